From an optimization exercise on the open Yosys and OpenROAD flow, aimed at small area and few clock cycles; shortcuts taken in it are not production practice. At most, simulation tests tie the RTL to the original design; equivalence was not proved. Runs are listed by start time; runs that overlapped did not see each other's results, and the first one shown may already differ from the original design. Some runs may be left out. An edit can pass the tests and still lose a function that they never use. Only the layout flow was run in runs 2, 6, 9, 10, 18, 21, 23 and 27; the RTL was not checked for function there. No activity file was given, so power comes from the tool's default toggle rates.

$ cat flow/design.v
package spq_pkg;
  localparam int DEPTH    = 16;
  localparam int KEY_BITS = 16;
  localparam int ID_BITS  = 16;
  localparam int KEY_FIELD_BITS = 16;
  localparam int ID_FIELD_BITS  = 16;
  localparam int OCC_BITS       = 5;
  localparam int CNT_W = $clog2(DEPTH + 1);
  localparam logic       CMD_INSERT = 1'b0;
  localparam logic       CMD_REMOVE = 1'b1;
  localparam logic [1:0] ST_OK    = 2'd0;
  localparam logic [1:0] ST_EMPTY = 2'd1;
  localparam logic [1:0] ST_FULL  = 2'd2;
  typedef struct packed {
    logic                      command;
    logic [KEY_FIELD_BITS-1:0] key_value;
    logic [ID_FIELD_BITS-1:0]  entry_id;
  } cmd_t;
  typedef struct packed {
    logic [1:0]               status;
    logic [ID_FIELD_BITS-1:0] removed_id;
    logic [OCC_BITS-1:0]      occupancy;
  } res_t;
  typedef enum logic [1:0] {
    OP_HOLD,
    OP_INSERT,
    OP_REMOVE
  } cell_op_t;
  typedef struct packed {
    cell_op_t            op;
    logic [KEY_BITS-1:0] key;
    logic [ID_BITS-1:0]  id;
  } cell_ctl_t;
endpackage
module spq_cell (
  input  logic                         clk,
  input  spq_pkg::cell_ctl_t           ctl,
  input  logic                         occupied,
  input  logic                         lower_lt,
  input  logic [spq_pkg::KEY_BITS-1:0] lower_key,
  input  logic [spq_pkg::ID_BITS-1:0]  lower_id,
  input  logic [spq_pkg::KEY_BITS-1:0] upper_key,
  input  logic [spq_pkg::ID_BITS-1:0]  upper_id,
  output logic                         lt,
  output logic [spq_pkg::KEY_BITS-1:0] key,
  output logic [spq_pkg::ID_BITS-1:0]  id
);
  assign lt = occupied && (key < ctl.key);
  always_ff @(posedge clk) begin
    case (ctl.op)
      spq_pkg::OP_INSERT: begin
        if (!lt) begin
          if (lower_lt) begin
            key <= ctl.key;
            id  <= ctl.id;
          end else begin
            key <= lower_key;
            id  <= lower_id;
          end
        end
      end
      spq_pkg::OP_REMOVE: begin
        key <= upper_key;
        id  <= upper_id;
      end
      default: begin
      end
    endcase
  end
endmodule
module sorted_priority_queue (
  input  logic          clk,
  input  logic          rst,
  input  logic          cmd_valid,
  output logic          cmd_ready,
  input  logic [32:0]   cmd,
  output logic          res_valid,
  input  logic          res_ready,
  output logic [22:0]   res
);
  spq_pkg::cmd_t cmd_w;
  spq_pkg::res_t res_q;
  assign cmd_w = cmd;
  assign res   = res_q;
  logic [spq_pkg::CNT_W-1:0] count;
  logic [spq_pkg::CNT_W-1:0] count_next;
  spq_pkg::res_t             res_next;
  spq_pkg::cell_ctl_t        ctl;
  logic                      accept;
  logic                      is_full;
  logic                      is_empty;
  logic                         lt_chain  [0:spq_pkg::DEPTH];
  logic [spq_pkg::KEY_BITS-1:0] key_chain [0:spq_pkg::DEPTH];
  logic [spq_pkg::ID_BITS-1:0]  id_chain  [0:spq_pkg::DEPTH];
  assign cmd_ready = !res_valid || res_ready;
  assign accept    = cmd_valid && cmd_ready;
  assign is_full   = (count == spq_pkg::CNT_W'(spq_pkg::DEPTH));
  assign is_empty  = (count == '0);
  assign lt_chain[0]  = 1'b1;
  assign key_chain[0] = '0;
  assign id_chain[0]  = '0;
  always_comb begin
    ctl.key    = spq_pkg::KEY_BITS'(cmd_w.key_value);
    ctl.id     = spq_pkg::ID_BITS'(cmd_w.entry_id);
    ctl.op     = spq_pkg::OP_HOLD;
    count_next = count;
    res_next.status     = spq_pkg::ST_OK;
    res_next.removed_id = '0;
    if (accept) begin
      if (cmd_w.command == spq_pkg::CMD_INSERT) begin
        if (is_full) begin
          res_next.status = spq_pkg::ST_FULL;
        end else begin
          ctl.op     = spq_pkg::OP_INSERT;
          count_next = count + spq_pkg::CNT_W'(1);
        end
      end else begin
        if (is_empty) begin
          res_next.status = spq_pkg::ST_EMPTY;
        end else begin
          ctl.op              = spq_pkg::OP_REMOVE;
          count_next          = count - spq_pkg::CNT_W'(1);
          res_next.removed_id = spq_pkg::ID_FIELD_BITS'(id_chain[1]);
        end
      end
    end
    res_next.occupancy = spq_pkg::OCC_BITS'(count_next);
  end
  for (genvar i = 0; i < spq_pkg::DEPTH; i++) begin : g_cell
    localparam int UP = (i + 2 > spq_pkg::DEPTH) ? spq_pkg::DEPTH : i + 2;
    logic occupied;
    assign occupied = (count > spq_pkg::CNT_W'(i));
    spq_cell u_cell (
      .clk       (clk),
      .ctl       (ctl),
      .occupied  (occupied),
      .lower_lt  (lt_chain[i]),
      .lower_key (key_chain[i]),
      .lower_id  (id_chain[i]),
      .upper_key (key_chain[UP]),
      .upper_id  (id_chain[UP]),
      .lt        (lt_chain[i+1]),
      .key       (key_chain[i+1]),
      .id        (id_chain[i+1])
    );
  end
  always_ff @(posedge clk) begin
    if (rst) begin
      count     <= '0;
      res_valid <= 1'b0;
    end else begin
      count <= count_next;
      if (accept) begin
        res_valid <= 1'b1;
      end else if (res_ready) begin
        res_valid <= 1'b0;
      end
    end
  end
  always_ff @(posedge clk) begin
    if (accept) begin
      res_q <= res_next;
    end
  end
endmodule
$ cat flow/run.sh
#!/bin/bash
# synth_recipe.tcl (not shown) runs the flow's synth.tcl, then flattens the netlist and writes it again
# the make line also repeats each setting of config.mk as NAME=value (left out here)
make -C /OpenROAD-flow-scripts/flow DESIGN_CONFIG=/design/flow/config.mk WORK_HOME=/design/flow/orfs CLKGATE_MAP_FILE= SYNTH_SCRIPT=/design/flow/synth_recipe.tcl finish
$ cat flow/config.mk
export PLATFORM = sky130hd
export DESIGN_NAME = sorted_priority_queue
export DESIGN_NICKNAME = sorted_priority_queue
export VERILOG_FILES = /design/flow/design.v
export SDC_FILE = /design/flow/constraint.sdc
export NUM_CORES = 4
export LEC_CHECK = 0
export CAP_MARGIN = 20
export CORE_MARGIN = 2
export CORE_UTILIZATION = 40
export SLEW_MARGIN = 20
$ cat flow/constraint.sdc
create_clock -name core_clock -period 5.0 [get_ports {clk}]
set_input_delay 1.0000 -clock core_clock [delete_from_list [all_inputs] [get_ports {clk}]]
set_output_delay 1.0000 -clock core_clock [all_outputs]
set_load 0.01 [all_outputs]
==> results of run 1 <==
[logic make-up after synthesis]
kind of cell | share of synthesized area (%)
compound gates | 17.0
xor+xnor | 0.0523
mux | 5.23
fa+ha+maj | 9.16
simple gates | 15.2
buf+inv | 4.99
flops | 48.3
[area by class of cell]
class                           instances  area (um^2)  area share [%]
Clock buffer                           71         1590            4.15
Clock inverter                         42          397            1.04
Inverter                               93          349           0.915
Multi-Input combinational cell       2360        15900            41.7
Sequential cell                       541        16200            42.4
Tap cell                             1080         1350            3.54
Timing Repair Buffer                  243         2370            6.21
[worst min path at each step]
stage | endpoint | depth (start not counted)
finish | res_valid$_SDFFE_PP0P_ | 2
CTS | res_valid$_SDFFE_PP0P_ | 2
floorplan | g_cell[0].u_cell.id[15]$_DFFE_PP_ | 2
global placement | res_valid$_SDFFE_PP0P_ | 2
global route | g_cell[0].u_cell.id[7]$_DFFE_PP_ | 2
detailed placement | res_valid$_SDFFE_PP0P_ | 2
[flip-flops by register name, summed over array words and instances (netlist names)]
signal	flops
count	5
g_cell.u_cell.id	256
g_cell.u_cell.key	256
res_q	23
res_valid	1
[worst max-delay path: cells and delay by family]
kind | cells | cell delay (ns)
adder cells (fa/ha/maj) | 1 | 0.28
multiplexers | 1 | 0.22
AO/OA/AOI/OAI | 4 | 1.47
AND/OR/NAND/NOR | 1 | 0.07
buffers and inverters | 5 | 1.71
[through the flow]
step / area (um^2) / std cells / util, % / setup TNS, ns
6_report: 38200 / 4430 / 45.8 / 0
5_1_grt: 38200 / 4430 / 45.8 / 0
4_1_cts: 38200 / 4429 / 45.8 / 0
3_5_place_dp: 36200 / 4316 / 43.4 / -0.0708
3_3_place_gp: 36200 / 4316 / 43.4 / 0
2_1_floorplan: 33500 / 3261 / - / -154.10
[power by group]
| part | switching [uW] | internal (uW) | total (uW) | leakage [uW] |
|---|---|---|---|---|
| registers | 552 | 6030 | 6580 | 0.00511 |
| clock network | 1970 | 2610 | 4580 | 0.000969 |
| logic | 2530 | 1520 | 4050 | 0.00829 |
| total | 5050 | 10200 | 15200 | 0.0144 |
[cell usage in the layout (no fill, tap or decap), drive strengths merged, types with 101 or more instances in the layout]
master and instances:
nand3 139, o21ai 137, a21oi 222, buf 182, nand2 357, edfxtp 535, ha 245, mux2i 139
a221oi 101, nor2 339, o211ai 136
[per-layer routing]
layer | wire, um | share of wire [%] | vias to the layer above | GRT usage, %
li1 | - | - | 12500 | -
met1 | 50500 | 42 | 13900 | 39.2
met2 | 52700 | 44 | 1599 | 42.2
met3 | 13100 | 11 | 278 | 5.74
met4 | 4530 | 3.7 | 0 | 9.99
met5 | 0 | 0 | - | 0
==> results.json, run 1 <==
{
  "synthArstFlopShare_pct": 0,
  "yosys_warnings": 8,
  "drc_errors": 0,
  "antennaDiodeCount": 0,
  "cts_setup_buffers": 0,
  "period_needed_ns": 4.44,
  "p_leak_uw": 0.0144,
  "grt_max_degree": 161,
  "tritoncts": "done",
  "nFillCells": 7807,
  "startpoint": "cmd[21]",
  "syn_inst": 3261,
  "drv_cap": 0,
  "synth.distinct_cells": 67,
  "post_cts_resize_count": 0,
  "cts.sink_count": 541,
  "maxSlewViolCount": 0,
  "viasPerCell": 6.37,
  "htreeDepth": 2,
  "dieArea_um2": 86000,
  "avgSynthCellArea_um2": 10.3,
  "wl_um": 121000,
  "crit_top_cell": "buf_4",
  "clock_skew_ns": 0.0413,
  "endpoint_kind": "register",
  "final_layout_size_suffix_gt1_share_pct": 11.4,
  "grt_setup_unrepaired": "no",
  "core_area_um2": 83300,
  "gp_congestion": 0.931,
  "cp_slowest_stage_delay_ns": 0.95,
  "yosysMostFrequentCell": "edfxtp_1",
  "setup_ws_ns": 0.561,
  "ys_seq_elements": 541,
  "syn_to_final_growth_pct": 14.0,
  "setup_violations": 0,
  "reg2reg_depth": 8,
  "io-pin-count": 62,
  "ys_top_cells_by_area": "edfxtp_1, ha_1, mux2i_1",
  "antenna_found_initial": 3,
  "drt_iter0_drc": 3736,
  "outcome": "finished clean",
  "tightest_slew_ns": 1.15,
  "hp-class": "reg -> reg",
  "overflow": 0,
  "insertion_delay_ns": 0.66,
  "avgRoutedWirePerCell_um": 27.3,
  "required_ns": 5.38,
  "vias": 28200,
  "netlist_top_cells_count": "edfxtp_1, nand2_1, nor2_1",
  "r2r-start": "count[0]$_SDFF_PP0_",
  "ant_nets": 0,
  "cts_buffers": 61,
  "r2r_end": "g_cell[4].u_cell.key[3]$_DFFE_PP_",
  "fin_nets": 3582,
  "postCtsHoldBufs": 0,
  "fmax_mhz": 225,
  "die_w_um": 293,
  "hpwl_um": 82900,
  "synthFlopType": "edfxtp_1",
  "peakVddDrop_mv": 0.303,
  "hold_ws_ns": 0.529,
  "startpoint_type": "input pin",
  "die_h_um": 293,
  "netlist_area_um2": 33500,
  "p_per_area_nw_per_um2": 399,
  "grt_pass1_wl_um": 179000,
  "crit_type": "in -> reg",
  "synth_top_cell_by_area": "edfxtp_1",
  "cp_max_fo": 21,
  "clkTransAtPathRegs_ns": 0.07,
  "maxSlewHeadroom_pct": 22.5,
  "grt_pass1_vias": 26900,
  "cp-endpoint": "g_cell[2].u_cell.key[7]$_DFFE_PP_",
  "fp-row-count": 106,
  "cp.arrival_ns": 4.82,
  "r2r_setup_slack_ns": 1.07,
  "detail_route.first_pass.iterations": 5,
  "cp_cell_sequence": "clkdlybuf4s50_1, inv_1, buf_4, ha_1, a211oi_1, nor2_1, a2111oi_0, buf_4, o211ai_1, buf_4, mux2i_1, o21ai_0",
  "synth_seq_area_share_pct": 48.3,
  "final_hold_viol_count": 0,
  "cts_root_buf": "clkbuf_16",
  "finalCritPeriodShare_pct": 88.8,
  "start_util_pct": 40.2,
  "hp-start": "res_valid$_SDFFE_PP0P_",
  "clockBufferDepth": 3,
  "slowest_stage": "a2111oi_0",
  "track_usage_pct": 27.8,
  "portBuffers": 61,
  "dp_slack_ns": -0.0289,
  "synth.top_cell.area_share_pct": 48.0,
  "power_uw": 15200,
  "synth_edf_count": 535
}
Testbench counts, summed over its fixed seeds: cycles 24,008.
==> run 2: changes to the inputs <==
==> flow/design.v (replaced) <==
package spq_pkg;
  localparam int DEPTH    = 16;
  localparam int KEY_BITS = 16;
  localparam int ID_BITS  = 16;
  localparam int OCC_BITS = 5;
  localparam int RANK_W   = 4;
  localparam int INJ_STEP = 4;
endpackage
module spq_cell (
  input  logic                         do_ins,
  input  logic                         do_rm,
  input  logic                         inject,
  input  logic [spq_pkg::OCC_BITS-1:0] count,
  input  logic [spq_pkg::KEY_BITS-1:0] new_key,
  input  logic [spq_pkg::RANK_W-1:0]   new_rank,
  input  logic [spq_pkg::KEY_BITS-1:0] key,
  input  logic [spq_pkg::RANK_W-1:0]   rank,
  output logic                         free,
  output logic                         below,
  output logic [spq_pkg::RANK_W-1:0]   rank_next
);
  logic occ;
  logic bump;
  function automatic logic key_lt(input logic [spq_pkg::KEY_BITS-1:0] a,
                                  input logic [spq_pkg::KEY_BITS-1:0] b);
    logic c;
    c = 1'b1;
    for (int j = 0; j < spq_pkg::KEY_BITS; j++) begin
      c = (a[j] & ~b[j]) | (a[j] & c) | (~b[j] & c);
    end
    key_lt = ~c;
  endfunction
  assign occ   = {1'b0, rank} < count;
  assign free  = !occ;
  assign below = occ && key_lt(key, new_key);
  assign bump  = occ ? !below : (rank == count[spq_pkg::RANK_W-1:0]);
  always_comb begin
    rank_next = rank;
    if (do_rm) begin
      rank_next = rank - 1'b1;
    end else if (do_ins) begin
      if (inject) begin
        rank_next = new_rank;
      end else if (bump) begin
        rank_next = rank + 1'b1;
      end
    end
  end
endmodule
module sorted_priority_queue (
  input  logic          clk,
  input  logic          rst,
  input  logic          cmd_valid,
  output logic          cmd_ready,
  input  logic [32:0]   cmd,
  output logic          res_valid,
  input  logic          res_ready,
  output logic [22:0]   res
);
  localparam int N = spq_pkg::DEPTH;
  logic [spq_pkg::OCC_BITS-1:0] count;
  logic [1:0]                   kind;
  logic                         res_free;
  logic                         accept;
  logic                         is_ins;
  logic                         is_full;
  logic                         is_empty;
  logic                         can_ins;
  logic                         do_ins;
  logic                         do_rm;
  logic [spq_pkg::RANK_W-1:0]   new_rank;
  logic [N-1:0]                 free;
  logic [N-1:0]                 below;
  logic [N-1:0]                 inject;
  logic [spq_pkg::KEY_BITS-1:0] key       [N];
  logic [spq_pkg::ID_BITS-1:0]  id        [N];
  logic [spq_pkg::RANK_W-1:0]   rank      [N];
  logic [spq_pkg::RANK_W-1:0]   rank_next [N];
  logic [spq_pkg::ID_BITS-1:0]  removed_id;
  always_comb begin
    inject  = '0;
    can_ins = 1'b0;
    for (int i = spq_pkg::INJ_STEP - 1; i < N; i += spq_pkg::INJ_STEP) begin
      inject[i] = free[i] && !can_ins;
      can_ins   = can_ins || free[i];
    end
  end
  assign res_free  = !res_valid || res_ready;
  assign is_ins    = !cmd[32];
  assign is_full   = count[spq_pkg::OCC_BITS-1];
  assign is_empty  = (count == '0);
  assign cmd_ready = res_free && (!is_ins || is_full || can_ins);
  assign accept    = cmd_valid && cmd_ready;
  assign do_ins    = accept && is_ins && !is_full;
  assign do_rm     = accept && !is_ins && !is_empty;
  assign new_rank = spq_pkg::RANK_W'($countones(below));
  for (genvar i = 0; i < N; i++) begin : g_cell
    localparam int NX = (i + 1) % N;
    spq_cell u_cell (
      .do_ins    (do_ins),
      .do_rm     (do_rm),
      .inject    (inject[i]),
      .count     (count),
      .new_key   (cmd[31:16]),
      .new_rank  (new_rank),
      .key       (key[i]),
      .rank      (rank[i]),
      .free      (free[i]),
      .below     (below[i]),
      .rank_next (rank_next[i])
    );
    always_ff @(posedge clk) begin
      if (rst) begin
        rank[NX] <= spq_pkg::RANK_W'(NX);
      end else begin
        rank[NX] <= rank_next[i];
      end
    end
    if ((i + 1) % spq_pkg::INJ_STEP == 0) begin : g_inj
      always_ff @(posedge clk) begin
        if (do_ins && inject[i]) begin
          key[NX] <= cmd[31:16];
          id[NX]  <= cmd[15:0];
        end else begin
          key[NX] <= key[i];
          id[NX]  <= id[i];
        end
      end
    end else begin : g_pass
      always_ff @(posedge clk) begin
        key[NX] <= key[i];
        id[NX]  <= id[i];
      end
    end
  end
  always_comb begin
    removed_id = '0;
    for (int i = 0; i < N; i++) begin
      if (&rank[i]) removed_id = removed_id | id[i];
    end
  end
  assign res = {kind[1] && !kind[0], kind[0] && !kind[1],
                (&kind) ? removed_id : spq_pkg::ID_BITS'(0), count};
  always_ff @(posedge clk) begin
    if (rst) begin
      count     <= '0;
      res_valid <= 1'b0;
    end else begin
      if (do_ins) count <= count + 1'b1;
      if (do_rm)  count <= count - 1'b1;
      if (accept) begin
        res_valid <= 1'b1;
      end else if (res_ready) begin
        res_valid <= 1'b0;
      end
    end
  end
  always_ff @(posedge clk) begin
    if (accept) begin
      kind <= is_ins ? {is_full, 1'b0} : {!is_empty, 1'b1};
    end
  end
endmodule
==> results.json, run 2 <==
{
  "startpoint_type": "input pin",
  "drt_iter0_drc": 1633,
  "endpoint_kind": "register",
  "ys_top_cells_by_area": "dfxtp_1, ha_1, mux2_2",
  "avgSynthCellArea_um2": 10.2,
  "grt_pass1_wl_um": 121000,
  "antenna_found_initial": 0,
  "p_leak_uw": 0.0131,
  "cp.arrival_ns": 6.01,
  "antennaDiodeCount": 0,
  "ys_seq_elements": 584,
  "netlist_top_cells_count": "dfxtp_1, nand2_1, nor2b_1",
  "fin_nets": 2938,
  "startpoint": "cmd[27]",
  "postCtsHoldBufs": 0,
  "crit_type": "in -> reg",
  "peakVddDrop_mv": 1.03,
  "syn_inst": 2392,
  "final_core_util_pct": 52.1,
  "viasPerCell": 5.55,
  "place_inst": 3452,
  "synthFlopType": "dfxtp_1",
  "final_hold_viol_count": 0,
  "clkTransAtPathRegs_ns": 0.07,
  "cts.sink_count": 584,
  "period_needed_ns": 5.52,
  "tightest_slew_ns": 1.07,
  "yosys_warnings": 9,
  "setup_ws_ns": -0.517,
  "insertion_delay_ns": 0.65,
  "ant_nets": 0,
  "r2r-start": "count[1]$_SDFFE_PP0P_",
  "detail_route.first_pass.iterations": 5,
  "avgRoutedWirePerCell_um": 21.7,
  "synth_edf_count": 2,
  "setup_violations": 12,
  "maxSlewViolCount": 0,
  "dp_slack_ns": -1.82,
  "dieArea_um2": 62700,
  "portBuffers": 61,
  "tritoncts": "done",
  "start_util_pct": 40.3,
  "grt_setup_unrepaired": "yes",
  "finalNonFillerCells": 3620,
  "synth.distinct_cells": 97,
  "finalCritPeriodShare_pct": 110,
  "grt_pass1_vias": 20400,
  "multi_input_area_um2": 12200,
  "required_ns": 5.49,
  "netlist_area_um2": 24300,
  "grt_max_degree": 65,
  "final_layout_size_suffix_gt1_share_pct": 27.8,
  "gp_congestion": 0.913,
  "die_w_um": 250,
  "nFillCells": 5235,
  "io-pin-count": 62,
  "final_common_cell": "dfxtp_1",
  "reg_top3": "id: 256 flops, key: 256 flops, rank: 64 flops",
  "outcome": "finished with violations",
  "clock_skew_ns": 0.0384,
  "whs_endpoint": "id[15][14]$_DFF_P_",
  "hpwl_um": 56100,
  "final_cell_mix": "dfxtp_1, buf_4, nand2_1",
  "tns_ns": -4.92,
  "fmax_mhz": 181,
  "maxSlewHeadroom_pct": 28.7,
  "cts_buffers": 60,
  "seqCellArea_um2": 11700,
  "clockBufferDepth": 3,
  "cp_max_fo": 14,
  "drc_errors": 0,
  "wl_um": 78700,
  "hp-start": "id[14][14]$_DFF_P_",
  "fp-row-count": 90,
  "die_h_um": 250,
  "hold_depth": 0,
  "synth_seq_area_share_pct": 48.2,
  "hold_ws_ns": 0.334,
  "r2r_setup_slack_ns": -0.45,
  "cts_root_buf": "clkbuf_16",
  "htreeDepth": 2,
  "core_area_um2": 60200,
  "synth.top_cell.area_share_pct": 47.9,
  "vias": 20100,
  "overflow": 0,
  "synth_top_cell_by_area": "dfxtp_1",
  "p_per_area_nw_per_um2": 707,
  "syn_to_final_growth_pct": 29.2,
  "synthArstFlopShare_pct": 0,
  "violatedChecks": "setup timing",
  "reg2reg_depth": 19,
  "r2r_end": "rank[0][1]$_SDFF_PP0_",
  "track_usage_pct": 24.7,
  "yosysMostFrequentCell": "dfxtp_1",
  "hp-class": "reg -> reg",
  "drv_cap": 0
}
## run 2: changes by cell type in the layout (fill, tap and decap cells not counted), moves of 119 or more
cell      previous run  this run
nand2_1            349       153
edfxtp_1           535         2
ha_1               245        98
buf_4              150       365
o211ai_1           136        17
a21oi_1            188        45
dfxtp_1              6       581
nor2_1             338        72
mux2i_1            139        13
## run 2: metrics by stage
stage	instance area, um^2	power [uW]
2_1_floorplan	24400	12400
3_3_place_gp	28200	15700
3_5_place_dp	28200	16000
4_1_cts	31100	21700
5_1_grt	31400	23300
6_report	31400	22200
## run 2: critical path: stages
cell	delay [ns]
clkbuf_4	0.17
buf_4	0.13
inv_1	0.08
buf_12	0.16
o21a_1	0.10
o22ai_1	0.15
a221oi_1	0.10
o21a_1	0.17
or3_4	0.39
fa_1	0.56
inv_2	0.05
fa_1	0.53
inv_2	0.05
fa_2	0.56
inv_2	0.04
fa_2	0.54
ha_4	0.13
inv_2	0.04
fa_2	0.55
a21oi_2	0.05
a222oi_1	0.37
a211oi_1	0.09
## run 2: logic make-up after synthesis
| kind of cell | count (synthesis) | share of synthesized area, % |
|---|---|---|
| and+or+nand+nor | 670 | 15.0 |
| buffers and inverters | 255 | 4.40 |
| AOI/OAI and AO/OA | 577 | 17.8 |
| muxes | 102 | 4.66 |
| DFF | 584 | 48.2 |
| xor gates and xnor gates | 12 | 0.432 |
| adders and majority gates | 192 | 9.54 |
## run 2: what timing repair did
item,CTS,global route
pin swaps,52,44
gates cloned,2,0
setup buffers,37,16
setup endpoints to repair,16,14
resized for setup,150,56
## run 2: worst max-delay path by stage
stage,slack (ns),to
2_1_floorplan,-0.70,rank[0][1]$_SDFF_PP0_
4_1_cts,-0.50,rank[0][1]$_SDFF_PP0_
5_1_grt,-0.65,rank[0][1]$_SDFF_PP0_
6_report,-0.52,rank[0][1]$_SDFF_PP0_
3_3_place_gp,-1.75,rank[8][3]$_SDFF_PP1_
3_5_place_dp,-1.82,rank[0][1]$_SDFF_PP0_
## run 2: cell type report
| type | count | share of cell area [%] |
|---|---|---|
| timing repair buffer | 460 | 12.3 |
| inverter | 127 | 1.57 |
| clock inverter | 35 | 1.52 |
| tap | 782 | 3.12 |
| sequential | 584 | 37.3 |
| clock buffer | 79 | 5.45 |
| multi-input combinational | 1553 | 38.8 |
## run 2: power breakdown
part | switching [uW] | internal (uW) | total (uW)
registers | 1510 | 6920 | 8430
clock network | 2010 | 2850 | 4860
logic | 4280 | 4640 | 8920
## run 2: metal layers
layer	track usage [%]	vias up	share of wire, %
li1	-	9502	-
met1	33.1	9838	44
met2	40.9	605	47
met3	3.01	158	5.5
met4	8.69	0	3.4
met5	0	-	0
==> run 3: changes to the inputs <==
--- a/flow/design.v
+++ b/flow/design.v
@@ -25,8 +25,13 @@
                                   input logic [spq_pkg::KEY_BITS-1:0] b);
-    logic c;
-    c = 1'b1;
-    for (int j = 0; j < spq_pkg::KEY_BITS; j++) begin
-      c = (a[j] & ~b[j]) | (a[j] & c) | (~b[j] & c);
+    logic [spq_pkg::KEY_BITS-1:0] l;
+    logic [spq_pkg::KEY_BITS-1:0] g;
+    l = ~a & b;
+    g = a & ~b;
+    for (int w = 1; w < spq_pkg::KEY_BITS; w = w * 2) begin
+      for (int j = 0; j + w < spq_pkg::KEY_BITS; j = j + 2 * w) begin
+        l[j] = l[j + w] | (~g[j + w] & l[j]);
+        g[j] = g[j + w] | (~l[j + w] & g[j]);
+      end
     end
-    key_lt = ~c;
+    key_lt = l[0];
   endfunction
@@ -95,3 +100,6 @@
   assign do_rm     = accept && !is_ins && !is_empty;
-  assign new_rank = spq_pkg::RANK_W'($countones(below));
+  always_comb begin
+    new_rank = '0;
+    for (int i = 0; i < N; i++) new_rank = new_rank + spq_pkg::RANK_W'(below[i]);
+  end
   for (genvar i = 0; i < N; i++) begin : g_cell
==> results.json, run 3 <==
{
  "outcome": "finished with violations",
  "violatedChecks": "setup timing",
  "drt_iter0_drc": 1165,
  "final_layout_size_suffix_gt1_share_pct": 22.9,
  "netlist_top_cells_count": "dfxtp_1, nand2_1, o21ai_0",
  "insertion_delay_ns": 0.66,
  "ant_nets": 0,
  "syn_to_final_growth_pct": 26.0,
  "synthArstFlopShare_pct": 0,
  "core_area_um2": 60200,
  "grt_max_degree": 58,
  "comb_power_share_pct": 41.1,
  "intPower_uw": 13600,
  "gp_congestion": 0.947,
  "yosysMostFrequentCell": "dfxtp_1",
  "grt_setup_unrepaired": "yes",
  "htreeDepth": 2,
  "cts_buffers": 58,
  "clockBufferDepth": 3,
  "fp-row-count": 90,
  "dieArea_um2": 62700,
  "synthFlopType": "dfxtp_1",
  "avgRoutedWirePerCell_um": 20.2,
  "ys_top_cells_by_area": "dfxtp_1, ha_1, maj3_1",
  "fmax_mhz": 173,
  "cp.arrival_ns": 6.34,
  "synth_edf_count": 2,
  "place_inst": 3510,
  "cts_root_buf": "clkbuf_16",
  "grt_pass1_vias": 20700,
  "finalCritPeriodShare_pct": 115,
  "pwr-share-seq_pct": 38.0,
  "antenna_found_initial": 1,
  "hp-class": "reg -> reg",
  "detail_route.first_pass.iterations": 5,
  "final_hold_viol_count": 0,
  "viasPerCell": 5.52,
  "wl_um": 73900,
  "hpwl_um": 52200,
  "start_util_pct": 40.3,
  "drc_errors": 0,
  "switching_share_pct": 36.2,
  "finalNonFillerCells": 3652,
  "final_cell_mix": "dfxtp_1, buf_4, nand2_1",
  "tightest_slew_ns": 1.04,
  "maxSlewViolCount": 0,
  "final_core_util_pct": 50.8,
  "tritoncts": "done",
  "crit_type": "in -> reg",
  "final_common_cell": "dfxtp_1",
  "required_ns": 5.57,
  "clkTransAtPathRegs_ns": 0.06,
  "ys_seq_elements": 584,
  "track_usage_pct": 23.4,
  "p_leak_uw": 0.0126,
  "maxSlewHeadroom_pct": 30.2,
  "yosys_warnings": 9,
  "die_w_um": 250,
  "cts.sink_count": 584,
  "drv_cap": 0,
  "p_clk_share_pct": 21.0,
  "overflow": 0,
  "netlist_area_um2": 24300,
  "avgSynthCellArea_um2": 9.82,
  "cp_max_fo": 4,
  "synth.top_cell.area_share_pct": 48.0,
  "vias": 20200,
  "p_sw_uw": 7720,
  "io-pin-count": 62,
  "portBuffers": 61,
  "period_needed_ns": 5.76,
  "clock_skew_ns": 0.0473,
  "reg_top3": "id: 256 flops, key: 256 flops, rank: 64 flops",
  "endpoint_kind": "register",
  "synth.distinct_cells": 77,
  "synth_top_cell_by_area": "dfxtp_1",
  "setup_violations": 16,
  "grt_pass1_wl_um": 115000,
  "synth_seq_area_share_pct": 48.2,
  "die_h_um": 250,
  "p_per_area_nw_per_um2": 696,
  "peakVddDrop_mv": 1.09,
  "startpoint_type": "input pin",
  "syn_inst": 2475,
  "fin_nets": 2971,
  "setup_ws_ns": -0.764
}
-- run 3: cell count changes after synthesis, moves of 18 or more --
cell / before / now
a21oi_1: 60 / 100
clkbuf_1: 79 / 107
maj3_1: 56 / 119
mux2_2: 88 / 70
nand2_1: 154 / 199
nor2_1: 77 / 95
nor2b_1: 129 / 92
o21ai_0: 80 / 140
-- run 3: worst paths after layout --
check / start / to / slack [ns] / cells past startpoint
setup reg to reg: key[15][0]$_DFF_P_ / rank[12][2]$_SDFF_PP1_ / -0.59 / 21
hold reg to reg: id[14][0]$_DFF_P_ / id[15][0]$_DFF_P_ / 0.32 / 0
hold / removal: id[14][0]$_DFF_P_ / id[15][0]$_DFF_P_ / 0.32 / 0
setup / recovery: cmd[16] / rank[12][2]$_SDFF_PP1_ / -0.76 / 23
-- run 3: logic make-up after synthesis --
| kind of cell | count (synthesis) | share of synthesized area (%) |
|---|---|---|
| XOR/XNOR | 30 | 1.08 |
| AND/OR/NAND/NOR | 687 | 14.6 |
| adder cells (fa/ha/maj) | 238 | 11.4 |
| AO/OA/AOI/OAI | 613 | 17.3 |
| flip-flops | 584 | 48.2 |
| multiplexers | 77 | 3.58 |
| buffers and inverters | 246 | 3.88 |
-- run 3: metrics by stage --
stage	instance area [um^2]	TNS, ns	setup slack, ns	total power [uW]	hold slack [ns]
after floorplan	24400	-12.26	-0.976	12500	0.323
after global placement	28000	-30.53	-2.08	15500	0.327
after detailed placement	28000	-33.88	-2.27	15700	0.327
after CTS	30500	-11.08	-0.766	21000	0.324
after global routing	30600	-12.39	-0.940	22600	0.333
final	30600	-9.75	-0.764	21300	0.321
-- run 3: repair_timing --
action,CTS,global route
setup buffers,37,3
resized for setup,132,35
endpoints found under the setup margin,16,20
gates cloned,0,0
pin swaps,64,48
hold buffers,0,0
-- run 3: cell type report --
class | count | area [um^2]
Fill cell | 5451 | 29600
Multi-Input combinational cell | 1645 | 12200
Sequential cell | 584 | 11700
Timing Repair Buffer | 414 | 3350
Clock buffer | 84 | 1680
Tap cell | 782 | 978
Inverter | 116 | 448
Clock inverter | 26 | 295
Antenna cell | 1 | 2.50
-- run 3: worst max-delay path, stage by stage --
cell and delay [ns]:
buf_8 0.08, buf_6 0.10, nand2b_4 0.04, maj3_2 0.29, maj3_2 0.30, maj3_2 0.35
o2111a_2 0.30, o21a_1 0.20, maj3_2 0.31, nor2_2 0.10, fa_1 0.43, inv_2 0.07
fa_1 0.43, fa_1 0.56, inv_2 0.04, fa_2 0.54, ha_4 0.13, inv_2 0.04
fa_2 0.38, buf_6 0.14, xnor2_4 0.20, o21ai_1 0.09, a32oi_1 0.21
-- run 3: power groups by stage --
| stage | clock network [uW] | registers (uW) | logic, uW |
|---|---|---|---|
| after detailed placement | 0 | 8120 | 7560 |
| after CTS | 4540 | 8070 | 8420 |
| final | 4470 | 8090 | 8750 |
| after global routing | 4730 | 8340 | 9520 |
| after floorplan | 0 | 7710 | 4760 |
| after global placement | 0 | 8060 | 7400 |
-- run 3: layer usage --
layer	routed length [um]	share of wire (%)	up-vias	GRT usage, %
met1	31900	43	9823	29.7
met2	34900	47	560	39.4
met5	0	0	-	0
met4	2690	3.6	0	9.41
li1	-	-	9635	-
met3	4370	5.9	150	3.84
Testbench counts for the RTL of run 3, summed over its fixed seeds: cycles 26,690.
==> run 4: changes to the inputs <==
--- a/flow/design.v
+++ b/flow/design.v
@@ -10,15 +10,17 @@
   input  logic                         do_ins,
-  input  logic                         do_rm,
-  input  logic                         inject,
+  input  logic                         pend,
+  input  logic [spq_pkg::RANK_W-1:0]   pend_level,
   input  logic [spq_pkg::OCC_BITS-1:0] count,
   input  logic [spq_pkg::KEY_BITS-1:0] new_key,
-  input  logic [spq_pkg::RANK_W-1:0]   new_rank,
   input  logic [spq_pkg::KEY_BITS-1:0] key,
-  input  logic [spq_pkg::RANK_W-1:0]   rank,
+  input  logic [spq_pkg::RANK_W-1:0]   level,
   output logic                         free,
   output logic                         below,
-  output logic [spq_pkg::RANK_W-1:0]   rank_next
+  output logic                         at_count,
+  output logic [spq_pkg::RANK_W-1:0]   level_next
 );
-  logic occ;
-  logic bump;
+  logic                       held;
+  logic                       lt;
+  logic                       raise;
+  logic [spq_pkg::RANK_W-1:0] level_now;
   function automatic logic key_lt(input logic [spq_pkg::KEY_BITS-1:0] a,
@@ -37,18 +39,10 @@
   endfunction
-  assign occ   = {1'b0, rank} < count;
-  assign free  = !occ;
-  assign below = occ && key_lt(key, new_key);
-  assign bump  = occ ? !below : (rank == count[spq_pkg::RANK_W-1:0]);
-  always_comb begin
-    rank_next = rank;
-    if (do_rm) begin
-      rank_next = rank - 1'b1;
-    end else if (do_ins) begin
-      if (inject) begin
-        rank_next = new_rank;
-      end else if (bump) begin
-        rank_next = rank + 1'b1;
-      end
-    end
-  end
+  assign held      = pend || ({1'b0, level} < count);
+  assign free      = !held;
+  assign lt        = key_lt(key, new_key);
+  assign below     = held && lt;
+  assign at_count  = (level == count[spq_pkg::RANK_W-1:0]);
+  assign raise     = held ? lt : at_count;
+  assign level_now = pend ? pend_level : level;
+  assign level_next = level_now + spq_pkg::RANK_W'(do_ins && raise);
 endmodule
@@ -64,3 +58,5 @@
 );
-  localparam int N = spq_pkg::DEPTH;
+  localparam int N    = spq_pkg::DEPTH;
+  localparam int STEP = spq_pkg::INJ_STEP;
+  localparam int NINJ = N / STEP;
   logic [spq_pkg::OCC_BITS-1:0] count;
@@ -75,10 +71,14 @@
   logic                         do_rm;
-  logic [spq_pkg::RANK_W-1:0]   new_rank;
   logic [N-1:0]                 free;
   logic [N-1:0]                 below;
+  logic [N-1:0]                 below_q;
+  logic [N-1:0]                 at_count;
   logic [N-1:0]                 inject;
-  logic [spq_pkg::KEY_BITS-1:0] key       [N];
-  logic [spq_pkg::ID_BITS-1:0]  id        [N];
-  logic [spq_pkg::RANK_W-1:0]   rank      [N];
-  logic [spq_pkg::RANK_W-1:0]   rank_next [N];
+  logic [NINJ-1:0]              pend_q;
+  logic [spq_pkg::RANK_W-1:0]   n_below;
+  logic [spq_pkg::RANK_W-1:0]   pend_level;
+  logic [spq_pkg::KEY_BITS-1:0] key        [N];
+  logic [spq_pkg::ID_BITS-1:0]  id         [N];
+  logic [spq_pkg::RANK_W-1:0]   level      [N];
+  logic [spq_pkg::RANK_W-1:0]   level_next [N];
   logic [spq_pkg::ID_BITS-1:0]  removed_id;
@@ -87,3 +87,3 @@
     can_ins = 1'b0;
-    for (int i = spq_pkg::INJ_STEP - 1; i < N; i += spq_pkg::INJ_STEP) begin
+    for (int i = STEP - 1; i < N; i += STEP) begin
       inject[i] = free[i] && !can_ins;
@@ -101,28 +101,32 @@
   always_comb begin
-    new_rank = '0;
-    for (int i = 0; i < N; i++) new_rank = new_rank + spq_pkg::RANK_W'(below[i]);
+    n_below = '0;
+    for (int i = 0; i < N; i++) n_below = n_below + spq_pkg::RANK_W'(below_q[i]);
   end
+  assign pend_level = spq_pkg::RANK_W'(count) - 1'b1 - n_below;
   for (genvar i = 0; i < N; i++) begin : g_cell
     localparam int NX = (i + 1) % N;
+    localparam bit PEND_POS = (i % STEP) == 0;
+    logic pend;
+    if (PEND_POS) begin : g_pend
+      assign pend = pend_q[(i + N - 1) % N / STEP];
+    end else begin : g_nopend
+      assign pend = 1'b0;
+    end
     spq_cell u_cell (
-      .do_ins    (do_ins),
-      .do_rm     (do_rm),
-      .inject    (inject[i]),
-      .count     (count),
-      .new_key   (cmd[31:16]),
-      .new_rank  (new_rank),
-      .key       (key[i]),
-      .rank      (rank[i]),
-      .free      (free[i]),
-      .below     (below[i]),
-      .rank_next (rank_next[i])
+      .do_ins     (do_ins),
+      .pend       (pend),
+      .pend_level (pend_level),
+      .count      (count),
+      .new_key    (cmd[31:16]),
+      .key        (key[i]),
+      .level      (level[i]),
+      .free       (free[i]),
+      .below      (below[i]),
+      .at_count   (at_count[i]),
+      .level_next (level_next[i])
     );
     always_ff @(posedge clk) begin
-      if (rst) begin
-        rank[NX] <= spq_pkg::RANK_W'(NX);
-      end else begin
-        rank[NX] <= rank_next[i];
-      end
+      level[NX] <= level_next[i];
     end
-    if ((i + 1) % spq_pkg::INJ_STEP == 0) begin : g_inj
+    if ((i + 1) % STEP == 0) begin : g_inj
       always_ff @(posedge clk) begin
@@ -143,2 +147,8 @@
   end
+  always_ff @(posedge clk) begin
+    below_q <= below;
+    for (int k = 0; k < NINJ; k++) begin
+      pend_q[k] <= !rst && do_ins && inject[k * STEP + STEP - 1];
+    end
+  end
   always_comb begin
@@ -146,3 +156,3 @@
     for (int i = 0; i < N; i++) begin
-      if (&rank[i]) removed_id = removed_id | id[i];
+      if (at_count[i]) removed_id = removed_id | id[i];
     end
--- a/flow/config.mk
+++ b/flow/config.mk
@@ -7,2 +7,3 @@
 export LEC_CHECK = 0
+export ABC_AREA = 1
 export CAP_MARGIN = 20
==> results.json, run 4 <==
{
  "outcome": "finished clean",
  "reg2reg_depth": 15,
  "ant_nets": 0,
  "synthArstFlopShare_pct": 0,
  "grt_pass1_vias": 18400,
  "io-pin-count": 62,
  "synthFlopType": "dfxtp_1",
  "wl_um": 63900,
  "dieArea_um2": 61300,
  "synth.top_cell.area_share_pct": 50.8,
  "clock_skew_ns": 0.0589,
  "hp-class": "reg -> reg",
  "peakVddDrop_mv": 0.760,
  "overflow": 0,
  "clkTransAtPathRegs_ns": 0.06,
  "die_h_um": 248,
  "final_common_cell": "nand2_1",
  "syn_to_final_growth_pct": 15.8,
  "syn_inst": 2856,
  "endpoint_kind": "primary output",
  "fp-row-count": 89,
  "cts_buffers": 61,
  "grt_max_degree": 50,
  "startpoint_type": "register",
  "htreeDepth": 2,
  "drv_cap": 0,
  "hold_depth": 0,
  "reg_top3": "id: 256 flops, key: 256 flops, level: 64 flops",
  "ys_top_cells_by_area": "dfxtp_1, nand2_1, ha_1",
  "setup_violations": 0,
  "yosys_warnings": 9,
  "r2r-start": "below_q[3]$_DFF_P_",
  "finalCritPeriodShare_pct": 95.3,
  "synth_seq_area_share_pct": 51.1,
  "intPower_uw": 13400,
  "netlist_area_um2": 23700,
  "final_cell_mix": "nand2_1, dfxtp_1, inv_1",
  "drc_errors": 0,
  "vias": 19000,
  "cts.sink_count": 604,
  "p_leak_uw": 0.0127,
  "maxSlewHeadroom_pct": 37.7,
  "final_hold_viol_count": 0,
  "track_usage_pct": 21.0,
  "cts_root_buf": "clkbuf_16",
  "fin_nets": 3111,
  "period_needed_ns": 4.77,
  "nFillCells": 5522,
  "grt_pass1_wl_um": 100000,
  "clockBufferDepth": 3,
  "portBuffers": 61,
  "detail_route.first_pass.iterations": 5,
  "final_core_util_pct": 46.7,
  "fmax_mhz": 210,
  "viasPerCell": 5.03,
  "die_w_um": 248,
  "synth.distinct_cells": 50,
  "p_sw_uw": 9170,
  "final_layout_size_suffix_gt1_share_pct": 7.04,
  "gp_congestion": 0.871,
  "crit_type": "reg -> out",
  "synth_top_cell_by_area": "dfxtp_1",
  "antenna_found_initial": 2,
  "switching_share_pct": 40.7,
  "cp_max_fo": 15,
  "ys_seq_elements": 604,
  "yosysMostFrequentCell": "nand2_1",
  "required_ns": 4.00,
  "postCtsHoldBufs": 0,
  "avgRoutedWirePerCell_um": 16.9,
  "maxSlewViolCount": 0,
  "cp.arrival_ns": 3.77,
  "p_clk_share_pct": 20.6,
  "core_area_um2": 58800,
  "synth_edf_count": 2,
  "pwr-share-seq_pct": 37.7,
  "p_per_area_nw_per_um2": 820,
  "tns_ns": 0,
  "avgSynthCellArea_um2": 8.31,
  "dpl-instance-area_um2": 25400,
  "grt_setup_unrepaired": "no",
  "drt_iter0_drc": 1297,
  "netlist_top_cells_count": "nand2_1, dfxtp_1, inv_1",
  "tightest_slew_ns": 0.932,
  "hpwl_um": 44300,
  "tritoncts": "done",
  "start_util_pct": 40.3,
  "startpoint": "count[1]$_SDFFE_PP0P_",
  "comb_power_share_pct": 41.7,
  "insertion_delay_ns": 0.65,
  "hp-start": "key[10][0]$_DFF_P_",
  "design_area_um2": 27500
}
run 4: routing by layer:
metal	vias up	share of wire, %	GRT usage (%)
li1	9553	-	-
met1	8876	46	28.1
met2	418	46	34.8
met3	124	4.7	3.15
met4	2	2.8	6.62
met5	-	0.025	0
run 4: cell families (layout without fill, tap and decap cells):
logic type               after synthesis  count (layout)  share of synthesized area (%)
multiplexers                           4               4                          0.169
AND/OR/NAND/NOR                     1096            1096                           19.1
adder cells (fa/ha/maj)              127             127                           7.08
flip-flops                           604             604                           51.1
XOR/XNOR                              40              40                           1.48
AO/OA/AOI/OAI                        547             547                           13.8
buffers and inverters                438             579                           7.28
other                                  0               1                              0
run 4: path summary, 6_finish.rpt:
kind              slack, ns                   to
hold / removal         0.29   key[11][0]$_DFF_P_
setup / recovery       0.23              res[12]
hold reg to reg        0.29   key[11][0]$_DFF_P_
setup reg to reg       0.39  level[9][3]$_DFF_P_
run 4: critical path: stages (launching register included):
cell and delay [ns]:
dfxtp_1 0.33, inv_1 0.37, buf_4 0.29, ha_1 0.25, nand2_1 0.07, inv_1 0.06
nand3_1 0.10, inv_1 0.13, buf_4 0.25, nand2_1 0.09, nand3_1 0.07, a211oi_1 0.29
nand3_1 0.20, nand2_1 0.10, inv_1 0.05, clkdlybuf4s50_1 0.47
run 4: final cells by class:
type	instances	area, um^2	area share (%)
flip-flops and latches	604	12100	44.1
multi-input cells	1814	9900	36.0
clock buffers	89	1800	6.56
inverters	340	1280	4.65
repair buffers	126	1140	4.14
well taps	773	967	3.52
clock inverters	24	277	1.01
diodes	1	2.50	0.00911
run 4: power by group through the flow:
stage / registers (uW) / logic [uW] / clock network [uW]
after floorplan: 8080 / 6430 / 0
after global placement: 8520 / 9150 / 0
after detailed placement: 8530 / 9330 / 0
after CTS: 8480 / 9420 / 4720
after global routing: 8780 / 10600 / 4930
final: 8500 / 9390 / 4640
run 4: what timing repair did:
action	4_1_cts	5_1_grt
endpoints found under the setup margin	0	2
setup buffers	0	0
gates resized for setup	0	2
run 4: through the flow:
stage	setup WS [ns]	hold WS [ns]	power (uW)	cells
after global routing	0.0370	0.302	24300	3770
after CTS	0.147	0.287	22600	3770
after detailed placement	0.401	0.335	17900	3657
after floorplan	0.785	0.331	14500	2856
final	0.233	0.294	22500	3771
after global placement	0.490	0.332	17700	3657
Testbench counts for the RTL of run 4, summed over its fixed seeds: cycles 26,690.
==> run 5: changes to the inputs <==
--- a/flow/config.mk
+++ b/flow/config.mk
@@ -7,3 +7,2 @@
 export LEC_CHECK = 0
-export ABC_AREA = 1
 export CAP_MARGIN = 20
==> results.json, run 5 <==
{
  "outcome": "finished clean",
  "syn_to_final_growth_pct": 17.1,
  "maxSlewHeadroom_pct": 31.0,
  "drv_cap": 0,
  "tightest_slew_ns": 1.01,
  "design_area_um2": 27100,
  "top_usage_layer": "met2",
  "r2r_setup_slack_ns": 0.36,
  "cp.arrival_ns": 3.73,
  "dpl-instance-area_um2": 24900,
  "setup_violations": 0,
  "fp-row-count": 88,
  "synth.top_cell.area_share_pct": 52.0,
  "clock_skew_ns": 0.0450,
  "start_util_pct": 40.3,
  "hp-start": "key[13][0]$_DFF_P_",
  "grt_setup_unrepaired": "no",
  "synthArstFlopShare_pct": 0,
  "htreeDepth": 2,
  "maxSlewViolCount": 0,
  "final_layout_size_suffix_gt1_share_pct": 9.84,
  "hp-class": "reg -> reg",
  "reg_top3": "id: 256 flops, key: 256 flops, level: 64 flops",
  "cts_root_buf": "clkbuf_16",
  "met3_usage_pct": 3.35,
  "drt_iter0_drc": 1209,
  "insertion_delay_ns": 0.65,
  "grt_pass1_wl_um": 97700,
  "hpwl_um": 42600,
  "grt_pass1_vias": 16800,
  "antennaDiodeCount": 0,
  "yosysMostFrequentCell": "dfxtp_1",
  "startpoint_type": "register",
  "synth.distinct_cells": 75,
  "p_per_area_nw_per_um2": 830,
  "gp_congestion": 0.841,
  "wl_um": 62700,
  "grt_use_met2_pct": 33.7,
  "finalCritPeriodShare_pct": 94.5,
  "p_leak_uw": 0.0110,
  "final_hold_viol_count": 0,
  "grt_max_degree": 40,
  "synthFlopType": "dfxtp_1",
  "die_w_um": 245,
  "portBuffers": 61,
  "yosys_warnings": 9,
  "detail_route.first_pass.iterations": 5,
  "antenna_found_initial": 0,
  "dieArea_um2": 59900,
  "synth_seq_area_share_pct": 52.3,
  "final_common_cell": "dfxtp_1",
  "final_core_util_pct": 47.2,
  "synth_edf_count": 2,
  "ant_nets": 0,
  "syn_inst": 2124,
  "nFillCells": 5234,
  "final_cell_mix": "dfxtp_1, ha_1, maj3_1",
  "clkTransAtPathRegs_ns": 0.07,
  "avgSynthCellArea_um2": 10.9,
  "track_usage_pct": 21.0,
  "hold_depth": 0,
  "clockBufferDepth": 3,
  "cp_max_fo": 17,
  "ys_top_cells_by_area": "dfxtp_1, ha_1, maj3_1",
  "netlist_area_um2": 23200,
  "peakVddDrop_mv": 0.779,
  "reg2reg_depth": 15,
  "r2r_end": "level[9][3]$_DFF_P_",
  "period_needed_ns": 4.73,
  "hold_ws_ns": 0.343,
  "crit_type": "reg -> out",
  "tns_ns": 0,
  "vias": 16300,
  "endpoint_kind": "primary output",
  "netlist_top_cells_count": "dfxtp_1, ha_1, maj3_1",
  "fmax_mhz": 212,
  "required_ns": 4.00,
  "fin_nets": 2381,
  "core_area_um2": 57500,
  "whs_endpoint": "key[14][0]$_DFF_P_",
  "die_h_um": 245,
  "viasPerCell": 5.37,
  "r2r-start": "below_q[3]$_DFF_P_",
  "met1_usage_pct": 28.6,
  "ys_seq_elements": 604,
  "power_uw": 22500,
  "io-pin-count": 62,
  "cts_buffers": 59,
  "drc_errors": 0,
  "cts.sink_count": 604,
  "avgRoutedWirePerCell_um": 20.7,
  "tritoncts": "done",
  "overflow": 0,
  "synth_top_cell_by_area": "dfxtp_1"
}
[run 5: changes by cell type after synthesis, moves of 71 or more]
cell / before / now
nand2b_1: 0 / 71
nand2_1: 627 / 89
mux2_1: 0 / 98
nor2b_1: 0 / 87
o21ai_0: 203 / 45
inv_1: 331 / 97
nand3_1: 97 / 23
maj3_1: 0 / 112
nor2_1: 258 / 67
[run 5: kinds of logic after synthesis]
group	Yosys count	synth area share [%]
DFF	604	52.3
AOI/OAI and AO/OA	473	14.5
and+or+nand+nor	420	9.66
adders and majority gates	247	12.5
buffers and inverters	218	3.73
muxes	121	5.77
xor gates and xnor gates	41	1.55
[run 5: final cells by class]
| class | instances | area, um^2 | share of cell area [%] |
|---|---|---|---|
| multi-input combinational | 1302 | 10200 | 37.6 |
| clock buffer | 79 | 1680 | 6.20 |
| inverter | 111 | 424 | 1.56 |
| clock inverter | 32 | 460 | 1.70 |
| sequential | 604 | 12100 | 44.6 |
| tap | 765 | 957 | 3.53 |
| timing repair buffer | 139 | 1280 | 4.73 |
[run 5: critical path: stages (launching register included)]
cell and delay [ns]:
dfxtp_1 0.49, clkinvlp_4 0.17, buf_12 0.18, ha_1 0.31, and4_1 0.19, buf_4 0.35
a22o_1 0.21, a221oi_1 0.04, and3_1 0.19, a31oi_1 0.29, clkdlybuf4s50_1 0.63
[run 5: metrics by stage]
stage / cells / setup WS (ns)
final: 3032 / 0.273
after global routing: 3032 / 0.114
after CTS: 3025 / 0.0193
after detailed placement: 2914 / 0.306
after global placement: 2914 / 0.281
after floorplan: 2124 / 0.864
[run 5: worst max-delay path by stage]
stage | from | to
floorplan | below_q[3]$_DFF_P_ | level[13][3]$_DFF_P_
finish | count[3]$_SDFFE_PP0P_ | res[19]
CTS | count[3]$_SDFFE_PP0P_ | res[19]
detailed placement | cmd[16] | level[10][2]$_DFF_P_
global placement | cmd[25] | level[10][2]$_DFF_P_
global route | below_q[3]$_DFF_P_ | level[13][3]$_DFF_P_
[run 5: power breakdown]
group	internal [uW]	switching, uW	total [uW]
registers	7070	1450	8530
logic	4000	5160	9160
clock network	2850	1980	4830
[run 5: metal layers]
metal	vias to the layer above	part of all wire (%)
li1	7845	-
met1	7912	47
met2	426	45
met3	110	5.3
met4	0	3.0
met5	-	0
[run 5: timing repair]
| action | 4_1_cts | 5_1_grt |
|---|---|---|
| hold buffers | 0 | 0 |
| endpoints found under the setup margin | 0 | 7 |
| setup buffers | 0 | 7 |
| resized for setup | 0 | 3 |
==> run 6: changes to the inputs <==
--- a/flow/design.v
+++ b/flow/design.v
@@ -27,13 +27,8 @@
                                   input logic [spq_pkg::KEY_BITS-1:0] b);
-    logic [spq_pkg::KEY_BITS-1:0] l;
-    logic [spq_pkg::KEY_BITS-1:0] g;
-    l = ~a & b;
-    g = a & ~b;
-    for (int w = 1; w < spq_pkg::KEY_BITS; w = w * 2) begin
-      for (int j = 0; j + w < spq_pkg::KEY_BITS; j = j + 2 * w) begin
-        l[j] = l[j + w] | (~g[j + w] & l[j]);
-        g[j] = g[j + w] | (~l[j + w] & g[j]);
-      end
+    logic ge;
+    ge = 1'b1;
+    for (int j = 0; j < spq_pkg::KEY_BITS; j++) begin
+      ge = (a[j] & ~b[j]) | (a[j] & ge) | (~b[j] & ge);
     end
-    key_lt = l[0];
+    key_lt = ~ge;
   endfunction
==> results.json, run 6 <==
{
  "portBuffers": 61,
  "die_w_um": 243,
  "die_h_um": 243,
  "netlist_top_cells_count": "dfxtp_1, inv_1, ha_1",
  "avgRoutedWirePerCell_um": 20.6,
  "start_util_pct": 40.4,
  "cp_max_fo": 17,
  "ys_top_cells_by_area": "dfxtp_1, ha_1, mux2_2",
  "maxSlewViolCount": 0,
  "hp-class": "reg -> reg",
  "crit_type": "reg -> out",
  "drc_errors": 0,
  "grt_setup_unrepaired": "no",
  "core_area_um2": 56400,
  "drt_iter0_drc": 1188,
  "synth_edf_count": 2,
  "insertion_delay_ns": 0.60,
  "final_layout_size_suffix_gt1_share_pct": 15.8,
  "period_needed_ns": 4.82,
  "synth_top_cell_by_area": "dfxtp_1",
  "cp.arrival_ns": 3.82,
  "final_core_util_pct": 47.4,
  "cts_buffers": 67,
  "outcome": "finished clean",
  "netlist_area_um2": 22800,
  "overflow": 0,
  "endpoint_kind": "primary output",
  "required_ns": 4.00,
  "wl_um": 60100,
  "final_common_cell": "dfxtp_1",
  "track_usage_pct": 20.2,
  "tightest_slew_ns": 0.850,
  "yosysMostFrequentCell": "dfxtp_1",
  "dieArea_um2": 58900,
  "fin_nets": 2267,
  "syn_to_final_growth_pct": 17.2,
  "synth.top_cell.area_share_pct": 52.9,
  "reg_top3": "id: 256 flops, key: 256 flops, level: 64 flops",
  "clockBufferDepth": 3,
  "grt_max_degree": 37,
  "vias": 15800,
  "final_cell_mix": "dfxtp_1, inv_1, ha_1",
  "p_per_area_nw_per_um2": 775,
  "yosys_warnings": 9,
  "startpoint_type": "register",
  "maxSlewHeadroom_pct": 42.8,
  "p_leak_uw": 0.0108,
  "grt_pass1_wl_um": 93400,
  "hpwl_um": 39500,
  "viasPerCell": 5.42,
  "tns_ns": 0,
  "synth.distinct_cells": 68,
  "ant_nets": 0,
  "syn_inst": 2008,
  "fp-row-count": 87,
  "cts_root_buf": "clkbuf_16",
  "antenna_found_initial": 0,
  "clkTransAtPathRegs_ns": 0.06,
  "antennaDiodeCount": 0,
  "ys_seq_elements": 604,
  "htreeDepth": 3,
  "synth_seq_area_share_pct": 53.1,
  "synthArstFlopShare_pct": 0,
  "finalCritPeriodShare_pct": 96.4,
  "detail_route.first_pass.iterations": 8,
  "setup_violations": 0,
  "grt_pass1_vias": 16200,
  "avgSynthCellArea_um2": 11.4,
  "fmax_mhz": 207,
  "io-pin-count": 62,
  "gp_congestion": 0.798,
  "clock_skew_ns": 0.0247,
  "synthFlopType": "dfxtp_1",
  "drv_cap": 0,
  "peakVddDrop_mv": 0.988,
  "cts.sink_count": 604,
  "final_hold_viol_count": 0,
  "tritoncts": "done"
}
run 6: cell types whose count changed in the layout (fill, tap and decap cells not counted), sizes merged, moves of 19 or more:
cell    before  now
nand2       89   68
a22o        48   29
a222oi       1   45
clkbuf      79  100
nor2        67   42
run 6: path summary, 6_finish.rpt:
check	slack, ns	depth (start not counted)	startpoint	endpoint
setup / recovery	0.18	10	count[2]$_SDFFE_PP0P_	res[19]
hold / removal	0.34	0	id[5][7]$_DFF_P_	id[6][7]$_DFF_P_
setup reg to reg	0.46	15	below_q[3]$_DFF_P_	level[1][3]$_DFF_P_
hold reg to reg	0.34	0	id[5][7]$_DFF_P_	id[6][7]$_DFF_P_
run 6: what timing repair did:
action	4_1_cts	5_1_grt
resized for setup	0	1
setup buffers	0	2
hold buffers	0	0
setup endpoints to repair	0	6
run 6: cell type report:
type / instances / area, um^2
well taps: 756 / 946
clock buffers: 100 / 2030
repair buffers: 122 / 1130
inverters: 130 / 492
clock inverters: 19 / 220
fillers: 5139 / 29700
flip-flops and latches: 604 / 12100
multi-input cells: 1178 / 9780
run 6: logic make-up (layout without fill, tap and decap cells):
family	Yosys count	count (layout)	synth area share, %
buf+inv	226	371	4.06
fa+ha+maj	235	235	12.3
flops	604	604	53.1
mux	123	123	6.33
simple gates	355	355	8.75
xor+xnor	41	41	1.57
compound gates	424	424	13.9
run 6: report_power, final:
group / internal [uW] / total (uW) / leakage, uW / switching (uW)
Combinational: 3390 / 7510 / 0.00461 / 4120
Clock: 2980 / 4960 / 0.00112 / 1980
Sequential: 6880 / 8230 / 0.00505 / 1350
Total: 13300 / 20700 / 0.0108 / 7450
run 6: metrics by stage:
step | instance area [um^2] | total power [uW] | worst slack, ns | instances | hold slack, ns
after floorplan | 22800 | 13400 | 0.864 | 2008 | 0.323
after global placement | 24400 | 15600 | 0.546 | 2788 | 0.332
after detailed placement | 24400 | 15700 | 0.387 | 2788 | 0.331
after CTS | 26700 | 20800 | 0.0888 | 2907 | 0.344
after global routing | 26700 | 22000 | 0.0255 | 2909 | 0.352
final | 26700 | 20700 | 0.181 | 2909 | 0.344
run 6: worst max-delay path: stages, from the launching register on:
cell and delay (ns):
dfxtp_1 0.55, clkinvlp_4 0.27, buf_4 0.24, ha_1 0.30, and4_1 0.19, buf_4 0.32, a22o_1 0.19, a221oi_1 0.04
and3_1 0.21, a31oi_1 0.29, clkdlybuf4s50_1 0.60
run 6: metal layers:
layer  track usage (%)  share of wire (%)
met5                 0                  0
met4              7.16                2.4
met3              4.26                6.4
met2              31.4                 44
met1              27.6                 47
==> run 7: changes to the inputs <==
--- a/flow/design.v
+++ b/flow/design.v
@@ -6,3 +6,3 @@
   localparam int RANK_W   = 4;
-  localparam int INJ_STEP = 4;
+  localparam logic [DEPTH-1:0] INJ_AT = 16'b1001_0100_1001_0100;
 endpackage
@@ -53,5 +53,3 @@
 );
-  localparam int N    = spq_pkg::DEPTH;
-  localparam int STEP = spq_pkg::INJ_STEP;
-  localparam int NINJ = N / STEP;
+  localparam int N = spq_pkg::DEPTH;
   logic [spq_pkg::OCC_BITS-1:0] count;
@@ -71,3 +69,3 @@
   logic [N-1:0]                 inject;
-  logic [NINJ-1:0]              pend_q;
+  logic [N-1:0]                 pend_q;
   logic [spq_pkg::RANK_W-1:0]   n_below;
@@ -82,5 +80,7 @@
     can_ins = 1'b0;
-    for (int i = STEP - 1; i < N; i += STEP) begin
-      inject[i] = free[i] && !can_ins;
-      can_ins   = can_ins || free[i];
+    for (int i = 0; i < N; i++) begin
+      if (spq_pkg::INJ_AT[i]) begin
+        inject[i] = free[i] && !can_ins;
+        can_ins   = can_ins || free[i];
+      end
     end
@@ -102,6 +102,5 @@
     localparam int NX = (i + 1) % N;
-    localparam bit PEND_POS = (i % STEP) == 0;
     logic pend;
-    if (PEND_POS) begin : g_pend
-      assign pend = pend_q[(i + N - 1) % N / STEP];
+    if (spq_pkg::INJ_AT[(i + N - 1) % N]) begin : g_pend
+      assign pend = pend_q[i];
     end else begin : g_nopend
@@ -125,3 +124,3 @@
     end
-    if ((i + 1) % STEP == 0) begin : g_inj
+    if (spq_pkg::INJ_AT[i]) begin : g_inj
       always_ff @(posedge clk) begin
@@ -144,4 +143,4 @@
     below_q <= below;
-    for (int k = 0; k < NINJ; k++) begin
-      pend_q[k] <= !rst && do_ins && inject[k * STEP + STEP - 1];
+    for (int i = 0; i < N; i++) begin
+      pend_q[(i + 1) % N] <= !rst && do_ins && inject[i];
     end
==> results.json, run 7 <==
{
  "final_core_util_pct": 47.4,
  "antenna_found_initial": 0,
  "met1Wirelength_um": 29500,
  "gp_congestion": 0.827,
  "cp_slowest_stage_delay_ns": 0.68,
  "drv_cap": 0,
  "final_common_cell": "dfxtp_1",
  "grt_max_degree": 48,
  "portBuffers": 61,
  "p_per_area_nw_per_um2": 782,
  "detail_route.first_pass.iterations": 8,
  "start_util_pct": 40.6,
  "netlist_area_um2": 23500,
  "finalCritPeriodShare_pct": 94.7,
  "r2r-start": "below_q[3]$_DFF_P_",
  "reg_top3": "id: 256 flops, key: 256 flops, level: 64 flops",
  "final_hold_viol_count": 0,
  "cts_root_buf": "clkbuf_16",
  "avgSynthCellArea_um2": 10.8,
  "cp_max_fo": 6,
  "wl_um": 64600,
  "track_usage_pct": 21.2,
  "insertion_delay_ns": 0.61,
  "ant_nets": 0,
  "p_leak_uw": 0.0111,
  "final_cell_mix": "dfxtp_1, mux2_2, nand2_1",
  "peakVddDrop_mv": 1.45,
  "drt_iter0_drc": 1371,
  "maxSlewHeadroom_pct": 43.1,
  "drc_errors": 0,
  "avgRoutedWirePerCell_um": 21.0,
  "cts_buffers": 66,
  "fmax_mhz": 211,
  "tightest_slew_ns": 0.848,
  "crit_cells": 14,
  "syn_inst": 2180,
  "syn_to_final_growth_pct": 16.7,
  "seqCellArea_um2": 12200,
  "htreeDepth": 3,
  "crit_top_cell": "fa_1",
  "tns_ns": 0,
  "slowest_stage": "xnor2_1",
  "synth_edf_count": 2,
  "crit_type": "reg -> reg",
  "maxSlewViolCount": 0,
  "outcome": "finished clean",
  "r2r_setup_slack_ns": 0.27,
  "synth_seq_area_share_pct": 51.7,
  "final_layout_size_suffix_gt1_share_pct": 15.2,
  "yosysMostFrequentCell": "dfxtp_1",
  "netlist_top_cells_count": "dfxtp_1, mux2_2, nand2_1",
  "tritoncts": "done",
  "clock_skew_ns": 0.0202,
  "clkTransAtPathRegs_ns": 0.06,
  "r2r_end": "level[12][3]$_DFF_P_",
  "hp-class": "reg -> reg",
  "nFillCells": 5321,
  "design_area_um2": 27400,
  "fin_nets": 2433,
  "vias": 17000,
  "setup_violations": 0,
  "synth.top_cell.area_share_pct": 51.5,
  "cp-endpoint": "level[12][3]$_DFF_P_",
  "synthFlopType": "dfxtp_1",
  "hpwl_um": 42400,
  "grt_pass1_vias": 17200,
  "synth_top_cell_by_area": "dfxtp_1",
  "antennaDiodeCount": 0,
  "grt_setup_unrepaired": "no",
  "grt_pass1_wl_um": 100000,
  "wl_met3_um": 3760,
  "core_area_um2": 57900,
  "period_needed_ns": 4.73,
  "die_h_um": 246,
  "overflow": 0,
  "critPathBufInv": 3,
  "cp_top_family": "adder cells",
  "synthArstFlopShare_pct": 0,
  "required_ns": 5.53,
  "ys_top_cells_by_area": "dfxtp_1, ha_1, mux2_2",
  "viasPerCell": 5.51,
  "highest_layer": "met4",
  "yosys_warnings": 9,
  "synth.distinct_cells": 67,
  "multi_input_area_um2": 10500,
  "cp.arrival_ns": 5.26,
  "startpoint_type": "register",
  "io-pin-count": 62,
  "ys_seq_elements": 606,
  "startpoint": "below_q[3]$_DFF_P_",
  "clockBufferDepth": 3,
  "route.met2.wl_um": 29700,
  "fp-row-count": 88,
  "dpl-instance-area_um2": 25200,
  "die_w_um": 246,
  "dieArea_um2": 60700,
  "reg2reg_depth": 14,
  "cp_cell_sequence": "fa_1, inv_1, fa_1, inv_1, ha_1, fa_1, fa_1, fa_1, inv_1, ha_1, xnor2_1, mux2i_1, nor2_1, xnor2_1",
  "endpoint_kind": "register",
  "cts.sink_count": 606
}
==> run 7: worst min path at each step <==
stage / from / endpoint / cells past startpoint
2_1_floorplan: key[9][0]$_DFF_P_ / key[10][0]$_DFF_P_ / 0
3_3_place_gp: key[13][0]$_DFF_P_ / key[14][0]$_DFF_P_ / 0
3_5_place_dp: key[3][0]$_DFF_P_ / key[4][0]$_DFF_P_ / 0
4_1_cts: id[0][5]$_DFF_P_ / id[1][5]$_DFF_P_ / 0
5_1_grt: id[14][12]$_DFF_P_ / id[15][12]$_DFF_P_ / 0
6_report: key[13][0]$_DFF_P_ / key[14][0]$_DFF_P_ / 0
==> run 7: layout make-up <==
cell class              count  area share (%)
clock buffers              91            7.02
repair buffers            135            4.52
clock inverters            22           0.994
flip-flops and latches    606            44.3
multi-input cells        1355            38.2
well taps                 765            3.49
inverters                 105            1.45
==> run 7: power by group <==
group | internal (uW) | leakage (uW) | switching, uW
sequential | 7110 | 0.00506 | 1480
combinational | 3440 | 0.00494 | 4510
clock | 2880 | 0.00109 | 2040
==> run 7: per-layer routing <==
layer  up-vias  global-route usage, %
li1       8074                      -
met2       497                   34.2
met1      8282                   28.7
met4         0                   7.87
met5         -                      0
met3       112                   3.25
==> run 7: stage by stage <==
step / hold WS [ns] / setup slack [ns] / total power, uW / std cells
after floorplan: 0.323 / 0.771 / 13800 / 2180
after global placement: 0.332 / 0.184 / 15900 / 2964
after detailed placement: 0.335 / 0.176 / 16100 / 2964
after CTS: 0.347 / 0.102 / 21100 / 3079
after global routing: 0.352 / 0.0454 / 22800 / 3079
final: 0.343 / 0.267 / 21500 / 3079
==> run 7: repair_timing <==
action / 4_1_cts / 5_1_grt
hold buffers: 0 / 0
setup buffers: 2 / 0
setup endpoints to repair: 1 / 7
gates resized for setup: 2 / 2
hold endpoints to repair: 0 / 0
==> run 7: logic make-up after synthesis <==
group,count (synthesis),share of synthesized area (%)
buffers and inverters,219,3.82
and+or+nand+nor,456,10.1
AOI/OAI and AO/OA,511,15.6
xor gates and xnor gates,41,1.53
adders and majority gates,196,10.1
muxes,151,7.11
DFF,606,51.7
==> run 7: worst register-to-register path, cell delays in order (launching register included) <==
cell,delay [ns]
dfxtp_1,0.31
fa_1,0.56
inv_1,0.06
fa_1,0.47
inv_1,0.04
ha_1,0.18
fa_1,0.42
fa_1,0.49
fa_1,0.49
inv_1,0.05
ha_1,0.30
xnor2_1,0.68
mux2i_1,0.26
nor2_1,0.21
xnor2_1,0.14
Testbench counts for the RTL of run 7, summed over its fixed seeds: cycles 25,354.
==> run 8: changes to the inputs <==
--- a/flow/config.mk
+++ b/flow/config.mk
@@ -10,2 +10,3 @@
 export CORE_UTILIZATION = 40
+export CTS_BUF_LIST = sky130_fd_sc_hd__clkbuf_4 sky130_fd_sc_hd__clkbuf_8
 export SLEW_MARGIN = 20
==> results.json, run 8 <==
{
  "drc_errors": 0,
  "track_usage_pct": 21.2,
  "detail_route.first_pass.iterations": 6,
  "clkTransAtPathRegs_ns": 0.05,
  "core_area_um2": 57900,
  "syn_inst": 2180,
  "clock_skew_ns": 0.0274,
  "fmax_mhz": 209,
  "grt_pass1_vias": 17400,
  "drv_cap": 0,
  "finalNonFillerCells": 3142,
  "final_common_cell": "dfxtp_1",
  "portBuffers": 61,
  "netlist_top_cells_count": "dfxtp_1, mux2_2, nand2_1",
  "avgRoutedWirePerCell_um": 20.6,
  "cts_buffers": 99,
  "cp_slowest_stage_delay_ns": 0.60,
  "crit_type": "reg -> out",
  "peakVddDrop_mv": 1.48,
  "synthArstFlopShare_pct": 0,
  "final_hold_viol_count": 0,
  "yosys_warnings": 9,
  "dpl-instance-area_um2": 25200,
  "maxSlewViolCount": 0,
  "tritoncts": "done",
  "yosysMostFrequentCell": "dfxtp_1",
  "design_area_um2": 27400,
  "grt_setup_unrepaired": "no",
  "avgSynthCellArea_um2": 10.8,
  "clockBufferDepth": 3,
  "startpoint_type": "register",
  "fp-row-count": 88,
  "grt_max_degree": 48,
  "synth.top_cell.area_share_pct": 51.5,
  "htreeDepth": 3,
  "syn_to_final_growth_pct": 16.5,
  "maxSlewHeadroom_pct": 40.6,
  "hold_depth": 0,
  "ys_top_cells_by_area": "dfxtp_1, ha_1, mux2_2",
  "reg_top3": "id: 256 flops, key: 256 flops, level: 64 flops",
  "cp_max_fo": 12,
  "synth_edf_count": 2,
  "synth_top_cell_by_area": "dfxtp_1",
  "die_h_um": 246,
  "place_inst": 2964,
  "synth_seq_area_share_pct": 51.7,
  "tns_ns": 0,
  "cp_cell_sequence": "clkinvlp_4, buf_12, buf_4, ha_1, and4_1, buf_4, a22o_1, a221oi_1, and3_1, a31oi_1, clkdlybuf4s50_1",
  "die_w_um": 246,
  "hp-class": "reg -> reg",
  "netlist_area_um2": 23500,
  "crit_top_cell": "buf_4",
  "reg2reg_depth": 14,
  "fin_nets": 2466,
  "drt_iter0_drc": 1418,
  "final_core_util_pct": 47.3,
  "synth.distinct_cells": 67,
  "cts_root_buf": "clkbuf_8",
  "endpoint_kind": "primary output",
  "hpwl_um": 42400,
  "period_needed_ns": 4.79,
  "io-pin-count": 62,
  "outcome": "finished clean",
  "p_per_area_nw_per_um2": 772,
  "required_ns": 4.00,
  "antenna_found_initial": 1,
  "postCtsHoldBufs": 0,
  "grt_pass1_wl_um": 100000,
  "final_layout_size_suffix_gt1_share_pct": 17.8,
  "p_leak_uw": 0.0111,
  "dp_slack_ns": 0.176,
  "dieArea_um2": 60700,
  "overflow": 0,
  "tightest_slew_ns": 0.885,
  "start_util_pct": 40.6,
  "insertion_delay_ns": 0.71,
  "ys_seq_elements": 606,
  "final_cell_mix": "dfxtp_1, clkbuf_8, mux2_2",
  "cts.sink_count": 606,
  "setup_violations": 0,
  "gp_congestion": 0.827,
  "slowest_stage": "clkdlybuf4s50_1",
  "finalCritPeriodShare_pct": 95.8,
  "setup_ws_ns": 0.209,
  "wl_um": 64700,
  "synthFlopType": "dfxtp_1",
  "vias": 17200,
  "ant_nets": 0,
  "viasPerCell": 5.48,
  "cp.arrival_ns": 3.79
}
[run 8: power breakdown]
group | switching [uW] | total [uW] | internal [uW]
Sequential | 1480 | 8590 | 7110
Combinational | 4520 | 7960 | 3440
Clock | 1990 | 4580 | 2590
[run 8: layout make-up]
class	count	area (um^2)
Antenna cell	1	2.50
Clock buffer	159	2000
Clock inverter	16	140
Fill cell	5348	30500
Inverter	105	398
Multi-Input combinational cell	1355	10500
Sequential cell	606	12200
Tap cell	765	957
Timing Repair Buffer	135	1240
[run 8: metal layers]
metal,up-vias,GRT usage (%),wire length (um),part of all wire (%)
li1,8162,-,-,-
met1,8411,28.6,29500,46
met2,544,34.3,30000,46
met3,109,3.56,3770,5.8
met4,0,7.21,1430,2.2
met5,-,0,0,0
[run 8: timing repair]
action | 4_1_cts | 5_1_grt
gates resized for setup | 2 | 2
endpoints found under the setup margin | 2 | 7
setup buffers | 2 | 0
endpoints found under the hold margin | 0 | 0
[run 8: kinds of logic after synthesis]
| kind of cell | share of synthesized area (%) |
|---|---|
| multiplexers | 7.11 |
| adder cells (fa/ha/maj) | 10.1 |
| flip-flops | 51.7 |
| buffers and inverters | 3.82 |
| AO/OA/AOI/OAI | 15.6 |
| AND/OR/NAND/NOR | 10.1 |
| XOR/XNOR | 1.53 |
[run 8: worst max-delay path: cells and delay by family, from the launching register on]
kind | cells | cell delay [ns]
buffers and inverters | 5 | 1.37
AND/OR/NAND/NOR | 2 | 0.44
adder cells (fa/ha/maj) | 1 | 0.29
flip-flops | 1 | 0.50
AO/OA/AOI/OAI | 3 | 0.48
[run 8: path summary, 6_finish.rpt]
check / start / slack [ns] / endpoint
max reg2reg: below_q[3]$_DFF_P_ / 0.25 / level[12][3]$_DFF_P_
min reg2reg: key[13][0]$_DFF_P_ / 0.34 / key[14][0]$_DFF_P_
min: key[13][0]$_DFF_P_ / 0.34 / key[14][0]$_DFF_P_
max: count[2]$_SDFFE_PP0P_ / 0.21 / res[6]
[run 8: metrics by stage]
step,hold WS [ns],total power [uW]
finish,0.342,21100
CTS,0.325,20800
global route,0.337,22500
global placement,0.332,15900
floorplan,0.323,13800
detailed placement,0.335,16100
==> run 9: changes to the inputs <==
--- a/flow/design.v
+++ b/flow/design.v
@@ -16,5 +16,6 @@
   input  logic [spq_pkg::RANK_W-1:0]   level,
+  input  logic                         raised,
   output logic                         free,
+  output logic                         at_count,
   output logic                         below,
-  output logic                         at_count,
   output logic [spq_pkg::RANK_W-1:0]   level_next
@@ -22,4 +23,3 @@
   logic                       held;
-  logic                       lt;
-  logic                       raise;
+  logic                       step;
   logic [spq_pkg::RANK_W-1:0] level_now;
@@ -34,10 +34,9 @@
   endfunction
-  assign held      = pend || ({1'b0, level} < count);
+  assign held      = pend || raised || ({1'b0, level} < count);
   assign free      = !held;
-  assign lt        = key_lt(key, new_key);
-  assign below     = held && lt;
-  assign at_count  = (level == count[spq_pkg::RANK_W-1:0]);
-  assign raise     = held ? lt : at_count;
+  assign at_count  = !pend && !raised && (level == count[spq_pkg::RANK_W-1:0]);
+  assign below     = do_ins && held && key_lt(key, new_key);
+  assign step      = raised || (do_ins && !held && at_count);
   assign level_now = pend ? pend_level : level;
-  assign level_next = level_now + spq_pkg::RANK_W'(do_ins && raise);
+  assign level_next = level_now + spq_pkg::RANK_W'(step);
 endmodule
@@ -66,3 +65,3 @@
   logic [N-1:0]                 below;
-  logic [N-1:0]                 below_q;
+  logic [N-1:0]                 raised;
   logic [N-1:0]                 at_count;
@@ -97,3 +96,3 @@
     n_below = '0;
-    for (int i = 0; i < N; i++) n_below = n_below + spq_pkg::RANK_W'(below_q[i]);
+    for (int i = 0; i < N; i++) n_below = n_below + spq_pkg::RANK_W'(raised[i]);
   end
@@ -116,2 +115,3 @@
       .level      (level[i]),
+      .raised     (raised[i]),
       .free       (free[i]),
@@ -122,3 +122,4 @@
     always_ff @(posedge clk) begin
-      level[NX] <= level_next[i];
+      level[NX]  <= level_next[i];
+      raised[NX] <= below[i];
     end
@@ -142,3 +143,2 @@
   always_ff @(posedge clk) begin
-    below_q <= below;
     for (int i = 0; i < N; i++) begin
--- a/flow/config.mk
+++ b/flow/config.mk
@@ -10,3 +10,2 @@
 export CORE_UTILIZATION = 40
-export CTS_BUF_LIST = sky130_fd_sc_hd__clkbuf_4 sky130_fd_sc_hd__clkbuf_8
 export SLEW_MARGIN = 20
==> results.json, run 9 <==
{
  "gp_congestion": 0.884,
  "tritoncts": "done",
  "overflow": 0,
  "track_usage_pct": 22.3,
  "cp.arrival_ns": 3.90,
  "postCtsHoldBufs": 0,
  "dieArea_um2": 61900,
  "fp-row-count": 89,
  "clkTransAtPathRegs_ns": 0.06,
  "detail_route.first_pass.iterations": 5,
  "avgRoutedWirePerCell_um": 22.4,
  "synth_seq_area_share_pct": 50.7,
  "hold_ws_ns": 0.340,
  "avgSynthCellArea_um2": 10.8,
  "start_util_pct": 40.5,
  "yosys_warnings": 9,
  "tightest_slew_ns": 0.888,
  "maxSlewViolCount": 0,
  "hpwl_um": 47300,
  "p_leak_uw": 0.0112,
  "clock_skew_ns": 0.0228,
  "grt_max_degree": 35,
  "netlist_area_um2": 24000,
  "syn_to_final_growth_pct": 16.1,
  "antenna_found_initial": 0,
  "finalCritPeriodShare_pct": 98.0,
  "yosysMostFrequentCell": "dfxtp_1",
  "cts.sink_count": 606,
  "clockBufferDepth": 3,
  "insertion_delay_ns": 0.65,
  "cts_root_buf": "clkbuf_16",
  "final_core_util_pct": 47.1,
  "netlist_top_cells_count": "dfxtp_1, mux2_2, ha_1",
  "grt_pass1_vias": 17900,
  "synth_edf_count": 2,
  "dpl-instance-area_um2": 25700,
  "antennaDiodeCount": 0,
  "die_h_um": 249,
  "endpoint_kind": "primary output",
  "period_needed_ns": 4.90,
  "peakVddDrop_mv": 0.618,
  "crit_type": "reg -> out",
  "final_hold_viol_count": 0,
  "viasPerCell": 5.60,
  "synthFlopType": "dfxtp_1",
  "cp_max_fo": 16,
  "ys_seq_elements": 606,
  "maxSlewHeadroom_pct": 40.8,
  "hp-class": "reg -> reg",
  "synth.top_cell.area_share_pct": 50.4,
  "die_w_um": 249,
  "drc_errors": 0,
  "synth_top_cell_by_area": "dfxtp_1",
  "drt_iter0_drc": 1388,
  "required_ns": 4.00,
  "design_area_um2": 27800,
  "reg_top3": "id: 256 flops, key: 256 flops, level: 64 flops",
  "drv_cap": 0,
  "setup_violations": 0,
  "ant_nets": 0,
  "io-pin-count": 62,
  "core_area_um2": 59100,
  "synth.distinct_cells": 76,
  "portBuffers": 61,
  "grt_setup_unrepaired": "yes",
  "syn_inst": 2211,
  "final_common_cell": "dfxtp_1",
  "startpoint_type": "register",
  "htreeDepth": 2,
  "ys_top_cells_by_area": "dfxtp_1, mux2_2, ha_1",
  "final_cell_mix": "dfxtp_1, mux2_2, ha_1",
  "fmax_mhz": 204,
  "synthArstFlopShare_pct": 0,
  "vias": 17500,
  "final_layout_size_suffix_gt1_share_pct": 15.8,
  "outcome": "finished clean",
  "cts_buffers": 61,
  "grt_pass1_wl_um": 108000,
  "fin_nets": 2469,
  "wl_um": 69800,
  "p_per_area_nw_per_um2": 685
}
==> run 9: worst max-delay path, cell delays in order (launching register included) <==
cell,delay (ns)
dfxtp_1,0.49
clkinvlp_4,0.21
buf_4,0.21
ha_1,0.30
nand4_1,0.11
nor3_2,0.24
buf_6,0.30
a22o_1,0.19
a221oi_1,0.05
and3_1,0.21
a31oi_1,0.31
clkdlybuf4s50_1,0.61
==> run 9: power breakdown <==
group,switching (uW),internal [uW]
Clock,1980,2600
Combinational,3300,2670
Sequential,1490,7030
==> run 9: routing by layer <==
metal  wire length [um]  global-route usage [%]
met5                  0                       0
met4               1770                    7.38
met3               3790                    2.66
met2              32400                    36.6
met1              31900                    30.5
==> run 9: layout make-up <==
type                    instances  area, um^2
repair buffers                137        1230
flip-flops and latches        606       12200
inverters                     102         394
well taps                     773         967
multi-input cells            1397       11100
clock buffers                  85        1720
fillers                      5349       31300
clock inverters                21         288
==> run 9: path summary, 6_finish.rpt <==
kind / from / slack [ns] / cells after the start / endpoint
setup / recovery: count[2]$_SDFFE_PP0P_ / 0.10 / 11 / res[20]
hold / removal: key[8][0]$_DFF_P_ / 0.34 / 0 / key[9][0]$_DFF_P_
setup reg to reg: raised[3]$_DFF_P_ / 0.22 / 15 / level[14][3]$_DFF_P_
hold reg to reg: key[8][0]$_DFF_P_ / 0.34 / 0 / key[9][0]$_DFF_P_
==> run 9: cell families (layout without fill, tap and decap cells) <==
kind of cell               after synthesis  after routing  share of synthesized area, %
muxes                                  193            193                          8.89
DFF                                    606            606                          50.7
and+or+nand+nor                        466            466                          10.4
adders and majority gates              192            192                          9.72
buffers and inverters                  208            345                          3.46
xor gates and xnor gates                39             39                          1.43
AOI/OAI and AO/OA                      507            507                          15.4
==> run 9: timing repair <==
| action | CTS | global route |
|---|---|---|
| resized for setup | 6 | 4 |
| cloned | 0 | 0 |
| setup endpoints to repair | 13 | 14 |
| hold endpoints to repair | 0 | 0 |
| setup buffers | 3 | 2 |
==> run 9: through the flow <==
stage	std cells	total power (uW)	setup slack (ns)	TNS, ns
after floorplan	2211	11900	0.739	0
after global placement	3010	14200	0.177	0
after detailed placement	3010	14300	-0.0387	-0.120
after CTS	3119	19000	0.0155	0
after global routing	3121	20100	-0.0680	-0.0770
final	3121	19100	0.102	0
==> run 10: changes to the inputs <==
--- a/flow/config.mk
+++ b/flow/config.mk
@@ -10,2 +10,4 @@
 export CORE_UTILIZATION = 40
+export CTS_CLUSTER_DIAMETER = 100
+export CTS_CLUSTER_SIZE = 30
 export SLEW_MARGIN = 20
==> results.json, run 10 <==
{
  "outcome": "finished clean",
  "drv_cap": 0,
  "yosys_warnings": 9,
  "drc_errors": 0,
  "antennaDiodeCount": 0,
  "crit_type": "reg -> out",
  "wl_um": 68600,
  "die_h_um": 249,
  "r2r_setup_slack_ns": 0.23,
  "antenna_found_initial": 0,
  "clkTransAtPathRegs_ns": 0.11,
  "final_hold_viol_count": 0,
  "startpoint_type": "register",
  "nFillCells": 5448,
  "drt_iter0_drc": 1363,
  "setup_ws_ns": 0.149,
  "die_w_um": 249,
  "syn_inst": 2211,
  "final_common_cell": "dfxtp_1",
  "tns_ns": 0,
  "postCtsHoldBufs": 0,
  "dp_slack_ns": -0.0387,
  "hold_ws_ns": 0.347,
  "track_usage_pct": 21.7,
  "clockBufferDepth": 3,
  "p_leak_uw": 0.0106,
  "startpoint": "count[3]$_SDFFE_PP0P_",
  "cts_root_buf": "clkbuf_16",
  "overflow": 0,
  "netlist_top_cells_count": "dfxtp_1, mux2_2, ha_1",
  "grt_pass1_vias": 17400,
  "cp.arrival_ns": 3.85,
  "synth.distinct_cells": 76,
  "yosysMostFrequentCell": "dfxtp_1",
  "grt_pass1_wl_um": 105000,
  "fin_nets": 2434,
  "final_core_util_pct": 45.0,
  "design_area_um2": 26600,
  "period_needed_ns": 4.85,
  "maxSlewHeadroom_pct": 44.1,
  "setup_violations": 0,
  "clock_skew_ns": 0.0201,
  "synth_seq_area_share_pct": 50.7,
  "cp_max_fo": 8,
  "reg2reg_depth": 15,
  "peakVddDrop_mv": 0.708,
  "reg_top3": "id: 256 flops, key: 256 flops, level: 64 flops",
  "dpl-instance-area_um2": 25700,
  "fp-row-count": 89,
  "synthArstFlopShare_pct": 0,
  "vias": 17200,
  "ys_seq_elements": 606,
  "insertion_delay_ns": 0.60,
  "tritoncts": "done",
  "r2r-start": "raised[3]$_DFF_P_",
  "tightest_slew_ns": 0.838,
  "core_area_um2": 59100,
  "detail_route.first_pass.iterations": 7,
  "ys_top_cells_by_area": "dfxtp_1, mux2_2, ha_1",
  "required_ns": 4.00,
  "finalCritPeriodShare_pct": 97.0,
  "grt_setup_unrepaired": "no",
  "avgRoutedWirePerCell_um": 22.5,
  "grt_max_degree": 35,
  "endpoint_kind": "primary output",
  "syn_to_final_growth_pct": 10.9,
  "maxSlewViolCount": 0,
  "synth_top_cell_by_area": "dfxtp_1",
  "fmax_mhz": 206,
  "viasPerCell": 5.65,
  "cp-endpoint": "res[13]",
  "final_cell_mix": "dfxtp_1, mux2_2, ha_1",
  "cts.sink_count": 606,
  "hpwl_um": 47300,
  "ant_nets": 0,
  "synth.top_cell.area_share_pct": 50.4,
  "synthFlopType": "dfxtp_1",
  "htreeDepth": 1,
  "final_layout_size_suffix_gt1_share_pct": 13.8,
  "synth_edf_count": 2,
  "netlist_area_um2": 24000,
  "avgSynthCellArea_um2": 10.8,
  "io-pin-count": 62,
  "start_util_pct": 40.5,
  "dieArea_um2": 61900,
  "p_per_area_nw_per_um2": 639,
  "portBuffers": 61,
  "gp_congestion": 0.884,
  "cts_buffers": 25,
  "hp-class": "reg -> reg",
  "r2r_end": "level[12][3]$_DFF_P_"
}
==> run 10: cell counts after synthesis <==
Identical to the previous run, type by type.
==> run 10: cell families after synthesis <==
| family | count (synthesis) | share of synthesized area [%] |
|---|---|---|
| buf+inv | 208 | 3.46 |
| compound gates | 507 | 15.4 |
| flops | 606 | 50.7 |
| fa+ha+maj | 192 | 9.72 |
| xor+xnor | 39 | 1.43 |
| simple gates | 466 | 10.4 |
| mux | 193 | 8.89 |
==> run 10: metal layers <==
layer,track usage [%],vias to the layer above,wire (um)
met1,30.5,8507,31800
met4,5.82,0,1530
met5,0,-,0
met2,35.7,479,31700
li1,-,8165,-
met3,1.88,84,3540
==> run 10: worst min path at each step <==
stage | start | endpoint | slack, ns | cells after the start
6_report | id[3][6]$_DFF_P_ | id[4][6]$_DFF_P_ | 0.35 | 0
5_1_grt | id[9][4]$_DFF_P_ | id[10][4]$_DFF_P_ | 0.36 | 0
4_1_cts | id[3][6]$_DFF_P_ | id[4][6]$_DFF_P_ | 0.35 | 0
3_5_place_dp | key[6][0]$_DFF_P_ | key[7][0]$_DFF_P_ | 0.33 | 0
3_3_place_gp | key[13][0]$_DFF_P_ | key[14][0]$_DFF_P_ | 0.33 | 0
2_1_floorplan | key[9][0]$_DFF_P_ | key[10][0]$_DFF_P_ | 0.32 | 0
==> run 10: critical path, stage by stage (launching register included) <==
cell	delay [ns]
dfxtp_1	0.50
clkinvlp_4	0.23
buf_12	0.19
ha_1	0.29
nand4_1	0.23
nor2_4	0.40
buf_4	0.25
a22o_1	0.16
a221oi_1	0.05
and3_1	0.18
a31oi_1	0.19
clkdlybuf4s50_1	0.57
==> run 10: where the power goes <==
part | internal (uW) | switching [uW]
clock | 1000 | 1530
sequential | 7010 | 1480
combinational | 2670 | 3300
==> run 10: per-stage QoR <==
stage,std cells,total power [uW]
3_3_place_gp,3010,14200
6_report,3049,17000
2_1_floorplan,2211,11900
5_1_grt,3049,18000
3_5_place_dp,3010,14300
4_1_cts,3044,17000
==> run 10: layout make-up <==
| type | instances | area (um^2) | area share (%) |
|---|---|---|---|
| inverters | 102 | 394 | 1.48 |
| multi-input cells | 1397 | 11100 | 41.7 |
| flip-flops and latches | 606 | 12200 | 45.7 |
| well taps | 773 | 967 | 3.64 |
| clock inverters | 6 | 90.1 | 0.339 |
| clock buffers | 27 | 643 | 2.42 |
| repair buffers | 138 | 1250 | 4.70 |
==> run 10: timing repair <==
item                       CTS  global route
gates resized for setup      5             8
setup endpoints to repair   10            23
setup buffers                1             5
pin swaps                    0             0
==> run 11: changes to the inputs <==
--- a/flow/design.v
+++ b/flow/design.v
@@ -16,6 +16,5 @@
   input  logic [spq_pkg::RANK_W-1:0]   level,
-  input  logic                         raised,
   output logic                         free,
+  output logic                         below,
   output logic                         at_count,
-  output logic                         below,
   output logic [spq_pkg::RANK_W-1:0]   level_next
@@ -23,3 +22,4 @@
   logic                       held;
-  logic                       step;
+  logic                       lt;
+  logic                       raise;
   logic [spq_pkg::RANK_W-1:0] level_now;
@@ -34,9 +34,10 @@
   endfunction
-  assign held      = pend || raised || ({1'b0, level} < count);
+  assign held      = pend || ({1'b0, level} < count);
   assign free      = !held;
-  assign at_count  = !pend && !raised && (level == count[spq_pkg::RANK_W-1:0]);
-  assign below     = do_ins && held && key_lt(key, new_key);
-  assign step      = raised || (do_ins && !held && at_count);
+  assign lt        = key_lt(key, new_key);
+  assign below     = held && lt;
+  assign at_count  = (level == count[spq_pkg::RANK_W-1:0]);
+  assign raise     = held ? lt : at_count;
   assign level_now = pend ? pend_level : level;
-  assign level_next = level_now + spq_pkg::RANK_W'(step);
+  assign level_next = level_now + spq_pkg::RANK_W'(do_ins && raise);
 endmodule
@@ -65,3 +66,3 @@
   logic [N-1:0]                 below;
-  logic [N-1:0]                 raised;
+  logic [N-1:0]                 below_q;
   logic [N-1:0]                 at_count;
@@ -96,3 +97,3 @@
     n_below = '0;
-    for (int i = 0; i < N; i++) n_below = n_below + spq_pkg::RANK_W'(raised[i]);
+    for (int i = 0; i < N; i++) n_below = n_below + spq_pkg::RANK_W'(below_q[i]);
   end
@@ -115,3 +116,2 @@
       .level      (level[i]),
-      .raised     (raised[i]),
       .free       (free[i]),
@@ -122,4 +122,3 @@
     always_ff @(posedge clk) begin
-      level[NX]  <= level_next[i];
-      raised[NX] <= below[i];
+      level[NX] <= level_next[i];
     end
@@ -143,2 +142,3 @@
   always_ff @(posedge clk) begin
+    below_q <= below;
     for (int i = 0; i < N; i++) begin
==> results.json, run 11 <==
{
  "ys_top_cells_by_area": "dfxtp_1, ha_1, mux2_2",
  "vias": 16700,
  "insertion_delay_ns": 0.61,
  "startpoint_type": "register",
  "netlist_top_cells_count": "dfxtp_1, mux2_2, nand2_1",
  "fmax_mhz": 207,
  "p_leak_uw": 0.0104,
  "final_cell_mix": "dfxtp_1, mux2_2, nand2_1",
  "maxSlewViolCount": 0,
  "tritoncts": "done",
  "synth_edf_count": 2,
  "track_usage_pct": 20.5,
  "cts_buffers": 26,
  "setup_violations": 0,
  "cp_slowest_stage_delay_ns": 0.60,
  "drv_cap": 0,
  "maxSlewHeadroom_pct": 43.3,
  "peakVddDrop_mv": 1.48,
  "clock_skew_ns": 0.0374,
  "netlist_area_um2": 23500,
  "portBuffers": 61,
  "antennaDiodeCount": 0,
  "overflow": 0,
  "grt_max_degree": 48,
  "power_uw": 19100,
  "die_h_um": 246,
  "grt_pass1_wl_um": 97700,
  "cp_top_family": "buffers and inverters",
  "r2r_end": "level[4][3]$_DFF_P_",
  "syn_inst": 2180,
  "synthFlopType": "dfxtp_1",
  "synth_top_cell_by_area": "dfxtp_1",
  "clockBufferDepth": 3,
  "synth.distinct_cells": 67,
  "dpl-instance-area_um2": 25200,
  "critPathBufInv": 4,
  "fp-row-count": 88,
  "tns_ns": 0,
  "final_common_cell": "dfxtp_1",
  "cts_root_buf": "clkbuf_16",
  "period_needed_ns": 4.83,
  "slowest_stage": "a2111oi_1",
  "grt_setup_unrepaired": "no",
  "tightest_slew_ns": 0.845,
  "avgRoutedWirePerCell_um": 21.1,
  "gp_congestion": 0.827,
  "cp.arrival_ns": 3.83,
  "cts.sink_count": 606,
  "cp_max_fo": 16,
  "avgSynthCellArea_um2": 10.8,
  "hp-start": "key[1][0]$_DFF_P_",
  "place_inst": 2964,
  "p_per_area_nw_per_um2": 733,
  "whs_endpoint": "key[2][0]$_DFF_P_",
  "detail_route.first_pass.iterations": 6,
  "design_area_um2": 26000,
  "viasPerCell": 5.56,
  "r2r-start": "below_q[3]$_DFF_P_",
  "final_hold_viol_count": 0,
  "setup_ws_ns": 0.169,
  "finalCritPeriodShare_pct": 96.6,
  "start_util_pct": 40.6,
  "synthArstFlopShare_pct": 0,
  "drt_iter0_drc": 1336,
  "reg2reg_depth": 14,
  "finalNonFillerCells": 3000,
  "endpoint_kind": "primary output",
  "wl_um": 63200,
  "grt_pass1_vias": 16700,
  "syn_to_final_growth_pct": 10.6,
  "clkTransAtPathRegs_ns": 0.11,
  "fin_nets": 2393,
  "htreeDepth": 1,
  "io-pin-count": 62,
  "required_ns": 4.00,
  "core_area_um2": 57900,
  "reg_top3": "id: 256 flops, key: 256 flops, level: 64 flops",
  "final_layout_size_suffix_gt1_share_pct": 12.5,
  "hp-class": "reg -> reg",
  "ys_seq_elements": 606,
  "cp_cell_sequence": "inv_1, buf_4, ha_1, nor2b_1, o21a_1, o21a_1, a2111oi_1, buf_4, and3_1, a21oi_1, clkdlybuf4s50_1",
  "dieArea_um2": 60700,
  "die_w_um": 246,
  "crit_type": "reg -> out",
  "yosys_warnings": 9,
  "synth_seq_area_share_pct": 51.7,
  "r2r_setup_slack_ns": 0.27,
  "antenna_found_initial": 0,
  "hold_depth": 0,
  "ant_nets": 0,
  "postCtsHoldBufs": 0,
  "dp_slack_ns": 0.176,
  "synth.top_cell.area_share_pct": 51.5,
  "hpwl_um": 42400,
  "yosysMostFrequentCell": "dfxtp_1",
  "drc_errors": 0,
  "outcome": "finished clean"
}
## run 11: changes by cell type after synthesis, moves of 21 or more
| cell | before | now |
|---|---|---|
| a222oi_1 | 18 | 40 |
| a22o_1 | 49 | 28 |
| mux2_2 | 156 | 127 |
| nand2_1 | 91 | 118 |
| nand2b_1 | 111 | 53 |
| nor2b_1 | 64 | 89 |
| o21ai_0 | 70 | 96 |
## run 11: per-stage QoR
step,hold slack (ns),util (%)
detailed placement,0.335,43.5
finish,0.343,44.9
CTS,0.348,44.9
global route,0.354,44.9
floorplan,0.323,-
global placement,0.332,43.5
## run 11: final cells by class
class	instances	area (um^2)
Inverter	105	398
Fill cell	5439	31900
Timing Repair Buffer	135	1240
Clock buffer	26	651
Multi-Input combinational cell	1355	10500
Sequential cell	606	12200
Tap cell	765	957
Clock inverter	8	123
## run 11: cells by family after synthesis
kind of cell	Yosys count	synth area share, %
AO/OA/AOI/OAI	511	15.6
XOR/XNOR	41	1.53
adder cells (fa/ha/maj)	196	10.1
buffers and inverters	219	3.82
flip-flops	606	51.7
multiplexers	151	7.11
AND/OR/NAND/NOR	456	10.1
## run 11: power breakdown
group	leakage [uW]	switching [uW]	internal [uW]
Clock	0.000376	1590	992
Combinational	0.00494	4500	3430
Sequential	0.00506	1470	7090
## run 11: metal layers
metal	vias up	routed length (um)	track usage, %
met4	0	1700	5.62
li1	7949	-	-
met2	476	29000	33.6
met5	-	0	0
met3	95	3510	2.45
met1	8169	29000	28.5
## run 11: what timing repair did
| item | CTS | global route |
|---|---|---|
| resized for setup | 2 | 1 |
| hold endpoints to repair | 0 | 0 |
| setup endpoints to repair | 1 | 6 |
| setup buffers | 2 | 0 |
## run 11: how the worst max path moves through the flow
stage	endpoint	start	slack, ns	depth (start not counted)
after detailed placement	level[4][3]$_DFF_P_	below_q[3]$_DFF_P_	0.18	15
after floorplan	level[12][3]$_DFF_P_	below_q[3]$_DFF_P_	0.77	15
after CTS	level[4][3]$_DFF_P_	below_q[3]$_DFF_P_	0.13	15
after global placement	level[12][3]$_DFF_P_	below_q[3]$_DFF_P_	0.18	15
after global routing	cmd_ready	count[1]$_SDFFE_PP0P_	0.005	11
final	cmd_ready	count[1]$_SDFFE_PP0P_	0.17	11
## run 11: worst register-to-register path, delay by kind of cell, from the launching register on
family	cells	cell delay (ns)
XOR/XNOR	2	0.82
adder cells (fa/ha/maj)	7	2.92
buffers and inverters	3	0.15
flip-flops	1	0.34
multiplexers	1	0.26
AND/OR/NAND/NOR	1	0.18
Testbench counts for the RTL of run 11, summed over its fixed seeds: cycles 25,354.
==> run 12: changes to the inputs <==
--- a/flow/config.mk
+++ b/flow/config.mk
@@ -10,4 +10,4 @@
 export CORE_UTILIZATION = 40
-export CTS_CLUSTER_DIAMETER = 100
-export CTS_CLUSTER_SIZE = 30
+export CTS_CLUSTER_DIAMETER = 60
+export CTS_CLUSTER_SIZE = 20
 export SLEW_MARGIN = 20
==> results.json, run 12 <==
{
  "io-pin-count": 62,
  "place_inst": 2964,
  "cts_root_buf": "clkbuf_16",
  "insertion_delay_ns": 0.62,
  "required_ns": 4.00,
  "peakVddDrop_mv": 1.48,
  "hp-class": "reg -> reg",
  "vias": 16900,
  "final_common_cell": "dfxtp_1",
  "wl_um": 63700,
  "finalCritPeriodShare_pct": 96.3,
  "period_needed_ns": 4.82,
  "p_leak_uw": 0.0107,
  "cts_buffers": 44,
  "yosysMostFrequentCell": "dfxtp_1",
  "cp.arrival_ns": 3.82,
  "fmax_mhz": 208,
  "synth_edf_count": 2,
  "clock_skew_ns": 0.0266,
  "ys_top_cells_by_area": "dfxtp_1, ha_1, mux2_2",
  "viasPerCell": 5.56,
  "met3_usage_pct": 3.02,
  "synthArstFlopShare_pct": 0,
  "hpwl_um": 42400,
  "syn_to_final_growth_pct": 13.5,
  "cts.sink_count": 606,
  "final_core_util_pct": 46.0,
  "drt_iter0_drc": 1421,
  "seqCellArea_um2": 12200,
  "met1_usage_pct": 28.6,
  "synth_seq_area_share_pct": 51.7,
  "gp_congestion": 0.827,
  "maxSlewHeadroom_pct": 44.3,
  "drc_errors": 0,
  "tritoncts": "done",
  "syn_inst": 2180,
  "portBuffers": 61,
  "synth.top_cell.area_share_pct": 51.5,
  "clkTransAtPathRegs_ns": 0.08,
  "avgRoutedWirePerCell_um": 21.0,
  "finalNonFillerCells": 3037,
  "clockBufferDepth": 3,
  "netlist_area_um2": 23500,
  "reg2reg_depth": 14,
  "grt_pass1_wl_um": 98700,
  "final_hold_viol_count": 0,
  "grt_setup_unrepaired": "no",
  "netlist_top_cells_count": "dfxtp_1, mux2_2, nand2_1",
  "die_w_um": 246,
  "overflow": 0,
  "cp_max_fo": 16,
  "die_h_um": 246,
  "htreeDepth": 2,
  "setup_violations": 0,
  "fp-row-count": 88,
  "antennaDiodeCount": 0,
  "grt_use_met2_pct": 34.0,
  "synth_top_cell_by_area": "dfxtp_1",
  "ant_nets": 0,
  "reg_top3": "id: 256 flops, key: 256 flops, level: 64 flops",
  "ys_seq_elements": 606,
  "hold_ws_ns": 0.336,
  "r2r_setup_slack_ns": 0.24,
  "hold_depth": 0,
  "p_per_area_nw_per_um2": 760,
  "drv_cap": 0,
  "yosys_warnings": 9,
  "synthFlopType": "dfxtp_1",
  "core_area_um2": 57900,
  "tns_ns": 0,
  "grt_max_degree": 48,
  "synth.distinct_cells": 67,
  "endpoint_kind": "primary output",
  "start_util_pct": 40.6,
  "detail_route.first_pass.iterations": 6,
  "outcome": "finished clean",
  "final_cell_mix": "dfxtp_1, mux2_2, nand2_1",
  "nFillCells": 5375,
  "tightest_slew_ns": 0.829,
  "antenna_found_initial": 0,
  "avgSynthCellArea_um2": 10.8,
  "dieArea_um2": 60700,
  "track_usage_pct": 20.9,
  "final_layout_size_suffix_gt1_share_pct": 13.8,
  "top_usage_layer": "met2",
  "multi_input_area_um2": 10500,
  "crit_type": "reg -> out",
  "postCtsHoldBufs": 0,
  "maxSlewViolCount": 0,
  "grt_pass1_vias": 16900,
  "power_uw": 20300,
  "fin_nets": 2411,
  "startpoint_type": "register"
}
[run 12: cell counts after synthesis]
Identical to the previous run, type by type.
[run 12: final timing paths]
| kind | end | startpoint |
|---|---|---|
| setup reg to reg | level[12][3]$_DFF_P_ | below_q[3]$_DFF_P_ |
| setup / recovery | cmd_ready | count[1]$_SDFFE_PP0P_ |
| hold / removal | id[15][14]$_DFF_P_ | id[14][14]$_DFF_P_ |
| hold reg to reg | id[15][14]$_DFF_P_ | id[14][14]$_DFF_P_ |
[run 12: power by group]
| group | switching [uW] | internal (uW) |
|---|---|---|
| combinational | 4550 | 3460 |
| sequential | 1480 | 7100 |
| clock | 1880 | 1790 |
[run 12: cell type report]
cell class	instances	area share, %
timing repair buffer	135	4.65
multi-input combinational	1355	39.3
clock inverter	22	1.07
inverter	105	1.49
sequential	606	45.6
clock buffer	49	4.32
tap	765	3.59
[run 12: what timing repair did]
item	4_1_cts	5_1_grt
pin swaps	0	0
setup buffers	2	0
gates resized for setup	2	1
endpoints found under the setup margin	1	6
gates cloned	0	0
[run 12: cells by family after synthesis]
kind of cell | synth area share, %
flops | 51.7
mux | 7.11
fa+ha+maj | 10.1
simple gates | 10.1
buf+inv | 3.82
xor+xnor | 1.53
compound gates | 15.6
[run 12: critical path, cell delays in order (launching register included)]
cell,delay (ns)
dfxtp_1,0.34
inv_1,0.16
buf_4,0.32
ha_1,0.29
nor2b_1,0.13
o21a_1,0.16
o21a_1,0.21
a2111oi_1,0.59
buf_4,0.21
and3_1,0.26
a21oi_1,0.06
clkdlybuf4s50_1,0.48
[run 12: stage by stage]
step                area, um^2  setup WS (ns)
finish                   26700          0.183
global route             26700       0.000702
CTS                      26700          0.101
detailed placement       25200          0.176
global placement         25200          0.184
floorplan                23500          0.771
[run 12: layer usage]
layer	vias up	wire [um]
li1	8014	-
met1	8296	29400
met2	476	29200
met3	114	3280
met4	0	1860
met5	-	0
==> run 13: changes to the inputs <==
--- a/flow/config.mk
+++ b/flow/config.mk
@@ -9,3 +9,3 @@
 export CORE_MARGIN = 2
-export CORE_UTILIZATION = 40
+export CORE_UTILIZATION = 60
 export CTS_CLUSTER_DIAMETER = 60
==> results.json, run 13 <==
{
  "wl_um": 61000,
  "avgSynthCellArea_um2": 10.8,
  "ant_nets": 0,
  "final_common_cell": "dfxtp_1",
  "hold_ws_ns": 0.346,
  "crit_type": "reg -> out",
  "hp-start": "id[9][0]$_DFF_P_",
  "insertion_delay_ns": 0.60,
  "vias": 16700,
  "synthFlopType": "dfxtp_1",
  "clock_skew_ns": 0.0289,
  "grt_max_degree": 48,
  "track_usage_pct": 30.1,
  "overflow": 0,
  "synth.top_cell.area_share_pct": 51.5,
  "maxSlewHeadroom_pct": 32.4,
  "design_area_um2": 26100,
  "clkTransAtPathRegs_ns": 0.08,
  "endpoint_kind": "primary output",
  "drc_errors": 0,
  "clockBufferDepth": 3,
  "fmax_mhz": 211,
  "finalCritPeriodShare_pct": 94.8,
  "detail_route.first_pass.iterations": 7,
  "period_needed_ns": 4.74,
  "grt_setup_unrepaired": "no",
  "ys_seq_elements": 606,
  "gp_congestion": 0.880,
  "htreeDepth": 2,
  "tns_ns": 0,
  "p_leak_uw": 0.0106,
  "cts_root_buf": "clkbuf_16",
  "die_h_um": 202,
  "core_area_um2": 38600,
  "final_layout_size_suffix_gt1_share_pct": 13.6,
  "dieArea_um2": 40800,
  "antennaDiodeCount": 0,
  "syn_to_final_growth_pct": 11.0,
  "r2r_setup_slack_ns": 0.34,
  "avgRoutedWirePerCell_um": 21.9,
  "syn_inst": 2180,
  "outcome": "finished clean",
  "hpwl_um": 42600,
  "netlist_top_cells_count": "dfxtp_1, mux2_2, nand2_1",
  "hp-class": "reg -> reg",
  "fp-row-count": 72,
  "drt_iter0_drc": 1442,
  "dpl-instance-area_um2": 24800,
  "maxSlewViolCount": 0,
  "power_uw": 19800,
  "yosys_warnings": 9,
  "cp_max_fo": 17,
  "final_hold_viol_count": 0,
  "startpoint_type": "register",
  "p_per_area_nw_per_um2": 761,
  "cts_buffers": 40,
  "reg_top3": "id: 256 flops, key: 256 flops, level: 64 flops",
  "grt_pass1_wl_um": 95400,
  "io-pin-count": 62,
  "r2r-start": "below_q[3]$_DFF_P_",
  "cp.arrival_ns": 3.74,
  "start_util_pct": 60.8,
  "cts.sink_count": 606,
  "synth_top_cell_by_area": "dfxtp_1",
  "tritoncts": "done",
  "postCtsHoldBufs": 0,
  "antenna_found_initial": 0,
  "synth_edf_count": 2,
  "synth_seq_area_share_pct": 51.7,
  "grt_pass1_vias": 17100,
  "peakVddDrop_mv": 1.03,
  "required_ns": 4.00,
  "ys_top_cells_by_area": "dfxtp_1, ha_1, mux2_2",
  "tightest_slew_ns": 1.01,
  "startpoint": "count[2]$_SDFFE_PP0P_",
  "synth.distinct_cells": 67,
  "yosysMostFrequentCell": "dfxtp_1",
  "fin_nets": 2406,
  "netlist_area_um2": 23500,
  "setup_violations": 0,
  "die_w_um": 202,
  "synthArstFlopShare_pct": 0,
  "drv_cap": 0,
  "viasPerCell": 6.03,
  "final_cell_mix": "dfxtp_1, mux2_2, nand2_1",
  "portBuffers": 61
}
-- run 13: cell counts after synthesis --
Identical to the previous run, type by type.
-- run 13: cells by family (layout without fill, tap and decap cells) --
logic type,Yosys count,count (layout),share of synthesized area (%)
buf+inv,219,300,3.82
mux,151,151,7.11
xor+xnor,41,41,1.53
fa+ha+maj,196,196,10.1
simple gates,456,456,10.1
flops,606,606,51.7
compound gates,511,511,15.6
-- run 13: worst max-delay path: stages (launching register included) --
cell             delay (ns)
dfxtp_1                0.49
clkinvlp_4             0.17
buf_4                  0.20
buf_4                  0.16
ha_1                   0.29
and4_1                 0.18
buf_4                  0.31
a221oi_1               0.14
and3_1                 0.21
a31oi_1                0.36
clkdlybuf4s50_1        0.62
-- run 13: final cells by class --
type	instances	area, um^2
multi-input cells	1355	10500
clock buffers	44	1060
inverters	105	398
flip-flops and latches	606	12200
well taps	518	648
repair buffers	134	1170
clock inverters	17	164
fillers	3055	12600
-- run 13: path summary, 6_finish.rpt --
path / to / cells past startpoint
hold / removal: id[10][0]$_DFF_P_ / 0
setup / recovery: res[18] / 10
hold reg to reg: id[10][0]$_DFF_P_ / 0
setup reg to reg: level[14][3]$_DFF_P_ / 14
-- run 13: per-stage QoR --
stage               setup slack [ns]  std cells  utilization [%]
global placement               0.300       2716             64.2
floorplan                      0.771       2180                -
finish                         0.261       2779             67.5
detailed placement             0.146       2716             64.2
global route                   0.114       2779             67.5
CTS                          0.00310       2777             67.4
-- run 13: timing repair --
item / 4_1_cts / 5_1_grt
resized for setup: 0 / 3
endpoints found under the setup margin: 0 / 13
setup buffers: 0 / 2
-- run 13: layer usage --
layer | global-route usage (%) | up-vias | share of wire [%]
li1 | - | 8031 | -
met1 | 40.6 | 8098 | 44
met2 | 48.9 | 495 | 46
met3 | 3.92 | 122 | 5.9
met4 | 12.6 | 0 | 3.7
met5 | 0 | - | 0
-- run 13: power by group --
part,internal (uW),switching [uW]
Sequential,7100,1480
Combinational,3450,4520
Clock,1600,1700
Total,12200,7700
==> run 14: changes to the inputs <==
--- a/flow/config.mk
+++ b/flow/config.mk
@@ -9,5 +9,6 @@
 export CORE_MARGIN = 2
-export CORE_UTILIZATION = 60
+export CORE_UTILIZATION = 40
 export CTS_CLUSTER_DIAMETER = 60
 export CTS_CLUSTER_SIZE = 20
+export GPL_TIMING_DRIVEN = 0
 export SLEW_MARGIN = 20
==> results.json, run 14 <==
{
  "pwr-share-seq_pct": 40.7,
  "reg_top3": "id: 256 flops, key: 256 flops, level: 64 flops",
  "grt_pass1_vias": 17400,
  "finalCritPeriodShare_pct": 97.5,
  "netlist_top_cells_count": "dfxtp_1, mux2_2, nand2_1",
  "drt_iter0_drc": 1629,
  "p_sw_uw": 8500,
  "drv_cap": 0,
  "tns_ns": 0,
  "yosys_warnings": 9,
  "gp_congestion": 0.868,
  "dieArea_um2": 60700,
  "portBuffers": 60,
  "antenna_found_initial": 1,
  "clockBufferDepth": 3,
  "synth.distinct_cells": 67,
  "ant_nets": 0,
  "power_uw": 21100,
  "endpoint_kind": "primary output",
  "tightest_slew_ns": 1.08,
  "syn_inst": 2180,
  "avgSynthCellArea_um2": 10.8,
  "htreeDepth": 2,
  "track_usage_pct": 23.0,
  "postCtsHoldBufs": 0,
  "r2r_end": "level[1][3]$_DFF_P_",
  "maxSlewViolCount": 0,
  "viasPerCell": 5.60,
  "nFillCells": 5420,
  "cts_buffers": 44,
  "intPower_uw": 12600,
  "setup_violations": 0,
  "overflow": 0,
  "r2r-start": "below_q[6]$_DFF_P_",
  "hold_depth": 0,
  "grt_max_degree": 21,
  "crit_type": "reg -> out",
  "r2r_setup_slack_ns": 0.31,
  "cts_root_buf": "clkbuf_16",
  "startpoint_type": "register",
  "ys_top_cells_by_area": "dfxtp_1, ha_1, mux2_2",
  "peakVddDrop_mv": 1.82,
  "final_core_util_pct": 46.1,
  "p_leak_uw": 0.0107,
  "synth_top_cell_by_area": "dfxtp_1",
  "maxSlewHeadroom_pct": 28.3,
  "syn_to_final_growth_pct": 13.7,
  "cp-endpoint": "res[16]",
  "required_ns": 4.00,
  "detail_route.first_pass.iterations": 6,
  "grt_pass1_wl_um": 106000,
  "synth_seq_area_share_pct": 51.7,
  "fin_nets": 2450,
  "cp_max_fo": 16,
  "yosysMostFrequentCell": "dfxtp_1",
  "fmax_mhz": 205,
  "final_hold_viol_count": 0,
  "seqCellArea_um2": 12200,
  "tritoncts": "done",
  "cp.arrival_ns": 3.88,
  "ys_seq_elements": 606,
  "vias": 17200,
  "synth.top_cell.area_share_pct": 51.5,
  "outcome": "finished clean",
  "clock_skew_ns": 0.0312,
  "avgRoutedWirePerCell_um": 22.8,
  "netlist_area_um2": 23500,
  "clkTransAtPathRegs_ns": 0.08,
  "comb_power_share_pct": 41.6,
  "grt_setup_unrepaired": "no",
  "multi_input_area_um2": 10500,
  "hold_ws_ns": 0.345,
  "synth_edf_count": 2,
  "cts.sink_count": 606,
  "insertion_delay_ns": 0.60,
  "final_common_cell": "dfxtp_1",
  "reg2reg_depth": 13,
  "startpoint": "count[3]$_SDFFE_PP0P_",
  "final_layout_size_suffix_gt1_share_pct": 13.8,
  "antennaDiodeCount": 0,
  "period_needed_ns": 4.88,
  "final_cell_mix": "dfxtp_1, mux2_2, nand2_1",
  "switching_share_pct": 40.2,
  "hp-class": "reg -> reg",
  "drc_errors": 0,
  "core_area_um2": 57900,
  "hpwl_um": 48900,
  "synthFlopType": "dfxtp_1",
  "p_clk_share_pct": 17.6,
  "io-pin-count": 62,
  "fp-row-count": 88,
  "wl_um": 70000,
  "die_w_um": 246,
  "start_util_pct": 40.6,
  "synthArstFlopShare_pct": 0,
  "die_h_um": 246,
  "p_per_area_nw_per_um2": 791
}
[run 14: cell counts after synthesis]
Identical to the previous run, type by type.
[run 14: worst max-delay path: stages (launching register included)]
cell	delay, ns
dfxtp_1	0.49
clkinvlp_4	0.17
buf_12	0.18
ha_1	0.30
and4_2	0.51
clkbuf_4	0.40
a222oi_1	0.15
and3_1	0.16
a31oi_1	0.31
clkdlybuf4s50_1	0.61
[run 14: area by class of cell]
| class | count | area share (%) |
|---|---|---|
| sequential | 606 | 45.5 |
| inverter | 105 | 1.52 |
| tap | 765 | 3.58 |
| timing repair buffer | 70 | 2.67 |
| clock buffer | 49 | 4.27 |
| multi-input combinational | 1355 | 39.4 |
| clock inverter | 23 | 1.12 |
| buffer | 104 | 1.95 |
[run 14: per-stage QoR]
step	instances	setup WS, ns	instance area, um^2
finish	3077	0.123	26700
global route	3077	0.00787	26700
CTS	3076	0.0116	26700
detailed placement	3006	-0.488	25100
global placement	3005	-0.524	25100
floorplan	2180	0.771	23500
[run 14: cells by family after synthesis]
logic type	synth area share, %
flip-flops	51.7
AND/OR/NAND/NOR	10.1
multiplexers	7.11
AO/OA/AOI/OAI	15.6
buffers and inverters	3.82
XOR/XNOR	1.53
adder cells (fa/ha/maj)	10.1
[run 14: power by group through the flow]
stage	Combinational (uW)	Sequential (uW)	Clock, uW
global route	9480	8860	3980
finish	8800	8610	3720
global placement	7270	8620	0
CTS	8290	8540	3790
floorplan	5680	8110	0
detailed placement	7540	8650	0
[run 14: metal layers]
layer	wire, um	part of all wire (%)	global-route usage, %	up-vias
met5	10	0.014	0	-
met1	31200	45	31.3	8347
met4	1800	2.6	6.57	2
met2	32200	46	37.5	630
met3	4870	7.0	4.01	128
li1	-	-	-	8124
[run 14: worst min-delay path by stage]
stage | endpoint | slack (ns) | startpoint
after floorplan | key[10][0]$_DFF_P_ | 0.32 | key[9][0]$_DFF_P_
after global placement | key[4][0]$_DFF_P_ | 0.33 | key[3][0]$_DFF_P_
after detailed placement | id[15][7]$_DFF_P_ | 0.34 | id[14][7]$_DFF_P_
after CTS | key[1][15]$_DFF_P_ | 0.34 | key[0][15]$_DFF_P_
after global routing | key[1][15]$_DFF_P_ | 0.35 | key[0][15]$_DFF_P_
final | id[7][13]$_DFF_P_ | 0.35 | id[6][13]$_DFF_P_
[run 14: what timing repair did]
item / 4_1_cts / 5_1_grt
pin swaps: 0 / 2
endpoints found under the setup margin: 23 / 15
hold endpoints to repair: 0 / 0
setup buffers: 8 / 1
gates resized for setup: 49 / 16
==> run 15: changes to the inputs <==
==> flow/flow/run.sh (new file) <==
#!/bin/bash
# The standard layout, with the smallest buffer on every input and output
# port in place of the one the resizer would pick. The make output goes to
# standard.log; ORFS's own step logs stay under orfs/logs.
set -euo pipefail
export BUFFER_PORTS_ARGS="-buffer_cell sky130_fd_sc_hd__buf_1"
bash standard.sh > standard.log 2>&1
==> flow/standard.sh (new file) <==
#!/bin/bash
# synth_recipe.tcl (not shown) runs the flow's synth.tcl, then flattens the netlist and writes it again
# the make line also repeats each setting of config.mk as NAME=value (left out here)
make -C /OpenROAD-flow-scripts/flow DESIGN_CONFIG=/design/flow/config.mk WORK_HOME=/design/flow/orfs CLKGATE_MAP_FILE= SYNTH_SCRIPT=/design/flow/synth_recipe.tcl "${@:-finish}"
--- a/flow/config.mk
+++ b/flow/config.mk
@@ -10,5 +10,4 @@
 export CORE_UTILIZATION = 40
-export CTS_CLUSTER_DIAMETER = 60
-export CTS_CLUSTER_SIZE = 20
-export GPL_TIMING_DRIVEN = 0
+export CTS_CLUSTER_DIAMETER = 100
+export CTS_CLUSTER_SIZE = 30
 export SLEW_MARGIN = 20
removed: flow/run.sh
==> results.json, run 15 <==
{
  "outcome": "finished clean",
  "cts_buffers": 26,
  "power_uw": 19300,
  "cp.arrival_ns": 3.75,
  "die_h_um": 246,
  "yosysMostFrequentCell": "dfxtp_1",
  "final_layout_size_suffix_gt1_share_pct": 11.7,
  "core_area_um2": 57900,
  "dieArea_um2": 60700,
  "track_usage_pct": 20.3,
  "ys_top_cells_by_area": "dfxtp_1, ha_1, mux2_2",
  "cts_root_buf": "clkbuf_16",
  "grt_setup_unrepaired": "no",
  "required_ns": 4.00,
  "netlist_area_um2": 23500,
  "htreeDepth": 1,
  "tritoncts": "done",
  "avgSynthCellArea_um2": 10.8,
  "gp_congestion": 0.831,
  "endpoint_kind": "primary output",
  "synth.distinct_cells": 67,
  "maxSlewHeadroom_pct": 32.8,
  "die_w_um": 246,
  "dp_slack_ns": 0.234,
  "insertion_delay_ns": 0.63,
  "overflow": 0,
  "synth_top_cell_by_area": "dfxtp_1",
  "cts.sink_count": 606,
  "grt_pass1_vias": 16700,
  "syn_inst": 2180,
  "detail_route.first_pass.iterations": 6,
  "drv_cap": 0,
  "ys_seq_elements": 606,
  "grt_pass1_wl_um": 96800,
  "startpoint_type": "register",
  "setup_violations": 0,
  "crit_type": "reg -> out",
  "reg_top3": "id: 256 flops, key: 256 flops, level: 64 flops",
  "io-pin-count": 62,
  "synth_seq_area_share_pct": 51.7,
  "clock_skew_ns": 0.0652,
  "ant_nets": 0,
  "setup_ws_ns": 0.250,
  "finalCritPeriodShare_pct": 95.0,
  "design_area_um2": 25500,
  "clkTransAtPathRegs_ns": 0.11,
  "vias": 16500,
  "cp_max_fo": 17,
  "portBuffers": 61,
  "reg2reg_depth": 15,
  "peakVddDrop_mv": 1.30,
  "fmax_mhz": 211,
  "tightest_slew_ns": 1.01,
  "viasPerCell": 5.55,
  "synthArstFlopShare_pct": 0,
  "p_leak_uw": 0.0101,
  "final_cell_mix": "dfxtp_1, mux2_2, nand2_1",
  "p_per_area_nw_per_um2": 760,
  "synthFlopType": "dfxtp_1",
  "dpl-instance-area_um2": 24600,
  "syn_to_final_growth_pct": 8.30,
  "synth.top_cell.area_share_pct": 51.5,
  "antennaDiodeCount": 0,
  "hold_ws_ns": 0.329,
  "period_needed_ns": 4.75,
  "yosys_warnings": 9,
  "final_hold_viol_count": 0,
  "hp-class": "reg -> reg",
  "netlist_top_cells_count": "dfxtp_1, mux2_2, nand2_1",
  "tns_ns": 0,
  "clockBufferDepth": 3,
  "drt_iter0_drc": 1400,
  "fp-row-count": 88,
  "synth_edf_count": 2,
  "grt_max_degree": 48,
  "maxSlewViolCount": 0,
  "avgRoutedWirePerCell_um": 20.9,
  "fin_nets": 2373,
  "wl_um": 62200,
  "drc_errors": 0,
  "hpwl_um": 41700,
  "final_common_cell": "dfxtp_1",
  "antenna_found_initial": 1,
  "hold_depth": 0,
  "start_util_pct": 40.6
}
run 15: worst max-delay path, stage by stage (launching register included):
cell	delay [ns]
dfxtp_1	0.47
inv_1	0.51
ha_1	0.52
and4_1	0.54
buf_4	0.35
a221oi_1	0.12
and3_1	0.19
a31oi_1	0.26
buf_1	0.20
run 15: layout make-up:
class,instances,area (um^2)
clock buffers,27,676
clock inverters,5,123
fillers,5479,32500
inverters,105,394
multi-input cells,1355,10500
flip-flops and latches,606,12200
well taps,765,957
repair buffers,115,659
run 15: path summary, 6_finish.rpt:
kind / startpoint / to / slack (ns)
max: count[3]$_SDFFE_PP0P_ / res[9] / 0.25
min: key[1][4]$_DFF_P_ / key[2][4]$_DFF_P_ / 0.33
max reg2reg: below_q[3]$_DFF_P_ / level[9][3]$_DFF_P_ / 0.38
min reg2reg: key[1][4]$_DFF_P_ / key[2][4]$_DFF_P_ / 0.33
run 15: stage by stage:
step	std cells	util [%]
5_1_grt	2978	43.9
3_3_place_gp	2946	42.5
3_5_place_dp	2946	42.5
2_1_floorplan	2180	-
4_1_cts	2978	43.9
6_report	2978	43.9
run 15: cells by family (layout without fill, tap and decap cells):
logic type	Yosys count	count (layout)	synth area share [%]
adders and majority gates	196	196	10.1
and+or+nand+nor	456	456	10.1
buffers and inverters	219	252	3.82
AOI/OAI and AO/OA	511	511	15.6
muxes	151	151	7.11
xor gates and xnor gates	41	41	1.53
DFF	606	606	51.7
run 15: routing by layer:
layer | GRT usage [%] | share of wire, %
met1 | 28.9 | 47
met3 | 2.23 | 5.5
met5 | 0 | 0.021
met4 | 4.73 | 2.1
met2 | 32.9 | 45
run 15: what timing repair did:
action,4_1_cts,5_1_grt
setup endpoints to repair,0,6
resized for setup,0,2
setup buffers,0,0
hold buffers,0,0
run 15: where the power goes:
part	internal [uW]	total (uW)	switching [uW]	leakage (uW)
combinational	3440	8190	4750	0.00468
clock	1020	2580	1560	0.000382
sequential	7090	8570	1480	0.00506
==> run 16: changes to the inputs <==
--- a/flow/design.v
+++ b/flow/design.v
@@ -17,3 +17,3 @@
   output logic                         free,
-  output logic                         below,
+  output logic                         above,
   output logic                         at_count,
@@ -22,2 +22,4 @@
   logic                       held;
+  logic                       lv_lt;
+  logic                       lv_eq;
   logic                       lt;
@@ -34,7 +36,15 @@
   endfunction
-  assign held      = pend || ({1'b0, level} < count);
+  always_comb begin
+    lv_lt = 1'b0;
+    lv_eq = 1'b1;
+    for (int j = spq_pkg::RANK_W - 1; j >= 0; j--) begin
+      lv_lt = lv_lt || (lv_eq && !level[j] && count[j]);
+      lv_eq = lv_eq && (level[j] == count[j]);
+    end
+  end
+  assign held      = pend || count[spq_pkg::OCC_BITS-1] || lv_lt;
   assign free      = !held;
   assign lt        = key_lt(key, new_key);
-  assign below     = held && lt;
-  assign at_count  = (level == count[spq_pkg::RANK_W-1:0]);
+  assign above     = held && !lt;
+  assign at_count  = lv_eq;
   assign raise     = held ? lt : at_count;
@@ -65,4 +75,4 @@
   logic [N-1:0]                 free;
-  logic [N-1:0]                 below;
-  logic [N-1:0]                 below_q;
+  logic [N-1:0]                 above;
+  logic [N-1:0]                 above_q;
   logic [N-1:0]                 at_count;
@@ -70,3 +80,2 @@
   logic [N-1:0]                 pend_q;
-  logic [spq_pkg::RANK_W-1:0]   n_below;
   logic [spq_pkg::RANK_W-1:0]   pend_level;
@@ -96,6 +105,5 @@
   always_comb begin
-    n_below = '0;
-    for (int i = 0; i < N; i++) n_below = n_below + spq_pkg::RANK_W'(below_q[i]);
+    pend_level = '0;
+    for (int i = 0; i < N; i++) pend_level = pend_level + spq_pkg::RANK_W'(above_q[i]);
   end
-  assign pend_level = spq_pkg::RANK_W'(count) - 1'b1 - n_below;
   for (genvar i = 0; i < N; i++) begin : g_cell
@@ -117,3 +125,3 @@
       .free       (free[i]),
-      .below      (below[i]),
+      .above      (above[i]),
       .at_count   (at_count[i]),
@@ -142,3 +150,3 @@
   always_ff @(posedge clk) begin
-    below_q <= below;
+    above_q <= above;
     for (int i = 0; i < N; i++) begin
==> flow/run.sh (new file) <==
#!/bin/bash
# synth_recipe.tcl (not shown) runs the flow's synth.tcl, then flattens the netlist and writes it again
# the make line also repeats each setting of config.mk as NAME=value (left out here)
make -C /OpenROAD-flow-scripts/flow DESIGN_CONFIG=/design/flow/config.mk WORK_HOME=/design/flow/orfs CLKGATE_MAP_FILE= SYNTH_SCRIPT=/design/flow/synth_recipe.tcl finish
--- a/flow/config.mk
+++ b/flow/config.mk
@@ -9,3 +9,3 @@
 export CORE_MARGIN = 2
-export CORE_UTILIZATION = 40
+export CORE_UTILIZATION = 60
 export CTS_CLUSTER_DIAMETER = 100
removed: flow/flow/run.sh
removed: flow/standard.sh
==> results.json, run 16 <==
{
  "outcome": "finished clean",
  "hpwl_um": 42900,
  "fin_nets": 2296,
  "p_leak_uw": 0.0100,
  "endpoint_kind": "primary output",
  "intPower_uw": 9190,
  "syn_inst": 2155,
  "start_util_pct": 60.6,
  "crit_top_cell": "buf_4",
  "cts.sink_count": 606,
  "grt_max_degree": 44,
  "viasPerCell": 6.12,
  "die_w_um": 201,
  "p_clk_share_pct": 17.4,
  "synth.distinct_cells": 72,
  "tns_ns": 0,
  "maxSlewHeadroom_pct": 33.1,
  "peakVddDrop_mv": 0.387,
  "period_needed_ns": 4.84,
  "required_ns": 4.00,
  "switching_share_pct": 34.3,
  "pwr-share-seq_pct": 53.5,
  "io-pin-count": 62,
  "grt_pass1_wl_um": 98100,
  "ys_seq_elements": 606,
  "synthArstFlopShare_pct": 0,
  "avgRoutedWirePerCell_um": 23.1,
  "cts_root_buf": "clkbuf_16",
  "cts_setup_buffers": 0,
  "finalCritPeriodShare_pct": 96.7,
  "synth_top_cell_by_area": "dfxtp_1",
  "tritoncts": "done",
  "cp_cell_sequence": "buf_4, ha_1, and3_1, and2_1, buf_4, a222oi_1, and4_1, a21oi_1, clkdlybuf4s50_1",
  "wl_um": 62700,
  "final_hold_viol_count": 0,
  "ys_top_cells_by_area": "dfxtp_1, mux2_2, o21ai_0",
  "gp_congestion": 0.862,
  "vias": 16600,
  "yosys_warnings": 9,
  "synthFlopType": "dfxtp_1",
  "final_cell_mix": "dfxtp_1, o21ai_0, inv_1",
  "die_h_um": 201,
  "drc_errors": 0,
  "final_layout_size_suffix_gt1_share_pct": 12.1,
  "htreeDepth": 1,
  "netlist_area_um2": 23400,
  "drt_iter0_drc": 1408,
  "detail_route.first_pass.iterations": 7,
  "drv_cap": 0,
  "core_area_um2": 38600,
  "grt_setup_unrepaired": "no",
  "reg_top3": "id: 256 flops, key: 256 flops, level: 64 flops",
  "startpoint_type": "register",
  "setup_ws_ns": 0.165,
  "maxSlewViolCount": 0,
  "dieArea_um2": 40500,
  "cp.arrival_ns": 3.84,
  "power_uw": 14000,
  "dp_slack_ns": 0.615,
  "overflow": 0,
  "antennaDiodeCount": 0,
  "fp-row-count": 72,
  "crit_type": "reg -> out",
  "syn_to_final_growth_pct": 8.56,
  "comb_power_share_pct": 29.0,
  "portBuffers": 61,
  "p_per_area_nw_per_um2": 551,
  "synth_seq_area_share_pct": 52.0,
  "clockBufferDepth": 3,
  "fmax_mhz": 207,
  "ant_nets": 0,
  "place_inst": 2684,
  "synth_edf_count": 2,
  "avgSynthCellArea_um2": 10.8,
  "insertion_delay_ns": 0.61,
  "grt_pass1_vias": 16400,
  "cp_slowest_stage_delay_ns": 0.67,
  "finalNonFillerCells": 2712,
  "tightest_slew_ns": 1.00,
  "p_sw_uw": 4790,
  "yosysMostFrequentCell": "dfxtp_1",
  "slowest_stage": "dfxtp_1",
  "track_usage_pct": 30.9,
  "final_common_cell": "dfxtp_1",
  "cp_max_fo": 8,
  "cts_buffers": 24,
  "clock_skew_ns": 0.0265,
  "synth.top_cell.area_share_pct": 51.8,
  "hp-class": "reg -> reg",
  "setup_violations": 0,
  "netlist_top_cells_count": "dfxtp_1, o21ai_0, inv_1",
  "antenna_found_initial": 2,
  "clkTransAtPathRegs_ns": 0.11
}
==> run 16: power groups by stage <==
stage | Combinational, uW | Clock, uW | Sequential (uW)
after floorplan | 2720 | 0 | 7180
after global placement | 3910 | 0 | 7520
after detailed placement | 3980 | 0 | 7550
after CTS | 4020 | 2480 | 7460
after global routing | 4410 | 2630 | 7670
final | 4060 | 2440 | 7480
==> run 16: metrics by stage <==
stage	util (%)	area (um^2)	hold WS (ns)
after floorplan	-	23400	0.330
after global placement	64.0	24700	0.332
after detailed placement	64.0	24700	0.335
after CTS	65.8	25400	0.346
after global routing	65.8	25400	0.351
final	65.8	25400	0.350
==> run 16: final timing paths <==
check / cells after the start / start / slack [ns] / endpoint
max: 9 / count[3]$_SDFFE_PP0P_ / 0.16 / res[13]
min: 0 / key[9][1]$_DFF_P_ / 0.35 / key[10][1]$_DFF_P_
max reg2reg: 16 / above_q[11]$_DFF_P_ / 0.76 / level[9][3]$_DFF_P_
min reg2reg: 0 / key[9][1]$_DFF_P_ / 0.35 / key[10][1]$_DFF_P_
==> run 16: area by class of cell <==
cell class,count,area [um^2]
Timing Repair Buffer,147,1320
Clock buffer,25,604
Fill cell,3118,13200
Sequential cell,606,12200
Inverter,114,428
Tap cell,518,648
Multi-Input combinational cell,1299,10100
Clock inverter,3,80.1
==> run 16: metal layers <==
metal	share of wire, %	routed length [um]	global-route usage (%)	up-vias
met5	0.026	16	0	-
met4	2.9	1800	8.17	2
met3	6.2	3880	4.13	108
met2	44	27800	49.0	525
met1	47	29300	44.7	8121
li1	-	-	-	7840
==> run 16: kinds of logic (layout without fill, tap and decap cells) <==
| group | after synthesis | count (layout) | share of synthesized area [%] |
|---|---|---|---|
| AND/OR/NAND/NOR | 369 | 369 | 8.56 |
| buffers and inverters | 250 | 289 | 4.67 |
| XOR/XNOR | 84 | 84 | 3.21 |
| AO/OA/AOI/OAI | 566 | 566 | 17.4 |
| adder cells (fa/ha/maj) | 136 | 136 | 6.90 |
| flip-flops | 606 | 606 | 52.0 |
| multiplexers | 144 | 144 | 7.25 |
==> run 16: repair_timing <==
| item | CTS | global route |
|---|---|---|
| gates resized for setup | 0 | 1 |
| endpoints found under the setup margin | 0 | 4 |
| hold buffers | 0 | 0 |
==> run 16: worst max-delay path: cells and delay by family, from the launching register on <==
kind | cells | cell delay [ns]
AO/OA/AOI/OAI | 2 | 0.23
buffers and inverters | 3 | 1.15
adder cells (fa/ha/maj) | 1 | 0.17
flip-flops | 1 | 0.67
AND/OR/NAND/NOR | 3 | 1.02
Testbench counts for the RTL of run 16, summed over its fixed seeds: cycles 25,354.
==> run 17: changes to the inputs <==
==> flow/flow/run.sh (new file) <==
#!/bin/bash
# The standard layout, with the smallest buffer on every input and output
# port in place of the one the resizer would pick. The make output goes to
# standard.log; ORFS's own step logs stay under orfs/logs.
set -euo pipefail
export BUFFER_PORTS_ARGS="-buffer_cell sky130_fd_sc_hd__buf_1"
bash standard.sh > standard.log 2>&1
==> flow/standard.sh (new file) <==
#!/bin/bash
# synth_recipe.tcl (not shown) runs the flow's synth.tcl, then flattens the netlist and writes it again
# the make line also repeats each setting of config.mk as NAME=value (left out here)
make -C /OpenROAD-flow-scripts/flow DESIGN_CONFIG=/design/flow/config.mk WORK_HOME=/design/flow/orfs CLKGATE_MAP_FILE= SYNTH_SCRIPT=/design/flow/synth_recipe.tcl "${@:-finish}"
removed: flow/run.sh
==> results.json, run 17 <==
{
  "synth_edf_count": 2,
  "grt_setup_unrepaired": "no",
  "synth_top_cell_by_area": "dfxtp_1",
  "hpwl_um": 42300,
  "hold_ws_ns": 0.342,
  "drv_cap": 0,
  "postCtsHoldBufs": 0,
  "die_h_um": 201,
  "cp_top_family": "simple AND/OR/NAND/NOR gates",
  "grt_max_degree": 50,
  "place_inst": 2663,
  "drc_errors": 0,
  "io-pin-count": 62,
  "reg_top3": "id: 256 flops, key: 256 flops, level: 64 flops",
  "final_core_util_pct": 64.2,
  "fp-row-count": 72,
  "clock_skew_ns": 0.0331,
  "required_ns": 4.00,
  "clockBufferDepth": 3,
  "startpoint_type": "register",
  "tightest_slew_ns": 1.18,
  "clkTransAtPathRegs_ns": 0.12,
  "synth_seq_area_share_pct": 52.0,
  "cp_cell_sequence": "buf_4, xnor2_1, and4_1, buf_4, a22o_1, a221oi_1, and4_1, a21oi_1, buf_1",
  "drt_iter0_drc": 1352,
  "wl_um": 62600,
  "detail_route.first_pass.iterations": 6,
  "final_hold_viol_count": 0,
  "track_usage_pct": 30.6,
  "power_uw": 13800,
  "cp.arrival_ns": 3.51,
  "finalNonFillerCells": 2691,
  "crit_type": "reg -> out",
  "cts_setup_buffers": 0,
  "synthArstFlopShare_pct": 0,
  "portBuffers": 61,
  "period_needed_ns": 4.51,
  "grt_pass1_vias": 16400,
  "slowest_stage": "and4_1",
  "critPathBufInv": 3,
  "ys_top_cells_by_area": "dfxtp_1, mux2_2, o21ai_0",
  "maxSlewHeadroom_pct": 21.2,
  "gp_congestion": 0.860,
  "yosysMostFrequentCell": "dfxtp_1",
  "start_util_pct": 60.6,
  "fin_nets": 2275,
  "synth.distinct_cells": 72,
  "fmax_mhz": 222,
  "synthFlopType": "dfxtp_1",
  "avgSynthCellArea_um2": 10.8,
  "p_per_area_nw_per_um2": 556,
  "overflow": 0,
  "core_area_um2": 38600,
  "final_layout_size_suffix_gt1_share_pct": 11.2,
  "peakVddDrop_mv": 0.415,
  "netlist_area_um2": 23400,
  "final_common_cell": "dfxtp_1",
  "cts_buffers": 24,
  "dieArea_um2": 40500,
  "grt_pass1_wl_um": 97700,
  "insertion_delay_ns": 0.60,
  "die_w_um": 201,
  "synth.top_cell.area_share_pct": 51.8,
  "cp_max_fo": 15,
  "netlist_top_cells_count": "dfxtp_1, o21ai_0, inv_1",
  "viasPerCell": 6.17,
  "syn_inst": 2155,
  "outcome": "finished clean",
  "ys_seq_elements": 606,
  "cts.sink_count": 606,
  "hp-class": "reg -> reg",
  "maxSlewViolCount": 0,
  "antenna_found_initial": 2,
  "setup_violations": 0,
  "ant_nets": 0,
  "yosys_warnings": 9,
  "syn_to_final_growth_pct": 5.96,
  "post_cts_resize_count": 0,
  "r2r_setup_slack_ns": 0.82,
  "endpoint_kind": "primary output",
  "p_leak_uw": 0.00973,
  "tns_ns": 0,
  "final_cell_mix": "dfxtp_1, o21ai_0, inv_1",
  "htreeDepth": 1,
  "finalCritPeriodShare_pct": 90.2,
  "tritoncts": "done",
  "vias": 16600,
  "cts_root_buf": "clkbuf_16",
  "cp_slowest_stage_delay_ns": 0.64,
  "avgRoutedWirePerCell_um": 23.3
}
## run 17: final cells by class
cell class              count  area, um^2
multi-input cells        1299       10100
clock buffers              25         604
inverters                 114         428
fillers                  3283       13800
well taps                 518         648
flip-flops and latches    606       12200
diodes                      1        2.50
repair buffers            126         729
clock inverters             2        60.1
## run 17: routing by layer
layer  wire [um]  track usage, %
met5          16               0
met4        1440            7.48
met3        3770            3.79
met2       27900            48.2
met1       29400            44.9
## run 17: final timing paths
| path | from | cells past startpoint | to |
|---|---|---|---|
| worst min register to register | key[8][3]$_DFF_P_ | 0 | key[9][3]$_DFF_P_ |
| worst min-delay path | key[8][3]$_DFF_P_ | 0 | key[9][3]$_DFF_P_ |
| worst max register to register | above_q[11]$_DFF_P_ | 16 | level[9][3]$_DFF_P_ |
| worst max-delay path | count[2]$_SDFFE_PP0P_ | 9 | res[6] |
## run 17: report_power, final
group	internal, uW	switching, uW	leakage [uW]
clock	895	1480	0.000320
combinational	1740	2130	0.00436
sequential	6360	1150	0.00506
## run 17: cells by family after synthesis
group / Yosys count / share of synthesized area [%]
flip-flops: 606 / 52.0
AND/OR/NAND/NOR: 369 / 8.56
XOR/XNOR: 84 / 3.21
buffers and inverters: 250 / 4.67
AO/OA/AOI/OAI: 566 / 17.4
adder cells (fa/ha/maj): 136 / 6.90
multiplexers: 144 / 7.25
## run 17: stage by stage
step	worst slack (ns)	cell area, um^2
6_report	0.492	24700
5_1_grt	0.256	24700
4_1_cts	0.471	24700
3_5_place_dp	0.631	24100
3_3_place_gp	0.757	24100
2_1_floorplan	1.10	23400
==> run 18: changes to the inputs <==
--- a/flow/design.v
+++ b/flow/design.v
@@ -13,8 +13,9 @@
   input  logic [spq_pkg::OCC_BITS-1:0] count,
-  input  logic [spq_pkg::KEY_BITS-1:0] new_key,
+  input  logic [spq_pkg::KEY_BITS-1:0] new_key_n,
   input  logic [spq_pkg::KEY_BITS-1:0] key,
   input  logic [spq_pkg::RANK_W-1:0]   level,
+  input  logic                         raised,
   output logic                         free,
-  output logic                         above,
   output logic                         at_count,
+  output logic                         below,
   output logic [spq_pkg::RANK_W-1:0]   level_next
@@ -22,16 +23,16 @@
   logic                       held;
+  logic                       step;
   logic                       lv_lt;
   logic                       lv_eq;
-  logic                       lt;
-  logic                       raise;
   logic [spq_pkg::RANK_W-1:0] level_now;
-  function automatic logic key_lt(input logic [spq_pkg::KEY_BITS-1:0] a,
-                                  input logic [spq_pkg::KEY_BITS-1:0] b);
-    logic ge;
-    ge = 1'b1;
-    for (int j = 0; j < spq_pkg::KEY_BITS; j++) begin
-      ge = (a[j] & ~b[j]) | (a[j] & ge) | (~b[j] & ge);
-    end
-    key_lt = ~ge;
-  endfunction
+  logic [spq_pkg::KEY_BITS:0] ge;
+  assign ge[0] = 1'b1;
+  for (genvar j = 0; j < spq_pkg::KEY_BITS; j++) begin : g_cmp
+    spq_maj u_maj (
+      .a (key[j]),
+      .b (new_key_n[j]),
+      .c (ge[j]),
+      .y (ge[j+1])
+    );
+  end
   always_comb begin
@@ -44,10 +45,17 @@
   end
-  assign held      = pend || count[spq_pkg::OCC_BITS-1] || lv_lt;
-  assign free      = !held;
-  assign lt        = key_lt(key, new_key);
-  assign above     = held && !lt;
-  assign at_count  = lv_eq;
-  assign raise     = held ? lt : at_count;
-  assign level_now = pend ? pend_level : level;
-  assign level_next = level_now + spq_pkg::RANK_W'(do_ins && raise);
+  assign held       = pend || count[spq_pkg::OCC_BITS-1] || lv_lt;
+  assign free       = !held;
+  assign at_count   = lv_eq;
+  assign below      = do_ins && held && !ge[spq_pkg::KEY_BITS];
+  assign step       = raised || (do_ins && !held && at_count);
+  assign level_now  = pend ? pend_level : level;
+  assign level_next = level_now + spq_pkg::RANK_W'(step);
+endmodule
+module spq_maj (
+  input  logic a,
+  input  logic b,
+  input  logic c,
+  output logic y
+);
+  assign y = (a & b) | (a & c) | (b & c);
 endmodule
@@ -75,4 +83,4 @@
   logic [N-1:0]                 free;
-  logic [N-1:0]                 above;
-  logic [N-1:0]                 above_q;
+  logic [N-1:0]                 below;
+  logic [N-1:0]                 raised;
   logic [N-1:0]                 at_count;
@@ -80,2 +88,3 @@
   logic [N-1:0]                 pend_q;
+  logic [spq_pkg::RANK_W-1:0]   n_below;
   logic [spq_pkg::RANK_W-1:0]   pend_level;
@@ -105,5 +114,6 @@
   always_comb begin
-    pend_level = '0;
-    for (int i = 0; i < N; i++) pend_level = pend_level + spq_pkg::RANK_W'(above_q[i]);
+    n_below = '0;
+    for (int i = 0; i < N; i++) n_below = n_below + spq_pkg::RANK_W'(raised[i]);
   end
+  assign pend_level = spq_pkg::RANK_W'(count) - 1'b1 - n_below;
   for (genvar i = 0; i < N; i++) begin : g_cell
@@ -121,7 +131,8 @@
       .count      (count),
-      .new_key    (cmd[31:16]),
+      .new_key_n  (~cmd[31:16]),
       .key        (key[i]),
       .level      (level[i]),
+      .raised     (raised[i]),
       .free       (free[i]),
-      .above      (above[i]),
+      .below      (below[i]),
       .at_count   (at_count[i]),
@@ -130,3 +141,4 @@
     always_ff @(posedge clk) begin
-      level[NX] <= level_next[i];
+      level[NX]  <= level_next[i];
+      raised[NX] <= below[i];
     end
@@ -150,3 +162,2 @@
   always_ff @(posedge clk) begin
-    above_q <= above;
     for (int i = 0; i < N; i++) begin
==> flow/flow/run.sh (replaced) <==
#!/bin/bash
# The standard layout, with two changes: synthesis keeps spq_maj, the
# key compare's majority step, as a module of its own until the netlist is
# flattened, so each step maps to one majority cell; and the smallest buffer
# goes on every input and output port in place of the one the resizer would
# pick. The make output goes to standard.log; ORFS's own step logs stay under
# orfs/logs.
set -euo pipefail
export SYNTH_KEEP_MODULES=spq_maj
export BUFFER_PORTS_ARGS="-buffer_cell sky130_fd_sc_hd__buf_1"
bash standard.sh > standard.log 2>&1
==> results.json, run 18 <==
{
  "synth_edf_count": 2,
  "insertion_delay_ns": 0.59,
  "grt_max_degree": 50,
  "overflow": 0,
  "required_ns": 5.52,
  "final_hold_viol_count": 0,
  "cp.arrival_ns": 6.50,
  "htreeDepth": 1,
  "hold_ws_ns": 0.352,
  "detail_route.first_pass.iterations": 6,
  "final_core_util_pct": 66.2,
  "synthFlopType": "dfxtp_1",
  "synthArstFlopShare_pct": 0,
  "synth.distinct_cells": 68,
  "tightest_slew_ns": 0.935,
  "cp_max_fo": 7,
  "startpoint": "cmd[16]",
  "synth.top_cell.area_share_pct": 53.1,
  "dp_slack_ns": -1.68,
  "tns_ns": -14.36,
  "fin_nets": 2025,
  "vias": 14000,
  "netlist_area_um2": 22800,
  "crit_type": "in -> reg",
  "drc_errors": 0,
  "peakVddDrop_mv": 0.284,
  "dieArea_um2": 39500,
  "p_per_area_nw_per_um2": 551,
  "hp-class": "reg -> reg",
  "fmax_mhz": 167,
  "outcome": "finished with violations",
  "cts_root_buf": "clkbuf_16",
  "yosys_warnings": 9,
  "r2r_end": "raised[5]$_DFF_P_",
  "wl_um": 52500,
  "hpwl_um": 35200,
  "core_area_um2": 37500,
  "r2r-start": "key[4][0]$_DFF_P_",
  "ys_top_cells_by_area": "dfxtp_1, maj3_2, mux2_2",
  "startpoint_type": "input pin",
  "period_needed_ns": 5.98,
  "io-pin-count": 62,
  "die_h_um": 199,
  "maxSlewViolCount": 0,
  "r2r_setup_slack_ns": -0.50,
  "synth_seq_area_share_pct": 53.4,
  "die_w_um": 199,
  "p_leak_uw": 0.00995,
  "avgSynthCellArea_um2": 12.7,
  "grt_setup_unrepaired": "yes",
  "netlist_top_cells_count": "dfxtp_1, maj3_2, mux2_2",
  "viasPerCell": 5.78,
  "reg_top3": "id: 256 flops, key: 256 flops, level: 64 flops",
  "finalCritPeriodShare_pct": 120,
  "setup_ws_ns": -0.984,
  "final_common_cell": "dfxtp_1",
  "synth_top_cell_by_area": "dfxtp_1",
  "cts.sink_count": 606,
  "clock_skew_ns": 0.0255,
  "yosysMostFrequentCell": "dfxtp_1",
  "maxSlewHeadroom_pct": 37.7,
  "tritoncts": "done",
  "grt_pass1_wl_um": 81200,
  "track_usage_pct": 26.8,
  "ys_seq_elements": 606,
  "syn_to_final_growth_pct": 9.00,
  "portBuffers": 61,
  "fp-row-count": 71,
  "ant_nets": 0,
  "gp_congestion": 0.860,
  "avgRoutedWirePerCell_um": 21.7,
  "grt_pass1_vias": 14100,
  "final_layout_size_suffix_gt1_share_pct": 31.3,
  "setup_violations": 16,
  "cp-endpoint": "raised[12]$_DFF_P_",
  "start_util_pct": 60.8,
  "violatedChecks": "setup timing",
  "antenna_found_initial": 2,
  "drv_cap": 0,
  "nFillCells": 2952,
  "cts_buffers": 24,
  "power_uw": 13700,
  "clockBufferDepth": 3,
  "drt_iter0_drc": 854,
  "syn_inst": 1796,
  "final_cell_mix": "dfxtp_1, maj3_2, mux2_2",
  "reg2reg_depth": 17,
  "endpoint_kind": "register",
  "clkTransAtPathRegs_ns": 0.11
}
run 18: worst min-delay path by stage:
stage	depth (start not counted)	slack [ns]	from	endpoint
after global placement	0	0.33	id[0][1]$_DFF_P_	id[1][1]$_DFF_P_
after detailed placement	0	0.34	id[3][0]$_DFF_P_	id[4][0]$_DFF_P_
after floorplan	0	0.33	id[11][0]$_DFF_P_	id[12][0]$_DFF_P_
final	0	0.35	id[0][13]$_DFF_P_	id[1][13]$_DFF_P_
after global routing	0	0.35	id[11][10]$_DFF_P_	id[12][10]$_DFF_P_
after CTS	0	0.35	id[8][12]$_DFF_P_	id[9][12]$_DFF_P_
run 18: final cells by class:
cell class | instances | area (um^2) | area share [%]
sequential | 606 | 12200 | 48.9
timing repair buffer | 146 | 938 | 3.78
inverter | 63 | 246 | 0.993
multi-input combinational | 1068 | 10200 | 41.0
clock inverter | 3 | 30.0 | 0.121
antenna | 1 | 2.50 | 0.0101
clock buffer | 26 | 639 | 2.58
tap | 511 | 639 | 2.58
run 18: timing repair:
item	in CTS	in global routing
pin swaps	18	19
endpoints found under the hold margin	0	0
resized for setup	16	3
setup buffers	2	4
hold buffers	0	0
endpoints found under the setup margin	16	16
run 18: where the power goes:
| group | switching, uW | internal, uW |
|---|---|---|
| Combinational | 2020 | 1940 |
| Sequential | 987 | 6370 |
| Clock | 1440 | 929 |
run 18: cell families after synthesis:
group,synth area share (%)
AOI/OAI and AO/OA,8.14
xor gates and xnor gates,2.96
adders and majority gates,17.7
buffers and inverters,2.68
DFF,53.4
muxes,10.4
other,0.0165
and+or+nand+nor,4.71
run 18: modules after synthesis, one instance, submodules excluded:
module,cell area (um^2),flops+latches,cells inside,times used
spq_maj,11.3,0,1,256
sorted_priority_queue,19900,606,1540,1
run 18: layer usage:
metal	vias to the layer above	GRT usage [%]	wire, um
met5	-	0	16
met4	2	6.88	1280
met3	75	3.98	2850
met2	353	44.7	24900
met1	6899	36.4	23400
li1	6679	-	-
run 18: worst max-delay path, cell delays in order:
cell	delay, ns
buf_8	0.08
clkinvlp_4	0.11
buf_4	0.16
buf_6	0.13
buf_4	0.13
maj3_2	0.30
maj3_2	0.31
maj3_2	0.30
maj3_2	0.30
maj3_2	0.30
maj3_2	0.30
maj3_2	0.29
maj3_2	0.30
maj3_2	0.31
maj3_2	0.29
maj3_2	0.30
maj3_2	0.29
maj3_2	0.29
maj3_2	0.32
maj3_2	0.30
maj3_2	0.30
nor3_2	0.10
run 18: stage by stage:
step | cell area (um^2) | cells
final | 24800 | 2424
after global routing | 24800 | 2423
after CTS | 24800 | 2418
after detailed placement | 24000 | 2387
after global placement | 24000 | 2387
after floorplan | 22800 | 1811
==> run 19: changes to the inputs <==
--- a/flow/design.v
+++ b/flow/design.v
@@ -27,10 +27,10 @@
   logic [spq_pkg::RANK_W-1:0] level_now;
-  logic [spq_pkg::KEY_BITS:0] ge;
+  logic [spq_pkg::KEY_BITS/2:0] ge;
   assign ge[0] = 1'b1;
-  for (genvar j = 0; j < spq_pkg::KEY_BITS; j++) begin : g_cmp
-    spq_maj u_maj (
-      .a (key[j]),
-      .b (new_key_n[j]),
-      .c (ge[j]),
-      .y (ge[j+1])
+  for (genvar j = 0; j < spq_pkg::KEY_BITS / 2; j++) begin : g_cmp
+    spq_ge2 u_ge2 (
+      .a   (key[2*j+1:2*j]),
+      .b_n (new_key_n[2*j+1:2*j]),
+      .ci  (ge[j]),
+      .co  (ge[j+1])
     );
@@ -48,3 +48,3 @@
   assign at_count   = lv_eq;
-  assign below      = do_ins && held && !ge[spq_pkg::KEY_BITS];
+  assign below      = do_ins && held && !ge[spq_pkg::KEY_BITS/2];
   assign step       = raised || (do_ins && !held && at_count);
@@ -53,9 +53,11 @@
 endmodule
-module spq_maj (
-  input  logic a,
-  input  logic b,
-  input  logic c,
-  output logic y
+module spq_ge2 (
+  input  logic [1:0] a,
+  input  logic [1:0] b_n,
+  input  logic       ci,
+  output logic       co
 );
-  assign y = (a & b) | (a & c) | (b & c);
+  logic m;
+  assign m  = (a[0] & b_n[0]) | (a[0] & ci) | (b_n[0] & ci);
+  assign co = (a[1] & b_n[1]) | (a[1] & m) | (b_n[1] & m);
 endmodule
==> flow/flow/run.sh (replaced) <==
#!/bin/bash
# The standard layout, with two changes: synthesis keeps spq_ge2, two
# bits of the key compare's borrow chain, as a module of its own until the
# netlist is flattened, so each step maps to a few small gates; and the
# smallest buffer goes on every input and output port in place of the one the
# resizer would pick. The make output goes to standard.log; ORFS's own step
# logs stay under orfs/logs.
set -euo pipefail
export SYNTH_KEEP_MODULES=spq_ge2
export BUFFER_PORTS_ARGS="-buffer_cell sky130_fd_sc_hd__buf_1"
bash standard.sh > standard.log 2>&1
==> results.json, run 19 <==
{
  "io-pin-count": 62,
  "avgRoutedWirePerCell_um": 21.3,
  "endpoint_kind": "register",
  "grt_pass1_vias": 15300,
  "final_core_util_pct": 65.4,
  "ys_seq_elements": 606,
  "synth_seq_area_share_pct": 54.6,
  "synthArstFlopShare_pct": 0,
  "tightest_slew_ns": 1.13,
  "antenna_found_initial": 1,
  "start_util_pct": 60.8,
  "final_cell_mix": "dfxtp_1, mux2_2, nand2_1",
  "die_w_um": 197,
  "required_ns": 5.52,
  "avgSynthCellArea_um2": 10.9,
  "p_leak_uw": 0.00946,
  "cts.sink_count": 606,
  "clockBufferDepth": 3,
  "antennaDiodeCount": 0,
  "grt_max_degree": 33,
  "portBuffers": 61,
  "overflow": 0,
  "fp-row-count": 70,
  "fmax_mhz": 210,
  "hold_ws_ns": 0.351,
  "viasPerCell": 6.05,
  "die_h_um": 197,
  "track_usage_pct": 28.4,
  "clkTransAtPathRegs_ns": 0.11,
  "period_needed_ns": 4.77,
  "wl_um": 55400,
  "drc_errors": 0,
  "p_per_area_nw_per_um2": 562,
  "yosys_warnings": 9,
  "yosysMostFrequentCell": "dfxtp_1",
  "postCtsHoldBufs": 0,
  "cp_max_fo": 6,
  "slowest_stage": "xnor2_1",
  "netlist_area_um2": 22300,
  "power_uw": 13500,
  "cp_cell_sequence": "fa_1, inv_1, fa_1, inv_1, ha_1, fa_1, fa_1, fa_1, inv_1, ha_1, xnor2_1, mux2i_1, nor2_1, xnor2_1",
  "crit_type": "reg -> reg",
  "cp_slowest_stage_delay_ns": 0.68,
  "cts_buffers": 24,
  "crit_top_cell": "fa_1",
  "maxSlewViolCount": 0,
  "cts_setup_buffers": 0,
  "tns_ns": 0,
  "hpwl_um": 36900,
  "r2r_setup_slack_ns": 0.23,
  "synth.distinct_cells": 62,
  "fin_nets": 2243,
  "reg_top3": "id: 256 flops, key: 256 flops, level: 64 flops",
  "grt_pass1_wl_um": 85700,
  "outcome": "finished clean",
  "design_area_um2": 24000,
  "synth_edf_count": 2,
  "cts_root_buf": "clkbuf_16",
  "insertion_delay_ns": 0.59,
  "synth.top_cell.area_share_pct": 54.3,
  "final_hold_viol_count": 0,
  "hp-class": "reg -> reg",
  "startpoint_type": "register",
  "dieArea_um2": 38700,
  "htreeDepth": 1,
  "vias": 15700,
  "syn_inst": 2033,
  "drt_iter0_drc": 961,
  "final_common_cell": "dfxtp_1",
  "cp_top_family": "adder cells",
  "post_cts_resize_count": 0,
  "syn_to_final_growth_pct": 7.62,
  "synth_top_cell_by_area": "dfxtp_1",
  "nFillCells": 2934,
  "core_area_um2": 36600,
  "gp_congestion": 0.850,
  "ys_top_cells_by_area": "dfxtp_1, mux2_2, ha_1",
  "setup_violations": 0,
  "drv_cap": 0,
  "critPathBufInv": 3,
  "finalCritPeriodShare_pct": 95.4,
  "cp.arrival_ns": 5.29,
  "peakVddDrop_mv": 0.364,
  "tritoncts": "done",
  "ant_nets": 0,
  "synthFlopType": "dfxtp_1",
  "netlist_top_cells_count": "dfxtp_1, mux2_2, nand2_1",
  "final_layout_size_suffix_gt1_share_pct": 14.0,
  "detail_route.first_pass.iterations": 5,
  "clock_skew_ns": 0.0177,
  "grt_setup_unrepaired": "no",
  "maxSlewHeadroom_pct": 24.5,
  "dpl-instance-area_um2": 23300
}
==> run 19: stage by stage <==
| step | setup slack (ns) | instances |
|---|---|---|
| 2_1_floorplan | 0.760 | 2064 |
| 3_3_place_gp | 0.297 | 2568 |
| 3_5_place_dp | 0.240 | 2568 |
| 4_1_cts | 0.212 | 2596 |
| 5_1_grt | 0.00803 | 2597 |
| 6_report | 0.229 | 2597 |
==> run 19: final cells by class <==
type                    instances  area [um^2]  area share [%]
clock inverters                 3         41.3           0.172
repair buffers                112          632            2.64
multi-input cells            1317         9670            40.4
flip-flops and latches        606        12200            50.7
well taps                     468          586            2.44
clock buffers                  25          626            2.61
inverters                      66          248            1.03
==> run 19: final timing paths <==
path                startpoint                   to  depth (start not counted)
max          raised[3]$_DFF_P_  level[6][3]$_DFF_P_                         14
min reg2reg  id[11][5]$_DFF_P_    id[12][5]$_DFF_P_                          0
max reg2reg  raised[3]$_DFF_P_  level[6][3]$_DFF_P_                         14
min          id[11][5]$_DFF_P_    id[12][5]$_DFF_P_                          0
==> run 19: cells by family (layout without fill, tap and decap cells) <==
family                   after synthesis  count (layout)  synth area share [%]
buffers and inverters                141             206                  2.72
XOR/XNOR                              82              82                  3.23
AND/OR/NAND/NOR                      309             309                  6.64
multiplexers                         219             219                  11.0
adder cells (fa/ha/maj)               85              85                  5.12
other                                  1              32                0.0168
AO/OA/AOI/OAI                        590             590                  16.7
flip-flops                           606             606                  54.6
==> run 19: where the power goes <==
part | leakage [uW] | total [uW] | internal (uW) | switching, uW
logic | 0.00408 | 3660 | 1600 | 2060
registers | 0.00505 | 7450 | 6380 | 1070
clock network | 0.000326 | 2360 | 917 | 1440
total | 0.00946 | 13500 | 8900 | 4570
==> run 19: metal layers <==
layer  wire (um)  part of all wire, %  vias to the layer above  global-route usage [%]
li1            -                    -                     7589                       -
met1       25400                   46                     7644                    39.1
met2       25200                   46                      375                    46.4
met3        2960                  5.3                      101                    3.73
met4        1800                  3.2                        2                    9.55
met5          13                0.023                        -                       0
==> run 19: Yosys stat by module, one instance, submodules excluded <==
module,times used,cells inside,area [um^2]
spq_ge2,128,4,20.0
sorted_priority_queue,1,1521,19700
==> run 19: worst reg2reg max path, cell delays in order, from the launching register on <==
cell,delay (ns)
dfxtp_1,0.35
fa_1,0.56
inv_1,0.06
fa_1,0.48
inv_1,0.05
ha_1,0.20
fa_1,0.43
fa_1,0.49
fa_1,0.49
inv_1,0.04
ha_1,0.29
xnor2_1,0.68
mux2i_1,0.25
nor2_1,0.22
xnor2_1,0.14
Testbench counts for the RTL of run 19, summed over its fixed seeds: cycles 25,354.
==> run 20: changes to the inputs <==
--- a/flow/config.mk
+++ b/flow/config.mk
@@ -9,3 +9,3 @@
 export CORE_MARGIN = 2
-export CORE_UTILIZATION = 60
+export CORE_UTILIZATION = 70
 export CTS_CLUSTER_DIAMETER = 100
==> results.json, run 20 <==
{
  "yosys_warnings": 9,
  "post_cts_resize_count": 0,
  "clock_skew_ns": 0.0201,
  "syn_to_final_growth_pct": 6.96,
  "fmax_mhz": 207,
  "p_leak_uw": 0.00942,
  "r2r_end": "level[9][3]$_DFF_P_",
  "maxSlewHeadroom_pct": 28.1,
  "synth.top_cell.area_share_pct": 54.3,
  "r2r-start": "raised[3]$_DFF_P_",
  "finalCritPeriodShare_pct": 96.8,
  "fin_nets": 2235,
  "dpl-instance-area_um2": 23100,
  "avgSynthCellArea_um2": 10.9,
  "die_h_um": 182,
  "fp-row-count": 65,
  "insertion_delay_ns": 0.59,
  "hp-start": "id[3][1]$_DFF_P_",
  "setup_violations": 0,
  "track_usage_pct": 32.5,
  "yosysMostFrequentCell": "dfxtp_1",
  "dp_slack_ns": 0.195,
  "postCtsHoldBufs": 0,
  "hold_depth": 0,
  "cts_buffers": 24,
  "maxSlewViolCount": 0,
  "required_ns": 5.48,
  "highest_layer": "met5",
  "dieArea_um2": 33200,
  "start_util_pct": 70.9,
  "ant_nets": 0,
  "cp.arrival_ns": 5.32,
  "final_cell_mix": "dfxtp_1, mux2_2, nand2_1",
  "hpwl_um": 36000,
  "viasPerCell": 6.36,
  "synth_seq_area_share_pct": 54.6,
  "peakVddDrop_mv": 0.437,
  "setup_ws_ns": 0.160,
  "final_layout_size_suffix_gt1_share_pct": 13.6,
  "netlist_area_um2": 22300,
  "drv_cap": 0,
  "met1Wirelength_um": 23800,
  "synth.distinct_cells": 62,
  "whs_endpoint": "id[4][1]$_DFF_P_",
  "period_needed_ns": 4.84,
  "portBuffers": 61,
  "grt_max_degree": 34,
  "vias": 16100,
  "p_per_area_nw_per_um2": 566,
  "final_common_cell": "dfxtp_1",
  "netlist_top_cells_count": "dfxtp_1, mux2_2, nand2_1",
  "detail_route.first_pass.iterations": 5,
  "clkTransAtPathRegs_ns": 0.11,
  "endpoint_kind": "register",
  "cts.sink_count": 606,
  "gp_congestion": 0.905,
  "final_hold_viol_count": 0,
  "grt_pass1_vias": 15800,
  "clockBufferDepth": 3,
  "wl_um": 54400,
  "tritoncts": "done",
  "synthArstFlopShare_pct": 0,
  "avgRoutedWirePerCell_um": 21.6,
  "grt_pass1_wl_um": 85800,
  "cp_max_fo": 6,
  "synthFlopType": "dfxtp_1",
  "synth_top_cell_by_area": "dfxtp_1",
  "hp-class": "reg -> reg",
  "antenna_found_initial": 2,
  "wl_met3_um": 3650,
  "grt_setup_unrepaired": "no",
  "io-pin-count": 62,
  "reg2reg_depth": 15,
  "reg_top3": "id: 256 flops, key: 256 flops, level: 64 flops",
  "startpoint_type": "register",
  "hold_ws_ns": 0.346,
  "core_area_um2": 31400,
  "tightest_slew_ns": 1.07,
  "synth_edf_count": 2,
  "crit_type": "reg -> reg",
  "tns_ns": 0,
  "design_area_um2": 23800,
  "cts_setup_buffers": 0,
  "ys_seq_elements": 606,
  "syn_inst": 2033,
  "route.met2.wl_um": 25100,
  "overflow": 0,
  "die_w_um": 182,
  "drc_errors": 0,
  "r2r_setup_slack_ns": 0.16,
  "outcome": "finished clean",
  "ys_top_cells_by_area": "dfxtp_1, mux2_2, ha_1",
  "cts_root_buf": "clkbuf_16",
  "drt_iter0_drc": 1314,
  "htreeDepth": 1
}
run 20: cell type report:
| cell class | instances | area (um^2) |
|---|---|---|
| Antenna cell | 1 | 2.50 |
| Tap cell | 402 | 503 |
| Clock inverter | 3 | 62.6 |
| Sequential cell | 606 | 12200 |
| Timing Repair Buffer | 104 | 572 |
| Multi-Input combinational cell | 1317 | 9660 |
| Clock buffer | 25 | 604 |
| Inverter | 66 | 248 |
| Fill cell | 2226 | 7580 |
run 20: cell families after synthesis:
family / after synthesis / share of synthesized area [%]
AND/OR/NAND/NOR: 309 / 6.64
AO/OA/AOI/OAI: 590 / 16.7
buffers and inverters: 141 / 2.72
XOR/XNOR: 82 / 3.23
adder cells (fa/ha/maj): 85 / 5.12
flip-flops: 606 / 54.6
multiplexers: 219 / 11.0
other: 1 / 0.0168
run 20: worst max path at each step:
stage,from,endpoint
after floorplan,raised[3]$_DFF_P_,level[12][3]$_DFF_P_
after detailed placement,raised[3]$_DFF_P_,level[6][3]$_DFF_P_
after global routing,raised[3]$_DFF_P_,level[9][3]$_DFF_P_
after CTS,raised[3]$_DFF_P_,level[14][3]$_DFF_P_
final,raised[3]$_DFF_P_,level[9][3]$_DFF_P_
after global placement,raised[3]$_DFF_P_,level[14][3]$_DFF_P_
run 20: through the flow:
step	utilization, %	power (uW)	instances
final	75.8	13500	2524
after global routing	75.8	14100	2523
after CTS	75.7	13400	2522
after detailed placement	73.6	11100	2494
after global placement	73.6	10900	2494
after floorplan	-	9720	2064
run 20: metal layers:
layer	up-vias	global-route usage (%)
met3	147	4.15
li1	7579	-
met5	-	0
met4	2	10.7
met1	7789	44.4
met2	545	54.0
run 20: critical path, stage by stage (launching register included):
cell and delay (ns):
dfxtp_1 0.35, fa_1 0.57, inv_1 0.06, fa_1 0.48
inv_1 0.04, ha_1 0.19, fa_1 0.48, fa_1 0.40
fa_1 0.52, inv_1 0.04, ha_1 0.30, a21oi_1 0.19
xnor2_1 0.10, xnor2_1 0.63, mux2i_1 0.21, xnor2_1 0.17
run 20: modules after synthesis, one instance, submodules excluded:
module	flops+latches	times used	area, um^2	cells
spq_ge2	0	128	20.0	4
sorted_priority_queue	606	1	19700	1521
run 20: power breakdown:
part           switching, uW  internal (uW)
registers               1080           6380
clock network           1460            895
logic                   2070           1590
total                   4610           8860
==> run 21: changes to the inputs <==
--- a/flow/design.v
+++ b/flow/design.v
@@ -28,4 +28,7 @@
   logic [spq_pkg::KEY_BITS/2:0] ge;
+  logic                         ge_b0;
   assign ge[0] = 1'b1;
-  for (genvar j = 0; j < spq_pkg::KEY_BITS / 2; j++) begin : g_cmp
+  assign ge_b0 = key[0] | new_key_n[0];
+  assign ge[1] = (key[1] & new_key_n[1]) | (key[1] & ge_b0) | (new_key_n[1] & ge_b0);
+  for (genvar j = 1; j < spq_pkg::KEY_BITS / 2; j++) begin : g_cmp
     spq_ge2 u_ge2 (
--- a/flow/config.mk
+++ b/flow/config.mk
@@ -9,3 +9,3 @@
 export CORE_MARGIN = 2
-export CORE_UTILIZATION = 70
+export CORE_UTILIZATION = 60
 export CTS_CLUSTER_DIAMETER = 100
==> results.json, run 21 <==
{
  "muxShareOfSynthArea_pct": 11.2,
  "dp_slack_ns": 0.159,
  "startpoint_type": "register",
  "synth.distinct_cells": 74,
  "grt_pass1_vias": 15100,
  "p_leak_uw": 0.00948,
  "crit_type": "reg -> reg",
  "endpoint_kind": "register",
  "maxSlewViolCount": 0,
  "yosys.area_share.xor_xnor_pct": 2.88,
  "ys_seq_elements": 606,
  "insertion_delay_ns": 0.58,
  "yosys_warnings": 9,
  "avgSynthCellArea_um2": 11.2,
  "synthArstFlopShare_pct": 0,
  "io-pin-count": 62,
  "dieArea_um2": 39000,
  "postCtsHoldBufs": 0,
  "maxSlewHeadroom_pct": 19.8,
  "fmax_mhz": 213,
  "core_area_um2": 36800,
  "required_ns": 5.51,
  "synth_edf_count": 2,
  "netlist_area_um2": 22500,
  "final_hold_viol_count": 0,
  "synth_seq_area_share_pct": 54.1,
  "synthFlopType": "dfxtp_1",
  "htreeDepth": 1,
  "hp-class": "reg -> reg",
  "yosysMostFrequentCell": "dfxtp_1",
  "viasPerCell": 6.09,
  "detail_route.first_pass.iterations": 5,
  "synth_top_cell_by_area": "dfxtp_1",
  "syn_inst": 2007,
  "cts_root_buf": "clkbuf_16",
  "nFillCells": 2918,
  "tns_ns": 0,
  "synth-compound-area-share_pct": 16.0,
  "clockBufferDepth": 3,
  "track_usage_pct": 28.3,
  "place_inst": 2511,
  "clkTransAtPathRegs_ns": 0.12,
  "final_cell_mix": "dfxtp_1, mux2_2, nand2_1",
  "synthAdderAreaFrac_pct": 5.78,
  "cts_buffers": 24,
  "synth.top_cell.area_share_pct": 53.8,
  "syn_to_final_growth_pct": 6.76,
  "p_per_area_nw_per_um2": 560,
  "die_h_um": 198,
  "antennaDiodeCount": 0,
  "tritoncts": "done",
  "gp_congestion": 0.867,
  "vias": 15500,
  "final_common_cell": "dfxtp_1",
  "avgRoutedWirePerCell_um": 21.8,
  "yosys.area_share.simple_pct": 7.35,
  "overflow": 0,
  "fin_nets": 2185,
  "synth_comb_area_leader": "compound AO/OA/AOI/OAI gates",
  "final_layout_size_suffix_gt1_share_pct": 14.7,
  "tightest_slew_ns": 1.20,
  "antenna_found_initial": 2,
  "cp.arrival_ns": 5.21,
  "drc_errors": 0,
  "clock_skew_ns": 0.0237,
  "cp_max_fo": 6,
  "finalNonFillerCells": 2539,
  "cts.sink_count": 606,
  "hold_ws_ns": 0.345,
  "dpl-instance-area_um2": 23300,
  "design_area_um2": 24000,
  "die_w_um": 198,
  "grt_max_degree": 40,
  "period_needed_ns": 4.70,
  "ant_nets": 0,
  "outcome": "finished clean",
  "drv_cap": 0,
  "setup_ws_ns": 0.299,
  "drt_iter0_drc": 1029,
  "wl_um": 55500,
  "setup_violations": 0,
  "hpwl_um": 36600,
  "fp-row-count": 70,
  "ys_top_cells_by_area": "dfxtp_1, mux2_2, ha_1",
  "peakVddDrop_mv": 0.354,
  "netlist_top_cells_count": "dfxtp_1, mux2_2, nand2_1",
  "portBuffers": 61,
  "start_util_pct": 61.1,
  "finalCritPeriodShare_pct": 94.0,
  "reg_top3": "id: 256 flops, key: 256 flops, level: 64 flops",
  "grt_setup_unrepaired": "no",
  "grt_pass1_wl_um": 85900
}
[run 21: metrics by stage]
stage	util (%)	total power, uW
2_1_floorplan	-	9680
3_3_place_gp	63.4	11000
3_5_place_dp	63.4	11100
4_1_cts	65.2	13400
5_1_grt	65.2	14100
6_report	65.2	13400
[run 21: kinds of logic after synthesis]
family | Yosys count
flops | 606
compound gates | 547
simple gates | 323
mux | 219
buf+inv | 137
fa+ha+maj | 101
xor+xnor | 74
[run 21: layout make-up]
type | count | area, um^2 | area share [%]
Tap cell | 468 | 586 | 2.44
Clock buffer | 26 | 629 | 2.62
Inverter | 67 | 251 | 1.05
Multi-Input combinational cell | 1264 | 9750 | 40.7
Clock inverter | 2 | 28.8 | 0.120
Timing Repair Buffer | 106 | 592 | 2.47
Sequential cell | 606 | 12200 | 50.6
[run 21: worst paths after layout]
check | slack, ns | start | to | cells past startpoint
worst max-delay path | 0.30 | raised[3]$_DFF_P_ | level[1][3]$_DFF_P_ | 14
worst min-delay path | 0.35 | id[9][13]$_DFF_P_ | id[10][13]$_DFF_P_ | 0
worst max register to register | 0.30 | raised[3]$_DFF_P_ | level[1][3]$_DFF_P_ | 14
worst min register to register | 0.35 | id[9][13]$_DFF_P_ | id[10][13]$_DFF_P_ | 0
[run 21: where the power goes]
| group | leakage (uW) | total, uW | switching [uW] | internal, uW |
|---|---|---|---|---|
| logic | 0.00410 | 3710 | 2120 | 1590 |
| registers | 0.00505 | 7360 | 1020 | 6340 |
| clock network | 0.000323 | 2370 | 1450 | 919 |
| total | 0.00948 | 13400 | 4590 | 8850 |
[run 21: repair_timing]
item                                   CTS  global route
setup endpoints to repair                0             3
endpoints found under the hold margin    0             0
gates resized for setup                  0             1
setup buffers                            0             0
[run 21: modules after synthesis (local to each module, per instance)]
| module | cells | copies in the design |
|---|---|---|
| spq_ge2 | 4 | 112 |
| sorted_priority_queue | 1559 | 1 |
[run 21: critical path, stage by stage (launching register included)]
cell	delay (ns)
dfxtp_1	0.35
fa_1	0.56
inv_1	0.05
fa_1	0.48
inv_1	0.04
ha_1	0.19
fa_1	0.48
fa_1	0.41
fa_1	0.51
inv_1	0.04
ha_1	0.30
xnor2_1	0.66
mux2i_1	0.24
nor2_1	0.19
xnor2_1	0.13
[run 21: layer usage]
metal	GRT usage [%]	vias to the layer above	wire length (um)
li1	-	7439	-
met1	40.2	7537	26000
met2	46.2	410	25300
met3	3.53	80	2930
met4	6.77	2	1160
met5	0	-	13
==> run 22: changes to the inputs <==
--- a/flow/design.v
+++ b/flow/design.v
@@ -28,7 +28,4 @@
   logic [spq_pkg::KEY_BITS/2:0] ge;
-  logic                         ge_b0;
   assign ge[0] = 1'b1;
-  assign ge_b0 = key[0] | new_key_n[0];
-  assign ge[1] = (key[1] & new_key_n[1]) | (key[1] & ge_b0) | (new_key_n[1] & ge_b0);
-  for (genvar j = 1; j < spq_pkg::KEY_BITS / 2; j++) begin : g_cmp
+  for (genvar j = 0; j < spq_pkg::KEY_BITS / 2; j++) begin : g_cmp
     spq_ge2 u_ge2 (
--- a/flow/config.mk
+++ b/flow/config.mk
@@ -10,4 +10,5 @@
 export CORE_UTILIZATION = 60
-export CTS_CLUSTER_DIAMETER = 100
-export CTS_CLUSTER_SIZE = 30
+export CTS_BUF_LIST = sky130_fd_sc_hd__clkbuf_8
+export CTS_CLUSTER_DIAMETER = 60
+export CTS_CLUSTER_SIZE = 20
 export SLEW_MARGIN = 20
==> results.json, run 22 <==
{
  "clkTransAtPathRegs_ns": 0.12,
  "synth_top_cell_by_area": "dfxtp_1",
  "cts_setup_buffers": 0,
  "avgRoutedWirePerCell_um": 21.2,
  "synth_edf_count": 2,
  "final_hold_viol_count": 0,
  "final_common_cell": "dfxtp_1",
  "nFillCells": 2932,
  "synthFlopType": "dfxtp_1",
  "p_clk_share_pct": 18.9,
  "vias": 15900,
  "tightest_slew_ns": 1.13,
  "dieArea_um2": 38700,
  "grt_pass1_vias": 15500,
  "die_w_um": 197,
  "p_leak_uw": 0.00957,
  "htreeDepth": 2,
  "drv_cap": 0,
  "cp_max_fo": 6,
  "reg_top3": "id: 256 flops, key: 256 flops, level: 64 flops",
  "switching_share_pct": 34.4,
  "tns_ns": 0,
  "antenna_found_initial": 1,
  "synth_seq_area_share_pct": 54.6,
  "fmax_mhz": 208,
  "netlist_top_cells_count": "dfxtp_1, mux2_2, nand2_1",
  "hpwl_um": 36900,
  "synth.top_cell.area_share_pct": 54.3,
  "portBuffers": 61,
  "wl_um": 55900,
  "yosys.area_share.simple_pct": 6.64,
  "track_usage_pct": 28.9,
  "muxShareOfSynthArea_pct": 11.0,
  "insertion_delay_ns": 0.65,
  "hp-class": "reg -> reg",
  "cts_root_buf": "clkbuf_8",
  "crit_type": "reg -> reg",
  "fp-row-count": 70,
  "gp_congestion": 0.850,
  "synth_comb_area_leader": "compound AO/OA/AOI/OAI gates",
  "setup_violations": 0,
  "clockBufferDepth": 3,
  "cts_buffers": 41,
  "core_area_um2": 36600,
  "ys_top_cells_by_area": "dfxtp_1, mux2_2, ha_1",
  "grt_setup_unrepaired": "no",
  "endpoint_kind": "register",
  "ant_nets": 0,
  "cp.arrival_ns": 5.38,
  "die_h_um": 197,
  "peakVddDrop_mv": 0.350,
  "final_layout_size_suffix_gt1_share_pct": 15.2,
  "synth.distinct_cells": 62,
  "yosys_warnings": 9,
  "drc_errors": 0,
  "postCtsHoldBufs": 0,
  "p_sw_uw": 4710,
  "intPower_uw": 8990,
  "final_cell_mix": "dfxtp_1, mux2_2, nand2_1",
  "hold_ws_ns": 0.347,
  "ys_seq_elements": 606,
  "period_needed_ns": 4.80,
  "maxSlewHeadroom_pct": 24.6,
  "synthAdderAreaFrac_pct": 5.12,
  "antennaDiodeCount": 0,
  "pwr-share-seq_pct": 54.4,
  "start_util_pct": 60.8,
  "cts.sink_count": 606,
  "io-pin-count": 62,
  "tritoncts": "done",
  "fin_nets": 2260,
  "seqCellArea_um2": 12200,
  "yosysMostFrequentCell": "dfxtp_1",
  "yosys.area_share.xor_xnor_pct": 3.23,
  "comb_power_share_pct": 26.7,
  "grt_max_degree": 33,
  "netlist_area_um2": 22300,
  "synthArstFlopShare_pct": 0,
  "synth-compound-area-share_pct": 16.7,
  "startpoint_type": "register",
  "avgSynthCellArea_um2": 10.9,
  "multi_input_area_um2": 9670,
  "overflow": 0,
  "syn_inst": 2033,
  "syn_to_final_growth_pct": 8.34,
  "maxSlewViolCount": 0,
  "required_ns": 5.58,
  "final_core_util_pct": 65.9,
  "outcome": "finished clean",
  "clock_skew_ns": 0.0250,
  "detail_route.first_pass.iterations": 8,
  "finalCritPeriodShare_pct": 96.1,
  "grt_pass1_wl_um": 86500,
  "p_per_area_nw_per_um2": 568,
  "post_cts_resize_count": 0,
  "viasPerCell": 6.04,
  "drt_iter0_drc": 981
}
-- run 22: cell count changes in the layout (fill, tap and decap cells not counted), sizes merged, moves of 12 or more --
cell	delta
clkbuf	+19
a21oi	+23
o21ai	+16
o22ai	+14
nand2	+12
conb	+32
nand2b	-22
xnor2	+13
maj3	-16
-- run 22: per-layer routing --
metal,routed length (um),share of wire (%),vias to the layer above,GRT usage (%)
met1,25400,45,7665,39.8
li1,-,-,7648,-
met5,13,0.023,-,0
met4,1970,3.5,2,11.6
met3,3620,6.5,123,4.52
met2,24900,45,456,46.0
-- run 22: final timing paths --
| check | slack [ns] | end | depth (start not counted) | start |
|---|---|---|---|---|
| worst max-delay path | 0.20 | level[6][3]$_DFF_P_ | 14 | raised[3]$_DFF_P_ |
| worst min-delay path | 0.35 | id[6][13]$_DFF_P_ | 0 | id[5][13]$_DFF_P_ |
| worst max register to register | 0.20 | level[6][3]$_DFF_P_ | 14 | raised[3]$_DFF_P_ |
| worst min register to register | 0.35 | id[6][13]$_DFF_P_ | 0 | id[5][13]$_DFF_P_ |
-- run 22: power groups by stage --
stage          registers, uW  logic (uW)  clock network (uW)
2_1_floorplan           7200        2520                   0
3_5_place_dp            7530        3600                   0
3_3_place_gp            7490        3520                   0
4_1_cts                 7430        3630                2650
5_1_grt                 7640        4000                2820
6_report                7450        3660                2590
-- run 22: critical path: stages, from the launching register on --
cell and delay, ns:
dfxtp_1 0.35, fa_1 0.56, inv_1 0.06, fa_1 0.47
inv_1 0.05, ha_1 0.20, fa_1 0.43, fa_1 0.49
fa_1 0.49, inv_1 0.04, ha_1 0.29, xnor2_1 0.70
mux2i_1 0.24, nor2_1 0.22, xnor2_1 0.14
-- run 22: area by class of cell --
cell class / count / area share [%]
Sequential cell: 606 / 50.4
Multi-Input combinational cell: 1317 / 40.1
Timing Repair Buffer: 112 / 2.62
Clock buffer: 45 / 2.57
Tap cell: 468 / 2.43
Inverter: 66 / 1.03
Clock inverter: 18 / 0.866
-- run 22: cells by family after synthesis --
logic type                 after synthesis
adders and majority gates               85
other                                    1
buffers and inverters                  141
xor gates and xnor gates                82
muxes                                  219
DFF                                    606
AOI/OAI and AO/OA                      590
and+or+nand+nor                        309
-- run 22: through the flow --
| step | total power (uW) | cells | cell area [um^2] | setup WS [ns] |
|---|---|---|---|---|
| 4_1_cts | 13700 | 2631 | 24100 | 0.198 |
| 6_report | 13700 | 2632 | 24100 | 0.195 |
| 3_3_place_gp | 11000 | 2568 | 23300 | 0.297 |
| 3_5_place_dp | 11100 | 2568 | 23300 | 0.240 |
| 5_1_grt | 14500 | 2632 | 24100 | 0.00731 |
| 2_1_floorplan | 9720 | 2064 | 22400 | 0.760 |
-- run 22: modules after synthesis (local to each module, per instance) --
module / times used / cells
sorted_priority_queue: 1 / 1521
spq_ge2: 128 / 4
Testbench counts for the RTL of run 22, summed over its fixed seeds: cycles 25,354.
==> run 23: changes to the inputs <==
--- a/flow/design.v
+++ b/flow/design.v
@@ -28,4 +28,7 @@
   logic [spq_pkg::KEY_BITS/2:0] ge;
+  logic                         ge_b0;
   assign ge[0] = 1'b1;
-  for (genvar j = 0; j < spq_pkg::KEY_BITS / 2; j++) begin : g_cmp
+  assign ge_b0 = key[0] | new_key_n[0];
+  assign ge[1] = (key[1] & new_key_n[1]) | (key[1] & ge_b0) | (new_key_n[1] & ge_b0);
+  for (genvar j = 1; j < spq_pkg::KEY_BITS / 2; j++) begin : g_cmp
     spq_ge2 u_ge2 (
--- a/flow/config.mk
+++ b/flow/config.mk
@@ -9,6 +9,6 @@
 export CORE_MARGIN = 2
-export CORE_UTILIZATION = 60
-export CTS_BUF_LIST = sky130_fd_sc_hd__clkbuf_8
-export CTS_CLUSTER_DIAMETER = 60
-export CTS_CLUSTER_SIZE = 20
+export CORE_UTILIZATION = 70
+export CTS_CLUSTER_DIAMETER = 100
+export CTS_CLUSTER_SIZE = 30
+export PLACE_DENSITY = 0.8
 export SLEW_MARGIN = 20
==> results.json, run 23 <==
{
  "outcome": "finished clean",
  "final_common_cell": "dfxtp_1",
  "vias": 15800,
  "comb_power_share_pct": 27.2,
  "antenna_found_initial": 2,
  "ys_seq_elements": 606,
  "avgSynthCellArea_um2": 11.2,
  "cp_max_fo": 6,
  "cp_cell_sequence": "fa_1, ha_1, fa_1, fa_1, fa_1, fa_1, inv_1, ha_1, a21oi_1, xnor2_1, xnor2_1, mux2i_1, xnor2_1",
  "intPower_uw": 8790,
  "p_sw_uw": 4610,
  "grt_max_degree": 40,
  "r2r_setup_slack_ns": 0.16,
  "htreeDepth": 1,
  "peakVddDrop_mv": 0.402,
  "grt_setup_unrepaired": "no",
  "clockBufferDepth": 3,
  "netlist_top_cells_count": "dfxtp_1, mux2_2, nand2_1",
  "seqCellArea_um2": 12200,
  "synthFlopType": "dfxtp_1",
  "die_h_um": 183,
  "final_cell_mix": "dfxtp_1, mux2_2, nand2_1",
  "netlist_area_um2": 22500,
  "final_layout_size_suffix_gt1_share_pct": 14.2,
  "wl_um": 54700,
  "endpoint_kind": "register",
  "period_needed_ns": 4.84,
  "detail_route.first_pass.iterations": 8,
  "hpwl_um": 35800,
  "crit_type": "reg -> reg",
  "fp-row-count": 65,
  "syn_inst": 2007,
  "multi_input_area_um2": 9730,
  "die_w_um": 183,
  "fin_nets": 2176,
  "p_per_area_nw_per_um2": 563,
  "cp.arrival_ns": 5.31,
  "maxSlewHeadroom_pct": 33.4,
  "overflow": 0,
  "viasPerCell": 6.40,
  "tightest_slew_ns": 0.996,
  "drv_cap": 0,
  "drc_errors": 0,
  "avgRoutedWirePerCell_um": 22.2,
  "setup_violations": 0,
  "p_leak_uw": 0.00943,
  "crit_top_cell": "fa_1",
  "dieArea_um2": 33600,
  "synth_seq_area_share_pct": 54.1,
  "clock_skew_ns": 0.0299,
  "ys_top_cells_by_area": "dfxtp_1, mux2_2, ha_1",
  "cts.sink_count": 606,
  "antennaDiodeCount": 0,
  "synth_top_cell_by_area": "dfxtp_1",
  "power_uw": 13400,
  "insertion_delay_ns": 0.61,
  "grt_pass1_vias": 15500,
  "ant_nets": 0,
  "pwr-share-seq_pct": 55.2,
  "tns_ns": 0,
  "cp_slowest_stage_delay_ns": 0.61,
  "synth.top_cell.area_share_pct": 53.8,
  "hp-class": "reg -> reg",
  "maxSlewViolCount": 0,
  "yosysMostFrequentCell": "dfxtp_1",
  "fmax_mhz": 207,
  "required_ns": 5.48,
  "portBuffers": 61,
  "tritoncts": "done",
  "switching_share_pct": 34.4,
  "finalCritPeriodShare_pct": 96.7,
  "grt_pass1_wl_um": 84900,
  "io-pin-count": 62,
  "core_area_um2": 31600,
  "track_usage_pct": 32.1,
  "drt_iter0_drc": 1267,
  "synth_edf_count": 2,
  "syn_to_final_growth_pct": 5.92,
  "slowest_stage": "xnor2_1",
  "cts_root_buf": "clkbuf_16",
  "startpoint_type": "register",
  "gp_congestion": 0.876,
  "synthArstFlopShare_pct": 0,
  "final_hold_viol_count": 0,
  "cts_buffers": 24,
  "cts_setup_buffers": 0,
  "post_cts_resize_count": 0,
  "synth.distinct_cells": 74,
  "start_util_pct": 71.2,
  "reg_top3": "id: 256 flops, key: 256 flops, level: 64 flops",
  "nFillCells": 2135,
  "clkTransAtPathRegs_ns": 0.12,
  "postCtsHoldBufs": 0,
  "p_clk_share_pct": 17.6,
  "yosys_warnings": 9
}
==> run 23: area by class of cell <==
cell class	instances	share of cell area, %
sequential	606	51.0
multi-input combinational	1264	40.9
clock buffer	25	2.54
tap	402	2.11
timing repair buffer	97	2.10
inverter	67	1.06
clock inverter	3	0.273
==> run 23: stage by stage <==
step	setup WS, ns	instances	hold WS (ns)	area, um^2	utilization [%]
2_1_floorplan	0.761	2007	0.323	22500	-
3_3_place_gp	0.371	2436	0.327	23100	73.3
3_5_place_dp	0.242	2436	0.329	23100	73.3
4_1_cts	0.203	2464	0.348	23800	75.4
5_1_grt	0.0183	2464	0.342	23800	75.4
6_report	0.164	2464	0.343	23800	75.4
==> run 23: path summary, 6_finish.rpt <==
path                                         start  cells after the start                   end
worst min-delay path            id[11][15]$_DFF_P_                      0    id[12][15]$_DFF_P_
worst min register to register  id[11][15]$_DFF_P_                      0    id[12][15]$_DFF_P_
worst max register to register   raised[6]$_DFF_P_                     13  level[12][3]$_DFF_P_
worst max-delay path             raised[6]$_DFF_P_                     13  level[12][3]$_DFF_P_
==> run 23: per-module statistics from Yosys (local to each module, per instance) <==
module                 flip-flops and latches  cells
spq_ge2                                     0      4
sorted_priority_queue                     606   1559
==> run 23: kinds of logic (layout without fill, tap and decap cells) <==
group | Yosys count | count (layout) | synth area share, %
simple gates | 323 | 323 | 7.35
xor+xnor | 74 | 74 | 2.88
buf+inv | 137 | 192 | 2.75
compound gates | 547 | 547 | 16.0
flops | 606 | 606 | 54.1
fa+ha+maj | 101 | 101 | 5.78
mux | 219 | 219 | 11.2
==> run 23: critical path, delay by kind of cell (launching register included) <==
family / cells / cell delay (ns)
flip-flops: 1 / 0.36
XOR/XNOR: 3 / 0.90
adder cells (fa/ha/maj): 7 / 2.98
multiplexers: 1 / 0.23
AO/OA/AOI/OAI: 1 / 0.19
buffers and inverters: 1 / 0.04
==> run 23: metal layers <==
metal | track usage, % | up-vias | wire length (um)
met5 | 0 | - | 27
met4 | 10.9 | 4 | 1700
met3 | 5.28 | 123 | 4020
met2 | 53.6 | 589 | 25400
met1 | 42.6 | 7624 | 23500
li1 | - | 7427 | -
==> run 23: power groups by stage <==
stage / logic, uW / clock network [uW] / registers, uW
CTS: 3610 / 2370 / 7370
global placement: 3430 / 0 / 7390
global route: 3930 / 2530 / 7560
detailed placement: 3560 / 0 / 7450
floorplan: 2550 / 0 / 7130
finish: 3650 / 2350 / 7400
==> run 24: changes to the inputs <==
--- a/flow/design.v
+++ b/flow/design.v
@@ -28,7 +28,4 @@
   logic [spq_pkg::KEY_BITS/2:0] ge;
-  logic                         ge_b0;
   assign ge[0] = 1'b1;
-  assign ge_b0 = key[0] | new_key_n[0];
-  assign ge[1] = (key[1] & new_key_n[1]) | (key[1] & ge_b0) | (new_key_n[1] & ge_b0);
-  for (genvar j = 1; j < spq_pkg::KEY_BITS / 2; j++) begin : g_cmp
+  for (genvar j = 0; j < spq_pkg::KEY_BITS / 2; j++) begin : g_cmp
     spq_ge2 u_ge2 (
==> results.json, run 24 <==
{
  "required_ns": 5.51,
  "htreeDepth": 1,
  "design_area_um2": 23800,
  "clkTransAtPathRegs_ns": 0.11,
  "netlist_area_um2": 22300,
  "netlist_top_cells_count": "dfxtp_1, mux2_2, nand2_1",
  "final_cell_mix": "dfxtp_1, mux2_2, nand2_1",
  "synthFlopType": "dfxtp_1",
  "dieArea_um2": 33200,
  "tritoncts": "done",
  "finalCritPeriodShare_pct": 94.5,
  "vias": 16000,
  "outcome": "finished clean",
  "synth.top_cell.area_share_pct": 54.3,
  "final_common_cell": "dfxtp_1",
  "cts.sink_count": 606,
  "start_util_pct": 70.9,
  "cts_root_buf": "clkbuf_16",
  "startpoint": "raised[3]$_DFF_P_",
  "hold_ws_ns": 0.348,
  "maxSlewViolCount": 0,
  "p_per_area_nw_per_um2": 566,
  "drc_errors": 0,
  "cts_buffers": 24,
  "hp-start": "key[5][3]$_DFF_P_",
  "antenna_found_initial": 1,
  "grt_max_degree": 33,
  "yosysMostFrequentCell": "dfxtp_1",
  "r2r-start": "raised[3]$_DFF_P_",
  "grt_setup_unrepaired": "no",
  "drt_iter0_drc": 1256,
  "reg_top3": "id: 256 flops, key: 256 flops, level: 64 flops",
  "insertion_delay_ns": 0.60,
  "syn_inst": 2033,
  "overflow": 0,
  "cp_slowest_stage_delay_ns": 0.65,
  "crit_type": "reg -> reg",
  "p_leak_uw": 0.00942,
  "cp.arrival_ns": 5.24,
  "ys_top_cells_by_area": "dfxtp_1, mux2_2, ha_1",
  "cp_max_fo": 6,
  "endpoint_kind": "register",
  "grt_pass1_wl_um": 85500,
  "detail_route.first_pass.iterations": 5,
  "synth_edf_count": 2,
  "gp_congestion": 0.910,
  "slowest_stage": "xnor2_1",
  "final_layout_size_suffix_gt1_share_pct": 13.6,
  "hpwl_um": 36000,
  "portBuffers": 61,
  "fp-row-count": 65,
  "avgRoutedWirePerCell_um": 21.5,
  "tns_ns": 0,
  "setup_violations": 0,
  "wl_um": 54100,
  "postCtsHoldBufs": 0,
  "synth_seq_area_share_pct": 54.6,
  "cp_cell_sequence": "fa_1, inv_1, fa_1, inv_1, ha_1, fa_1, fa_1, fa_1, inv_1, ha_1, xnor2_1, mux2i_1, nor2_1, xnor2_1",
  "tightest_slew_ns": 1.06,
  "core_area_um2": 31400,
  "maxSlewHeadroom_pct": 29.3,
  "cp_top_family": "adder cells",
  "io-pin-count": 62,
  "cts_setup_buffers": 0,
  "hp-class": "reg -> reg",
  "final_hold_viol_count": 0,
  "die_h_um": 182,
  "viasPerCell": 6.34,
  "track_usage_pct": 32.4,
  "avgSynthCellArea_um2": 10.9,
  "synthArstFlopShare_pct": 0,
  "synth_top_cell_by_area": "dfxtp_1",
  "startpoint_type": "register",
  "peakVddDrop_mv": 0.399,
  "fmax_mhz": 212,
  "crit_top_cell": "fa_1",
  "ys_seq_elements": 606,
  "period_needed_ns": 4.72,
  "grt_pass1_vias": 15900,
  "clockBufferDepth": 3,
  "dpl-instance-area_um2": 23100,
  "post_cts_resize_count": 0,
  "synth.distinct_cells": 62,
  "yosys_warnings": 9,
  "syn_to_final_growth_pct": 6.93,
  "critPathBufInv": 3,
  "ant_nets": 0,
  "fin_nets": 2234,
  "drv_cap": 0,
  "clock_skew_ns": 0.0231,
  "die_w_um": 182
}
## run 24: per-layer routing
metal  up-vias  wire length [um]  global-route usage [%]
li1       7573                 -                       -
met1      7744             23600                    44.7
met2       558             25000                    53.3
met3       126              3560                    3.57
met4         0              1940                    11.5
met5         -                 0                       0
## run 24: metrics by stage
| stage | setup WS (ns) | cells | utilization [%] | total power [uW] |
|---|---|---|---|---|
| floorplan | 0.760 | 2064 | - | 9720 |
| global placement | 0.331 | 2494 | 73.7 | 10900 |
| detailed placement | 0.224 | 2494 | 73.7 | 11100 |
| CTS | 0.222 | 2521 | 75.7 | 13400 |
| global route | 0.0488 | 2521 | 75.8 | 14100 |
| finish | 0.276 | 2522 | 75.8 | 13500 |
## run 24: path summary, 6_finish.rpt
path,to,slack [ns],cells past startpoint
min reg2reg,key[6][3]$_DFF_P_,0.35,0
min,key[6][3]$_DFF_P_,0.35,0
max,level[12][3]$_DFF_P_,0.28,14
max reg2reg,level[12][3]$_DFF_P_,0.28,14
## run 24: logic make-up after synthesis
| logic type | synth area share, % |
|---|---|
| compound gates | 16.7 |
| xor+xnor | 3.23 |
| fa+ha+maj | 5.12 |
| buf+inv | 2.72 |
| flops | 54.6 |
| mux | 11.0 |
| other cells | 0.0168 |
| simple gates | 6.64 |
## run 24: worst reg2reg max path, delay by kind of cell (launching register included)
kind,cells,cell delay [ns]
fa+ha+maj,7,2.92
xor+xnor,2,0.79
flops,1,0.34
mux,1,0.25
simple gates,1,0.21
buf+inv,3,0.14
## run 24: where the power goes
| group | switching [uW] | leakage (uW) | total [uW] | internal, uW |
|---|---|---|---|---|
| logic | 2080 | 0.00404 | 3670 | 1600 |
| clock network | 1450 | 0.000321 | 2340 | 893 |
| registers | 1090 | 0.00505 | 7470 | 6380 |
| total | 4610 | 0.00942 | 13500 | 8870 |
## run 24: area by class of cell
cell class                      instances  area [um^2]
Fill cell                            2113         7590
Multi-Input combinational cell       1317         9680
Tap cell                              402          503
Inverter                               66          248
Timing Repair Buffer                  103          557
Sequential cell                       606        12200
Antenna cell                            1         2.50
Clock buffer                           24          601
Clock inverter                          3         56.3
## run 24: per-module statistics from Yosys, one instance, submodules excluded
module                 cells  area (um^2)  times used
spq_ge2                    4         20.0         128
sorted_priority_queue   1521        19700           1
Testbench counts for the RTL of run 24, summed over its fixed seeds: cycles 25,354.
==> run 25: changes to the inputs <==
--- a/flow/config.mk
+++ b/flow/config.mk
@@ -7,3 +7,3 @@
 export LEC_CHECK = 0
-export CAP_MARGIN = 20
+export CAP_MARGIN = 5
 export CORE_MARGIN = 2
@@ -13,2 +13,2 @@
 export PLACE_DENSITY = 0.8
-export SLEW_MARGIN = 20
+export SLEW_MARGIN = 5
==> results.json, run 25 <==
{
  "outcome": "finished clean",
  "grt_max_degree": 33,
  "setup_violations": 0,
  "startpoint": "raised[3]$_DFF_P_",
  "cts.sink_count": 606,
  "avgSynthCellArea_um2": 10.9,
  "track_usage_pct": 32.4,
  "comb_power_share_pct": 27.2,
  "syn_to_final_growth_pct": 6.87,
  "start_util_pct": 70.9,
  "r2r_setup_slack_ns": 0.29,
  "io-pin-count": 62,
  "finalCritPeriodShare_pct": 94.3,
  "r2r_end": "level[12][3]$_DFF_P_",
  "endpoint_kind": "register",
  "tritoncts": "done",
  "die_w_um": 182,
  "clockBufferDepth": 3,
  "crit_type": "reg -> reg",
  "dp_slack_ns": 0.224,
  "syn_inst": 2033,
  "cts_setup_buffers": 0,
  "ant_nets": 0,
  "final_cell_mix": "dfxtp_1, mux2_2, nand2_1",
  "startpoint_type": "register",
  "peakVddDrop_mv": 0.400,
  "cts_buffers": 24,
  "grt_setup_unrepaired": "no",
  "synth_edf_count": 2,
  "maxSlewHeadroom_pct": 20.5,
  "ys_top_cells_by_area": "dfxtp_1, mux2_2, ha_1",
  "overflow": 0,
  "netlist_area_um2": 22300,
  "yosysMostFrequentCell": "dfxtp_1",
  "final_common_cell": "dfxtp_1",
  "hp-class": "reg -> reg",
  "cp_max_fo": 6,
  "setup_ws_ns": 0.286,
  "insertion_delay_ns": 0.60,
  "fmax_mhz": 212,
  "clkTransAtPathRegs_ns": 0.11,
  "viasPerCell": 6.36,
  "synth.distinct_cells": 62,
  "drt_iter0_drc": 1291,
  "cp.arrival_ns": 5.23,
  "synth_seq_area_share_pct": 54.6,
  "vias": 16000,
  "p_clk_share_pct": 17.3,
  "tightest_slew_ns": 1.19,
  "drv_cap": 0,
  "p_sw_uw": 4600,
  "synth_top_cell_by_area": "dfxtp_1",
  "hpwl_um": 36000,
  "die_h_um": 182,
  "r2r-start": "raised[3]$_DFF_P_",
  "avgRoutedWirePerCell_um": 21.4,
  "final_hold_viol_count": 0,
  "pwr-share-seq_pct": 55.4,
  "fp-row-count": 65,
  "dieArea_um2": 33200,
  "clock_skew_ns": 0.0243,
  "reg_top3": "id: 256 flops, key: 256 flops, level: 64 flops",
  "wl_um": 54100,
  "antenna_found_initial": 1,
  "grt_pass1_wl_um": 85500,
  "netlist_top_cells_count": "dfxtp_1, mux2_2, nand2_1",
  "detail_route.first_pass.iterations": 7,
  "synthArstFlopShare_pct": 0,
  "yosys_warnings": 9,
  "grt_pass1_vias": 15900,
  "drc_errors": 0,
  "htreeDepth": 1,
  "period_needed_ns": 4.71,
  "synth.top_cell.area_share_pct": 54.3,
  "maxSlewViolCount": 0,
  "intPower_uw": 8870,
  "required_ns": 5.51,
  "reg2reg_depth": 14,
  "cp-endpoint": "level[12][3]$_DFF_P_",
  "p_leak_uw": 0.00942,
  "switching_share_pct": 34.2,
  "cts_root_buf": "clkbuf_16",
  "gp_congestion": 0.910,
  "portBuffers": 61,
  "fin_nets": 2234,
  "synthFlopType": "dfxtp_1",
  "final_layout_size_suffix_gt1_share_pct": 13.6,
  "core_area_um2": 31400,
  "tns_ns": 0,
  "ys_seq_elements": 606,
  "p_per_area_nw_per_um2": 566
}
run 25: cell counts after synthesis:
Identical to the previous run, type by type.
run 25: kinds of logic after synthesis:
group                    after synthesis  synth area share [%]
AO/OA/AOI/OAI                        590                  16.7
XOR/XNOR                              82                  3.23
other                                  1                0.0168
multiplexers                         219                  11.0
adder cells (fa/ha/maj)               85                  5.12
AND/OR/NAND/NOR                      309                  6.64
buffers and inverters                141                  2.72
flip-flops                           606                  54.6
run 25: layer usage:
layer,wire [um],vias to the layer above,global-route usage (%)
li1,-,7573,-
met1,23900,7794,44.7
met2,25000,539,53.3
met3,3250,122,3.57
met4,1950,0,11.5
met5,0,-,0
run 25: power groups by stage:
stage / Combinational [uW] / Clock [uW] / Sequential, uW
3_5_place_dp: 3570 / 0 / 7530
2_1_floorplan: 2520 / 0 / 7200
4_1_cts: 3600 / 2360 / 7440
3_3_place_gp: 3430 / 0 / 7460
5_1_grt: 3960 / 2520 / 7640
6_report: 3670 / 2340 / 7470
run 25: timing repair:
item,in CTS,in global routing
hold buffers,0,0
endpoints found under the setup margin,0,6
gates resized for setup,0,1
run 25: how the worst min path moves through the flow:
stage	startpoint	endpoint	cells past startpoint
6_report	key[5][3]$_DFF_P_	key[6][3]$_DFF_P_	0
5_1_grt	id[1][7]$_DFF_P_	id[2][7]$_DFF_P_	0
4_1_cts	id[1][15]$_DFF_P_	id[2][15]$_DFF_P_	0
3_5_place_dp	id[13][10]$_DFF_P_	id[14][10]$_DFF_P_	0
3_3_place_gp	id[14][7]$_DFF_P_	id[15][7]$_DFF_P_	0
2_1_floorplan	id[11][2]$_DFF_P_	id[12][2]$_DFF_P_	0
run 25: per-module statistics from Yosys (local to each module, per instance):
module	flops+latches	cell area (um^2)	cells	copies in the design
sorted_priority_queue	606	19700	1521	1
spq_ge2	0	20.0	4	128
run 25: final cells by class:
type | count | area [um^2]
flip-flops and latches | 606 | 12200
multi-input cells | 1317 | 9670
fillers | 2115 | 7600
clock buffers | 24 | 601
repair buffers | 103 | 557
well taps | 402 | 503
inverters | 66 | 248
clock inverters | 3 | 56.3
diodes | 1 | 2.50
run 25: stage by stage:
step / power, uW / utilization (%) / instances / hold WS, ns / cell area, um^2
global placement: 10900 / 73.7 / 2494 / 0.332 / 23100
detailed placement: 11100 / 73.7 / 2494 / 0.337 / 23100
floorplan: 9720 / - / 2064 / 0.330 / 22400
finish: 13500 / 75.8 / 2522 / 0.349 / 23800
CTS: 13400 / 75.7 / 2521 / 0.350 / 23800
global route: 14100 / 75.8 / 2521 / 0.358 / 23800
run 25: critical path: stages (launching register included):
cell and delay [ns]:
dfxtp_1 0.34, fa_1 0.57, inv_1 0.06, fa_1 0.47, inv_1 0.04, ha_1 0.19
fa_1 0.42, fa_1 0.48, fa_1 0.49, inv_1 0.05, ha_1 0.30, xnor2_1 0.65
mux2i_1 0.25, nor2_1 0.21, xnor2_1 0.14
==> run 26: changes to the inputs <==
--- a/flow/design.v
+++ b/flow/design.v
@@ -28,4 +28,7 @@
   logic [spq_pkg::KEY_BITS/2:0] ge;
+  logic                         ge_b0;
   assign ge[0] = 1'b1;
-  for (genvar j = 0; j < spq_pkg::KEY_BITS / 2; j++) begin : g_cmp
+  assign ge_b0 = key[0] | new_key_n[0];
+  assign ge[1] = (key[1] & new_key_n[1]) | (key[1] & ge_b0) | (new_key_n[1] & ge_b0);
+  for (genvar j = 1; j < spq_pkg::KEY_BITS / 2; j++) begin : g_cmp
     spq_ge2 u_ge2 (
@@ -143,3 +146,7 @@
     always_ff @(posedge clk) begin
-      level[NX]  <= level_next[i];
+      if (rst) begin
+        level[NX] <= '1;
+      end else begin
+        level[NX] <= level_next[i];
+      end
       raised[NX] <= below[i];
--- a/flow/config.mk
+++ b/flow/config.mk
@@ -7,3 +7,3 @@
 export LEC_CHECK = 0
-export CAP_MARGIN = 5
+export CAP_MARGIN = 20
 export CORE_MARGIN = 2
@@ -13,2 +13,2 @@
 export PLACE_DENSITY = 0.8
-export SLEW_MARGIN = 5
+export SLEW_MARGIN = 20
==> results.json, run 26 <==
{
  "outcome": "finished clean",
  "die_h_um": 184,
  "crit_type": "reg -> reg",
  "met3_usage_pct": 3.57,
  "gp_congestion": 0.862,
  "grt_pass1_wl_um": 83600,
  "maxSlewViolCount": 0,
  "p_leak_uw": 0.00944,
  "design_area_um2": 24000,
  "fp-row-count": 65,
  "track_usage_pct": 31.3,
  "ys_seq_elements": 606,
  "clockBufferDepth": 3,
  "cts_setup_buffers": 0,
  "nFillCells": 2174,
  "finalNonFillerCells": 2541,
  "clock_skew_ns": 0.0335,
  "dpl-instance-area_um2": 23300,
  "synth_top_cell_by_area": "dfxtp_1",
  "ant_nets": 0,
  "required_ns": 5.47,
  "viasPerCell": 6.33,
  "synth.top_cell.area_share_pct": 53.5,
  "avgSynthCellArea_um2": 10.8,
  "syn_inst": 2085,
  "grt_setup_unrepaired": "no",
  "core_area_um2": 31600,
  "die_w_um": 184,
  "p_per_area_nw_per_um2": 402,
  "met1_usage_pct": 44.2,
  "final_layout_size_suffix_gt1_share_pct": 15.0,
  "startpoint_type": "register",
  "clkTransAtPathRegs_ns": 0.11,
  "cp_max_fo": 6,
  "tns_ns": 0,
  "syn_to_final_growth_pct": 6.30,
  "postCtsHoldBufs": 0,
  "dieArea_um2": 33700,
  "yosysMostFrequentCell": "dfxtp_1",
  "cts_buffers": 24,
  "tritoncts": "done",
  "setup_violations": 0,
  "period_needed_ns": 4.64,
  "post_cts_resize_count": 0,
  "fin_nets": 2251,
  "synth.distinct_cells": 64,
  "endpoint_kind": "register",
  "overflow": 0,
  "htreeDepth": 1,
  "antenna_found_initial": 2,
  "synthArstFlopShare_pct": 0,
  "wl_um": 53500,
  "finalCritPeriodShare_pct": 92.9,
  "avgRoutedWirePerCell_um": 21.1,
  "place_inst": 2511,
  "insertion_delay_ns": 0.60,
  "ys_top_cells_by_area": "dfxtp_1, mux2_2, ha_1",
  "netlist_top_cells_count": "dfxtp_1, mux2_2, nand2_1",
  "final_core_util_pct": 75.9,
  "reg_top3": "id: 256 flops, key: 256 flops, level: 64 flops",
  "drc_errors": 0,
  "yosys_warnings": 9,
  "synth_edf_count": 2,
  "final_hold_viol_count": 0,
  "synthFlopType": "dfxtp_1",
  "top_usage_layer": "met2",
  "tightest_slew_ns": 1.10,
  "hpwl_um": 35800,
  "cts_root_buf": "clkbuf_16",
  "hp-class": "reg -> reg",
  "drv_cap": 0,
  "fmax_mhz": 215,
  "grt_pass1_vias": 15400,
  "portBuffers": 61,
  "peakVddDrop_mv": 0.374,
  "maxSlewHeadroom_pct": 26.4,
  "drt_iter0_drc": 1217,
  "power_uw": 9650,
  "vias": 16100,
  "final_common_cell": "dfxtp_1",
  "netlist_area_um2": 22600,
  "cts.sink_count": 606,
  "detail_route.first_pass.iterations": 5,
  "final_cell_mix": "dfxtp_1, mux2_2, nand2_1",
  "grt_use_met2_pct": 50.9,
  "synth_seq_area_share_pct": 53.8,
  "start_util_pct": 71.4,
  "io-pin-count": 62,
  "grt_max_degree": 50,
  "cp.arrival_ns": 5.12
}
run 26: cell types whose count changed after synthesis, sizes merged, moves of 5 or more:
cell / before / now
inv: 66 / 60
or2: 4 / 34
maj3: 6 / 23
o22ai: 133 / 116
clkbuf: 42 / 55
a21oi: 139 / 118
mux2: 201 / 186
nand2b: 8 / 60
and3: 9 / 14
run 26: path summary, 6_finish.rpt:
| check | start | cells after the start | to | slack [ns] |
|---|---|---|---|---|
| max | raised[3]$_DFF_P_ | 15 | level[1][3]$_SDFF_PP1_ | 0.36 |
| min reg2reg | key[11][0]$_DFF_P_ | 0 | key[12][0]$_DFF_P_ | 0.35 |
| min | key[11][0]$_DFF_P_ | 0 | key[12][0]$_DFF_P_ | 0.35 |
| max reg2reg | raised[3]$_DFF_P_ | 15 | level[1][3]$_SDFF_PP1_ | 0.36 |
run 26: routing by layer:
layer / routed length (um) / up-vias
li1: - / 7643
met1: 24200 / 7805
met2: 24400 / 535
met3: 3310 / 101
met4: 1570 / 0
met5: 0 / -
run 26: cells by family (layout without fill, tap and decap cells):
kind of cell               Yosys count  after routing  synth area share [%]
AOI/OAI and AO/OA                  557            557                  15.7
other                                0              1                     0
xor gates and xnor gates            82             82                  3.24
adders and majority gates          102            102                  5.79
and+or+nand+nor                    389            389                  8.66
DFF                                606            606                  53.8
buffers and inverters              146            199                  2.80
muxes                              203            203                  10.0
run 26: power breakdown:
part,switching [uW],internal [uW],total (uW)
sequential,441,5520,5960
combinational,731,596,1330
clock,1440,910,2350
total,2620,7030,9650
run 26: Yosys stat by module, one instance, submodules excluded:
module	cells inside	area, um^2	copies in the design
sorted_priority_queue	1637	20300	1
spq_ge2	4	20.0	112
run 26: cell type report:
class / count / area [um^2] / area share (%)
repair buffers: 109 / 603 / 2.51
clock buffers: 26 / 618 / 2.57
diodes: 1 / 2.50 / 0.0104
flip-flops and latches: 606 / 12200 / 50.6
clock inverters: 3 / 57.6 / 0.240
well taps: 402 / 503 / 2.09
inverters: 61 / 229 / 0.953
multi-input cells: 1333 / 9850 / 41.0
run 26: metrics by stage:
step           setup WS, ns  hold WS, ns
4_1_cts               0.349        0.353
6_report              0.357        0.353
3_5_place_dp          0.353        0.332
5_1_grt               0.155        0.360
2_1_floorplan         0.673        0.323
3_3_place_gp          0.498        0.326
run 26: worst max-delay path, stage by stage, from the launching register on:
cell and delay [ns]:
dfxtp_1 0.35, fa_1 0.57, inv_1 0.06, fa_1 0.49
inv_1 0.05, ha_1 0.18, fa_1 0.41, fa_1 0.48
fa_1 0.50, inv_1 0.04, ha_1 0.30, a21oi_1 0.18
xnor3_1 0.46, mux2i_1 0.24, xor2_1 0.17, nand2b_1 0.07
Testbench counts for the RTL of run 26, summed over its fixed seeds: cycles 25,354.
==> run 27: changes to the inputs <==
--- a/flow/design.v
+++ b/flow/design.v
@@ -6,3 +6,3 @@
   localparam int RANK_W   = 4;
-  localparam logic [DEPTH-1:0] INJ_AT = 16'b1001_0100_1001_0100;
+  localparam logic [DEPTH-1:0] INJ_AT = 16'b1001_0010_0100_1000;
 endpackage
==> results.json, run 27 <==
{
  "track_usage_pct": 30.7,
  "detail_route.first_pass.iterations": 5,
  "maxSlewViolCount": 0,
  "required_ns": 5.47,
  "cp.arrival_ns": 5.10,
  "grt_setup_unrepaired": "no",
  "cts_root_buf": "clkbuf_16",
  "setup_violations": 0,
  "grt_pass1_wl_um": 81500,
  "synthArstFlopShare_pct": 0,
  "period_needed_ns": 4.62,
  "hold_ws_ns": 0.351,
  "drc_errors": 0,
  "p_per_area_nw_per_um2": 379,
  "netlist_area_um2": 22400,
  "die_h_um": 183,
  "synth.top_cell.area_share_pct": 54.0,
  "hpwl_um": 34400,
  "clkTransAtPathRegs_ns": 0.11,
  "netlist_top_cells_count": "dfxtp_1, nand2_1, mux2_2",
  "cts_setup_buffers": 0,
  "drt_iter0_drc": 1263,
  "viasPerCell": 6.27,
  "htreeDepth": 1,
  "antennaDiodeCount": 0,
  "post_cts_resize_count": 0,
  "overflow": 0,
  "grt_pass1_vias": 15300,
  "whs_endpoint": "key[15][0]$_DFF_P_",
  "fin_nets": 2188,
  "r2r_setup_slack_ns": 0.38,
  "gp_congestion": 0.890,
  "fmax_mhz": 216,
  "synth_top_cell_by_area": "dfxtp_1",
  "hold_depth": 0,
  "peakVddDrop_mv": 0.307,
  "portBuffers": 61,
  "reg2reg_depth": 15,
  "vias": 15500,
  "r2r_end": "level[8][3]$_SDFF_PP1_",
  "synth_seq_area_share_pct": 54.3,
  "wl_um": 52000,
  "insertion_delay_ns": 0.58,
  "synthFlopType": "dfxtp_1",
  "postCtsHoldBufs": 0,
  "outcome": "finished clean",
  "synth_edf_count": 2,
  "fp-row-count": 65,
  "start_util_pct": 71.0,
  "drv_cap": 0,
  "dieArea_um2": 33400,
  "die_w_um": 183,
  "grt_max_degree": 80,
  "yosysMostFrequentCell": "dfxtp_1",
  "reg_top3": "id: 256 flops, key: 256 flops, level: 64 flops",
  "cts.sink_count": 605,
  "avgRoutedWirePerCell_um": 21.0,
  "cp_max_fo": 5,
  "endpoint_kind": "register",
  "cts_buffers": 24,
  "yosys_warnings": 9,
  "p_leak_uw": 0.00938,
  "dp_slack_ns": 0.386,
  "tns_ns": 0,
  "avgSynthCellArea_um2": 11.1,
  "clockBufferDepth": 3,
  "r2r-start": "raised[3]$_DFF_P_",
  "final_hold_viol_count": 0,
  "final_core_util_pct": 75.4,
  "syn_to_final_growth_pct": 6.16,
  "tightest_slew_ns": 1.04,
  "design_area_um2": 23700,
  "final_common_cell": "dfxtp_1",
  "crit_type": "reg -> reg",
  "startpoint_type": "register",
  "final_cell_mix": "dfxtp_1, nand2_1, mux2_2",
  "dpl-instance-area_um2": 23100,
  "syn_inst": 2021,
  "maxSlewHeadroom_pct": 30.3,
  "ys_top_cells_by_area": "dfxtp_1, mux2_2, ha_1",
  "setup_ws_ns": 0.375,
  "antenna_found_initial": 1,
  "ys_seq_elements": 605,
  "core_area_um2": 31500,
  "clock_skew_ns": 0.0160,
  "hp-start": "key[14][0]$_DFF_P_",
  "hp-class": "reg -> reg",
  "finalCritPeriodShare_pct": 92.5,
  "tritoncts": "done",
  "io-pin-count": 62,
  "ant_nets": 0,
  "synth.distinct_cells": 61,
  "final_layout_size_suffix_gt1_share_pct": 14.8
}
==> run 27: kinds of logic after synthesis <==
kind of cell,synth area share [%]
AOI/OAI and AO/OA,15.6
xor gates and xnor gates,3.16
adders and majority gates,6.08
buffers and inverters,2.84
DFF,54.3
muxes,9.72
and+or+nand+nor,8.32
==> run 27: final cells by class <==
cell class	count	area (um^2)
Sequential cell	605	12100
Multi-Input combinational cell	1271	9620
Fill cell	2143	7740
Clock buffer	25	604
Timing Repair Buffer	104	578
Tap cell	402	503
Inverter	66	248
Clock inverter	3	43.8
==> run 27: modules after synthesis, one instance, submodules excluded <==
module | area [um^2] | times used
spq_ge2 | 20.0 | 112
sorted_priority_queue | 20100 | 1
==> run 27: how the worst max path moves through the flow <==
stage,start,endpoint,slack [ns],cells past startpoint
after global placement,raised[3]$_DFF_P_,level[5][3]$_SDFF_PP1_,0.51,15
after floorplan,raised[3]$_DFF_P_,level[11][3]$_SDFF_PP1_,0.69,15
after detailed placement,raised[3]$_DFF_P_,level[11][3]$_SDFF_PP1_,0.39,15
final,raised[3]$_DFF_P_,level[8][3]$_SDFF_PP1_,0.38,15
after global routing,raised[3]$_DFF_P_,level[14][3]$_SDFF_PP1_,0.08,15
after CTS,raised[3]$_DFF_P_,level[5][3]$_SDFF_PP1_,0.38,15
==> run 27: layer usage <==
| metal | track usage [%] | routed length [um] | vias up |
|---|---|---|---|
| met5 | 0 | 14 | - |
| met4 | 8.97 | 1360 | 2 |
| met3 | 3.05 | 3070 | 97 |
| met2 | 52.5 | 25000 | 481 |
| met1 | 41.6 | 22600 | 7569 |
| li1 | - | - | 7387 |
==> run 27: metrics by stage <==
stage / total power [uW] / std cells
6_report: 9000 / 2476
3_5_place_dp: 6760 / 2448
4_1_cts: 9010 / 2476
5_1_grt: 9340 / 2476
3_3_place_gp: 6700 / 2448
2_1_floorplan: 6410 / 2021
==> run 27: worst max-delay path: stages, from the launching register on <==
cell and delay, ns:
dfxtp_1 0.35, fa_1 0.56, inv_1 0.06, fa_1 0.48, inv_1 0.05, ha_1 0.19
fa_1 0.47, fa_1 0.41, fa_1 0.51, inv_1 0.04, ha_1 0.30, a21oi_1 0.19
xnor3_1 0.46, mux2i_1 0.23, xor2_1 0.17, nand2b_1 0.07
==> run 27: where the power goes <==
part | internal (uW) | switching (uW) | total, uW | leakage, uW
registers | 5330 | 327 | 5660 | 0.00503
clock network | 891 | 1430 | 2320 | 0.000317
logic | 458 | 565 | 1020 | 0.00404
==> run 28: changes to the inputs <==
--- a/flow/design.v
+++ b/flow/design.v
@@ -6,5 +6,14 @@
   localparam int RANK_W   = 4;
-  localparam logic [DEPTH-1:0] INJ_AT = 16'b1001_0010_0100_1000;
+  localparam logic [DEPTH-1:0] INJ_AT = 16'b1001_0100_1001_0100;
+  function automatic logic [DEPTH-1:0] inv_at(input logic [DEPTH-1:0] inj);
+    logic [DEPTH-1:0] inv;
+    inv[0] = 1'b0;
+    for (int i = 1; i < DEPTH; i++) inv[i] = inv[i-1] ^ inj[i-1];
+    inv_at = inv;
+  endfunction
+  localparam logic [DEPTH-1:0] INV_AT = inv_at(INJ_AT);
 endpackage
-module spq_cell (
+module spq_cell #(
+  parameter bit INV = 1'b0
+) (
   input  logic                         do_ins,
@@ -13,2 +22,3 @@
   input  logic [spq_pkg::OCC_BITS-1:0] count,
+  input  logic [spq_pkg::KEY_BITS-1:0] new_key,
   input  logic [spq_pkg::KEY_BITS-1:0] new_key_n,
@@ -27,7 +37,10 @@
   logic [spq_pkg::RANK_W-1:0] level_now;
+  logic [spq_pkg::KEY_BITS-1:0] cmp_b_n;
   logic [spq_pkg::KEY_BITS/2:0] ge;
   logic                         ge_b0;
+  logic                         lt;
+  assign cmp_b_n = INV ? new_key : new_key_n;
   assign ge[0] = 1'b1;
-  assign ge_b0 = key[0] | new_key_n[0];
-  assign ge[1] = (key[1] & new_key_n[1]) | (key[1] & ge_b0) | (new_key_n[1] & ge_b0);
+  assign ge_b0 = INV ? (key[0] & cmp_b_n[0]) : (key[0] | cmp_b_n[0]);
+  assign ge[1] = (key[1] & cmp_b_n[1]) | (key[1] & ge_b0) | (cmp_b_n[1] & ge_b0);
   for (genvar j = 1; j < spq_pkg::KEY_BITS / 2; j++) begin : g_cmp
@@ -35,3 +48,3 @@
       .a   (key[2*j+1:2*j]),
-      .b_n (new_key_n[2*j+1:2*j]),
+      .b_n (cmp_b_n[2*j+1:2*j]),
       .ci  (ge[j]),
@@ -40,2 +53,3 @@
   end
+  assign lt = INV ? ge[spq_pkg::KEY_BITS/2] : !ge[spq_pkg::KEY_BITS/2];
   always_comb begin
@@ -51,3 +65,3 @@
   assign at_count   = lv_eq;
-  assign below      = do_ins && held && !ge[spq_pkg::KEY_BITS/2];
+  assign below      = do_ins && held && lt;
   assign step       = raised || (do_ins && !held && at_count);
@@ -131,3 +145,5 @@
     end
-    spq_cell u_cell (
+    spq_cell #(
+      .INV (spq_pkg::INV_AT[i])
+    ) u_cell (
       .do_ins     (do_ins),
@@ -136,2 +152,3 @@
       .count      (count),
+      .new_key    (cmd[31:16]),
       .new_key_n  (~cmd[31:16]),
@@ -156,7 +173,7 @@
         if (do_ins && inject[i]) begin
-          key[NX] <= cmd[31:16];
-          id[NX]  <= cmd[15:0];
+          key[NX] <= cmd[31:16] ^ {spq_pkg::KEY_BITS{spq_pkg::INV_AT[NX]}};
+          id[NX]  <= cmd[15:0] ^ {spq_pkg::ID_BITS{spq_pkg::INV_AT[NX]}};
         end else begin
-          key[NX] <= key[i];
-          id[NX]  <= id[i];
+          key[NX] <= ~key[i];
+          id[NX]  <= ~id[i];
         end
@@ -178,3 +195,5 @@
     for (int i = 0; i < N; i++) begin
-      if (at_count[i]) removed_id = removed_id | id[i];
+      if (at_count[i]) begin
+        removed_id = removed_id | (id[i] ^ {spq_pkg::ID_BITS{spq_pkg::INV_AT[i]}});
+      end
     end
==> results.json, run 28 <==
{
  "finalNonFillerCells": 2704,
  "synthFlopType": "dfxtp_1",
  "final_hold_viol_count": 0,
  "synthArstFlopShare_pct": 0,
  "outcome": "finished clean",
  "finalCritPeriodShare_pct": 95.7,
  "synthAdderAreaFrac_pct": 5.57,
  "final_layout_size_suffix_gt1_share_pct": 6.26,
  "synth.top_cell.area_share_pct": 54.0,
  "cts_buffers": 24,
  "maxSlewViolCount": 0,
  "period_needed_ns": 4.78,
  "syn_inst": 2252,
  "setup_ws_ns": 0.216,
  "cp_slowest_stage_delay_ns": 0.58,
  "tightest_slew_ns": 1.12,
  "tns_ns": 0,
  "antenna_found_initial": 1,
  "hp-class": "reg -> reg",
  "fin_nets": 2416,
  "startpoint_type": "register",
  "grt_setup_unrepaired": "no",
  "ys_top_cells_by_area": "dfxtp_1, mux2i_1, a21oi_1",
  "synth_comb_area_leader": "compound AO/OA/AOI/OAI gates",
  "final_core_util_pct": 75.4,
  "fmax_mhz": 209,
  "crit_top_cell": "fa_1",
  "yosys_warnings": 10,
  "drv_cap": 0,
  "die_w_um": 183,
  "muxShareOfSynthArea_pct": 5.55,
  "setup_violations": 0,
  "cts_setup_buffers": 0,
  "postCtsHoldBufs": 0,
  "yosys.area_share.xor_xnor_pct": 3.34,
  "design_area_um2": 23800,
  "cp_max_fo": 6,
  "cp_cell_sequence": "fa_1, inv_1, fa_1, inv_1, ha_1, fa_1, fa_1, fa_1, inv_1, ha_1, a21oi_1, xnor3_1, mux2i_1, xor2_1, nand2b_1",
  "synth_seq_area_share_pct": 54.2,
  "antennaDiodeCount": 0,
  "detail_route.first_pass.iterations": 5,
  "start_util_pct": 71.0,
  "cts.sink_count": 606,
  "maxSlewHeadroom_pct": 25.2,
  "drc_errors": 0,
  "overflow": 0,
  "yosysMostFrequentCell": "dfxtp_1",
  "netlist_area_um2": 22400,
  "synth.distinct_cells": 64,
  "crit_type": "reg -> reg",
  "vias": 16900,
  "critPathBufInv": 3,
  "clockBufferDepth": 3,
  "drt_iter0_drc": 1337,
  "post_cts_resize_count": 0,
  "netlist_top_cells_count": "dfxtp_1, a21oi_1, nand2_1",
  "dpl-instance-area_um2": 23100,
  "cts_root_buf": "clkbuf_16",
  "cp_top_family": "adder cells",
  "htreeDepth": 1,
  "core_area_um2": 31600,
  "avgSynthCellArea_um2": 9.95,
  "startpoint": "raised[3]$_DFF_P_",
  "clock_skew_ns": 0.0217,
  "grt_max_degree": 66,
  "die_h_um": 183,
  "ys_seq_elements": 606,
  "place_inst": 2676,
  "tritoncts": "done",
  "slowest_stage": "fa_1",
  "final_common_cell": "dfxtp_1",
  "insertion_delay_ns": 0.58,
  "final_cell_mix": "dfxtp_1, a21oi_1, nand2_1",
  "synth_top_cell_by_area": "dfxtp_1",
  "grt_pass1_wl_um": 85800,
  "dp_slack_ns": 0.260,
  "hpwl_um": 36200,
  "io-pin-count": 62,
  "avgRoutedWirePerCell_um": 20.1,
  "dieArea_um2": 33500,
  "endpoint_kind": "register",
  "ant_nets": 0,
  "required_ns": 5.47,
  "cp.arrival_ns": 5.25,
  "gp_congestion": 0.862,
  "reg_top3": "id: 256 flops, key: 256 flops, level: 64 flops",
  "r2r-start": "raised[3]$_DFF_P_",
  "syn_to_final_growth_pct": 6.14,
  "viasPerCell": 6.23,
  "p_leak_uw": 0.0100,
  "peakVddDrop_mv": 0.400,
  "portBuffers": 61,
  "fp-row-count": 65,
  "wl_um": 54500,
  "synth-compound-area-share_pct": 17.5,
  "hp-start": "key[11][0]$_DFF_P_",
  "yosys.area_share.simple_pct": 10.6,
  "nFillCells": 2262,
  "clkTransAtPathRegs_ns": 0.12,
  "grt_pass1_vias": 16400,
  "track_usage_pct": 32.2,
  "p_per_area_nw_per_um2": 417,
  "synth_edf_count": 2
}
[run 28: cell types whose count changed in the layout (fill, tap and decap cells not counted), sizes merged, moves of 11 or more]
cell     delta
a2111oi    +16
a21oi     +106
a221oi     -32
a22o       -44
inv        +15
maj3       -11
mux2      -160
mux2i      +98
nand2      +26
nand3      +14
nor2      +126
o21ai      +29
o22ai      +31
[run 28: per-module statistics from Yosys, one instance, submodules excluded]
| module | copies in the design | flip-flops and latches |
|---|---|---|
| sorted_priority_queue | 1 | 606 |
| spq_ge2 | 112 | 0 |
[run 28: report_power, final]
part           switching [uW]  internal (uW)
Clock                    1440            903
Sequential                560           5680
Combinational             776            577
Total                    2770           7150
[run 28: layer usage]
metal / vias to the layer above / GRT usage, % / wire, um
met5: - / 0 / 15
met4: 2 / 11.0 / 1980
met3: 144 / 3.65 / 3530
met2: 585 / 54.6 / 25700
met1: 8072 / 43.1 / 23200
li1: 8052 / - / -
[run 28: worst reg2reg max path: cells and delay by family, from the launching register on]
kind	cells	cell delay (ns)
compound gates	1	0.17
buf+inv	3	0.17
fa+ha+maj	7	2.98
flops	1	0.36
simple gates	1	0.08
mux	1	0.24
xor+xnor	2	0.68
[run 28: logic make-up (layout without fill, tap and decap cells)]
logic type	Yosys count	after routing
muxes	123	123
buffers and inverters	172	222
AOI/OAI and AO/OA	662	662
DFF	606	606
xor gates and xnor gates	84	84
adders and majority gates	96	96
and+or+nand+nor	509	509
[run 28: final timing paths]
kind                       endpoint  slack [ns]  cells past startpoint
max          level[1][3]$_SDFF_PP1_        0.22                     15
min              key[12][0]$_DFF_P_        0.34                      0
max reg2reg  level[1][3]$_SDFF_PP1_        0.22                     15
min reg2reg      key[12][0]$_DFF_P_        0.34                      0
[run 28: cell type report]
| type | count | area (um^2) | area share (%) |
|---|---|---|---|
| repair buffers | 112 | 613 | 2.58 |
| inverters | 82 | 308 | 1.29 |
| well taps | 402 | 503 | 2.12 |
| multi-input cells | 1474 | 9550 | 40.2 |
| flip-flops and latches | 606 | 12200 | 51.1 |
| clock inverters | 3 | 41.3 | 0.174 |
| clock buffers | 25 | 614 | 2.58 |
[run 28: stage by stage]
step	hold WS [ns]	total power, uW
detailed placement	0.331	7640
floorplan	0.323	7100
global route	0.348	10400
finish	0.340	9930
CTS	0.339	9930
global placement	0.325	7540
Testbench counts for the RTL of run 28, summed over its fixed seeds: cycles 25,354.
==> run 29: changes to the inputs <==
--- a/flow/flow/run.sh
+++ b/flow/flow/run.sh
@@ -9,3 +9,3 @@
 export SYNTH_KEEP_MODULES=spq_ge2
-export BUFFER_PORTS_ARGS="-buffer_cell sky130_fd_sc_hd__buf_1"
+export BUFFER_PORTS_ARGS="-buffer_cell sky130_fd_sc_hd__buf_2"
 bash standard.sh > standard.log 2>&1
==> results.json, run 29 <==
{
  "portBuffers": 61,
  "outcome": "finished clean",
  "endpoint_kind": "primary output",
  "synth.distinct_cells": 64,
  "drt_iter0_drc": 1248,
  "required_ns": 4.00,
  "netlist_top_cells_count": "dfxtp_1, a21oi_1, nand2_1",
  "final_cell_mix": "dfxtp_1, a21oi_1, nand2_1",
  "maxSlewHeadroom_pct": 25.5,
  "syn_inst": 2252,
  "hold_ws_ns": 0.351,
  "avgRoutedWirePerCell_um": 19.9,
  "tritoncts": "done",
  "met1Wirelength_um": 22700,
  "design_area_um2": 23800,
  "route.met2.wl_um": 25500,
  "post_cts_resize_count": 0,
  "clock_skew_ns": 0.0397,
  "dieArea_um2": 33500,
  "avgSynthCellArea_um2": 9.95,
  "wl_met3_um": 3680,
  "maxSlewViolCount": 0,
  "finalCritPeriodShare_pct": 93.9,
  "synth_top_cell_by_area": "dfxtp_1",
  "fmax_mhz": 213,
  "ys_top_cells_by_area": "dfxtp_1, mux2i_1, a21oi_1",
  "peakVddDrop_mv": 0.352,
  "clkTransAtPathRegs_ns": 0.12,
  "cts.sink_count": 606,
  "synth.top_cell.area_share_pct": 54.0,
  "synthFlopType": "dfxtp_1",
  "tns_ns": 0,
  "viasPerCell": 6.25,
  "grt_pass1_wl_um": 84600,
  "ys_seq_elements": 606,
  "p_leak_uw": 0.0102,
  "power_uw": 9910,
  "detail_route.first_pass.iterations": 5,
  "netlist_area_um2": 22400,
  "cts_buffers": 24,
  "r2r_setup_slack_ns": 0.32,
  "io-pin-count": 62,
  "seqCellArea_um2": 12200,
  "grt_max_degree": 67,
  "final_layout_size_suffix_gt1_share_pct": 8.38,
  "synth_edf_count": 2,
  "die_h_um": 183,
  "gp_congestion": 0.854,
  "crit_type": "reg -> out",
  "drc_errors": 0,
  "tightest_slew_ns": 1.12,
  "drv_cap": 0,
  "syn_to_final_growth_pct": 6.22,
  "setup_violations": 0,
  "fp-row-count": 65,
  "start_util_pct": 71.0,
  "htreeDepth": 1,
  "dp_slack_ns": 0.323,
  "cts_root_buf": "clkbuf_16",
  "grt_setup_unrepaired": "no",
  "final_common_cell": "dfxtp_1",
  "vias": 16800,
  "fin_nets": 2406,
  "highest_layer": "met5",
  "postCtsHoldBufs": 0,
  "track_usage_pct": 31.7,
  "overflow": 0,
  "cp_max_fo": 14,
  "die_w_um": 183,
  "reg_top3": "id: 256 flops, key: 256 flops, level: 64 flops",
  "p_per_area_nw_per_um2": 416,
  "cts_setup_buffers": 0,
  "yosys_warnings": 10,
  "synth_seq_area_share_pct": 54.2,
  "hpwl_um": 35500,
  "startpoint": "count[0]$_SDFFE_PP0P_",
  "synthArstFlopShare_pct": 0,
  "grt_pass1_vias": 16200,
  "hp-class": "reg -> reg",
  "core_area_um2": 31600,
  "wl_um": 53700,
  "final_hold_viol_count": 0,
  "period_needed_ns": 4.70,
  "yosysMostFrequentCell": "dfxtp_1",
  "multi_input_area_um2": 9550,
  "startpoint_type": "register",
  "r2r-start": "raised[3]$_DFF_P_",
  "ant_nets": 0,
  "antenna_found_initial": 3,
  "dpl-instance-area_um2": 23100,
  "insertion_delay_ns": 0.58,
  "setup_ws_ns": 0.304,
  "cp.arrival_ns": 3.70,
  "nFillCells": 2268,
  "hp-start": "key[0][0]$_DFF_P_",
  "clockBufferDepth": 3
}
## run 29: final cells by class
type / instances / share of cell area (%)
Clock buffer: 26 / 2.64
Tap cell: 402 / 2.11
Sequential cell: 606 / 51.1
Inverter: 82 / 1.29
Timing Repair Buffer: 102 / 2.63
Clock inverter: 1 / 0.126
Multi-Input combinational cell: 1474 / 40.1
Antenna cell: 1 / 0.0105
## run 29: per-stage QoR
stage | utilization (%) | instances
2_1_floorplan | - | 2252
3_3_place_gp | 73.3 | 2666
3_5_place_dp | 73.3 | 2666
4_1_cts | 75.4 | 2693
5_1_grt | 75.4 | 2694
6_report | 75.4 | 2694
## run 29: worst max-delay path, stage by stage, from the launching register on
cell,delay (ns)
dfxtp_1,0.88
inv_2,0.07
buf_4,0.23
o22a_1,0.20
nand3b_1,0.53
o221ai_1,0.22
a2111oi_0,0.57
a31oi_1,0.18
buf_2,0.23
## run 29: worst paths after layout
kind                            endpoint  cells past startpoint
setup / recovery                 res[20]                      8
hold / removal         key[1][0]$_DFF_P_                      0
setup reg to reg  level[6][3]$_SDFF_PP1_                     15
hold reg to reg        key[1][0]$_DFF_P_                      0
## run 29: logic make-up (layout without fill, tap and decap cells)
family                     count (synthesis)  after routing  share of synthesized area [%]
xor gates and xnor gates                  84             84                           3.34
AOI/OAI and AO/OA                        662            662                           17.5
muxes                                    123            123                           5.55
buffers and inverters                    172            211                           3.23
adders and majority gates                 96             96                           5.57
other                                      0              1                              0
and+or+nand+nor                          509            509                           10.6
DFF                                      606            606                           54.2
## run 29: where the power goes
part	internal, uW	total (uW)	leakage [uW]	switching, uW
sequential	5680	6230	0.00509	553
clock	915	2340	0.000321	1420
combinational	572	1350	0.00477	776
total	7160	9910	0.0102	2750
## run 29: per-layer routing
metal | track usage, % | vias to the layer above
met5 | 0 | -
li1 | - | 8043
met1 | 41.3 | 8082
met2 | 54.7 | 596
met3 | 3.77 | 119
met4 | 11.3 | 4
## run 29: per-module statistics from Yosys, one instance, submodules excluded
module,cells inside,copies in the design
sorted_priority_queue,1804,1
spq_ge2,4,112
==> run 30: changes to the inputs <==
--- a/flow/flow/run.sh
+++ b/flow/flow/run.sh
@@ -9,3 +9,3 @@
 export SYNTH_KEEP_MODULES=spq_ge2
-export BUFFER_PORTS_ARGS="-buffer_cell sky130_fd_sc_hd__buf_2"
+export BUFFER_PORTS_ARGS="-buffer_cell sky130_fd_sc_hd__buf_1"
 bash standard.sh > standard.log 2>&1
--- a/flow/config.mk
+++ b/flow/config.mk
@@ -9,3 +9,3 @@
 export CORE_MARGIN = 2
-export CORE_UTILIZATION = 70
+export CORE_UTILIZATION = 65
 export CTS_CLUSTER_DIAMETER = 100
==> results.json, run 30 <==
{
  "outcome": "finished clean",
  "track_usage_pct": 29.9,
  "postCtsHoldBufs": 0,
  "vias": 16800,
  "final_cell_mix": "dfxtp_1, a21oi_1, nand2_1",
  "syn_inst": 2252,
  "grt_pass1_wl_um": 86500,
  "hpwl_um": 36000,
  "grt_max_degree": 76,
  "met1Wirelength_um": 22900,
  "synth.distinct_cells": 64,
  "fp-row-count": 67,
  "yosys.area_share.simple_pct": 10.6,
  "htreeDepth": 1,
  "synth_edf_count": 2,
  "final_layout_size_suffix_gt1_share_pct": 6.26,
  "period_needed_ns": 4.90,
  "synth-compound-area-share_pct": 17.5,
  "die_h_um": 190,
  "die_w_um": 190,
  "overflow": 0,
  "hp-start": "id[14][6]$_DFF_P_",
  "fmax_mhz": 204,
  "clockBufferDepth": 3,
  "yosysMostFrequentCell": "dfxtp_1",
  "tritoncts": "done",
  "r2r-start": "raised[3]$_DFF_P_",
  "power_uw": 9920,
  "wl_um": 53800,
  "io-pin-count": 62,
  "antenna_found_initial": 1,
  "cts_buffers": 24,
  "synthArstFlopShare_pct": 0,
  "hp-class": "reg -> reg",
  "multi_input_area_um2": 9550,
  "post_cts_resize_count": 0,
  "netlist_top_cells_count": "dfxtp_1, a21oi_1, nand2_1",
  "cts_setup_buffers": 0,
  "netlist_area_um2": 22400,
  "highest_layer": "met4",
  "detail_route.first_pass.iterations": 6,
  "synth_comb_area_leader": "compound AO/OA/AOI/OAI gates",
  "drc_errors": 0,
  "reg2reg_depth": 15,
  "cts_root_buf": "clkbuf_16",
  "ys_seq_elements": 606,
  "core_area_um2": 33700,
  "synthAdderAreaFrac_pct": 5.57,
  "finalCritPeriodShare_pct": 98.0,
  "muxShareOfSynthArea_pct": 5.55,
  "cp.arrival_ns": 3.90,
  "drt_iter0_drc": 1371,
  "route.met2.wl_um": 25700,
  "ys_top_cells_by_area": "dfxtp_1, mux2i_1, a21oi_1",
  "required_ns": 4.00,
  "viasPerCell": 6.10,
  "syn_to_final_growth_pct": 6.48,
  "dp_slack_ns": 0.347,
  "antennaDiodeCount": 0,
  "synthFlopType": "dfxtp_1",
  "synth_seq_area_share_pct": 54.2,
  "p_leak_uw": 0.0100,
  "start_util_pct": 66.5,
  "clkTransAtPathRegs_ns": 0.11,
  "r2r_setup_slack_ns": 0.34,
  "dieArea_um2": 36000,
  "tightest_slew_ns": 1.20,
  "yosys_warnings": 10,
  "peakVddDrop_mv": 0.352,
  "r2r_end": "level[4][3]$_SDFF_PP1_",
  "maxSlewHeadroom_pct": 20.3,
  "hold_depth": 0,
  "final_common_cell": "dfxtp_1",
  "grt_pass1_vias": 16800,
  "drv_cap": 0,
  "setup_violations": 0,
  "reg_top3": "id: 256 flops, key: 256 flops, level: 64 flops",
  "seqCellArea_um2": 12200,
  "startpoint_type": "register",
  "synth_top_cell_by_area": "dfxtp_1",
  "cp_max_fo": 13,
  "crit_type": "reg -> out",
  "maxSlewViolCount": 0,
  "place_inst": 2723,
  "portBuffers": 61,
  "clock_skew_ns": 0.0215,
  "ant_nets": 0,
  "avgRoutedWirePerCell_um": 19.6,
  "wl_met3_um": 3180,
  "setup_ws_ns": 0.102,
  "final_hold_viol_count": 0,
  "p_per_area_nw_per_um2": 416,
  "fin_nets": 2417,
  "avgSynthCellArea_um2": 9.95,
  "endpoint_kind": "primary output",
  "nFillCells": 2547,
  "gp_congestion": 0.883,
  "finalNonFillerCells": 2750,
  "cts.sink_count": 606,
  "whs_endpoint": "id[15][6]$_DFF_P_",
  "insertion_delay_ns": 0.58,
  "tns_ns": 0,
  "synth.top_cell.area_share_pct": 54.0,
  "dpl-instance-area_um2": 23200,
  "yosys.area_share.xor_xnor_pct": 3.34,
  "grt_setup_unrepaired": "no",
  "design_area_um2": 23900
}
run 30: cell counts after synthesis:
No cell type changed its count.
run 30: worst max path at each step:
stage	end	startpoint	slack [ns]	depth (start not counted)
floorplan	level[12][3]$_SDFF_PP1_	raised[3]$_DFF_P_	0.67	15
global placement	level[12][3]$_SDFF_PP1_	raised[3]$_DFF_P_	0.46	15
detailed placement	level[4][3]$_SDFF_PP1_	raised[3]$_DFF_P_	0.35	15
CTS	res[17]	count[0]$_SDFFE_PP0P_	0.20	8
global route	res[12]	count[0]$_SDFFE_PP0P_	0.02	8
finish	res[17]	count[0]$_SDFFE_PP0P_	0.10	8
run 30: cell type report:
cell class | count | share of cell area, %
well taps | 448 | 2.35
repair buffers | 113 | 2.65
clock buffers | 25 | 2.62
inverters | 82 | 1.29
multi-input cells | 1474 | 40.0
flip-flops and latches | 606 | 50.9
clock inverters | 2 | 0.121
run 30: modules after synthesis (local to each module, per instance):
module | flops+latches | times used | cells
sorted_priority_queue | 606 | 1 | 1804
spq_ge2 | 0 | 112 | 4
run 30: routing by layer:
| layer | vias to the layer above | GRT usage, % |
|---|---|---|
| li1 | 8051 | - |
| met1 | 8015 | 38.4 |
| met2 | 555 | 52.3 |
| met3 | 143 | 3.03 |
| met4 | 0 | 11.3 |
| met5 | - | 0 |
run 30: cell families after synthesis:
family / count (synthesis)
xor gates and xnor gates: 84
adders and majority gates: 96
DFF: 606
buffers and inverters: 172
AOI/OAI and AO/OA: 662
and+or+nand+nor: 509
muxes: 123
run 30: critical path: stages, from the launching register on:
cell and delay, ns:
dfxtp_1 0.85, buf_4 0.27, xnor2_1 0.12, nand4_1 0.87, buf_4 0.52, o22ai_1 0.14, nor3_1 0.06, a31oi_1 0.29
buf_1 0.20
run 30: stage by stage:
step           hold slack (ns)  utilization [%]
2_1_floorplan            0.323                -
3_3_place_gp             0.326             68.9
3_5_place_dp             0.331             68.9
4_1_cts                  0.353             70.8
5_1_grt                  0.349             70.8
6_report                 0.351             70.8
run 30: where the power goes:
| part | total (uW) | switching, uW | internal [uW] |
|---|---|---|---|
| clock network | 2360 | 1440 | 916 |
| registers | 6220 | 548 | 5680 |
| logic | 1340 | 759 | 578 |
| total | 9920 | 2750 | 7170 |

==> static timing again, ports no longer ideal <==
The flow's constraints put no driver on any port. The routed layouts listed below were extracted and timed again, unchanged, in two steps.
Step 1, drivers: a clkbuf_16 drives clk and a buf_2 each remaining input, both assumed.
Step 2 also shifts input and output timing later by t, the mid clock arrival at the registers, as if the neighbouring blocks saw the same clock.
a / b / c = no drivers / after step 1 / after step 2; a / b = the first two.
run | shift t [ns] | setup slack, ns | clock arrival spread, ns | slew at the worst register clock pin (ns) | worst slew at a driven data input, ns
run 1 | 0.703 | 0.561 / 0.589 / -0.114 | 0.041 / 0.041 | 0.07 / 0.07 | 0.10
run 2 | 0.693 | -0.517 / -0.480 / -1.172 | 0.038 / 0.039 | 0.07 / 0.07 | 0.12
run 3 | 0.693 | -0.764 / -0.766 / -1.459 | 0.048 / 0.048 | 0.07 / 0.07 | 0.07
run 4 | 0.679 | 0.233 / 0.173 / 0.391 | 0.064 / 0.065 | 0.07 / 0.07 | 0.07
run 5 | 0.686 | 0.273 / 0.216 / 0.251 | 0.051 / 0.051 | 0.07 / 0.07 | 0.06
run 6 | 0.647 | 0.181 / 0.120 / 0.433 | 0.030 / 0.030 | 0.06 / 0.06 | 0.06
run 7 | 0.657 | 0.267 / 0.224 / 0.176 | 0.024 / 0.023 | 0.06 / 0.06 | 0.06
run 8 | 0.745 | 0.209 / 0.155 / 0.192 | 0.032 / 0.032 | 0.07 / 0.07 | 0.06
run 9 | 0.699 | 0.102 / 0.043 / 0.222 | 0.025 / 0.025 | 0.07 / 0.07 | 0.07
run 10 | 0.647 | 0.149 / 0.090 / 0.233 | 0.021 / 0.021 | 0.12 / 0.12 | 0.07
run 11 | 0.653 | 0.169 / 0.109 / 0.193 | 0.037 / 0.037 | 0.12 / 0.12 | 0.06
run 12 | 0.665 | 0.183 / 0.125 / 0.183 | 0.027 / 0.027 | 0.08 / 0.08 | 0.06
run 13 | 0.643 | 0.261 / 0.201 / 0.338 | 0.031 / 0.031 | 0.09 / 0.09 | 0.08
run 14 | 0.643 | 0.123 / 0.064 / 0.133 | 0.033 / 0.033 | 0.08 / 0.08 | 0.08
run 15 | 0.656 | 0.250 / 0.193 / 0.380 | 0.065 / 0.065 | 0.12 / 0.12 | 0.08
run 16 | 0.656 | 0.165 / 0.105 / 0.541 | 0.030 / 0.030 | 0.12 / 0.12 | 0.07
run 17 | 0.641 | 0.492 / 0.436 / 0.618 | 0.033 / 0.033 | 0.12 / 0.12 | 0.09
run 18 | 0.632 | -0.984 / -0.981 / -1.613 | 0.026 / 0.026 | 0.12 / 0.12 | 0.08
run 19 | 0.632 | 0.229 / 0.229 / 0.229 | 0.019 / 0.020 | 0.12 / 0.12 | 0.07
run 20 | 0.637 | 0.160 / 0.160 / 0.160 | 0.022 / 0.023 | 0.11 / 0.11 | 0.07
run 21 | 0.632 | 0.299 / 0.299 / 0.299 | 0.027 / 0.026 | 0.12 / 0.12 | 0.08
run 22 | 0.694 | 0.195 / 0.195 / 0.195 | 0.025 / 0.025 | 0.12 / 0.12 | 0.07
run 23 | 0.642 | 0.164 / 0.164 / 0.164 | 0.035 / 0.036 | 0.12 / 0.12 | 0.08
run 24 | 0.639 | 0.276 / 0.276 / 0.175 | 0.024 / 0.023 | 0.11 / 0.11 | 0.08
run 25 | 0.639 | 0.286 / 0.286 / 0.168 | 0.026 / 0.025 | 0.12 / 0.12 | 0.08
run 26 | 0.633 | 0.357 / 0.357 / 0.357 | 0.035 / 0.035 | 0.11 / 0.11 | 0.08
run 27 | 0.626 | 0.375 / 0.330 / 0.375 | 0.019 / 0.018 | 0.11 / 0.11 | 0.08
run 28 | 0.629 | 0.216 / 0.211 / 0.216 | 0.026 / 0.025 | 0.12 / 0.12 | 0.08
run 29 | 0.613 | 0.304 / 0.254 / 0.316 | 0.041 / 0.041 | 0.12 / 0.12 | 0.08
run 30 | 0.620 | 0.102 / 0.046 / 0.341 | 0.022 / 0.022 | 0.12 / 0.12 | 0.09
With both steps, setup timing fails in run 1, where it was met with ideal ports. The setup slack of run 3, which loses most, moves by -0.002 ns with the drivers and by -0.695 ns with both steps.
